What follows belongs to an exercise in optimizing a design on an open flow for small area and a short achievable clock period; a production flow would make more cautious choices.
At most, simulation tests tie the RTL to the original design; equivalence was not proved.
Order is by start time. A run may have started before the one above it ended, and the first run may already hold edits.
Some runs may be left out. An edit can pass the tests and still lose a function that they never use.
The RTL of runs 7, 8 and 10 to 15 was laid out without a check of its function.

===== flow/design.v =====
`default_nettype none
package neoBusPkg;
  localparam int addrWidth = 18;
  localparam int dataWidth = 8;
  localparam logic [1:0] regionVirtual = 2'd0;
  localparam logic [1:0] regionDelta   = 2'd1;
  localparam logic [1:0] regionRaw     = 2'd2;
  localparam logic [1:0] regionReg     = 2'd3;
  localparam logic [3:0] regMaxLo  = 4'd0;
  localparam logic [3:0] regMaxHi  = 4'd1;
  localparam logic [3:0] regCtrl   = 4'd2;
  localparam logic [3:0] regStatus = 4'd3;
  localparam int ctrlInitBit  = 0;
  localparam int ctrlLimitBit = 1;
  localparam int ctrlRunBit   = 2;
  localparam int ctrlLoopBit  = 3;
  localparam int ctrl32Bit    = 4;
endpackage
`default_nettype wire
`default_nettype none
package neoPixelPkg;
  localparam int bufferEnd  = 255;
  localparam int bufferBits = 8;
  localparam int virtualEnd  = 63;
  localparam int virtualBits = 6;
  localparam int maxBits = 13;  
  typedef union packed {
    logic [15:0] raw;
    struct packed {
      logic [13:0] slot;
      logic [1:0]  lowBits;
    } pixel;
  } deltaEntry;
  localparam int bitPeriod = 8;
  localparam int highZero  = 2;
  localparam int highOne   = 5;
  localparam int resetGap  = 40;
  localparam int fifoDepth    = 4;
  localparam int encoderSlots = 1;
endpackage
`default_nettype wire
`timescale 1ns/1ps
`default_nettype none
module pixelRam #(
  parameter int dataBits  = 8,
  parameter int depthBits = 8
) (
  input  wire                 busClk,
  input  wire [depthBits-1:0] rdAddr,
  output logic [dataBits-1:0] rdData,
  input  wire                 wrEn,
  input  wire [depthBits-1:0] wrAddr,
  input  wire [dataBits-1:0]  wrData
);
  logic [dataBits-1:0] mem [2**depthBits];
  always_ff @(posedge busClk) begin
    if (wrEn) begin
      mem[wrAddr] <= wrData;
    end
    rdData <= mem[rdAddr];  
  end
endmodule
`default_nettype wire
`timescale 1ns/1ps
`default_nettype none
module neoRegisters (
  input  wire                                busClk,
  input  wire                                arstN,
  input  wire [neoBusPkg::addrWidth-1:0]     busAddr,
  input  wire [neoBusPkg::dataWidth-1:0]     busDataIn,
  input  wire                                busWrite,
  input  wire                                busRead,
  output logic [neoBusPkg::dataWidth-1:0]    busDataOut,
  output logic                               busReady,
  input  wire [neoPixelPkg::bufferBits-1:0]  pixelIx,
  output logic [7:0]                         pixelByte,
  input  wire                                frameDone,
  input  wire                                busy,
  output logic [neoPixelPkg::maxBits-1:0]    regMax,
  output logic                               regLimit,
  output logic                               regRun
);
  logic [1:0] region;
  logic [3:0] regIx;
  logic       virtualPending;  
  logic [1:0] virtualChan;
  logic [7:0] deltaLow;
  logic [15:0] deltaWord;
  neoPixelPkg::deltaEntry entry;
  logic [neoPixelPkg::virtualBits-1:0] deltaRdAddr;
  logic [neoPixelPkg::bufferBits-1:0]  pixelWrAddr;
  logic [neoPixelPkg::bufferBits-1:0]  mappedIx;
  logic pixelWrEn;
  logic deltaWrEn;
  logic ctrlInit;
  logic ctrlLimit;
  logic ctrlRun;
  logic ctrlLoop;
  logic ctrl32;
  logic [neoBusPkg::dataWidth-1:0] ctrlWord;
  assign region = busAddr[neoBusPkg::addrWidth-1 -: 2];
  assign regIx  = busAddr[3:0];
  assign deltaRdAddr = ctrl32 ? busAddr[neoPixelPkg::virtualBits+1:2]
                              : busAddr[neoPixelPkg::virtualBits-1:0];
  assign entry    = deltaWord;
  assign mappedIx = ctrl32 ? {entry.pixel.slot[neoPixelPkg::bufferBits-3:0], virtualChan}
                           : entry.raw[neoPixelPkg::bufferBits-1:0];
  assign pixelWrEn   = virtualPending || (busWrite && region == neoBusPkg::regionRaw);
  assign pixelWrAddr = virtualPending ? mappedIx : busAddr[neoPixelPkg::bufferBits-1:0];
  assign deltaWrEn = busWrite && region == neoBusPkg::regionDelta && busAddr[0];  
  assign busReady = ~virtualPending;
  assign regLimit = ctrlLimit;
  assign regRun   = ctrlRun & ~frameDone;  
  always_comb begin
    ctrlWord = '0;
    ctrlWord[neoBusPkg::ctrlInitBit]  = ctrlInit;
    ctrlWord[neoBusPkg::ctrlLimitBit] = ctrlLimit;
    ctrlWord[neoBusPkg::ctrlRunBit]   = ctrlRun;
    ctrlWord[neoBusPkg::ctrlLoopBit]  = ctrlLoop;
    ctrlWord[neoBusPkg::ctrl32Bit]    = ctrl32;
  end
  pixelRam #(.dataBits(8), .depthBits(neoPixelPkg::bufferBits)) pixelBuf (
    .busClk (busClk),
    .rdAddr (pixelIx),
    .rdData (pixelByte),
    .wrEn   (pixelWrEn),
    .wrAddr (pixelWrAddr),
    .wrData (busDataIn)
  );
  pixelRam #(.dataBits(16), .depthBits($clog2(neoPixelPkg::virtualEnd + 1))) deltaBuf (
    .busClk (busClk),
    .rdAddr (deltaRdAddr),
    .rdData (deltaWord),
    .wrEn   (deltaWrEn),
    .wrAddr (busAddr[neoPixelPkg::virtualBits:1]),
    .wrData ({busDataIn, deltaLow})
  );
  always_ff @(posedge busClk or negedge arstN) begin
    if (!arstN) begin
      virtualPending <= 1'b0;
      regMax         <= '0;
      ctrlInit       <= 1'b0;
      ctrlLimit      <= 1'b0;
      ctrlRun        <= 1'b0;
      ctrlLoop       <= 1'b0;
      ctrl32         <= 1'b0;
    end else begin
      virtualPending <= busWrite && region == neoBusPkg::regionVirtual;
      if (frameDone) ctrlRun <= ctrlLoop;  
      if (ctrlInit) begin
        ctrlInit  <= 1'b0;
        ctrlLimit <= 1'b0;
        ctrlRun   <= 1'b0;
        ctrlLoop  <= 1'b0;
        ctrl32    <= 1'b0;
      end
      if (busWrite && region == neoBusPkg::regionReg) begin
        case (regIx)
          neoBusPkg::regMaxLo: regMax[7:0] <= busDataIn;
          neoBusPkg::regMaxHi: regMax[neoPixelPkg::maxBits-1:8] <=
                                 busDataIn[neoPixelPkg::maxBits-9:0];
          neoBusPkg::regCtrl: begin
            ctrlInit  <= busDataIn[neoBusPkg::ctrlInitBit];
            ctrlLimit <= busDataIn[neoBusPkg::ctrlLimitBit];
            ctrlRun   <= busDataIn[neoBusPkg::ctrlRunBit];
            ctrlLoop  <= busDataIn[neoBusPkg::ctrlLoopBit];
            ctrl32    <= busDataIn[neoBusPkg::ctrl32Bit];
          end
          default: ;  
        endcase
      end
    end
  end
  always_ff @(posedge busClk) begin
    if (busWrite && region == neoBusPkg::regionVirtual) begin
      virtualChan <= busAddr[1:0];
    end
    if (busWrite && region == neoBusPkg::regionDelta && !busAddr[0]) begin
      deltaLow <= busDataIn;  
    end
    if (busRead) begin
      if (region == neoBusPkg::regionReg) begin
        case (regIx)
          neoBusPkg::regMaxLo:  busDataOut <= regMax[7:0];
          neoBusPkg::regMaxHi:  busDataOut <= {3'b000, regMax[neoPixelPkg::maxBits-1:8]};
          neoBusPkg::regCtrl:   busDataOut <= ctrlWord;
          neoBusPkg::regStatus: busDataOut <= {{(neoBusPkg::dataWidth-1){1'b0}}, busy};
          default:              busDataOut <= '0;
        endcase
      end else begin
        busDataOut <= '1;  
      end
    end
  end
endmodule
`default_nettype wire
`timescale 1ns/1ps
`default_nettype none
module pixelFetcher (
  input  wire                               busClk,
  input  wire                               arstN,
  input  wire                               regRun,
  input  wire                               regLimit,
  input  wire [neoPixelPkg::maxBits-1:0]    regMax,
  output logic [neoPixelPkg::bufferBits-1:0] pixelIx,
  input  wire [7:0]                         pixelByte,
  output logic                              busy,
  output logic                              linkValid,
  output logic [7:0]                        linkData,
  output logic                              linkLast,
  input  wire                               linkCredit
);
  typedef enum logic [1:0] {sIdle, sFetch, sWait} fetchState;
  fetchState state;
  logic [neoPixelPkg::bufferBits-1:0] ix;
  logic [2:0] credits;    
  logic readPending;      
  logic lastPending;
  logic atLast;
  logic issue;
  assign atLast = (ix == neoPixelPkg::bufferBits'(neoPixelPkg::bufferEnd)) ||
                  (regLimit && neoPixelPkg::maxBits'(ix) == regMax);
  assign issue = state == sFetch && regRun && credits != 3'd0 && !readPending;
  assign pixelIx    = ix;
  assign busy       = state != sIdle;
  assign linkValid = readPending;
  assign linkData  = pixelByte;
  assign linkLast  = lastPending;
  always_ff @(posedge busClk or negedge arstN) begin
    if (!arstN) begin
      state       <= sIdle;
      ix          <= '0;
      credits     <= 3'(neoPixelPkg::fifoDepth);
      readPending <= 1'b0;
      lastPending <= 1'b0;
    end else begin
      readPending <= issue;
      if (issue) lastPending <= atLast;
      credits <= credits - {2'b00, issue} + {2'b00, linkCredit};
      case (state)
        sIdle: begin
          if (regRun) begin
            state <= sFetch;
            ix    <= '0;
          end
        end
        sFetch: begin
          if (!regRun) begin
            state <= sIdle;  
          end else if (issue) begin
            if (atLast) state <= sWait;
            else ix <= ix + 1'b1;
          end
        end
        default: begin
          if (!regRun) state <= sIdle;  
        end
      endcase
    end
  end
endmodule
`default_nettype wire
`timescale 1ns/1ps
`default_nettype none
module pixelFifo (
  input  wire             busClk,
  input  wire             arstN,
  input  wire             inValid,
  input  wire [7:0]       inData,
  input  wire             inLast,
  output logic            inCredit,
  output logic            outValid,
  output logic [7:0]      outData,
  output logic            outLast,
  input  wire             outCredit
);
  logic [8:0] queue [neoPixelPkg::fifoDepth];  
  logic [1:0] wrPtr;
  logic [1:0] rdPtr;
  logic [2:0] count;
  logic [1:0] downCredits;
  logic deq;
  assign deq = count != 3'd0 && downCredits != 2'd0;
  always_ff @(posedge busClk) begin
    if (inValid) begin
      queue[wrPtr] <= {inLast, inData};  
    end
    if (deq) begin
      {outLast, outData} <= queue[rdPtr];
    end
  end
  always_ff @(posedge busClk or negedge arstN) begin
    if (!arstN) begin
      wrPtr          <= '0;
      rdPtr          <= '0;
      count          <= '0;
      downCredits    <= 2'(neoPixelPkg::encoderSlots);
      outValid  <= 1'b0;
      inCredit  <= 1'b0;
    end else begin
      if (inValid) wrPtr <= wrPtr + 1'b1;
      if (deq) rdPtr <= rdPtr + 1'b1;
      count         <= count + {2'b00, inValid} - {2'b00, deq};
      downCredits   <= downCredits - {1'b0, deq} + {1'b0, outCredit};
      outValid <= deq;
      inCredit <= deq;  
    end
  end
endmodule
`default_nettype wire
`timescale 1ns/1ps
`default_nettype none
module neoEncoder (
  input  wire             busClk,
  input  wire             arstN,
  input  wire             linkValid,
  input  wire [7:0]       linkData,
  input  wire             linkLast,
  output logic            linkCredit,
  output logic            neoData,
  output logic            frameDone
);
  typedef enum logic [1:0] {sIdle, sBits, sGap} encState;
  encState state;
  logic       slotFull;   
  logic [7:0] slotData;
  logic       slotLast;
  logic [7:0] shifter;
  logic       curLast;
  logic [2:0] phase;      
  logic [2:0] bitIx;
  logic [5:0] gapCnt;
  logic       periodEnd;
  logic       byteEnd;
  logic       load;
  assign periodEnd = state == sBits && phase == 3'(neoPixelPkg::bitPeriod - 1);
  assign byteEnd   = periodEnd && bitIx == 3'd7;
  assign load = slotFull && (state == sIdle || (byteEnd && !curLast));
  assign neoData = state == sBits &&
                   phase < (shifter[7] ? 3'(neoPixelPkg::highOne) : 3'(neoPixelPkg::highZero));
  always_ff @(posedge busClk) begin
    if (linkValid) begin
      slotData <= linkData;
      slotLast <= linkLast;
    end
    if (load) begin
      shifter <= slotData;
      curLast <= slotLast;
    end else if (periodEnd) begin
      shifter <= {shifter[6:0], 1'b0};  
    end
  end
  always_ff @(posedge busClk or negedge arstN) begin
    if (!arstN) begin
      state       <= sIdle;
      slotFull    <= 1'b0;
      phase       <= '0;
      bitIx       <= '0;
      gapCnt      <= '0;
      linkCredit <= 1'b0;
      frameDone   <= 1'b0;
    end else begin
      linkCredit <= load;  
      frameDone   <= 1'b0;
      if (load) slotFull <= 1'b0;
      else if (linkValid) slotFull <= 1'b1;
      if (load) begin
        state <= sBits;
        phase <= '0;
        bitIx <= '0;
      end else begin
        case (state)
          sBits: begin
            if (periodEnd) begin
              phase <= '0;
              bitIx <= bitIx + 1'b1;
              if (bitIx == 3'd7) begin
                state  <= curLast ? sGap : sIdle;
                gapCnt <= '0;
              end
            end else begin
              phase <= phase + 1'b1;
            end
          end
          sGap: begin
            if (gapCnt == 6'(neoPixelPkg::resetGap - 1)) begin
              state     <= sIdle;
              frameDone <= 1'b1;
            end else begin
              gapCnt <= gapCnt + 1'b1;
            end
          end
          default: ;
        endcase
      end
    end
  end
endmodule
`default_nettype wire
`timescale 1ns/1ps
`default_nettype none
module neoPixelTop (
  input  wire                             busClk,
  input  wire                             arstN,
  input  wire [neoBusPkg::addrWidth-1:0]  busAddr,
  input  wire [neoBusPkg::dataWidth-1:0]  busDataIn,
  input  wire                             busWrite,
  input  wire                             busRead,
  output wire [neoBusPkg::dataWidth-1:0]  busDataOut,
  output wire                             busReady,
  output wire                             neoData
);
  logic [neoPixelPkg::bufferBits-1:0] pixelIx;
  logic [7:0]                         pixelByte;
  logic [neoPixelPkg::maxBits-1:0]    regMax;
  logic regLimit;
  logic regRun;
  logic frameDone;
  logic busy;
  logic       fetchValid;
  logic [7:0] fetchData;
  logic       fetchLast;
  logic       fetchCredit;
  logic       encodeValid;
  logic [7:0] encodeData;
  logic       encodeLast;
  logic       encodeCredit;
  neoRegisters i_registers (
    .busClk     (busClk),
    .arstN      (arstN),
    .busAddr    (busAddr),
    .busDataIn  (busDataIn),
    .busWrite   (busWrite),
    .busRead    (busRead),
    .busDataOut (busDataOut),
    .busReady   (busReady),
    .pixelIx    (pixelIx),
    .pixelByte  (pixelByte),
    .frameDone  (frameDone),
    .busy       (busy),
    .regMax     (regMax),
    .regLimit   (regLimit),
    .regRun     (regRun)
  );
  pixelFetcher i_fetcher (
    .busClk    (busClk),
    .arstN     (arstN),
    .regRun    (regRun),
    .regLimit  (regLimit),
    .regMax    (regMax),
    .pixelIx   (pixelIx),
    .pixelByte (pixelByte),
    .busy      (busy),
    .linkValid  (fetchValid),
    .linkData   (fetchData),
    .linkLast   (fetchLast),
    .linkCredit (fetchCredit)
  );
  pixelFifo i_fifo (
    .busClk  (busClk),
    .arstN   (arstN),
    .inValid   (fetchValid),
    .inData    (fetchData),
    .inLast    (fetchLast),
    .inCredit  (fetchCredit),
    .outValid  (encodeValid),
    .outData   (encodeData),
    .outLast   (encodeLast),
    .outCredit (encodeCredit)
  );
  neoEncoder i_encoder (
    .busClk    (busClk),
    .arstN     (arstN),
    .linkValid  (encodeValid),
    .linkData   (encodeData),
    .linkLast   (encodeLast),
    .linkCredit (encodeCredit),
    .neoData   (neoData),
    .frameDone (frameDone)
  );
endmodule
`default_nettype wire

===== flow/run.sh =====
#!/bin/bash
# synth_recipe.tcl (not shown) runs the flow's synth.tcl, then flattens the netlist and writes it again
# the make line also repeats each setting of config.mk as NAME=value (left out here)
make -C /OpenROAD-flow-scripts/flow DESIGN_CONFIG=/design/flow/config.mk WORK_HOME=/design/flow/orfs CLKGATE_MAP_FILE= SYNTH_SCRIPT=/design/flow/synth_recipe.tcl finish

===== flow/config.mk =====
export PLATFORM = sky130hd
export DESIGN_NAME = neoPixelTop
export DESIGN_NICKNAME = neoPixelTop
export VERILOG_FILES = /design/flow/design.v
export SDC_FILE = /design/flow/constraint.sdc
export NUM_CORES = 4
export LEC_CHECK = 0
export CAP_MARGIN = 20
export CORE_MARGIN = 2
export CORE_UTILIZATION = 35
export SLEW_MARGIN = 20

===== flow/constraint.sdc =====
create_clock -name core_clock -period 6.0 [get_ports {busClk}]
set_input_delay 1.2000 -clock core_clock [delete_from_list [all_inputs] [get_ports {busClk}]]
set_output_delay 1.2000 -clock core_clock [all_outputs]
set_load 0.01 [all_outputs]

==> impl_metrics.ini, run 1 <==
[clock_tree]
root_buffer = clkbuf_16
numCtsBuffers = 289
clkTransAtPathRegs_ps = 60
cts_buffer_depth = 4
tritoncts = done
cts_setup_buffers = 0
cts_sinks = 2718
ctsResizeCount = 0
ctsHoldBuffers = 0
htreeDepth = 5
clkLatencyLatePin_ps = 910

[die]
ioPinCount = 40
die_height_microns = 554
core_sq_um = 300000
fp-row-count = 201
initial_core_util_pct = 35.3
dieArea_sq_um = 307000
dieWidth_microns = 554

[synthesis]
syn_area_per_cell_sq_um = 20.7
synth_area_sq_um = 106000
synthCells = 5119
synth-edff-count = 2641
yosys_warnings = 6
synth.yosys.seq_area_share_pct = 76.7
ys_seq_elements = 2718
synth_fp_nets = 5172
ys.flop_type = edfxtp_1
async_reset_ff_share_pct = 2.24
synth.distinct_cells = 65

[placed_design]
globalplace.congestion = 0.814
dp_cells = 9002
placed_cell_area_sq_um = 111000
dp_hpwl_mm = 153
io_buffer_count = 31

[critical_path]
path_delay_family = compound AO/OA/AOI/OAI gates
crit_chain = buf_4, mux4_2, a22oi_1, a21oi_1, a2111oi_0, a221oi_1, a31o_1
max_stage_delay_ps = 1140
path_class = reg2reg
slowest_stage = a2111oi_0
critPathLaunchType = flop
crit_path_end_kind = flop
worstPathArrival_ps = 5410
critPathBufInv = 1
crit_fanout = 34
required_ps = 6760

[sta]
tightest_slew_ps = 1310
grt_setup_unrepaired = false
post-route-period-util_pct = 77.5
fin_crit_ps = 4650
finalHoldViolCount = 0
finalSetupViolCount = 0
max_freq_ghz = 0.215
clock_skew_ps = 75.2
tns_ps = 0
relSlewSlack_pct = 10.7
slew_viol_final = 0

[worst_hold_path]
hold_class = in2async

[grt]
grt_pass1_wl_mm = 375
grt_usage_pct = 16.7
grt_max_degree = 165
grt_pass1_vias = 52312
antenna_found_initial = 12
grt.overflow.total = 0

[route]
drtIter0Drc = 5535
vias_per_cell = 5.35
first_pass_iters = 5
drc = 0
drt-total-wl_mm = 259
ant_nets = 0
wl_per_cell_microns = 27.3
vias = 50890

[layout]
drive_gt1_share_pct = 22.0
fin_util_pct = 40.1
final_nets = 5389
register_area_sq_um = 81200
nFillCells = 26491
syn_to_final_growth_pct = 13.6
instances_no_fill = 9513
fin_area_sq_um = 120000
multi_input_area_sq_um = 23200

[job]
drv_cap = 0

[status]
status = no timing/DRC/antenna violations
[kinds of logic (layout without fill, tap and decap cells)]
logic type,count (synthesis),after routing,synth area share [%]
DFF,2718,2718,76.7
muxes,968,968,16.0
and+or+nand+nor,663,663,2.61
AOI/OAI and AO/OA,399,399,2.68
buffers and inverters,324,758,1.56
xor gates and xnor gates,24,24,0.199
adders and majority gates,23,23,0.286
other,0,2,0
[worst paths after layout]
path	from	cells past startpoint	to	slack [ps]
setup reg to reg	i_fetcher.ix[0]$_DFFE_PN0P_	7	i_registers.pixelBuf.rdData[7]$_DFF_P_	1350
min in group core_clock	i_fifo.outData[0]$_DFFE_PP_	0	i_encoder.slotData[0]$_DFFE_PP_	410
setup / recovery	i_fetcher.ix[0]$_DFFE_PN0P_	7	i_registers.pixelBuf.rdData[7]$_DFF_P_	1350
hold / removal	arstN	1	i_encoder.bitIx[2]$_DFFE_PN0P_	410
max in group asynchronous	arstN	1	i_fetcher.ix[2]$_DFFE_PN0P_	4950
hold reg to reg	i_fifo.outData[0]$_DFFE_PP_	0	i_encoder.slotData[0]$_DFFE_PP_	410
[flip-flops by register name, summed over array words and instances, names as in the netlist, 6 cells and up]
signal,count
i_encoder.gapCnt,6
i_encoder.shifter,8
i_encoder.slotData,8
i_fetcher.ix,8
i_fifo.outData,8
i_fifo.queue,36
i_registers.busDataOut,8
i_registers.deltaBuf.mem,512
i_registers.deltaBuf.rdData,8
i_registers.deltaLow,8
i_registers.pixelBuf.mem,2048
i_registers.pixelBuf.rdData,8
i_registers.regMax,13
[layout make-up]
cell class / count / area share, %
Antenna cell: 2 / 0.00416
Clock buffer: 356 / 6.28
Clock inverter: 152 / 1.09
Inverter: 35 / 0.109
Multi-Input combinational cell: 2077 / 19.3
Sequential cell: 2718 / 67.5
Tap cell: 3958 / 4.12
Timing Repair Buffer: 215 / 1.64
[metrics by stage]
step	hold slack [ps]	setup WS (ps)
after global routing	425	1470
after floorplan	400	2810
after global placement	405	1020
after CTS	383	1510
after detailed placement	405	1050
final	407	1350
[cell usage after synthesis (6+ instances only)]
library cell / number / area share [%]
buf_2: 63 / 0.30
nor2_1: 408 / 1.4
o22ai_1: 17 / 0.10
nand3_1: 20 / 0.095
nor3_1: 11 / 0.052
and2_1: 12 / 0.071
a2111oi_0: 6 / 0.050
mux2_2: 23 / 0.24
mux2i_1: 368 / 3.5
nor2b_1: 13 / 0.077
o221ai_1: 11 / 0.091
nand3b_1: 9 / 0.064
inv_1: 34 / 0.12
a31o_1: 8 / 0.066
nand2_1: 150 / 0.53
and3_1: 6 / 0.035
dfrtp_1: 59 / 1.4
nand2b_1: 6 / 0.035
buf_1: 18 / 0.064
o21ai_0: 43 / 0.20
buf_4: 36 / 0.26
a221oi_1: 58 / 0.48
xor2_1: 10 / 0.083
edfxtp_1: 2641 / 75
xnor2_1: 14 / 0.12
mux4_2: 577 / 12
nand4_1: 8 / 0.047
buf_6: 25 / 0.27
a21oi_1: 73 / 0.35
ha_1: 21 / 0.25
dfxtp_1: 16 / 0.30
a22oi_1: 138 / 0.98
clkbuf_1: 143 / 0.51
[layout by cell type, fill, tap and decap left out, types with 20 or more instances in the layout]
master	count
ha_1	21
clkbuf_16	291
clkinv_2	42
clkinv_1	66
a21oi_1	73
clkbuf_1	62
inv_1	33
a22oi_1	138
clkdlybuf4s50_1	22
o21ai_0	43
mux2_2	23
dfrtp_1	54
mux4_2	577
buf_4	166
edfxtp_1	2641
nand2_1	141
a221oi_1	58
nor2_1	406
nand3_1	20
mux2i_1	364
[per-layer routing]
metal  track usage [%]  wire (microns)  share of wire, %
met5                 0              72             0.028
met4              5.69            9030               3.5
met3              3.16           18700               7.2
met2              26.9          124000                48
met1              22.6          107000                41
Power of run 1 is not shown: the default activity estimate is doubtful for this run.
==> inputs of run 2 (changes only) <==
==> flow/design.v (replaced) <==
`default_nettype none
package neoBusPkg;
  localparam int addrWidth = 18;
  localparam int dataWidth = 8;
  localparam logic [1:0] regionVirtual = 2'd0;
  localparam logic [1:0] regionDelta   = 2'd1;
  localparam logic [1:0] regionRaw     = 2'd2;
  localparam logic [1:0] regionReg     = 2'd3;
  localparam logic [3:0] regMaxLo  = 4'd0;
  localparam logic [3:0] regMaxHi  = 4'd1;
  localparam logic [3:0] regCtrl   = 4'd2;
  localparam logic [3:0] regStatus = 4'd3;
  localparam int ctrlInitBit  = 0;
  localparam int ctrlLimitBit = 1;
  localparam int ctrlRunBit   = 2;
  localparam int ctrlLoopBit  = 3;
  localparam int ctrl32Bit    = 4;
endpackage
`default_nettype wire
`default_nettype none
package neoPixelPkg;
  localparam int bufferEnd  = 255;
  localparam int bufferBits = 8;
  localparam int virtualEnd  = 63;
  localparam int virtualBits = 6;
  localparam int maxBits = 13;  
  typedef union packed {
    logic [15:0] raw;
    struct packed {
      logic [13:0] slot;
      logic [1:0]  lowBits;
    } pixel;
  } deltaEntry;
  localparam int bitPeriod = 8;
  localparam int highZero  = 2;
  localparam int highOne   = 5;
  localparam int resetGap  = 40;
  localparam int fifoDepth    = 4;
  localparam int encoderSlots = 1;
endpackage
`default_nettype wire
`timescale 1ns/1ps
`default_nettype none
module neoPixelTop (
  input  wire                             busClk,
  input  wire                             arstN,
  input  wire [neoBusPkg::addrWidth-1:0]  busAddr,
  input  wire [neoBusPkg::dataWidth-1:0]  busDataIn,
  input  wire                             busWrite,
  input  wire                             busRead,
  output logic [neoBusPkg::dataWidth-1:0] busDataOut,
  output logic                            busReady,
  output logic                            neoData
);
  logic [1:0] region;
  logic [3:0] regIx;
  logic       wrVirtual;
  logic       wrDelta;
  logic       wrRaw;
  logic       wrReg;
  assign region    = busAddr[neoBusPkg::addrWidth-1 -: 2];
  assign regIx     = busAddr[3:0];
  assign wrVirtual = busWrite && region == neoBusPkg::regionVirtual;
  assign wrDelta   = busWrite && region == neoBusPkg::regionDelta;
  assign wrRaw     = busWrite && region == neoBusPkg::regionRaw;
  assign wrReg     = busWrite && region == neoBusPkg::regionReg;
  logic        virtualPending;
  logic [12:0] regMax;
  logic        ctrlInit;
  logic        ctrlLimit;
  logic        ctrlRun;
  logic        ctrlLoop;
  logic        ctrl32;
  logic        frameDone;
  logic        regRun;
  logic        busy;
  assign virtualPending = ~busReady;
  assign regRun = ctrlRun & ~frameDone;  
  always_ff @(posedge busClk or negedge arstN) begin
    if (!arstN) begin
      busReady  <= 1'b1;
      regMax    <= '0;
      ctrlInit  <= 1'b0;
      ctrlLimit <= 1'b0;
      ctrlRun   <= 1'b0;
      ctrlLoop  <= 1'b0;
      ctrl32    <= 1'b0;
    end else begin
      busReady <= ~wrVirtual;  
      if (frameDone) ctrlRun <= ctrlLoop;  
      if (ctrlInit) begin
        ctrlInit  <= 1'b0;
        ctrlLimit <= 1'b0;
        ctrlRun   <= 1'b0;
        ctrlLoop  <= 1'b0;
        ctrl32    <= 1'b0;
      end
      if (wrReg) begin
        case (regIx)
          neoBusPkg::regMaxLo: regMax[7:0]  <= busDataIn;
          neoBusPkg::regMaxHi: regMax[12:8] <= busDataIn[4:0];
          neoBusPkg::regCtrl: begin
            ctrlInit  <= busDataIn[neoBusPkg::ctrlInitBit];
            ctrlLimit <= busDataIn[neoBusPkg::ctrlLimitBit];
            ctrlRun   <= busDataIn[neoBusPkg::ctrlRunBit];
            ctrlLoop  <= busDataIn[neoBusPkg::ctrlLoopBit];
            ctrl32    <= busDataIn[neoBusPkg::ctrl32Bit];
          end
          default: ;  
        endcase
      end
    end
  end
  always_ff @(posedge busClk) begin
    if (busRead) begin
      if (region == neoBusPkg::regionReg) begin
        case (regIx)
          neoBusPkg::regMaxLo:  busDataOut <= regMax[7:0];
          neoBusPkg::regMaxHi:  busDataOut <= {3'b000, regMax[12:8]};
          neoBusPkg::regCtrl:   busDataOut <= {3'b000, ctrl32, ctrlLoop, ctrlRun, ctrlLimit, ctrlInit};
          neoBusPkg::regStatus: busDataOut <= {7'd0, busy};
          default:              busDataOut <= '0;
        endcase
      end else begin
        busDataOut <= '1;  
      end
    end
  end
  logic [7:0] deltaLow;
  logic [7:0] deltaMem [64];
  logic       deltaWrEn;      
  logic [5:0] deltaRdAddr;    
  logic [7:0] deltaWord;
  logic [7:0] mappedIx;
  logic       pixWrEn;
  logic [7:0] pixWrAddr;
  logic [7:0] pixWrData;
  always_ff @(posedge busClk) begin
    if (wrDelta && !busAddr[0]) deltaLow <= busDataIn;  
    deltaRdAddr <= ctrl32 ? busAddr[7:2] : busAddr[5:0];
    if (deltaWrEn) deltaMem[pixWrAddr[6:1]] <= deltaLow;
  end
  assign deltaWord = deltaMem[deltaRdAddr];
  assign mappedIx  = ctrl32 ? {deltaWord[7:2], pixWrAddr[1:0]} : deltaWord;
  always_ff @(posedge busClk or negedge arstN) begin
    if (!arstN) begin
      deltaWrEn <= 1'b0;
      pixWrEn   <= 1'b0;
    end else begin
      deltaWrEn <= wrDelta && busAddr[0];
      pixWrEn   <= virtualPending || wrRaw;
    end
  end
  always_ff @(posedge busClk) begin
    pixWrAddr <= virtualPending ? mappedIx : busAddr[7:0];
    pixWrData <= busDataIn;
  end
  logic [7:0] pixMem [256];
  logic [7:0] ix;
  logic [7:0] cand [4];
  logic [1:0] candSel;
  logic [7:0] pixelByte;
  always_ff @(posedge busClk) begin
    if (pixWrEn) pixMem[pixWrAddr] <= pixWrData;
  end
  always_ff @(posedge busClk) begin
    for (int k = 0; k < 4; k++) begin
      if (pixWrEn && pixWrAddr == {2'(k), ix[5:0]}) cand[k] <= pixWrData;
      else cand[k] <= pixMem[{2'(k), ix[5:0]}];
    end
    candSel <= ix[7:6];
  end
  assign pixelByte = cand[candSel];
  typedef enum logic [1:0] {fIdle, fFetch, fWait} fetchState;
  fetchState fState;
  logic [2:0] credits;    
  logic readPending;      
  logic lastPending;
  logic atLast;
  logic issue;
  logic fifoCredit;
  assign atLast = ix == 8'd255 || (ctrlLimit && {5'd0, ix} == regMax);
  assign issue  = fState == fFetch && regRun && credits != 3'd0 && !readPending;
  assign busy   = fState != fIdle;
  always_ff @(posedge busClk or negedge arstN) begin
    if (!arstN) begin
      fState      <= fIdle;
      ix          <= '0;
      credits     <= 3'd4;
      readPending <= 1'b0;
      lastPending <= 1'b0;
    end else begin
      readPending <= issue;
      if (issue) lastPending <= atLast;
      credits <= credits - {2'b00, issue} + {2'b00, fifoCredit};
      case (fState)
        fIdle: begin
          if (regRun) begin
            fState <= fFetch;
            ix     <= '0;
          end
        end
        fFetch: begin
          if (!regRun) begin
            fState <= fIdle;  
          end else if (issue) begin
            if (atLast) fState <= fWait;
            else ix <= ix + 1'b1;
          end
        end
        default: begin
          if (!regRun) fState <= fIdle;  
        end
      endcase
    end
  end
  logic [8:0] queue [4];  
  logic [1:0] wrPtr;
  logic [1:0] rdPtr;
  logic [2:0] count;
  logic [1:0] downCredits;
  logic       deq;
  logic       encValid;
  logic [7:0] encData;
  logic       encLast;
  logic       encCredit;
  assign deq = count != 3'd0 && downCredits != 2'd0;
  always_ff @(posedge busClk) begin
    if (readPending) queue[wrPtr] <= {lastPending, pixelByte};
    if (deq) {encLast, encData} <= queue[rdPtr];
  end
  always_ff @(posedge busClk or negedge arstN) begin
    if (!arstN) begin
      wrPtr       <= '0;
      rdPtr       <= '0;
      count       <= '0;
      downCredits <= 2'd1;
      encValid    <= 1'b0;
      fifoCredit  <= 1'b0;
    end else begin
      if (readPending) wrPtr <= wrPtr + 1'b1;
      if (deq) rdPtr <= rdPtr + 1'b1;
      count       <= count + {2'b00, readPending} - {2'b00, deq};
      downCredits <= downCredits - {1'b0, deq} + {1'b0, encCredit};
      encValid    <= deq;
      fifoCredit  <= deq;
    end
  end
  typedef enum logic [1:0] {eIdle, eBits, eGap} encState;
  encState    eState, eStateN;
  logic       slotFull;
  logic [7:0] slotData;
  logic       slotLast;
  logic [7:0] shifter, shifterN;
  logic       curLast;
  logic [2:0] phase, phaseN;
  logic [2:0] bitIx, bitIxN;
  logic [5:0] gapCnt, gapCntN;
  logic       frameDoneN;
  logic       periodEnd;
  logic       byteEnd;
  logic       load;
  assign periodEnd = eState == eBits && phase == 3'd7;
  assign byteEnd   = periodEnd && bitIx == 3'd7;
  assign load      = slotFull && (eState == eIdle || (byteEnd && !curLast));
  always_comb begin
    eStateN    = eState;
    phaseN     = phase;
    bitIxN     = bitIx;
    gapCntN    = gapCnt;
    frameDoneN = 1'b0;
    if (load) begin
      eStateN = eBits;
      phaseN  = '0;
      bitIxN  = '0;
    end else begin
      case (eState)
        eBits: begin
          if (periodEnd) begin
            phaseN = '0;
            bitIxN = bitIx + 1'b1;
            if (bitIx == 3'd7) begin
              eStateN = curLast ? eGap : eIdle;
              gapCntN = '0;
            end
          end else begin
            phaseN = phase + 1'b1;
          end
        end
        eGap: begin
          if (gapCnt == 6'd39) begin
            eStateN    = eIdle;
            frameDoneN = 1'b1;
          end else begin
            gapCntN = gapCnt + 1'b1;
          end
        end
        default: ;
      endcase
    end
    if (load) shifterN = slotData;
    else if (periodEnd) shifterN = {shifter[6:0], 1'b0};  
    else shifterN = shifter;
  end
  always_ff @(posedge busClk) begin
    if (encValid) begin
      slotData <= encData;
      slotLast <= encLast;
    end
    shifter <= shifterN;
    if (load) curLast <= slotLast;
  end
  always_ff @(posedge busClk or negedge arstN) begin
    if (!arstN) begin
      eState    <= eIdle;
      slotFull  <= 1'b0;
      phase     <= '0;
      bitIx     <= '0;
      gapCnt    <= '0;
      encCredit <= 1'b0;
      frameDone <= 1'b0;
      neoData   <= 1'b0;
    end else begin
      eState    <= eStateN;
      phase     <= phaseN;
      bitIx     <= bitIxN;
      gapCnt    <= gapCntN;
      frameDone <= frameDoneN;
      encCredit <= load;  
      if (load) slotFull <= 1'b0;
      else if (encValid) slotFull <= 1'b1;
      neoData <= eStateN == eBits && phaseN < (shifterN[7] ? 3'd5 : 3'd2);
    end
  end
endmodule
`default_nettype wire
==> impl_metrics.ini, run 2 <==
[layout]
drive_gt1_share_pct = 26.1
instances_no_fill = 9130
nFillCells = 26202
mostFrequentLayoutCell = edfxtp_1
fin_area_sq_um = 120000
top_register = pixMem
final_nets = 5015
syn_to_final_growth_pct = 13.3
layout_common_cells = edfxtp_1 (2640), mux4_2 (776), nor2_1 (361)
largest_reg_flops = 2048

[clock_tree]
tritoncts = done
cts_sinks = 2733
cts_setup_buffers = 0
ctsResizeCount = 0
clkLatencyLatePin_ps = 860
htreeDepth = 5
root_buffer = clkbuf_16
numCtsBuffers = 291
cts_buffer_depth = 4
clkTransAtPathRegs_ps = 60
ctsHoldBuffers = 0

[die]
die_height_microns = 554
ioPinCount = 40
dieWidth_microns = 554
dieArea_sq_um = 307000
core_sq_um = 301000
initial_core_util_pct = 35.2
fp-row-count = 201

[grt]
antenna_found_initial = 7
grt_pass1_wl_mm = 363
grt_max_degree = 243
grt_usage_pct = 16.1
grt.overflow.total = 0
grt_pass1_vias = 50251

[synthesis]
synth_area_sq_um = 106000
yosysTopAreaCell = edfxtp_1
synth-edff-count = 2640
synth_fp_nets = 4846
synth-compound-area-share_pct = 1.07
yosys_warnings = 2
synth.distinct_cells = 68
synthAdderAreaFrac_pct = 0.286
ys.flop_type = edfxtp_1
ys_top_cells_by_area = edfxtp_1 (75%), mux4_2 (16%), dfrtp_1 (1.4%), nor2_1 (1.3%), mux2i_1 (0.58%)
netlist_top_cells_count = edfxtp_1 (2640), mux4_2 (776), nor2_1 (364)
synth.most_common_cell = edfxtp_1
ys_seq_elements = 2733
async_reset_ff_share_pct = 2.34
synth_xor_area_share_pct = 0.215
synthCells = 4793
syn_area_per_cell_sq_um = 22.1
synthSimpleGateAreaFrac_pct = 2.79
synthMuxAreaShare_pct = 17.4
synth_comb_area_leader = multiplexers
synth.yosys.seq_area_share_pct = 76.9
yosysTopAreaCellShare_pct = 74.8

[route]
first_pass_iters = 6
vias = 49113
vias_per_cell = 5.38
wl_per_cell_microns = 27.6
drc = 0
ant_nets = 0
drt-total-wl_mm = 252
drtIter0Drc = 5737

[worst_hold_path]
worstHoldPathCells = 0
whs_endpoint = slotData[7]$_DFFE_PP_
hold_start = encData[7]$_DFFE_PP_
hold_class = reg2reg

[job]
drv_cap = 0

[sta]
grt_setup_unrepaired = false
finalHoldViolCount = 0
tns_ps = 0
tightest_slew_ps = 1130
hold_ws_ps = 414
relSlewSlack_pct = 24.7
max_freq_ghz = 0.232
post-route-period-util_pct = 71.7
fin_crit_ps = 4300
slew_viol_final = 0
finalSetupViolCount = 0
clock_skew_ps = 65.0

[critical_path]
critPathLaunchType = flop
path_class = reg2reg
max_stage_delay_ps = 890
rr_worst_depth = 8
critPathBufInv = 2
crit_fanout = 30
rrSetupSlack_ps = 1700
slowest_stage = dfxtp_4
worstPathArrival_ps = 4840
r2r_end = queue[0][3]$_DFFE_PP_
path_delay_family = multiplexers
crit_path_end_kind = flop
required_ps = 6540
crit_chain = buf_4, buf_4, mux4_2, mux4_2, o22a_1, o211ai_1, o21ai_0, or3_1

[status]
status = no timing/DRC/antenna violations

[placed_design]
dp_hpwl_mm = 148
dp_cells = 8625
globalplace.congestion = 0.799
io_buffer_count = 31
placed_cell_area_sq_um = 111000
==> run 2: cell count changes in the layout (fill, tap and decap cells not counted), moves of 14 or more <==
cell	before	now
mux2i_1	364	61
mux4_2	577	776
a22oi_1	138	11
buf_4	166	94
a221oi_1	58	10
nor2_1	406	361
a21oi_1	73	29
o21ai_0	43	24
a211oi_1	3	18
dfxtp_4	0	15
a31oi_1	0	14
nor2b_1	9	23
==> run 2: cell type report <==
cell class                      count  area (sq um)  area share [%]
Antenna cell                        2          5.00         0.00417
Clock buffer                      366          7730            6.44
Clock inverter                    135          1100           0.914
Inverter                           32           125           0.104
Multi-Input combinational cell   1757         23100            19.2
Sequential cell                  2733         81500            67.9
Tap cell                         3958          4950            4.13
Timing Repair Buffer              147          1470            1.22
==> run 2: per-layer routing <==
metal / vias up / wire length, microns / track usage (%) / share of wire, %
met2: 1683 / 123000 / 26.3 / 49
met4: 0 / 7020 / 4.72 / 2.8
met1: 26674 / 106000 / 22.4 / 42
met3: 382 / 15300 / 2.49 / 6.1
met5: - / 0 / 0 / 0
li1: 20374 / - / - / -
==> run 2: kinds of logic after synthesis <==
group / count (synthesis)
mux: 869
xor+xnor: 26
fa+ha+maj: 23
flops: 2733
simple gates: 677
compound gates: 162
buf+inv: 303
==> run 2: metrics by stage <==
stage	util [%]	setup slack, ps
floorplan	-	1770
global placement	37.0	1660
detailed placement	37.0	1620
CTS	39.9	1620
global route	39.9	1470
finish	39.9	1700
==> run 2: worst reg2reg max path, cell delays in order, from the launching register on <==
cell	delay, ps
dfxtp_4	890
buf_4	600
buf_4	440
mux4_2	570
mux4_2	520
o22a_1	240
o211ai_1	150
o21ai_0	120
or3_1	470
==> run 2: worst max-delay path by stage <==
stage                               from  slack [ps]  cells past startpoint                      to
global route                        flop        1470                      8   queue[2][3]$_DFFE_PP_
detailed placement                  flop        1620                      8   queue[1][3]$_DFFE_PP_
finish                              flop        1700                      8   queue[0][3]$_DFFE_PP_
CTS                                 flop        1620                      8   queue[2][3]$_DFFE_PP_
floorplan           pixWrData[0]$_DFF_P_        1770                      0  pixMem[0][0]$_DFFE_PP_
global placement                    flop        1660                      8   queue[0][3]$_DFFE_PP_
Power of run 2 is not shown: the default activity estimate is doubtful for this run.
==> inputs of run 3 (changes only) <==
--- a/flow/config.mk
+++ b/flow/config.mk
@@ -8,4 +8,6 @@
 export CAP_MARGIN = 20
 export CORE_MARGIN = 2
 export CORE_UTILIZATION = 35
+export SETUP_SLACK_MARGIN = 3.3
 export SLEW_MARGIN = 20
+export TNS_END_PERCENT = 100
==> impl_metrics.ini, run 3 <==
[clock_tree]
ctsHoldBuffers = 0
root_buffer = clkbuf_16
clkLatencyLatePin_ps = 860
htreeDepth = 5
clkTransAtPathRegs_ps = 60
cts_buffer_depth = 4
tritoncts = done
numCtsBuffers = 285
cts_sinks = 2733

[layout]
final_nets = 5163
mostFrequentLayoutCell = edfxtp_1
nFillCells = 25646
largest_reg_flops = 2048
syn_to_final_growth_pct = 18.0
layout_common_cells = edfxtp_1 (2640), mux4_2 (776), clkbuf_16 (306)
top_register = pixMem
register_area_sq_um = 81500
fin_area_sq_um = 125000
instances_no_fill = 9291
drive_gt1_share_pct = 35.4
multi_input_area_sq_um = 25200

[sta]
relSlewSlack_pct = 25.9
tightest_slew_ps = 1110
slew_viol_final = 0
finalHoldViolCount = 0
setup_slack_ps = 2540
finalSetupViolCount = 0
fin_crit_ps = 3460
max_freq_ghz = 0.289
post-route-period-util_pct = 57.7
tns_ps = 0
clock_skew_ps = 71.8
grt_setup_unrepaired = true

[status]
status = no timing/DRC/antenna violations

[die]
fp-row-count = 201
ioPinCount = 40
die_height_microns = 554
core_sq_um = 301000
dieWidth_microns = 554
dieArea_sq_um = 307000
initial_core_util_pct = 35.2

[grt]
grt_pass1_wl_mm = 381
antenna_found_initial = 4
grt_pass1_vias = 51500
grt_max_degree = 201
grt.overflow.total = 0
grt_usage_pct = 17.0

[critical_path]
worstPathArrival_ps = 4030
required_ps = 6570
crit_fanout = 10
path_delay_family = multiplexers
rrSetupSlack_ps = 2540
slowest_stage = mux4_2
crit_chain = buf_4, buf_12, buf_4, bufbuf_16, mux4_2, mux4_2, mux4_2, o32a_4
path_class = reg2reg
critPathBufInv = 4
max_stage_delay_ps = 580
crit_path_end_kind = flop
critPathLaunchType = flop
cp_common_cell = mux4_2

[route]
wl_per_cell_microns = 28.8
ant_nets = 0
drt-total-wl_mm = 268
vias_per_cell = 5.46
first_pass_iters = 6
drc = 0
drtIter0Drc = 5782
vias = 50698

[synthesis]
synth_fp_nets = 4846
yosys_warnings = 2
yosysTopAreaCell = edfxtp_1
ys_top_cells_by_area = edfxtp_1 (75%), mux4_2 (16%), dfrtp_1 (1.4%), nor2_1 (1.3%), mux2i_1 (0.58%)
synth.yosys.seq_area_share_pct = 76.9
synth.distinct_cells = 68
synth.most_common_cell = edfxtp_1
ys.flop_type = edfxtp_1
yosysTopAreaCellShare_pct = 74.8
netlist_top_cells_count = edfxtp_1 (2640), mux4_2 (776), nor2_1 (364)
async_reset_ff_share_pct = 2.34
synth_area_sq_um = 106000
syn_area_per_cell_sq_um = 22.1
ys_seq_elements = 2733
synthCells = 4793
synth-edff-count = 2640

[placed_design]
post-place-ws_ps = 1780
dp_cells = 8622
placed_cell_area_sq_um = 111000
io_buffer_count = 31
dp_hpwl_mm = 149
globalplace.congestion = 0.800

[worst_hold_path]
hold_class = reg2reg

[job]
drv_cap = 0
-- run 3: cell counts after synthesis --
Identical to the previous run, type by type.
-- run 3: final timing paths --
| check | startpoint | to | depth (start not counted) |
|---|---|---|---|
| worst min-delay path | encData[3]$_DFFE_PP_ | slotData[3]$_DFFE_PP_ | 0 |
| worst min register to register | encData[3]$_DFFE_PP_ | slotData[3]$_DFFE_PP_ | 0 |
| max in group asynchronous | arstN | neoData$_DFF_PN0_ | 1 |
| worst max-delay path | flop | queue[3][7]$_DFFE_PP_ | 8 |
| worst max register to register | flop | queue[3][7]$_DFFE_PP_ | 8 |
| min in group asynchronous | arstN | deltaWrEn$_DFF_PN0_ | 1 |
-- run 3: kinds of logic after synthesis --
family / Yosys count / share of synthesized area (%)
buffers and inverters: 303 / 1.33
adders and majority gates: 23 / 0.286
AOI/OAI and AO/OA: 162 / 1.07
DFF: 2733 / 76.9
and+or+nand+nor: 677 / 2.79
muxes: 869 / 17.4
xor gates and xnor gates: 26 / 0.215
-- run 3: area by class of cell --
type | count | share of cell area, %
antenna | 4 | 0.00801
clock buffer | 364 | 6.16
clock inverter | 142 | 1.02
inverter | 32 | 0.109
multi-input combinational | 1757 | 20.2
sequential | 2733 | 65.2
tap | 3958 | 3.96
timing repair buffer | 301 | 3.38
-- run 3: through the flow --
step	utilization, %	hold WS (ps)
after floorplan	-	400
after global placement	37.0	400
after detailed placement	37.0	406
after CTS	41.1	415
after global routing	41.6	433
final	41.6	414
-- run 3: per-layer routing --
metal | global-route usage [%] | wire length (microns) | up-vias
met5 | 0 | 13 | -
met4 | 4.79 | 7710 | 2
met3 | 2.96 | 18600 | 396
met2 | 27.5 | 130000 | 1948
met1 | 23.6 | 112000 | 27602
li1 | - | - | 20750
-- run 3: timing repair --
action | CTS | global route
hold endpoints to repair | 0 | 0
cloned | 27 | 9
setup buffers | 79 | 44
pin swaps | 11 | 17
endpoints found under the setup margin | 2286 | 1351
resized for setup | 527 | 190
Power of run 3 is not shown: the default activity estimate is doubtful for this run.
==> inputs of run 4 (changes only) <==
--- a/flow/config.mk
+++ b/flow/config.mk
@@ -5,9 +5,11 @@
 export SDC_FILE = /design/flow/constraint.sdc
 export NUM_CORES = 4
 export LEC_CHECK = 0
+export ABC_CLOCK_PERIOD_IN_PS = 2700
 export CAP_MARGIN = 20
 export CORE_MARGIN = 2
 export CORE_UTILIZATION = 35
+export GPL_TIMING_DRIVEN = 1
 export SETUP_SLACK_MARGIN = 3.3
 export SLEW_MARGIN = 20
 export TNS_END_PERCENT = 100
==> impl_metrics.ini, run 4 <==
[status]
status = no timing/DRC/antenna violations

[synthesis]
synth-compound-area-share_pct = 1.07
synth.most_common_cell = edfxtp_1
synthSimpleGateAreaFrac_pct = 2.79
async_reset_ff_share_pct = 2.34
synthCells = 4793
synth.distinct_cells = 68
yosys_warnings = 2
synth_comb_area_leader = multiplexers
ys_top_cells_by_area = edfxtp_1 (75%), mux4_2 (16%), dfrtp_1 (1.4%), nor2_1 (1.3%), mux2i_1 (0.58%)
synthAdderAreaFrac_pct = 0.286
yosysTopAreaCellShare_pct = 74.8
yosysTopAreaCell = edfxtp_1
synthMuxAreaShare_pct = 17.4
synth-edff-count = 2640
syn_area_per_cell_sq_um = 22.1
netlist_top_cells_count = edfxtp_1 (2640), mux4_2 (776), nor2_1 (364)
synth.yosys.seq_area_share_pct = 76.9
synth_fp_nets = 4846
synth_area_sq_um = 106000
ys.flop_type = edfxtp_1
ys_seq_elements = 2733
synth_xor_area_share_pct = 0.215

[clock_tree]
clkLatencyLatePin_ps = 860
numCtsBuffers = 285
cts_buffer_depth = 4
clkTransAtPathRegs_ps = 60
root_buffer = clkbuf_16
ctsHoldBuffers = 0
cts_sinks = 2733
htreeDepth = 5
tritoncts = done

[sta]
finalSetupViolCount = 0
slew_viol_final = 0
grt_setup_unrepaired = true
max_freq_ghz = 0.289
relSlewSlack_pct = 25.9
tns_ps = 0
post-route-period-util_pct = 57.7
fin_crit_ps = 3460
finalHoldViolCount = 0
tightest_slew_ps = 1110
clock_skew_ps = 71.8

[route]
drt-total-wl_mm = 268
first_pass_iters = 6
vias_per_cell = 5.46
vias = 50698
drc = 0
wl_per_cell_microns = 28.8
drtIter0Drc = 5782
ant_nets = 0

[grt]
grt.overflow.total = 0
grt_pass1_wl_mm = 381
grt_max_degree = 201
antenna_found_initial = 4
grt_usage_pct = 17.0
grt_pass1_vias = 51500

[worst_hold_path]
hold_class = reg2reg

[placed_design]
dp_hpwl_mm = 149
io_buffer_count = 31
placed_cell_area_sq_um = 111000
globalplace.congestion = 0.800

[critical_path]
critPathLaunchType = flop
crit_fanout = 10
required_ps = 6570
crit_path_end_kind = flop
worstPathArrival_ps = 4030
path_class = reg2reg

[layout]
mostFrequentLayoutCell = edfxtp_1
largest_reg_flops = 2048
syn_to_final_growth_pct = 18.0
drive_gt1_share_pct = 35.4
final_nets = 5163
fin_area_sq_um = 125000
top_register = pixMem
layout_common_cells = edfxtp_1 (2640), mux4_2 (776), clkbuf_16 (306)

[die]
die_height_microns = 554
dieArea_sq_um = 307000
initial_core_util_pct = 35.2
fp-row-count = 201
ioPinCount = 40
core_sq_um = 301000
dieWidth_microns = 554

[job]
drv_cap = 0
==> run 4: final timing paths <==
| check | cells past startpoint | slack [ps] | end | start |
|---|---|---|---|---|
| worst max-delay path | 8 | 2540 | queue[3][7]$_DFFE_PP_ | flop |
| worst min-delay path | 0 | 410 | slotData[3]$_DFFE_PP_ | encData[3]$_DFFE_PP_ |
| worst max register to register | 8 | 2540 | queue[3][7]$_DFFE_PP_ | flop |
| worst min register to register | 0 | 410 | slotData[3]$_DFFE_PP_ | encData[3]$_DFFE_PP_ |
| max in group asynchronous | 1 | 4930 | neoData$_DFF_PN0_ | arstN |
| min in group asynchronous | 1 | 440 | deltaWrEn$_DFF_PN0_ | arstN |
==> run 4: cell families (layout without fill, tap and decap cells) <==
group           Yosys count  in the layout
compound gates          162            162
xor+xnor                 26             26
fa+ha+maj                23             23
buf+inv                 303            839
flops                  2733           2733
mux                     869            869
other cells               0              4
simple gates            677            677
==> run 4: metal layers <==
layer,vias to the layer above,share of wire (%),global-route usage [%]
li1,20750,-,-
met1,27602,42,23.6
met2,1948,48,27.5
met3,396,7.0,2.96
met4,2,2.9,4.79
met5,-,0.0049,0
==> run 4: critical path: stages (launching register included) <==
cell and delay [ps]:
dfxtp_4 410, buf_4 140, buf_12 130, buf_4 190
bufbuf_16 350, mux4_2 580, mux4_2 490, mux4_2 560
o32a_4 320
==> run 4: repair_timing <==
item | 4_1_cts | 5_1_grt
cloned | 27 | 9
setup buffers | 79 | 44
pin swaps | 11 | 17
setup endpoints to repair | 2286 | 1351
resized for setup | 527 | 190
==> run 4: area by class of cell <==
class | instances | area (sq um)
fill | 25646 | 176000
sequential | 2733 | 81500
multi-input combinational | 1757 | 25200
clock buffer | 364 | 7700
tap | 3958 | 4950
timing repair buffer | 301 | 4220
clock inverter | 142 | 1280
inverter | 32 | 136
antenna | 4 | 10.0
==> run 4: through the flow <==
step                hold slack [ps]  setup WS [ps]  instances  util (%)
floorplan                       400           3270       4793         -
global placement                400           1740       8622      37.0
detailed placement              406           1780       8622      37.0
CTS                             415           2560       9234      41.1
global route                    433           2540       9288      41.6
finish                          414           2540       9291      41.6
Power of run 4 is not shown: the default activity estimate is doubtful for this run.
==> inputs of run 5 (changes only) <==
--- a/flow/design.v
+++ b/flow/design.v
@@ -49,7 +49,7 @@
   input  wire                             busWrite,
   input  wire                             busRead,
   output logic [neoBusPkg::dataWidth-1:0] busDataOut,
-  output logic                            busReady,
+  output wire                             busReady,
   output logic                            neoData
 );
   logic [1:0] region;
@@ -74,11 +74,11 @@
   logic        frameDone;
   logic        regRun;
   logic        busy;
-  assign virtualPending = ~busReady;
+  assign busReady = ~virtualPending;
   assign regRun = ctrlRun & ~frameDone;  
   always_ff @(posedge busClk or negedge arstN) begin
     if (!arstN) begin
-      busReady  <= 1'b1;
+      virtualPending <= 1'b0;
       regMax    <= '0;
       ctrlInit  <= 1'b0;
       ctrlLimit <= 1'b0;
@@ -86,7 +86,7 @@
       ctrlLoop  <= 1'b0;
       ctrl32    <= 1'b0;
     end else begin
-      busReady <= ~wrVirtual;  
+      virtualPending <= wrVirtual;  
       if (frameDone) ctrlRun <= ctrlLoop;  
       if (ctrlInit) begin
         ctrlInit  <= 1'b0;
@@ -126,44 +126,44 @@
       end
     end
   end
-  logic [7:0] deltaLow;
-  logic [7:0] deltaMem [64];
-  logic       deltaWrEn;      
-  logic [5:0] deltaRdAddr;    
-  logic [7:0] deltaWord;
-  logic [7:0] mappedIx;
-  logic       pixWrEn;
-  logic [7:0] pixWrAddr;
-  logic [7:0] pixWrData;
+  logic [7:0]       deltaLow;
+  logic [63:0][7:0] deltaMem;
+  logic [5:0]       deltaRdAddr;
+  logic [3:0][7:0]  deltaCand;    
+  logic [1:0]       deltaSel;
+  logic [7:0]       deltaWord;
+  logic [1:0]       virtualChan;
+  logic [7:0]       mappedIx;
+  assign deltaRdAddr = ctrl32 ? busAddr[7:2] : busAddr[5:0];
   always_ff @(posedge busClk) begin
     if (wrDelta && !busAddr[0]) deltaLow <= busDataIn;  
-    deltaRdAddr <= ctrl32 ? busAddr[7:2] : busAddr[5:0];
-    if (deltaWrEn) deltaMem[pixWrAddr[6:1]] <= deltaLow;
-  end
-  assign deltaWord = deltaMem[deltaRdAddr];
-  assign mappedIx  = ctrl32 ? {deltaWord[7:2], pixWrAddr[1:0]} : deltaWord;
-  always_ff @(posedge busClk or negedge arstN) begin
-    if (!arstN) begin
-      deltaWrEn <= 1'b0;
-      pixWrEn   <= 1'b0;
-    end else begin
-      deltaWrEn <= wrDelta && busAddr[0];
-      pixWrEn   <= virtualPending || wrRaw;
+    for (int i = 0; i < 64; i++) begin
+      if (wrDelta && busAddr[0] && busAddr[6:1] == 6'(i)) deltaMem[i] <= deltaLow;
     end
+    for (int k = 0; k < 4; k++) deltaCand[k] <= deltaMem[{2'(k), deltaRdAddr[3:0]}];
+    deltaSel    <= deltaRdAddr[5:4];
+    virtualChan <= busAddr[1:0];
+  end
+  assign deltaWord = deltaCand[deltaSel];
+  assign mappedIx  = ctrl32 ? {deltaWord[7:2], virtualChan} : deltaWord;
+  logic        pixWrEn;
+  logic [7:0]  pixWrAddr;
+  logic [7:0]  pixWrData;
+  logic [255:0][7:0] pixMem;
+  logic [7:0]  ix;
+  logic [3:0][7:0] cand;    
+  logic [1:0]  candSel;
+  logic [7:0]  pixelByte;
+  always_ff @(posedge busClk or negedge arstN) begin
+    if (!arstN) pixWrEn <= 1'b0;
+    else        pixWrEn <= virtualPending || wrRaw;
   end
   always_ff @(posedge busClk) begin
     pixWrAddr <= virtualPending ? mappedIx : busAddr[7:0];
     pixWrData <= busDataIn;
-  end
-  logic [7:0] pixMem [256];
-  logic [7:0] ix;
-  logic [7:0] cand [4];
-  logic [1:0] candSel;
-  logic [7:0] pixelByte;
-  always_ff @(posedge busClk) begin
-    if (pixWrEn) pixMem[pixWrAddr] <= pixWrData;
-  end
-  always_ff @(posedge busClk) begin
+    for (int i = 0; i < 256; i++) begin
+      if (pixWrEn && pixWrAddr == 8'(i)) pixMem[i] <= pixWrData;
+    end
     for (int k = 0; k < 4; k++) begin
       if (pixWrEn && pixWrAddr == {2'(k), ix[5:0]}) cand[k] <= pixWrData;
       else cand[k] <= pixMem[{2'(k), ix[5:0]}];
==> flow/config.mk (replaced) <==
export PLATFORM = sky130hd
export DESIGN_NAME = neoPixelTop
export DESIGN_NICKNAME = neoPixelTop
export VERILOG_FILES = /design/flow/design.v
export SDC_FILE = /design/flow/constraint.sdc
export NUM_CORES = 4
export LEC_CHECK = 0
export CAP_MARGIN = 20
export CORE_MARGIN = 2
export CORE_UTILIZATION = 35
export SETUP_SLACK_MARGIN = 3.5
export SLEW_MARGIN = 20
export TNS_END_PERCENT = 100
==> impl_metrics.ini, run 5 <==
[status]
status = no timing/DRC/antenna violations

[clock_tree]
root_buffer = clkbuf_16
clkTransAtPathRegs_ps = 60
clkLatencyLatePin_ps = 870
ctsHoldBuffers = 0
cts_buffer_depth = 4
htreeDepth = 5
tritoncts = done
cts_sinks = 2788
numCtsBuffers = 294

[layout]
syn_to_final_growth_pct = 22.9
instances_no_fill = 10205
fin_area_sq_um = 133000
layout_common_cells = edfxtp_1 (2638), mux4_2 (562), clkbuf_16 (310)
final_nets = 5935
drive_gt1_share_pct = 35.8
nFillCells = 25969
largest_reg_flops = 2048
top_register = pixMem
mostFrequentLayoutCell = edfxtp_1

[synthesis]
synth.most_common_cell = edfxtp_1
synth.distinct_cells = 73
synth-edff-count = 2638
netlist_top_cells_count = edfxtp_1 (2638), mux4_2 (562), nor2_1 (362)
ys_seq_elements = 2788
synthCells = 5383
yosysTopAreaCell = edfxtp_1
synth_fp_nets = 5435
async_reset_ff_share_pct = 2.26
syn_area_per_cell_sq_um = 20.0
ys.flop_type = edfxtp_1
ys_top_cells_by_area = edfxtp_1 (73%), mux4_2 (12%), mux2i_1 (2.8%), dfxtp_1 (1.6%), dfrtp_1 (1.4%)
yosys_warnings = 1
synth.yosys.seq_area_share_pct = 76.5
synth_area_sq_um = 108000
yosysTopAreaCellShare_pct = 73.4

[sta]
max_freq_ghz = 0.348
finalSetupViolCount = 0
relSlewSlack_pct = 31.6
fin_crit_ps = 2870
tightest_slew_ps = 1030
finalHoldViolCount = 0
tns_ps = 0
post-route-period-util_pct = 47.9
slew_viol_final = 0
clock_skew_ps = 63.7
setup_slack_ps = 3130
grt_setup_unrepaired = true

[job]
drv_cap = 0

[critical_path]
critPathBufInv = 2
required_ps = 4800
path_class = reg2out
critPathLaunchType = flop
crit_path_end_kind = output port
max_stage_delay_ps = 390
crit_fanout = 2
path_delay_family = buffers and inverters
worstPathArrival_ps = 1670
cp.depth = 2
rr_worst_depth = 9
slowest_stage = dfrtp_2
crit_chain = clkinvlp_4, buf_6

[placed_design]
post-place-ws_ps = 1470
dp_cells = 9318
placed_cell_area_sq_um = 113000
io_buffer_count = 31
dp_hpwl_mm = 162
globalplace.congestion = 0.825

[route]
wl_per_cell_microns = 29.2
first_pass_iters = 5
drc = 0
vias_per_cell = 5.56
drt-total-wl_mm = 298
dr_wl_met2_mm = 141
drtIter0Drc = 6476
route.met3.wl_mm = 24.9
vias = 56762
wl_met1_mm = 121
ant_nets = 0
dr.max_layer_used = met5

[die]
die_height_microns = 559
initial_core_util_pct = 35.2
fp-row-count = 203
dieArea_sq_um = 313000
ioPinCount = 40
dieWidth_microns = 559
core_sq_um = 306000

[grt]
grt_pass1_vias = 56581
grt.overflow.total = 0
grt_max_degree = 184
grt_pass1_wl_mm = 419
grt_usage_pct = 18.4
antenna_found_initial = 12

[worst_hold_path]
hold_class = reg2reg
worstHoldPathCells = 0
run 5: timing repair:
item,CTS,global route
setup endpoints to repair,2684,1946
gates resized for setup,983,318
setup buffers,227,72
cloned,60,9
pin swaps,110,119
run 5: logic make-up (layout without fill, tap and decap cells):
group | Yosys count | after routing | share of synthesized area [%]
xor+xnor | 24 | 24 | 0.195
simple gates | 819 | 820 | 3.33
mux | 889 | 889 | 14.8
compound gates | 502 | 502 | 3.24
buf+inv | 339 | 1056 | 1.66
flops | 2788 | 2788 | 76.5
other cells | 0 | 4 | 0
fa+ha+maj | 22 | 22 | 0.269
run 5: per-layer routing:
| layer | vias up | track usage (%) |
|---|---|---|
| met3 | 582 | 3.19 |
| met4 | 6 | 6.50 |
| met1 | 30169 | 25.4 |
| li1 | 23183 | - |
| met5 | - | 0 |
| met2 | 2822 | 29.5 |
run 5: per-stage QoR:
step                hold slack (ps)  utilization, %
floorplan                       400               -
global placement                406            37.0
detailed placement              409            37.0
CTS                             425            42.5
global route                    431            43.3
finish                          421            43.3
run 5: worst paths after layout:
| check | start | endpoint | slack, ps |
|---|---|---|---|
| setup reg to reg | ix[0]$_DFFE_PN0P_ | cand[8]$_DFF_P_ | 3160 |
| hold / removal | encData[5]$_DFFE_PP_ | slotData[5]$_DFFE_PP_ | 420 |
| hold reg to reg | encData[5]$_DFFE_PP_ | slotData[5]$_DFFE_PP_ | 420 |
| setup / recovery | virtualPending$_DFF_PN0_ | busReady | 3130 |
| max in group asynchronous | arstN | ctrl32$_DFF_PN0_ | 4830 |
| min in group asynchronous | arstN | frameDone$_DFF_PN0_ | 470 |
run 5: final cells by class:
class / count / area [sq um] / area share, %
inverter: 24 / 103 / 0.0774
tap: 4100 / 5130 / 3.87
antenna: 4 / 10.0 / 0.00755
multi-input combinational: 2257 / 28200 / 21.3
sequential: 2788 / 82600 / 62.3
timing repair buffer: 518 / 7440 / 5.61
clock inverter: 136 / 1170 / 0.880
clock buffer: 378 / 7890 / 5.95
Power of run 5 is not shown: the default activity estimate is doubtful for this run.
==> inputs of run 6 (changes only) <==
--- a/flow/config.mk
+++ b/flow/config.mk
@@ -7,7 +7,8 @@
 export LEC_CHECK = 0
 export CAP_MARGIN = 20
 export CORE_MARGIN = 2
-export CORE_UTILIZATION = 35
+export CORE_UTILIZATION = 60
+export PLACE_DENSITY = 0.7
 export SETUP_SLACK_MARGIN = 3.5
 export SLEW_MARGIN = 20
 export TNS_END_PERCENT = 100
==> impl_metrics.ini, run 6 <==
[placed_design]
globalplace.congestion = 0.868
io_buffer_count = 31
dp_hpwl_mm = 151
dp_cells = 7571
placed_cell_area_sq_um = 111000

[critical_path]
crit_chain = buf_12, buf_16, mux4_2, mux4_2, o211ai_1, nand3_1
crit_path_end_kind = flop
path_class = reg2reg
cp-startpoint = ix[0]$_DFFE_PN0P_
max_stage_delay_ps = 570
critPathLaunchType = flop
required_ps = 6740
r2r-start = ix[0]$_DFFE_PN0P_
worstPathArrival_ps = 3550
cp_common_cell = mux4_2
slowest_stage = mux4_2
crit_fanout = 7

[route]
vias = 57360
wl_per_cell_microns = 34.7
drt-total-wl_mm = 292
ant_nets = 0
drc = 0
vias_per_cell = 6.82
first_pass_iters = 8
drtIter0Drc = 7761

[sta]
grt_setup_unrepaired = true
post-route-period-util_pct = 46.7
fin_crit_ps = 2800
slew_viol_final = 0
tns_ps = 0
clock_skew_ps = 42.6
finalSetupViolCount = 0
finalHoldViolCount = 0
tightest_slew_ps = 1200
relSlewSlack_pct = 20.0
max_freq_ghz = 0.357

[layout]
largest_reg_flops = 2048
top_register = pixMem
final_nets = 5905
mostFrequentLayoutCell = edfxtp_1
nFillCells = 9842
layout_common_cells = edfxtp_1 (2638), mux4_2 (562), clkbuf_16 (304)
syn_to_final_growth_pct = 19.7
instances_no_fill = 8411
fin_util_pct = 72.3
fin_area_sq_um = 129000
drive_gt1_share_pct = 35.4

[synthesis]
synth-edff-count = 2638
yosysTopAreaCellShare_pct = 73.4
synth.most_common_cell = edfxtp_1
async_reset_ff_share_pct = 2.26
synth_area_sq_um = 108000
syn_area_per_cell_sq_um = 20.0
synth.yosys.seq_area_share_pct = 76.5
yosys_warnings = 1
synth_fp_nets = 5435
synth.distinct_cells = 73
synthCells = 5383
ys.flop_type = edfxtp_1
netlist_top_cells_count = edfxtp_1 (2638), mux4_2 (562), nor2_1 (362)
ys_seq_elements = 2788
yosysTopAreaCell = edfxtp_1
ys_top_cells_by_area = edfxtp_1 (73%), mux4_2 (12%), mux2i_1 (2.8%), dfxtp_1 (1.6%), dfrtp_1 (1.4%)

[clock_tree]
numCtsBuffers = 288
htreeDepth = 5
root_buffer = clkbuf_16
cts_sinks = 2788
tritoncts = done
clkLatencyLatePin_ps = 930
cts_buffer_depth = 4
ctsHoldBuffers = 0
clkTransAtPathRegs_ps = 60

[worst_hold_path]
hold_class = in2async

[grt]
grt_max_degree = 215
grt_pass1_wl_mm = 409
grt_pass1_vias = 56616
grt.overflow.total = 0
antenna_found_initial = 4
grt_usage_pct = 31.4

[job]
drv_cap = 0

[die]
initial_core_util_pct = 60.4
fp-row-count = 155
dieArea_sq_um = 183000
die_height_microns = 428
ioPinCount = 40
core_sq_um = 179000
dieWidth_microns = 428

[status]
status = no timing/DRC/antenna violations
[run 6: cell counts after synthesis]
No cell type changed its count.
[run 6: what timing repair did]
action / 4_1_cts / 5_1_grt
setup endpoints to repair: 2696 / 1541
resized for setup: 1021 / 205
pin swaps: 102 / 88
cloned: 60 / 10
setup buffers: 199 / 78
[run 6: layer usage]
layer | wire [microns] | GRT usage [%] | part of all wire [%] | up-vias
li1 | - | - | - | 23047
met1 | 106000 | 42.5 | 36 | 30013
met2 | 141000 | 49.4 | 48 | 3526
met3 | 29400 | 6.91 | 10 | 774
met4 | 16200 | 14.8 | 5.5 | 0
met5 | 0 | 0 | 0 | -
[run 6: worst max-delay path, delay by kind of cell (launching register included)]
family / cells / cell delay, ps
muxes: 2 / 1130
AOI/OAI and AO/OA: 1 / 470
DFF: 1 / 450
buffers and inverters: 2 / 380
and+or+nand+nor: 1 / 180
[run 6: logic make-up after synthesis]
kind of cell	synth area share, %
AO/OA/AOI/OAI	3.24
AND/OR/NAND/NOR	3.33
buffers and inverters	1.66
adder cells (fa/ha/maj)	0.269
XOR/XNOR	0.195
flip-flops	76.5
multiplexers	14.8
[run 6: cell type report]
| type | count | area, sq um | area share (%) |
|---|---|---|---|
| Clock buffer | 384 | 7880 | 6.10 |
| Timing Repair Buffer | 491 | 6760 | 5.23 |
| Tap cell | 2355 | 2950 | 2.28 |
| Clock inverter | 106 | 820 | 0.635 |
| Inverter | 24 | 96.3 | 0.0746 |
| Antenna cell | 3 | 7.51 | 0.00581 |
| Sequential cell | 2788 | 82600 | 64.0 |
| Multi-Input combinational cell | 2260 | 28100 | 21.7 |
[run 6: worst paths after layout]
kind                                            end  slack [ps]  cells past startpoint
setup / recovery                    cand[9]$_DFF_P_        3200                      6
hold reg to reg               slotData[5]$_DFFE_PP_         420                      0
hold / removal             virtualPending$_DFF_PN0_         370                      1
max in group asynchronous         ix[0]$_DFFE_PN0P_        4970                      1
setup reg to reg                    cand[9]$_DFF_P_        3200                      6
min in group core_clock       slotData[5]$_DFFE_PP_         420                      0
[run 6: per-stage QoR]
| step | hold WS, ps | setup WS [ps] |
|---|---|---|
| floorplan | 400 | 3190 |
| global placement | 403 | 1620 |
| detailed placement | 408 | 1620 |
| CTS | 364 | 3250 |
| global route | 412 | 3230 |
| finish | 374 | 3200 |
Power of run 6 is not shown: the default activity estimate is doubtful for this run.
==> inputs of run 7 (changes only) <==
--- a/flow/design.v
+++ b/flow/design.v
@@ -140,11 +140,18 @@
     for (int i = 0; i < 64; i++) begin
       if (wrDelta && busAddr[0] && busAddr[6:1] == 6'(i)) deltaMem[i] <= deltaLow;
     end
-    for (int k = 0; k < 4; k++) deltaCand[k] <= deltaMem[{2'(k), deltaRdAddr[3:0]}];
+    for (int k = 0; k < 4; k++) deltaCand[k] <= deltaRd[k];
     deltaSel    <= deltaRdAddr[5:4];
     virtualChan <= busAddr[1:0];
   end
   assign deltaWord = deltaCand[deltaSel];
+  logic [3:0][7:0] deltaRd;
+  always_comb begin
+    deltaRd = '0;
+    for (int k = 0; k < 4; k++)
+      for (int i = 0; i < 16; i++)
+        deltaRd[k] = deltaRd[k] | ({8{deltaRdAddr[3:0] == 4'(i)}} & deltaMem[16*k + i]);
+  end
   assign mappedIx  = ctrl32 ? {deltaWord[7:2], virtualChan} : deltaWord;
   logic        pixWrEn;
   logic [7:0]  pixWrAddr;
@@ -166,11 +173,18 @@
     end
     for (int k = 0; k < 4; k++) begin
       if (pixWrEn && pixWrAddr == {2'(k), ix[5:0]}) cand[k] <= pixWrData;
-      else cand[k] <= pixMem[{2'(k), ix[5:0]}];
+      else cand[k] <= pixRd[k];
     end
     candSel <= ix[7:6];
   end
   assign pixelByte = cand[candSel];
+  logic [3:0][7:0] pixRd;
+  always_comb begin
+    pixRd = '0;
+    for (int k = 0; k < 4; k++)
+      for (int i = 0; i < 64; i++)
+        pixRd[k] = pixRd[k] | ({8{ix[5:0] == 6'(i)}} & pixMem[64*k + i]);
+  end
   typedef enum logic [1:0] {fIdle, fFetch, fWait} fetchState;
   fetchState fState;
   logic [2:0] credits;    
==> impl_metrics.ini, run 7 <==
[sta]
worstEndpointGrtRepair = cand[14]$_DFF_P_/D
endpoint_type = register data pin

[die]
die_height_microns = 420
initial_core_util_pct = 60.4
ioPinCount = 40
dieWidth_microns = 420
fp-row-count = 152

[placed_design]
io_buffer_count = 31
dp_hpwl_mm = 241
globalplace.congestion = 1.06

[grt]
grt_max_degree = 186
antenna_found_initial = 53

[clock_tree]
cts_buffer_depth = 4
numCtsBuffers = 289
htreeDepth = 5
cts_sinks = 2788
root_buffer = clkbuf_16
ctsHoldBuffers = 0

[synthesis]
synth.yosys.seq_area_share_pct = 79.5
ys_top_cells_by_area = edfxtp_1 (76%), a22oi_1 (5.9%), nor2_1 (1.8%), dfxtp_1 (1.7%), dfrtp_1 (1.5%)
yosysTopAreaCellShare_pct = 76.3
netlist_top_cells_count = edfxtp_1 (2638), a22oi_1 (815), nor2_1 (499)
yosys_warnings = 1
synth.most_common_cell = edfxtp_1
ys.flop_type = edfxtp_1
async_reset_ff_share_pct = 2.26
yosysTopAreaCell = edfxtp_1
synth_area_sq_um = 104000
syn_area_per_cell_sq_um = 16.9
synth-edff-count = 2638
synth_fp_nets = 6216
ys_seq_elements = 2788
synth.distinct_cells = 82
synthCells = 6160

[status]
status = aborted with a tool error
lastStage = global routing
error = [ERROR GRT-0229] Vertical edge usage exceeds the maximum allowed. (27, 58) usage=65535 limit=2200
-- run 7: changes by cell type after synthesis, sizes merged, moves of 70 or more --
cell / delta
mux4: -534
a221oi: +72
nand4: +121
a22oi: +724
a22o: +70
mux2i: -222
nor2: +147
-- run 7: cell families after synthesis --
kind of cell / Yosys count / share of synthesized area [%]
compound gates: 1434 / 10.4
xor+xnor: 24 / 0.202
fa+ha+maj: 26 / 0.328
buf+inv: 389 / 1.65
mux: 144 / 1.77
flops: 2788 / 79.5
simple gates: 1355 / 6.17
-- run 7: worst max-delay path by stage --
stage / slack (ps) / to
after global placement: 1370 / deltaMem[370]$_DFFE_PP_
after floorplan: 3270 / deltaCand[2]$_DFF_P_
after CTS: 3000 / pixMem[1771]$_DFFE_PP_
after detailed placement: 1310 / deltaMem[370]$_DFFE_PP_
-- run 7: timing repair --
action,4_1_cts
setup buffers,446
gates cloned,11
pin swaps,265
resized for setup,904
setup endpoints to repair,2517
-- run 7: through the flow --
step	setup WS [ps]	area, sq um	instances
3_3_place_gp	1370	109000	8469
2_1_floorplan	3270	105000	6160
4_1_cts	3000	127000	9407
3_5_place_dp	1310	109000	8470
==> inputs of run 8 (changes only) <==
--- a/flow/design.v
+++ b/flow/design.v
@@ -140,51 +140,59 @@
     for (int i = 0; i < 64; i++) begin
       if (wrDelta && busAddr[0] && busAddr[6:1] == 6'(i)) deltaMem[i] <= deltaLow;
     end
-    for (int k = 0; k < 4; k++) deltaCand[k] <= deltaRd[k];
+    for (int k = 0; k < 4; k++) deltaCand[k] <= deltaMem[{2'(k), deltaRdAddr[3:0]}];
     deltaSel    <= deltaRdAddr[5:4];
     virtualChan <= busAddr[1:0];
   end
   assign deltaWord = deltaCand[deltaSel];
-  logic [3:0][7:0] deltaRd;
-  always_comb begin
-    deltaRd = '0;
-    for (int k = 0; k < 4; k++)
-      for (int i = 0; i < 16; i++)
-        deltaRd[k] = deltaRd[k] | ({8{deltaRdAddr[3:0] == 4'(i)}} & deltaMem[16*k + i]);
-  end
   assign mappedIx  = ctrl32 ? {deltaWord[7:2], virtualChan} : deltaWord;
-  logic        pixWrEn;
-  logic [7:0]  pixWrAddr;
+  logic [7:0]  pixWrAddrN;
+  logic        pixWrEnN;
+  logic [15:0] pixWrHi;     
+  logic [15:0] pixWrLo;     
   logic [7:0]  pixWrData;
   logic [255:0][7:0] pixMem;
   logic [7:0]  ix;
+  logic [7:0]  ixLo;        
+  logic [7:0]  ixMid;       
   logic [3:0][7:0] cand;    
+  logic [3:0][7:0] pixRd;
+  logic [3:0]  candHit;
   logic [1:0]  candSel;
   logic [7:0]  pixelByte;
+  assign pixWrEnN   = virtualPending || wrRaw;
+  assign pixWrAddrN = virtualPending ? mappedIx : busAddr[7:0];
   always_ff @(posedge busClk or negedge arstN) begin
-    if (!arstN) pixWrEn <= 1'b0;
-    else        pixWrEn <= virtualPending || wrRaw;
+    if (!arstN) begin
+      pixWrHi <= '0;
+      pixWrLo <= '0;
+    end else begin
+      for (int i = 0; i < 16; i++) begin
+        pixWrHi[i] <= pixWrEnN && pixWrAddrN[7:4] == 4'(i);
+        pixWrLo[i] <= pixWrAddrN[3:0] == 4'(i);
+      end
+    end
   end
   always_ff @(posedge busClk) begin
-    pixWrAddr <= virtualPending ? mappedIx : busAddr[7:0];
     pixWrData <= busDataIn;
     for (int i = 0; i < 256; i++) begin
-      if (pixWrEn && pixWrAddr == 8'(i)) pixMem[i] <= pixWrData;
+      if (pixWrHi[i / 16] && pixWrLo[i % 16]) pixMem[i] <= pixWrData;
     end
+  end
+  always_comb begin
     for (int k = 0; k < 4; k++) begin
-      if (pixWrEn && pixWrAddr == {2'(k), ix[5:0]}) cand[k] <= pixWrData;
-      else cand[k] <= pixRd[k];
+      pixRd[k] = '0;
+      for (int m = 0; m < 8; m++)
+        for (int l = 0; l < 8; l++)
+          pixRd[k] = pixRd[k] | ({8{ixMid[m] && ixLo[l]}} & pixMem[64*k + 8*m + l]);
+      candHit[k] = pixWrHi[{2'(k), ix[5:4]}] && pixWrLo[ix[3:0]];
     end
+  end
+  always_ff @(posedge busClk) begin
+    for (int k = 0; k < 4; k++) cand[k] <= candHit[k] ? pixWrData : pixRd[k];
     candSel <= ix[7:6];
   end
   assign pixelByte = cand[candSel];
-  logic [3:0][7:0] pixRd;
-  always_comb begin
-    pixRd = '0;
-    for (int k = 0; k < 4; k++)
-      for (int i = 0; i < 64; i++)
-        pixRd[k] = pixRd[k] | ({8{ix[5:0] == 6'(i)}} & pixMem[64*k + i]);
-  end
   typedef enum logic [1:0] {fIdle, fFetch, fWait} fetchState;
   fetchState fState;
   logic [2:0] credits;    
@@ -200,6 +208,8 @@
     if (!arstN) begin
       fState      <= fIdle;
       ix          <= '0;
+      ixLo        <= 8'd1;
+      ixMid       <= 8'd1;
       credits     <= 3'd4;
       readPending <= 1'b0;
       lastPending <= 1'b0;
@@ -212,6 +222,8 @@
           if (regRun) begin
             fState <= fFetch;
             ix     <= '0;
+            ixLo   <= 8'd1;
+            ixMid  <= 8'd1;
           end
         end
         fFetch: begin
@@ -219,7 +231,11 @@
             fState <= fIdle;  
           end else if (issue) begin
             if (atLast) fState <= fWait;
-            else ix <= ix + 1'b1;
+            else begin
+              ix    <= ix + 1'b1;
+              ixLo  <= {ixLo[6:0], ixLo[7]};
+              if (ixLo[7]) ixMid <= {ixMid[6:0], ixMid[7]};
+            end
           end
         end
         default: begin
--- a/flow/config.mk
+++ b/flow/config.mk
@@ -8,6 +8,8 @@
 export CAP_MARGIN = 20
 export CORE_MARGIN = 2
 export CORE_UTILIZATION = 60
+export CTS_CLUSTER_DIAMETER = 80
+export CTS_CLUSTER_SIZE = 22
 export PLACE_DENSITY = 0.7
 export SETUP_SLACK_MARGIN = 3.5
 export SLEW_MARGIN = 20
==> impl_metrics.ini, run 8 <==
[status]
status = no timing/DRC/antenna violations

[sta]
clock_skew_ps = 48.3
hold_ws_ps = 320
relSlewSlack_pct = 10.6
grt_setup_unrepaired = true
finalHoldViolCount = 0
setup_slack_ps = 3070
tightest_slew_ps = 1340
finalSetupViolCount = 0
fin_crit_ps = 2930
slew_viol_final = 0
tns_ps = 0
max_freq_ghz = 0.342
post-route-period-util_pct = 48.8

[grt]
grt_pass1_wl_mm = 483
grt.overflow.total = 0
grt_pass1_vias = 61676
antenna_found_initial = 28
grt_max_degree = 237
grt_usage_pct = 38.6

[layout]
layout_common_cells = edfxtp_1 (2638), a22oi_1 (676), and2_1 (296)
fin_util_pct = 67.1
drive_gt1_share_pct = 16.7
final_nets = 6289
top_register = pixMem
largest_reg_flops = 2048
syn_to_final_growth_pct = 11.3
mostFrequentLayoutCell = edfxtp_1

[synthesis]
yosysTopAreaCellShare_pct = 73.9
ys_seq_elements = 2827
yosys_warnings = 1
netlist_top_cells_count = edfxtp_1 (2638), a22oi_1 (694), and2_1 (306)
synth_area_sq_um = 107000
async_reset_ff_share_pct = 3.89
ys_top_cells_by_area = edfxtp_1 (74%), a22oi_1 (4.9%), mux4_2 (3.3%), dfrtp_1 (2.5%), and2_1 (1.8%)
syn_area_per_cell_sq_um = 17.4
yosysTopAreaCell = edfxtp_1
synth.most_common_cell = edfxtp_1
ys.flop_type = edfxtp_1
synth.distinct_cells = 87
synth.yosys.seq_area_share_pct = 77.9
synth_fp_nets = 6222
synthCells = 6169
synth-edff-count = 2638

[die]
dieWidth_microns = 427
die_height_microns = 427
dieArea_sq_um = 182000
initial_core_util_pct = 60.2
fp-row-count = 155
ioPinCount = 40
core_sq_um = 178000

[route]
ant_nets = 0
wl_per_cell_microns = 41.3
drc = 0
vias_per_cell = 7.64
drtIter0Drc = 14438
vias = 66488
drt-total-wl_mm = 360
first_pass_iters = 8

[critical_path]
cp-startpoint = virtualPending$_DFF_PN0_
critPathLaunchType = flop
critPathBufInv = 2
crit_chain = clkinvlp_4, buf_6
slowest_stage = dfrtp_4
rrSetupSlack_ps = 3220
crit_fanout = 3
cp-endpoint = busReady
path_delay_family = flip-flops
r2r-start = ixMid[2]$_DFFE_PN0P_
rr_worst_depth = 6
worstPathArrival_ps = 1730
crit_path_end_kind = output port
cp.depth = 2
max_stage_delay_ps = 440
required_ps = 4800
r2r_end = cand[3]$_DFF_P_
path_class = reg2out

[worst_hold_path]
hold_class = in2async

[placed_design]
post-place-ws_ps = 1730
dp_hpwl_mm = 195
io_buffer_count = 31
globalplace.congestion = 0.969

[clock_tree]
numCtsBuffers = 148
htreeDepth = 4
cts_sinks = 2827
cts_buffer_depth = 3
clkTransAtPathRegs_ps = 90
tritoncts = done
clkLatencyLatePin_ps = 870
root_buffer = clkbuf_16
ctsHoldBuffers = 0

[job]
drv_cap = 0
[run 8: area by class of cell]
| class | instances | area (sq um) |
|---|---|---|
| inverter | 41 | 228 |
| fill | 11464 | 58600 |
| sequential | 2827 | 83700 |
| multi-input combinational | 2867 | 23500 |
| timing repair inverter | 1 | 3.75 |
| clock inverter | 17 | 208 |
| clock buffer | 229 | 4100 |
| timing repair buffer | 350 | 4730 |
| antenna | 19 | 47.5 |
| tap | 2355 | 2950 |
[run 8: worst min-delay path by stage]
stage                                    end  slack [ps]  cells past startpoint
detailed placement         curLast$_DFFE_PP_         410                      0
global placement           curLast$_DFFE_PP_         410                      0
global route        downCredits[1]$_DFF_PN0_         400                      2
CTS                 downCredits[1]$_DFF_PN0_         420                      2
floorplan                  curLast$_DFFE_PP_         400                      0
finish              downCredits[1]$_DFF_PN0_         320                      2
[run 8: what timing repair did]
action / CTS / global route
hold endpoints to repair: 0 / 0
gates resized for setup: 352 / 150
pin swaps: 63 / 87
gates cloned: 18 / 16
setup buffers: 96 / 50
endpoints found under the setup margin: 623 / 457
[run 8: logic make-up after synthesis]
| family | count (synthesis) | share of synthesized area [%] |
|---|---|---|
| muxes | 210 | 3.83 |
| adders and majority gates | 23 | 0.282 |
| xor gates and xnor gates | 20 | 0.163 |
| buffers and inverters | 476 | 2.02 |
| DFF | 2827 | 77.9 |
| AOI/OAI and AO/OA | 1485 | 10.2 |
| and+or+nand+nor | 1128 | 5.64 |
[run 8: worst register-to-register path, cell delays in order, from the launching register on]
cell and delay [ps]:
dfrtp_4 620, buf_12 200, buf_16 150, a22o_1 250, a222oi_1 920, and3_1 320
a31oi_2 170
[run 8: metrics by stage]
stage                     cell area, sq um  instances
after floorplan                     108000       6169
after global placement              110000       8258
after detailed placement            110000       8258
after CTS                           118000       8618
after global routing                119000       8691
final                               119000       8706
[run 8: routing by layer]
metal	wire (microns)	track usage (%)	part of all wire (%)
met3	58300	12.1	16
met2	158000	56.9	44
met1	114000	49.9	32
met4	28800	25.0	8.0
met5	227	0	0.063
Power of run 8 is not shown: the default activity estimate is doubtful for this run.
==> inputs of run 9 (changes only) <==
==> flow/design.v: back to that of run 5 <==
--- a/flow/config.mk
+++ b/flow/config.mk
@@ -8,8 +8,8 @@
 export CAP_MARGIN = 20
 export CORE_MARGIN = 2
 export CORE_UTILIZATION = 60
-export CTS_CLUSTER_DIAMETER = 80
-export CTS_CLUSTER_SIZE = 22
+export CTS_CLUSTER_DIAMETER = 100
+export CTS_CLUSTER_SIZE = 30
 export PLACE_DENSITY = 0.7
 export SETUP_SLACK_MARGIN = 3.5
 export SLEW_MARGIN = 20
==> impl_metrics.ini, run 9 <==
[clock_tree]
clkTransAtPathRegs_ps = 120
clkLatencyLatePin_ps = 810
numCtsBuffers = 103
cts_sinks = 2788
cts_buffer_depth = 3
tritoncts = done
htreeDepth = 3
root_buffer = clkbuf_16

[die]
ioPinCount = 40
fp-row-count = 155
initial_core_util_pct = 60.4
dieArea_sq_um = 183000
die_height_microns = 428
dieWidth_microns = 428
core_sq_um = 179000

[critical_path]
required_ps = 6690
crit_path_end_kind = flop
critPathLaunchType = flop
crit_fanout = 8
max_stage_delay_ps = 560
r2r-start = ix[0]$_DFFE_PN0P_
worstPathArrival_ps = 3460
rrSetupSlack_ps = 3220
crit_chain = buf_12, buf_16, buf_16, mux4_2, mux4_2, o211ai_1, nand3_1
path_class = reg2reg
cp-startpoint = ix[0]$_DFFE_PN0P_
slowest_stage = mux4_2

[route]
vias = 55808
ant_nets = 0
drc = 0
drtIter0Drc = 7487
vias_per_cell = 6.86
wl_per_cell_microns = 34.7
drt-total-wl_mm = 282
first_pass_iters = 8

[sta]
post-route-period-util_pct = 46.3
finalSetupViolCount = 0
tightest_slew_ps = 1170
finalHoldViolCount = 0
fin_crit_ps = 2780
grt_setup_unrepaired = true
max_freq_ghz = 0.360
clock_skew_ps = 25.7
tns_ps = 0
slew_viol_final = 0
relSlewSlack_pct = 21.9

[status]
status = no timing/DRC/antenna violations

[grt]
grt.overflow.total = 0
grt_max_degree = 215
grt_pass1_wl_mm = 391
grt_pass1_vias = 53848
grt_usage_pct = 30.0
antenna_found_initial = 2

[synthesis]
ys_top_cells_by_area = edfxtp_1 (73%), mux4_2 (12%), mux2i_1 (2.8%), dfxtp_1 (1.6%), dfrtp_1 (1.4%)
yosys_warnings = 1
synth_fp_nets = 5435
synth_area_sq_um = 108000
yosysTopAreaCell = edfxtp_1
synthCells = 5383
async_reset_ff_share_pct = 2.26
ys_seq_elements = 2788
netlist_top_cells_count = edfxtp_1 (2638), mux4_2 (562), nor2_1 (362)
synth.distinct_cells = 73
syn_area_per_cell_sq_um = 20.0
yosysTopAreaCellShare_pct = 73.4
ys.flop_type = edfxtp_1
synth.yosys.seq_area_share_pct = 76.5
synth-edff-count = 2638
synth.most_common_cell = edfxtp_1

[layout]
fin_util_pct = 69.4
final_nets = 5765
drive_gt1_share_pct = 33.3
instances_no_fill = 8141
register_area_sq_um = 82600
layout_common_cells = edfxtp_1 (2638), mux4_2 (562), buf_4 (271)
largest_reg_flops = 2048
nFillCells = 10527
mostFrequentLayoutCell = edfxtp_1
top_register = pixMem
multi_input_area_sq_um = 28100
syn_to_final_growth_pct = 15.0

[placed_design]
io_buffer_count = 31
globalplace.congestion = 0.868
dp_cells = 7571
dp_hpwl_mm = 151

[worst_hold_path]
hold_start = encData[5]$_DFFE_PP_
hold_class = reg2reg

[job]
drv_cap = 0
-- run 9: path summary, 6_finish.rpt --
path | endpoint | cells after the start
setup / recovery | cand[9]$_DFF_P_ | 7
hold / removal | slotData[5]$_DFFE_PP_ | 0
setup reg to reg | cand[9]$_DFF_P_ | 7
hold reg to reg | slotData[5]$_DFFE_PP_ | 0
max in group asynchronous | ix[5]$_DFFE_PN0P_ | 1
min in group asynchronous | virtualPending$_DFF_PN0_ | 1
-- run 9: cell families after synthesis --
family                     synth area share, %
buffers and inverters                     1.66
AOI/OAI and AO/OA                         3.24
and+or+nand+nor                           3.33
muxes                                     14.8
adders and majority gates                0.269
DFF                                       76.5
xor gates and xnor gates                 0.195
-- run 9: routing by layer --
| metal | wire, microns | track usage [%] | up-vias |
|---|---|---|---|
| met5 | 13 | 0 | - |
| met4 | 13400 | 13.1 | 2 |
| met3 | 28000 | 5.74 | 573 |
| met2 | 137000 | 47.6 | 3181 |
| met1 | 104000 | 41.3 | 29430 |
| li1 | - | - | 22622 |
-- run 9: worst max-delay path, delay by kind of cell, from the launching register on --
kind            cells  cell delay, ps
mux                 2            1040
flops               1             540
buf+inv             3             440
compound gates      1             440
simple gates        1             170
-- run 9: metrics by stage --
step | instance area, sq um | hold slack, ps | worst slack [ps]
after detailed placement | 111000 | 408 | 1620
after floorplan | 109000 | 400 | 3190
final | 124000 | 430 | 3220
after global routing | 124000 | 438 | 3180
after global placement | 111000 | 403 | 1620
after CTS | 121000 | 432 | 3210
-- run 9: cell type report --
cell class                      count  share of cell area (%)
Antenna cell                        1                 0.00202
Clock buffer                      165                    2.27
Clock inverter                     12                   0.107
Inverter                           24                  0.0777
Multi-Input combinational cell   2260                    22.7
Sequential cell                  2788                    66.6
Tap cell                         2355                    2.38
Timing Repair Buffer              536                    5.85
-- run 9: repair_timing --
action / 4_1_cts / 5_1_grt
pin swaps: 106 / 97
hold buffers: 0 / 0
setup buffers: 175 / 144
endpoints found under the hold margin: 0 / 0
setup endpoints to repair: 2696 / 2012
resized for setup: 984 / 259
cloned: 58 / 15
Power of run 9 is not shown: the default activity estimate is doubtful for this run.
==> inputs of run 10 (changes only) <==
--- a/flow/design.v
+++ b/flow/design.v
@@ -49,7 +49,7 @@
   input  wire                             busWrite,
   input  wire                             busRead,
   output logic [neoBusPkg::dataWidth-1:0] busDataOut,
-  output wire                             busReady,
+  output logic                            busReady,
   output logic                            neoData
 );
   logic [1:0] region;
@@ -74,7 +74,7 @@
   logic        frameDone;
   logic        regRun;
   logic        busy;
-  assign busReady = ~virtualPending;
+  always_ff @(posedge busClk) busReady <= ~wrVirtual;  
   assign regRun = ctrlRun & ~frameDone;  
   always_ff @(posedge busClk or negedge arstN) begin
     if (!arstN) begin
@@ -86,7 +86,7 @@
       ctrlLoop  <= 1'b0;
       ctrl32    <= 1'b0;
     end else begin
-      virtualPending <= wrVirtual;  
+      virtualPending <= wrVirtual;
       if (frameDone) ctrlRun <= ctrlLoop;  
       if (ctrlInit) begin
         ctrlInit  <= 1'b0;
@@ -146,28 +146,50 @@
   end
   assign deltaWord = deltaCand[deltaSel];
   assign mappedIx  = ctrl32 ? {deltaWord[7:2], virtualChan} : deltaWord;
-  logic        pixWrEn;
-  logic [7:0]  pixWrAddr;
+  logic [7:0]  pixWrAddrN;
+  logic        pixWrEnN;
+  logic [15:0] pixWrHi;     
+  logic [15:0] pixWrLo;     
   logic [7:0]  pixWrData;
   logic [255:0][7:0] pixMem;
   logic [7:0]  ix;
+  logic [7:0]  ixLo;        
+  logic [7:0]  ixMid;       
   logic [3:0][7:0] cand;    
+  logic [3:0][7:0] pixRd;
+  logic [3:0]  candHit;
   logic [1:0]  candSel;
   logic [7:0]  pixelByte;
+  assign pixWrEnN   = virtualPending || wrRaw;
+  assign pixWrAddrN = virtualPending ? mappedIx : busAddr[7:0];
   always_ff @(posedge busClk or negedge arstN) begin
-    if (!arstN) pixWrEn <= 1'b0;
-    else        pixWrEn <= virtualPending || wrRaw;
+    if (!arstN) begin
+      pixWrHi <= '0;
+      pixWrLo <= '0;
+    end else begin
+      for (int i = 0; i < 16; i++) begin
+        pixWrHi[i] <= pixWrEnN && pixWrAddrN[7:4] == 4'(i);
+        pixWrLo[i] <= pixWrAddrN[3:0] == 4'(i);
+      end
+    end
   end
   always_ff @(posedge busClk) begin
-    pixWrAddr <= virtualPending ? mappedIx : busAddr[7:0];
     pixWrData <= busDataIn;
     for (int i = 0; i < 256; i++) begin
-      if (pixWrEn && pixWrAddr == 8'(i)) pixMem[i] <= pixWrData;
+      if (pixWrHi[i / 16] && pixWrLo[i % 16]) pixMem[i] <= pixWrData;
     end
+  end
+  always_comb begin
     for (int k = 0; k < 4; k++) begin
-      if (pixWrEn && pixWrAddr == {2'(k), ix[5:0]}) cand[k] <= pixWrData;
-      else cand[k] <= pixMem[{2'(k), ix[5:0]}];
+      pixRd[k] = '0;
+      for (int m = 0; m < 8; m++)
+        for (int l = 0; l < 8; l++)
+          pixRd[k] = pixRd[k] | ({8{ixMid[m] && ixLo[l]}} & pixMem[64*k + 8*m + l]);
+      candHit[k] = pixWrHi[{2'(k), ix[5:4]}] && pixWrLo[ix[3:0]];
     end
+  end
+  always_ff @(posedge busClk) begin
+    for (int k = 0; k < 4; k++) cand[k] <= candHit[k] ? pixWrData : pixRd[k];
     candSel <= ix[7:6];
   end
   assign pixelByte = cand[candSel];
@@ -186,6 +208,8 @@
     if (!arstN) begin
       fState      <= fIdle;
       ix          <= '0;
+      ixLo        <= 8'd1;
+      ixMid       <= 8'd1;
       credits     <= 3'd4;
       readPending <= 1'b0;
       lastPending <= 1'b0;
@@ -198,6 +222,8 @@
           if (regRun) begin
             fState <= fFetch;
             ix     <= '0;
+            ixLo   <= 8'd1;
+            ixMid  <= 8'd1;
           end
         end
         fFetch: begin
@@ -205,7 +231,11 @@
             fState <= fIdle;  
           end else if (issue) begin
             if (atLast) fState <= fWait;
-            else ix <= ix + 1'b1;
+            else begin
+              ix    <= ix + 1'b1;
+              ixLo  <= {ixLo[6:0], ixLo[7]};
+              if (ixLo[7]) ixMid <= {ixMid[6:0], ixMid[7]};
+            end
           end
         end
         default: begin
--- a/flow/config.mk
+++ b/flow/config.mk
@@ -8,9 +8,9 @@
 export CAP_MARGIN = 20
 export CORE_MARGIN = 2
 export CORE_UTILIZATION = 60
-export CTS_CLUSTER_DIAMETER = 100
-export CTS_CLUSTER_SIZE = 30
+export CTS_CLUSTER_DIAMETER = 80
+export CTS_CLUSTER_SIZE = 22
 export PLACE_DENSITY = 0.7
-export SETUP_SLACK_MARGIN = 3.5
+export SETUP_SLACK_MARGIN = 3.4
 export SLEW_MARGIN = 20
 export TNS_END_PERCENT = 100
==> impl_metrics.ini, run 10 <==
[critical_path]
slowest_stage = nor4_4
max_stage_delay_ps = 560
cp-startpoint = ixLo[0]$_DFFE_PN1P_
path_class = reg2reg
worstPathArrival_ps = 3490
crit_chain = buf_12, inv_6, buf_4, o22a_1, o211ai_1, nor4_4, a31oi_2
required_ps = 6700
critPathBufInv = 3
crit_path_end_kind = flop
path_delay_family = buffers and inverters
r2r-start = ixLo[0]$_DFFE_PN1P_
crit_fanout = 12
critPathLaunchType = flop

[layout]
fin_util_pct = 66.8
layout_common_cells = edfxtp_1 (2638), a22oi_1 (694), and2_1 (300)
drive_gt1_share_pct = 15.8
mostFrequentLayoutCell = edfxtp_1
multi_input_area_sq_um = 23000
syn_to_final_growth_pct = 10.9
nFillCells = 11507
largest_reg_flops = 2048
top_register = pixMem
register_area_sq_um = 83700
final_nets = 6259
instances_no_fill = 8690

[clock_tree]
numCtsBuffers = 149
clkTransAtPathRegs_ps = 90
clkLatencyLatePin_ps = 840
cts_sinks = 2828
root_buffer = clkbuf_16
htreeDepth = 4
cts_buffer_depth = 3
tritoncts = done

[route]
drc = 0
wl_per_cell_microns = 41.2
drtIter0Drc = 14161
vias = 66366
vias_per_cell = 7.64
first_pass_iters = 7
ant_nets = 0
drt-total-wl_mm = 358

[sta]
relSlewSlack_pct = 21.9
max_freq_ghz = 0.358
finalHoldViolCount = 0
fin_crit_ps = 2790
grt_setup_unrepaired = true
tightest_slew_ps = 1170
tns_ps = 0
slew_viol_final = 0
clock_skew_ps = 40.2
finalSetupViolCount = 0
post-route-period-util_pct = 46.5

[grt]
grt.overflow.total = 0
grt_usage_pct = 38.9
antenna_found_initial = 18
grt_pass1_wl_mm = 486
grt_pass1_vias = 61561
grt_max_degree = 179

[synthesis]
synth.distinct_cells = 93
netlist_top_cells_count = edfxtp_1 (2638), a22oi_1 (698), and2_1 (310)
ys.flop_type = edfxtp_1
yosys_warnings = 1
async_reset_ff_share_pct = 3.89
synth.yosys.seq_area_share_pct = 78.1
synth_fp_nets = 6201
ys_seq_elements = 2828
ys_top_cells_by_area = edfxtp_1 (74%), a22oi_1 (4.9%), mux4_2 (3.3%), dfrtp_1 (2.5%), and2_1 (1.8%)
synthCells = 6148
synth-edff-count = 2638
syn_area_per_cell_sq_um = 17.4
synth.most_common_cell = edfxtp_1
yosysTopAreaCellShare_pct = 74.0
synth_area_sq_um = 107000
yosysTopAreaCell = edfxtp_1

[job]
drv_cap = 0

[placed_design]
dp_cells = 8243
globalplace.congestion = 0.957
io_buffer_count = 31
dp_hpwl_mm = 200

[die]
die_height_microns = 426
dieArea_sq_um = 182000
dieWidth_microns = 426
initial_core_util_pct = 60.2
ioPinCount = 40
fp-row-count = 155
core_sq_um = 178000

[status]
status = no timing/DRC/antenna violations

[worst_hold_path]
hold_class = in2async
==> run 10: layout make-up <==
type	count	share of cell area, %
inverters	44	0.212
repair buffers	345	3.67
well taps	2355	2.48
clock inverters	17	0.192
clock buffers	237	3.53
diodes	26	0.0548
repair inverters	1	0.00422
flip-flops and latches	2828	70.5
multi-input cells	2837	19.4
==> run 10: kinds of logic (layout without fill, tap and decap cells) <==
| kind of cell | after synthesis | in the layout | share of synthesized area [%] |
|---|---|---|---|
| flip-flops | 2828 | 2828 | 78.1 |
| AO/OA/AOI/OAI | 1481 | 1481 | 10.2 |
| AND/OR/NAND/NOR | 1104 | 1104 | 5.55 |
| buffers and inverters | 483 | 644 | 1.90 |
| multiplexers | 208 | 208 | 3.79 |
| adder cells (fa/ha/maj) | 23 | 23 | 0.283 |
| XOR/XNOR | 21 | 21 | 0.172 |
| other | 0 | 26 | 0 |
==> run 10: per-layer routing <==
metal	track usage, %	wire [microns]	vias to the layer above
met2	57.1	158000	6744
met5	0.582	188	-
met1	50.4	115000	32912
li1	-	-	25217
met3	12.7	56200	1485
met4	24.8	28900	8
==> run 10: worst paths after layout <==
path                                          to  slack [ps]  depth (start not counted)
max                             cand[23]$_DFF_P_        3210                          7
min                            neoData$_DFF_PN0_         310                          1
max reg2reg                     cand[23]$_DFF_P_        3210                          7
min reg2reg                slotData[5]$_DFFE_PP_         430                          0
max in group asynchronous   pixWrLo[2]$_DFF_PN0_        4340                          2
min in group core_clock    slotData[5]$_DFFE_PP_         430                          0
==> run 10: repair_timing <==
item,in CTS,in global routing
pin swaps,32,47
gates cloned,19,6
hold buffers,0,0
setup buffers,101,41
gates resized for setup,319,120
setup endpoints to repair,643,570
==> run 10: worst reg2reg max path, delay by kind of cell (launching register included) <==
| kind | cells | cell delay (ps) |
|---|---|---|
| and+or+nand+nor | 1 | 560 |
| DFF | 1 | 530 |
| AOI/OAI and AO/OA | 3 | 630 |
| buffers and inverters | 3 | 940 |
==> run 10: stage by stage <==
stage                     hold WS (ps)  cell area (sq um)  worst slack (ps)
after floorplan                    400             108000              3070
after global placement             403             110000              1510
after detailed placement           405             110000              1430
after CTS                          327             118000              3310
after global routing               356             119000              3270
final                              306             119000              3210
Power of run 10 is not shown: the default activity estimate is doubtful for this run.
==> inputs of run 11 (changes only) <==
--- a/flow/design.v
+++ b/flow/design.v
@@ -153,8 +153,6 @@
   logic [7:0]  pixWrData;
   logic [255:0][7:0] pixMem;
   logic [7:0]  ix;
-  logic [7:0]  ixLo;        
-  logic [7:0]  ixMid;       
   logic [3:0][7:0] cand;    
   logic [3:0][7:0] pixRd;
   logic [3:0]  candHit;
@@ -181,10 +179,7 @@
   end
   always_comb begin
     for (int k = 0; k < 4; k++) begin
-      pixRd[k] = '0;
-      for (int m = 0; m < 8; m++)
-        for (int l = 0; l < 8; l++)
-          pixRd[k] = pixRd[k] | ({8{ixMid[m] && ixLo[l]}} & pixMem[64*k + 8*m + l]);
+      pixRd[k] = pixMem[{2'(k), ix[5:0]}];
       candHit[k] = pixWrHi[{2'(k), ix[5:4]}] && pixWrLo[ix[3:0]];
     end
   end
@@ -208,8 +203,6 @@
     if (!arstN) begin
       fState      <= fIdle;
       ix          <= '0;
-      ixLo        <= 8'd1;
-      ixMid       <= 8'd1;
       credits     <= 3'd4;
       readPending <= 1'b0;
       lastPending <= 1'b0;
@@ -222,8 +215,6 @@
           if (regRun) begin
             fState <= fFetch;
             ix     <= '0;
-            ixLo   <= 8'd1;
-            ixMid  <= 8'd1;
           end
         end
         fFetch: begin
@@ -231,11 +222,7 @@
             fState <= fIdle;  
           end else if (issue) begin
             if (atLast) fState <= fWait;
-            else begin
-              ix    <= ix + 1'b1;
-              ixLo  <= {ixLo[6:0], ixLo[7]};
-              if (ixLo[7]) ixMid <= {ixMid[6:0], ixMid[7]};
-            end
+            else ix <= ix + 1'b1;
           end
         end
         default: begin
--- a/flow/config.mk
+++ b/flow/config.mk
@@ -8,8 +8,8 @@
 export CAP_MARGIN = 20
 export CORE_MARGIN = 2
 export CORE_UTILIZATION = 60
-export CTS_CLUSTER_DIAMETER = 80
-export CTS_CLUSTER_SIZE = 22
+export CTS_CLUSTER_DIAMETER = 90
+export CTS_CLUSTER_SIZE = 26
 export PLACE_DENSITY = 0.7
 export SETUP_SLACK_MARGIN = 3.4
 export SLEW_MARGIN = 20
==> impl_metrics.ini, run 11 <==
[placed_design]
io_buffer_count = 31
globalplace.congestion = 0.813
dp_hpwl_mm = 149

[die]
fp-row-count = 156
core_sq_um = 181000
initial_core_util_pct = 60.5
dieWidth_microns = 432
dieArea_sq_um = 186000
ioPinCount = 40
die_height_microns = 432

[clock_tree]
cts_sinks = 2812
cts_buffer_depth = 3
htreeDepth = 3
numCtsBuffers = 121
root_buffer = clkbuf_16
clkTransAtPathRegs_ps = 100
clkLatencyLatePin_ps = 820
tritoncts = done

[sta]
tns_ps = 0
post-route-period-util_pct = 47.7
clock_skew_ps = 41.8
slew_viol_final = 0
finalSetupViolCount = 0
tightest_slew_ps = 1170
grt_setup_unrepaired = true
fin_crit_ps = 2860
relSlewSlack_pct = 22.2
max_freq_ghz = 0.349
finalHoldViolCount = 0

[route]
drt-total-wl_mm = 278
wl_per_cell_microns = 33.7
vias_per_cell = 6.80
drc = 0
drtIter0Drc = 7744
ant_nets = 0
vias = 56240
first_pass_iters = 5

[grt]
antenna_found_initial = 19
grt_pass1_vias = 53845
grt_pass1_wl_mm = 385
grt.overflow.total = 0
grt_max_degree = 225
grt_usage_pct = 28.9

[synthesis]
synthCells = 5595
synth_fp_nets = 5647
synth-edff-count = 2638
synth_area_sq_um = 110000
synth.most_common_cell = edfxtp_1
synth.yosys.seq_area_share_pct = 75.8
synth.distinct_cells = 68
yosysTopAreaCell = edfxtp_1
netlist_top_cells_count = edfxtp_1 (2638), mux4_2 (514), mux2i_1 (329)
yosys_warnings = 1
yosysTopAreaCellShare_pct = 72.2
async_reset_ff_share_pct = 3.34
ys.flop_type = edfxtp_1
syn_area_per_cell_sq_um = 19.6
ys_top_cells_by_area = edfxtp_1 (72%), mux4_2 (11%), mux2i_1 (3.0%), dfrtp_1 (2.1%), and2_1 (1.7%)
ys_seq_elements = 2812

[critical_path]
worstPathArrival_ps = 3520
required_ps = 6650
crit_fanout = 8
path_class = reg2reg
rr_worst_depth = 6
critPathLaunchType = flop
crit_path_end_kind = flop

[status]
status = no timing/DRC/antenna violations

[layout]
syn_to_final_growth_pct = 11.2
mostFrequentLayoutCell = edfxtp_1
largest_reg_flops = 2048
top_register = pixMem
drive_gt1_share_pct = 24.0
final_nets = 5840
layout_common_cells = edfxtp_1 (2638), mux4_2 (514), mux2i_1 (313)
nFillCells = 11472

[worst_hold_path]
hold_class = in2async

[job]
drv_cap = 0
==> run 11: cell families after synthesis <==
family | count (synthesis) | share of synthesized area, %
buffers and inverters | 360 | 1.77
DFF | 2812 | 75.8
adders and majority gates | 22 | 0.265
muxes | 921 | 14.4
xor gates and xnor gates | 24 | 0.192
AOI/OAI and AO/OA | 612 | 3.72
and+or+nand+nor | 844 | 3.87
==> run 11: layout make-up <==
class	instances	area (sq um)	share of cell area, %
sequential	2812	83200	68.2
clock buffer	190	3330	2.73
antenna	28	70.1	0.0574
tap	2370	2970	2.43
inverter	28	151	0.124
timing repair buffer	396	5400	4.43
multi-input combinational	2429	26600	21.8
clock inverter	19	249	0.204
==> run 11: routing by layer <==
metal	wire length, microns	global-route usage [%]	vias up
li1	-	-	22981
met1	104000	41.3	29567
met2	136000	46.0	3163
met3	27200	4.65	521
met4	10600	10.6	8
met5	54	0	-
==> run 11: worst max-delay path, cell delays in order (launching register included) <==
cell	delay, ps
dfrtp_4	510
buf_16	190
buf_16	160
mux4_2	540
mux4_2	480
o211ai_1	550
a31oi_2	260
==> run 11: final timing paths <==
kind / slack, ps / start / endpoint
max: 3140 / ix[0]$_DFFE_PN0P_ / cand[18]$_DFF_P_
min: 400 / arstN / gapCnt[3]$_DFFE_PN0P_
max reg2reg: 3140 / ix[0]$_DFFE_PN0P_ / cand[18]$_DFF_P_
min reg2reg: 430 / encData[2]$_DFFE_PP_ / slotData[2]$_DFFE_PP_
max in group asynchronous: 4380 / arstN / ix[1]$_DFFE_PN0P_
min in group core_clock: 430 / encData[2]$_DFFE_PP_ / slotData[2]$_DFFE_PP_
==> run 11: metrics by stage <==
step                hold WS, ps  std cells  setup slack [ps]  util, %  cell area (sq um)
detailed placement          405       7782              1410     62.4             113000
global placement            404       7781              1420     62.4             113000
finish                      403       8272              3140     67.3             122000
global route                439       8249              3160     67.3             122000
floorplan                   400       5595              3050        -             110000
CTS                         395       8119              3180     65.9             119000
==> run 11: timing repair <==
action | in CTS | in global routing
setup buffers | 103 | 94
pin swaps | 41 | 46
gates resized for setup | 241 | 223
setup endpoints to repair | 649 | 565
hold buffers | 0 | 0
gates cloned | 25 | 31
Power of run 11 is not shown: the default activity estimate is doubtful for this run.
==> inputs of run 12 (changes only) <==
--- a/flow/design.v
+++ b/flow/design.v
@@ -148,46 +148,50 @@
   assign mappedIx  = ctrl32 ? {deltaWord[7:2], virtualChan} : deltaWord;
   logic [7:0]  pixWrAddrN;
   logic        pixWrEnN;
-  logic [15:0] pixWrHi;     
-  logic [15:0] pixWrLo;     
+  logic [15:0] pixWrHiN;    
+  logic [15:0] pixWrLoN;    
+  logic        fwdHit;      
+  logic [7:0]  fwdData;
   logic [7:0]  pixWrData;
   logic [255:0][7:0] pixMem;
   logic [7:0]  ix;
+  logic [7:0]  ixLo;        
+  logic [7:0]  ixMid;       
   logic [3:0][7:0] cand;    
   logic [3:0][7:0] pixRd;
-  logic [3:0]  candHit;
   logic [1:0]  candSel;
   logic [7:0]  pixelByte;
   assign pixWrEnN   = virtualPending || wrRaw;
   assign pixWrAddrN = virtualPending ? mappedIx : busAddr[7:0];
   always_ff @(posedge busClk or negedge arstN) begin
     if (!arstN) begin
-      pixWrHi <= '0;
-      pixWrLo <= '0;
+      pixWrHiN <= '1;
     end else begin
-      for (int i = 0; i < 16; i++) begin
-        pixWrHi[i] <= pixWrEnN && pixWrAddrN[7:4] == 4'(i);
-        pixWrLo[i] <= pixWrAddrN[3:0] == 4'(i);
-      end
+      for (int i = 0; i < 16; i++) pixWrHiN[i] <= !(pixWrEnN && pixWrAddrN[7:4] == 4'(i));
     end
   end
   always_ff @(posedge busClk) begin
     pixWrData <= busDataIn;
+    for (int i = 0; i < 16; i++) pixWrLoN[i] <= pixWrAddrN[3:0] != 4'(i);
     for (int i = 0; i < 256; i++) begin
-      if (pixWrHi[i / 16] && pixWrLo[i % 16]) pixMem[i] <= pixWrData;
+      if (!(pixWrHiN[i / 16] || pixWrLoN[i % 16])) pixMem[i] <= pixWrData;
     end
   end
   always_comb begin
     for (int k = 0; k < 4; k++) begin
-      pixRd[k] = pixMem[{2'(k), ix[5:0]}];
-      candHit[k] = pixWrHi[{2'(k), ix[5:4]}] && pixWrLo[ix[3:0]];
+      pixRd[k] = '0;
+      for (int m = 0; m < 8; m++)
+        for (int l = 0; l < 8; l++)
+          pixRd[k] = pixRd[k] | ({8{ixMid[m] && ixLo[l]}} & pixMem[64*k + 8*m + l]);
     end
   end
   always_ff @(posedge busClk) begin
-    for (int k = 0; k < 4; k++) cand[k] <= candHit[k] ? pixWrData : pixRd[k];
+    cand    <= pixRd;
     candSel <= ix[7:6];
+    fwdHit  <= !(pixWrHiN[ix[7:4]] || pixWrLoN[ix[3:0]]);
+    fwdData <= pixWrData;
   end
-  assign pixelByte = cand[candSel];
+  assign pixelByte = fwdHit ? fwdData : cand[candSel];
   typedef enum logic [1:0] {fIdle, fFetch, fWait} fetchState;
   fetchState fState;
   logic [2:0] credits;    
@@ -203,6 +207,8 @@
     if (!arstN) begin
       fState      <= fIdle;
       ix          <= '0;
+      ixLo        <= 8'd1;
+      ixMid       <= 8'd1;
       credits     <= 3'd4;
       readPending <= 1'b0;
       lastPending <= 1'b0;
@@ -215,6 +221,8 @@
           if (regRun) begin
             fState <= fFetch;
             ix     <= '0;
+            ixLo   <= 8'd1;
+            ixMid  <= 8'd1;
           end
         end
         fFetch: begin
@@ -222,7 +230,11 @@
             fState <= fIdle;  
           end else if (issue) begin
             if (atLast) fState <= fWait;
-            else ix <= ix + 1'b1;
+            else begin
+              ix    <= ix + 1'b1;
+              ixLo  <= {ixLo[6:0], ixLo[7]};
+              if (ixLo[7]) ixMid <= {ixMid[6:0], ixMid[7]};
+            end
           end
         end
         default: begin
--- a/flow/config.mk
+++ b/flow/config.mk
@@ -8,8 +8,8 @@
 export CAP_MARGIN = 20
 export CORE_MARGIN = 2
 export CORE_UTILIZATION = 60
-export CTS_CLUSTER_DIAMETER = 90
-export CTS_CLUSTER_SIZE = 26
+export CTS_CLUSTER_DIAMETER = 80
+export CTS_CLUSTER_SIZE = 22
 export PLACE_DENSITY = 0.7
 export SETUP_SLACK_MARGIN = 3.4
 export SLEW_MARGIN = 20
==> impl_metrics.ini, run 12 <==
[sta]
clock_skew_ps = 45.6
relSlewSlack_pct = 10.6
tns_ps = 0
post-route-period-util_pct = 52.5
fin_crit_ps = 3150
finalSetupViolCount = 0
tightest_slew_ps = 1340
grt_setup_unrepaired = true
finalHoldViolCount = 0
slew_viol_final = 0
max_freq_ghz = 0.317

[grt]
top_usage_layer = met2
use_met1_pct = 52.6
grt_pass1_wl_mm = 491
grtUsageMet2_pct = 55.0
grt.overflow.total = 0
met3_usage_pct = 16.9
grt_usage_pct = 40.0
antenna_found_initial = 30
grt_max_degree = 237
grt_pass1_vias = 62057

[clock_tree]
numCtsBuffers = 148
cts_buffer_depth = 3
clkLatencyLatePin_ps = 890
tritoncts = done
htreeDepth = 4
root_buffer = clkbuf_16
ctsHoldBuffers = 0
clkTransAtPathRegs_ps = 100
cts_sinks = 2837

[route]
wl_per_cell_microns = 42.8
drc = 0
ant_nets = 0
first_pass_iters = 14
drt-total-wl_mm = 374
vias = 67837
vias_per_cell = 7.78
drtIter0Drc = 16456

[placed_design]
io_buffer_count = 31
globalplace.congestion = 0.956
dp_hpwl_mm = 199
dp_cells = 8118

[critical_path]
crit_path_end_kind = flop
rrSetupSlack_ps = 2850
crit_fanout = 36
required_ps = 6580
worstPathArrival_ps = 3730
critPathLaunchType = flop
path_class = reg2reg

[synthesis]
syn_area_per_cell_sq_um = 17.7
ys.flop_type = edfxtp_1
synth.yosys.seq_area_share_pct = 79.5
async_reset_ff_share_pct = 3.31
ys_top_cells_by_area = edfxtp_1 (75%), a22oi_1 (4.1%), mux4_2 (3.5%), dfxtp_1 (2.0%), dfrtp_1 (1.8%)
synth_area_sq_um = 105000
yosysTopAreaCellShare_pct = 75.3
netlist_top_cells_count = edfxtp_1 (2638), a22oi_1 (571), nor2_1 (439)
synthCells = 5933
synth_comb_area_leader = compound AO/OA/AOI/OAI gates
synthMuxAreaShare_pct = 3.97
synth.distinct_cells = 65
synth_fp_nets = 5986
yosys_warnings = 1
synthSimpleGateAreaFrac_pct = 4.06
synth_xor_area_share_pct = 0.191
ys_seq_elements = 2837
synthAdderAreaFrac_pct = 0.288
synth.most_common_cell = edfxtp_1
synth-edff-count = 2638
yosysTopAreaCell = edfxtp_1
synth-compound-area-share_pct = 10.2

[job]
drv_cap = 0

[die]
dieWidth_microns = 423
core_sq_um = 174000
fp-row-count = 153
dieArea_sq_um = 179000
initial_core_util_pct = 60.5
ioPinCount = 40
die_height_microns = 423

[layout]
nFillCells = 10494
instances_no_fill = 8723
register_area_sq_um = 83800
multi_input_area_sq_um = 22300
mostFrequentLayoutCell = edfxtp_1
top_register = pixMem
layout_common_cells = edfxtp_1 (2638), a22oi_1 (543), buf_4 (367)
final_nets = 6330
syn_to_final_growth_pct = 15.2
drive_gt1_share_pct = 22.8
fin_util_pct = 69.6
largest_reg_flops = 2048

[status]
status = no timing/DRC/antenna violations

[worst_hold_path]
hold_class = in2async
## run 12: stage by stage
stage / worst slack [ps] / instance area, sq um / hold WS, ps
after CTS: 3030 / 118000 / 391
final: 2850 / 121000 / 370
after global placement: 1540 / 109000 / 402
after floorplan: 3200 / 106000 / 345
after global routing: 2920 / 121000 / 412
after detailed placement: 1500 / 109000 / 405
## run 12: timing repair
action	4_1_cts	5_1_grt
cloned	28	21
setup endpoints to repair	614	568
resized for setup	537	289
setup buffers	171	106
pin swaps	116	148
## run 12: cells by family (layout without fill, tap and decap cells)
kind of cell / after synthesis / count (layout)
flip-flops: 2837 / 2837
AO/OA/AOI/OAI: 1421 / 1421
AND/OR/NAND/NOR: 938 / 938
adder cells (fa/ha/maj): 23 / 23
multiplexers: 211 / 212
buffers and inverters: 480 / 923
other: 0 / 21
XOR/XNOR: 23 / 23
## run 12: worst paths after layout
kind                                 startpoint               endpoint  cells past startpoint
setup / recovery           ixMid[1]$_DFFE_PN0P_       cand[16]$_DFF_P_                      6
hold / removal                            arstN      neoData$_DFF_PN0_                      1
setup reg to reg           ixMid[1]$_DFFE_PN0P_       cand[16]$_DFF_P_                      6
hold reg to reg            encData[5]$_DFFE_PP_  slotData[5]$_DFFE_PP_                      0
max in group asynchronous                 arstN    ixLo[3]$_DFFE_PN0P_                      2
min in group core_clock    encData[5]$_DFFE_PP_  slotData[5]$_DFFE_PP_                      0
## run 12: worst max-delay path: stages (launching register included)
cell      delay (ps)
dfrtp_4          530
buf_4            160
buf_8            220
a222oi_1         950
o22ai_1          220
nor3_1           250
nand4_1          460
## run 12: routing by layer
metal,vias up,routed length (microns)
met4,40,31000
met2,7646,153000
met3,1814,70500
met1,33312,118000
met5,-,548
li1,25025,-
## run 12: area by class of cell
| type | instances | share of cell area, % |
|---|---|---|
| Multi-Input combinational cell | 2617 | 18.4 |
| Tap cell | 2325 | 2.40 |
| Sequential cell | 2837 | 69.1 |
| Timing Repair Buffer | 628 | 6.26 |
| Antenna cell | 21 | 0.0434 |
| Inverter | 43 | 0.232 |
| Timing Repair inverter | 2 | 0.0114 |
| Clock buffer | 229 | 3.38 |
| Clock inverter | 21 | 0.168 |
Power of run 12 is not shown: the default activity estimate is doubtful for this run.
==> inputs of run 13 (changes only) <==
--- a/flow/config.mk
+++ b/flow/config.mk
@@ -8,8 +8,8 @@
 export CAP_MARGIN = 20
 export CORE_MARGIN = 2
 export CORE_UTILIZATION = 60
-export CTS_CLUSTER_DIAMETER = 80
-export CTS_CLUSTER_SIZE = 22
+export CTS_CLUSTER_DIAMETER = 90
+export CTS_CLUSTER_SIZE = 26
 export PLACE_DENSITY = 0.7
 export SETUP_SLACK_MARGIN = 3.4
 export SLEW_MARGIN = 20
==> impl_metrics.ini, run 13 <==
[critical_path]
crit_chain = buf_6, buf_6, buf_4, bufbuf_16, a22oi_1, o22ai_1, or4_1, or4_1
max_stage_delay_ps = 680
required_ps = 6700
crit_fanout = 10
crit_path_end_kind = flop
critPathLaunchType = flop
path_class = reg2reg
critPathBufInv = 4
slowest_stage = or4_1
worstPathArrival_ps = 3790
path_delay_family = simple AND/OR/NAND/NOR gates

[route]
drtIter0Drc = 16724
vias_per_cell = 7.76
wl_per_cell_microns = 42.3
vias = 67109
ant_nets = 0
first_pass_iters = 10
drc = 0
drt-total-wl_mm = 366

[clock_tree]
cts_sinks = 2837
root_buffer = clkbuf_16
ctsHoldBuffers = 0
htreeDepth = 3
tritoncts = done
clkTransAtPathRegs_ps = 110
cts_buffer_depth = 3
numCtsBuffers = 121
clkLatencyLatePin_ps = 830

[layout]
mostFrequentLayoutCell = edfxtp_1
drive_gt1_share_pct = 22.2
nFillCells = 10656
final_nets = 6265
top_register = pixMem
largest_reg_flops = 2048
syn_to_final_growth_pct = 14.1
layout_common_cells = edfxtp_1 (2638), a22oi_1 (532), buf_4 (340)

[die]
initial_core_util_pct = 60.5
fp-row-count = 153
ioPinCount = 40
die_height_microns = 423
dieArea_sq_um = 179000
dieWidth_microns = 423
core_sq_um = 174000

[worst_hold_path]
hold_class = in2async

[grt]
grt_usage_pct = 39.7
grt_max_degree = 237
grt_pass1_vias = 61711
antenna_found_initial = 20
grt_pass1_wl_mm = 488
grt.overflow.total = 0

[synthesis]
yosysTopAreaCellShare_pct = 75.3
synth.distinct_cells = 65
synthCells = 5933
synth_area_sq_um = 105000
ys_seq_elements = 2837
synth.most_common_cell = edfxtp_1
ys.flop_type = edfxtp_1
yosys_warnings = 1
yosysTopAreaCell = edfxtp_1
synth_fp_nets = 5986
syn_area_per_cell_sq_um = 17.7
async_reset_ff_share_pct = 3.31
synth.yosys.seq_area_share_pct = 79.5
synth-edff-count = 2638
netlist_top_cells_count = edfxtp_1 (2638), a22oi_1 (571), nor2_1 (439)
ys_top_cells_by_area = edfxtp_1 (75%), a22oi_1 (4.1%), mux4_2 (3.5%), dfxtp_1 (2.0%), dfrtp_1 (1.8%)

[sta]
relSlewSlack_pct = 7.68
grt_setup_unrepaired = true
tns_ps = 0
max_freq_ghz = 0.324
post-route-period-util_pct = 51.5
fin_crit_ps = 3090
finalSetupViolCount = 0
tightest_slew_ps = 1380
slew_viol_final = 0
finalHoldViolCount = 0
clock_skew_ps = 44.2

[job]
drv_cap = 0

[placed_design]
globalplace.congestion = 0.956
io_buffer_count = 31
dp_hpwl_mm = 199

[status]
status = no timing/DRC/antenna violations
==> run 13: cell counts after synthesis <==
No cell type changed its count.
==> run 13: layer usage <==
| layer | GRT usage (%) | up-vias | wire length (microns) | part of all wire, % |
|---|---|---|---|---|
| li1 | - | 24868 | - | - |
| met1 | 52.8 | 33112 | 117000 | 32 |
| met2 | 55.2 | 7414 | 152000 | 42 |
| met3 | 16.7 | 1693 | 68600 | 19 |
| met4 | 23.2 | 22 | 28700 | 7.8 |
| met5 | 0 | - | 155 | 0.042 |
==> run 13: what timing repair did <==
action,in CTS,in global routing
gates cloned,29,11
setup buffers,179,70
pin swaps,134,158
hold endpoints to repair,0,0
resized for setup,574,247
setup endpoints to repair,615,578
==> run 13: final cells by class <==
class | instances | area [sq um] | area share, %
Antenna cell | 12 | 30.0 | 0.0250
Inverter | 43 | 253 | 0.211
Tap cell | 2325 | 2910 | 2.42
Clock inverter | 11 | 120 | 0.100
Timing Repair inverter | 1 | 5.00 | 0.00417
Timing Repair Buffer | 591 | 7140 | 5.95
Clock buffer | 210 | 3460 | 2.88
Sequential cell | 2837 | 83800 | 69.8
Multi-Input combinational cell | 2617 | 22300 | 18.6
==> run 13: logic make-up (layout without fill, tap and decap cells) <==
family	after synthesis	in the layout	synth area share, %
buf+inv	480	856	1.74
other cells	0	12	0
compound gates	1421	1421	10.2
mux	211	212	3.97
xor+xnor	23	23	0.191
simple gates	938	938	4.06
flops	2837	2837	79.5
fa+ha+maj	23	23	0.288
==> run 13: worst reg2reg max path: stages, from the launching register on <==
cell,delay (ps)
dfrtp_4,530
buf_6,150
buf_6,150
buf_4,160
bufbuf_16,320
a22oi_1,350
o22ai_1,160
or4_1,680
or4_1,470
==> run 13: stage by stage <==
| step | instances | hold slack, ps | area [sq um] | utilization (%) | setup slack [ps] |
|---|---|---|---|---|---|
| after floorplan | 5933 | 345 | 106000 | - | 3200 |
| after global placement | 8114 | 402 | 109000 | 62.8 | 1540 |
| after detailed placement | 8118 | 405 | 109000 | 62.8 | 1500 |
| after CTS | 8547 | 426 | 118000 | 67.7 | 3050 |
| after global routing | 8636 | 433 | 120000 | 69.0 | 2910 |
| final | 8647 | 417 | 120000 | 69.0 | 2910 |
==> run 13: final timing paths <==
check / to / start / slack, ps / depth (start not counted)
setup reg to reg: cand[24]$_DFF_P_ / ixMid[3]$_DFFE_PN0P_ / 2910 / 8
hold / removal: neoData$_DFF_PN0_ / arstN / 420 / 1
setup / recovery: cand[24]$_DFF_P_ / ixMid[3]$_DFFE_PN0P_ / 2910 / 8
min in group core_clock: slotData[1]$_DFFE_PP_ / encData[1]$_DFFE_PP_ / 430 / 0
hold reg to reg: slotData[1]$_DFFE_PP_ / encData[1]$_DFFE_PP_ / 430 / 0
max in group asynchronous: ixMid[1]$_DFFE_PN0P_ / arstN / 4400 / 2
Power of run 13 is not shown: the default activity estimate is doubtful for this run.
==> inputs of run 14 (changes only) <==
--- a/flow/design.v
+++ b/flow/design.v
@@ -156,10 +156,10 @@
   logic [255:0][7:0] pixMem;
   logic [7:0]  ix;
   logic [7:0]  ixLo;        
-  logic [7:0]  ixMid;       
-  logic [3:0][7:0] cand;    
-  logic [3:0][7:0] pixRd;
-  logic [1:0]  candSel;
+  logic [3:0]  ixMid;       
+  logic [7:0][7:0] cand;    
+  logic [7:0][7:0] pixRd;
+  logic [2:0]  candSel;
   logic [7:0]  pixelByte;
   assign pixWrEnN   = virtualPending || wrRaw;
   assign pixWrAddrN = virtualPending ? mappedIx : busAddr[7:0];
@@ -178,16 +178,16 @@
     end
   end
   always_comb begin
-    for (int k = 0; k < 4; k++) begin
+    for (int k = 0; k < 8; k++) begin
       pixRd[k] = '0;
-      for (int m = 0; m < 8; m++)
+      for (int m = 0; m < 4; m++)
         for (int l = 0; l < 8; l++)
-          pixRd[k] = pixRd[k] | ({8{ixMid[m] && ixLo[l]}} & pixMem[64*k + 8*m + l]);
+          pixRd[k] = pixRd[k] | ({8{ixMid[m] && ixLo[l]}} & pixMem[32*k + 8*m + l]);
     end
   end
   always_ff @(posedge busClk) begin
     cand    <= pixRd;
-    candSel <= ix[7:6];
+    candSel <= ix[7:5];
     fwdHit  <= !(pixWrHiN[ix[7:4]] || pixWrLoN[ix[3:0]]);
     fwdData <= pixWrData;
   end
@@ -208,7 +208,7 @@
       fState      <= fIdle;
       ix          <= '0;
       ixLo        <= 8'd1;
-      ixMid       <= 8'd1;
+      ixMid       <= 4'd1;
       credits     <= 3'd4;
       readPending <= 1'b0;
       lastPending <= 1'b0;
@@ -222,7 +222,7 @@
             fState <= fFetch;
             ix     <= '0;
             ixLo   <= 8'd1;
-            ixMid  <= 8'd1;
+            ixMid  <= 4'd1;
           end
         end
         fFetch: begin
@@ -233,7 +233,7 @@
             else begin
               ix    <= ix + 1'b1;
               ixLo  <= {ixLo[6:0], ixLo[7]};
-              if (ixLo[7]) ixMid <= {ixMid[6:0], ixMid[7]};
+              if (ixLo[7]) ixMid <= {ixMid[2:0], ixMid[3]};
             end
           end
         end
==> impl_metrics.ini, run 14 <==
[status]
status = no timing/DRC/antenna violations

[sta]
finalHoldViolCount = 0
post-route-period-util_pct = 46.5
max_freq_ghz = 0.359
finalSetupViolCount = 0
grt_setup_unrepaired = true
relSlewSlack_pct = 15.9
tns_ps = 0
slew_viol_final = 0
tightest_slew_ps = 1260
clock_skew_ps = 41.9
fin_crit_ps = 2790

[critical_path]
slowest_stage = dfrtp_4
worstPathArrival_ps = 3430
rr_worst_depth = 10
crit_path_end_kind = flop
cp.depth = 10
path_class = reg2reg
critPathBufInv = 4
cp_common_cell = buf_12
crit_chain = buf_6, buf_12, buf_12, and2_4, buf_12, a22o_1, a221oi_2, nand4_1, or3_4, nand4b_1
path_delay_family = simple AND/OR/NAND/NOR gates
required_ps = 6640
critPathLaunchType = flop
max_stage_delay_ps = 590
crit_fanout = 8

[placed_design]
dp_hpwl_mm = 183
io_buffer_count = 31
globalplace.congestion = 0.919

[synthesis]
yosysTopAreaCell = edfxtp_1
ys.flop_type = edfxtp_1
async_reset_ff_share_pct = 3.14
syn_area_per_cell_sq_um = 18.0
ys_top_cells_by_area = edfxtp_1 (75%), mux4_2 (3.6%), a22oi_1 (3.1%), dfxtp_1 (2.6%), a222oi_1 (2.2%)
synthCells = 5856
synth_area_sq_um = 106000
synth-edff-count = 2638
synth.distinct_cells = 72
netlist_top_cells_count = edfxtp_1 (2638), a22oi_1 (443), nor2_1 (407)
ys_seq_elements = 2866
yosysTopAreaCellShare_pct = 75.0
synth.most_common_cell = edfxtp_1
synth_fp_nets = 5909
synth.yosys.seq_area_share_pct = 79.8
yosys_warnings = 1

[layout]
layout_common_cells = edfxtp_1 (2638), a22oi_1 (440), nor2_1 (319)
final_nets = 5978
largest_reg_flops = 2048
nFillCells = 11200
drive_gt1_share_pct = 16.3
syn_to_final_growth_pct = 10.5
top_register = pixMem
mostFrequentLayoutCell = edfxtp_1

[die]
initial_core_util_pct = 60.6
dieWidth_microns = 424
dieArea_sq_um = 179000
ioPinCount = 40
die_height_microns = 424
core_sq_um = 174000
fp-row-count = 153

[route]
ant_nets = 0
first_pass_iters = 10
vias_per_cell = 7.43
vias = 62214
drc = 0
drtIter0Drc = 13702
wl_per_cell_microns = 39.0
drt-total-wl_mm = 327

[clock_tree]
numCtsBuffers = 121
clkTransAtPathRegs_ps = 110
clkLatencyLatePin_ps = 840
ctsHoldBuffers = 0
root_buffer = clkbuf_16
cts_buffer_depth = 3
cts_sinks = 2866
tritoncts = done
htreeDepth = 3

[grt]
antenna_found_initial = 16
grt_pass1_vias = 58232
grt_pass1_wl_mm = 449
grt_usage_pct = 35.7
grt_max_degree = 225
grt.overflow.total = 0

[job]
drv_cap = 0

[worst_hold_path]
hold_class = in2async
run 14: worst paths after layout:
kind                                    endpoint            startpoint  slack (ps)
setup reg to reg                cand[21]$_DFF_P_  ixMid[2]$_DFFE_PN0P_        3210
min in group core_clock    slotData[6]$_DFFE_PP_  encData[6]$_DFFE_PP_         420
max in group asynchronous    ixLo[6]$_DFFE_PN0P_                 arstN        4310
setup / recovery                cand[21]$_DFF_P_  ixMid[2]$_DFFE_PN0P_        3210
hold / removal                phase[0]$_DFF_PN0_                 arstN         290
hold reg to reg            slotData[6]$_DFFE_PP_  encData[6]$_DFFE_PP_         420
run 14: cells by family after synthesis:
family | Yosys count | synth area share [%]
flip-flops | 2866 | 79.8
AO/OA/AOI/OAI | 1331 | 9.85
multiplexers | 219 | 4.13
AND/OR/NAND/NOR | 945 | 4.04
buffers and inverters | 454 | 1.76
XOR/XNOR | 18 | 0.149
adder cells (fa/ha/maj) | 23 | 0.287
run 14: metrics by stage:
| stage | worst slack (ps) | utilization, % | hold slack [ps] | cell area, sq um | std cells |
|---|---|---|---|---|---|
| 6_report | 3210 | 66.9 | 291 | 117000 | 8369 |
| 3_5_place_dp | 1270 | 62.4 | 405 | 109000 | 7939 |
| 2_1_floorplan | 3070 | - | 342 | 106000 | 5856 |
| 5_1_grt | 3280 | 66.9 | 303 | 117000 | 8359 |
| 4_1_cts | 3240 | 66.2 | 280 | 116000 | 8310 |
| 3_3_place_gp | 1310 | 62.4 | 405 | 109000 | 7938 |
run 14: per-layer routing:
layer / GRT usage, % / vias up / routed length [microns]
met4: 17.9 / 12 / 21100
met5: 0 / - / 158
met1: 49.9 / 31263 / 111000
li1: - / 24131 / -
met3: 9.78 / 1076 / 50700
met2: 52.3 / 5732 / 143000
run 14: repair_timing:
action                     4_1_cts  5_1_grt
resized for setup              382      122
gates cloned                    13        6
pin swaps                       54       60
setup buffers                  126       35
setup endpoints to repair      667      467
run 14: cell type report:
class	count	area, sq um	area share (%)
antenna	10	25.0	0.0215
clock buffer	221	3450	2.96
clock inverter	11	151	0.130
inverter	33	178	0.152
multi-input combinational	2537	21100	18.1
sequential	2866	84300	72.3
tap	2325	2910	2.49
timing repair buffer	366	4540	3.89
run 14: worst reg2reg max path, delay by kind of cell (launching register included):
kind | cells | cell delay [ps]
flops | 1 | 590
buf+inv | 4 | 600
compound gates | 2 | 420
simple gates | 4 | 1010
Power of run 14 is not shown: the default activity estimate is doubtful for this run.
==> inputs of run 15 (changes only) <==
--- a/flow/design.v
+++ b/flow/design.v
@@ -150,8 +150,6 @@
   logic        pixWrEnN;
   logic [15:0] pixWrHiN;    
   logic [15:0] pixWrLoN;    
-  logic        fwdHit;      
-  logic [7:0]  fwdData;
   logic [7:0]  pixWrData;
   logic [255:0][7:0] pixMem;
   logic [7:0]  ix;
@@ -186,12 +184,14 @@
     end
   end
   always_ff @(posedge busClk) begin
-    cand    <= pixRd;
+    for (int k = 0; k < 8; k++) cand[k] <= fwdHitN[k] ? pixRd[k] : pixWrData;
     candSel <= ix[7:5];
-    fwdHit  <= !(pixWrHiN[ix[7:4]] || pixWrLoN[ix[3:0]]);
-    fwdData <= pixWrData;
   end
-  assign pixelByte = fwdHit ? fwdData : cand[candSel];
+  assign pixelByte = cand[candSel];
+  logic [7:0] fwdHitN;
+  always_comb begin
+    for (int k = 0; k < 8; k++) fwdHitN[k] = pixWrHiN[{3'(k), ix[4]}] || pixWrLoN[ix[3:0]];
+  end
   typedef enum logic [1:0] {fIdle, fFetch, fWait} fetchState;
   fetchState fState;
   logic [2:0] credits;    
==> impl_metrics.ini, run 15 <==
[clock_tree]
numCtsBuffers = 121
cts_buffer_depth = 3
root_buffer = clkbuf_16
clkTransAtPathRegs_ps = 100
tritoncts = done
clkLatencyLatePin_ps = 860
cts_sinks = 2857
htreeDepth = 3

[synthesis]
async_reset_ff_share_pct = 3.15
syn_area_per_cell_sq_um = 17.6
ys.flop_type = edfxtp_1
netlist_top_cells_count = edfxtp_1 (2638), a22oi_1 (571), nor2_1 (484)
synth-edff-count = 2638
ys_top_cells_by_area = edfxtp_1 (75%), a22oi_1 (4.0%), mux4_2 (3.5%), dfxtp_1 (2.4%), a222oi_1 (1.8%)
ys_seq_elements = 2857
yosysTopAreaCell = edfxtp_1
yosys_warnings = 1
yosysTopAreaCellShare_pct = 74.8
synthCells = 6020
synth_area_sq_um = 106000
synth.distinct_cells = 70
synth.yosys.seq_area_share_pct = 79.4
synth_fp_nets = 6073
synth.most_common_cell = edfxtp_1

[critical_path]
rrSetupSlack_ps = 3230
crit_fanout = 19
required_ps = 6690
critPathLaunchType = flop
worstPathArrival_ps = 3470
r2r-start = ixMid[0]$_DFFE_PN1P_
r2r_end = cand[55]$_DFF_P_
path_class = reg2reg
crit_path_end_kind = flop
cp-endpoint = cand[55]$_DFF_P_
cp-startpoint = ixMid[0]$_DFFE_PN1P_
rr_worst_depth = 7

[grt]
antenna_found_initial = 13
grt.overflow.total = 0
grt_pass1_wl_mm = 456
grt_usage_pct = 36.2
grt_pass1_vias = 59431
grt_max_degree = 209

[layout]
largest_reg_flops = 2048
fin_area_sq_um = 118000
drive_gt1_share_pct = 17.2
syn_to_final_growth_pct = 11.5
mostFrequentLayoutCell = edfxtp_1
instances_no_fill = 8582
final_nets = 6176
layout_common_cells = edfxtp_1 (2638), a22oi_1 (568), nor2_1 (388)
top_register = pixMem

[sta]
finalHoldViolCount = 0
grt_setup_unrepaired = true
slew_viol_final = 0
clock_skew_ps = 48.6
fin_crit_ps = 2770
tightest_slew_ps = 1320
tns_ps = 0
post-route-period-util_pct = 46.2
max_freq_ghz = 0.361
relSlewSlack_pct = 11.4
finalSetupViolCount = 0

[route]
drtIter0Drc = 13371
ant_nets = 0
vias_per_cell = 7.39
drc = 0
first_pass_iters = 9
vias = 63442
drt-total-wl_mm = 335
wl_per_cell_microns = 39.0

[placed_design]
dp_hpwl_mm = 183
placed_cell_area_sq_um = 109000
io_buffer_count = 31
globalplace.congestion = 0.917
dp_cells = 8103

[status]
status = no timing/DRC/antenna violations

[die]
dieWidth_microns = 424
fp-row-count = 154
core_sq_um = 176000
dieArea_sq_um = 180000
ioPinCount = 40
die_height_microns = 424
initial_core_util_pct = 60.3

[worst_hold_path]
hold_class = in2async

[job]
drv_cap = 0
==> run 15: routing by layer <==
metal | part of all wire, % | global-route usage, %
met1 | 34 | 49.3
met2 | 44 | 53.3
met3 | 15 | 10.4
met4 | 6.5 | 20.0
met5 | 0.049 | 0
==> run 15: kinds of logic after synthesis <==
family / share of synthesized area (%)
AO/OA/AOI/OAI: 10.1
XOR/XNOR: 0.165
adder cells (fa/ha/maj): 0.286
buffers and inverters: 1.76
flip-flops: 79.4
multiplexers: 4.18
AND/OR/NAND/NOR: 4.13
==> run 15: worst min-delay path by stage <==
stage	start	endpoint	slack, ps	depth (start not counted)
5_1_grt	encLast$_DFFE_PP_	slotLast$_DFFE_PP_	440	0
3_3_place_gp	slotLast$_DFFE_PP_	curLast$_DFFE_PP_	400	0
3_5_place_dp	encData[3]$_DFFE_PP_	slotData[3]$_DFFE_PP_	400	0
6_report	arstN	gapCnt[4]$_DFFE_PN0P_	430	1
2_1_floorplan	ix[7]$_DFFE_PN0P_	candSel[2]$_DFF_P_	390	0
4_1_cts	encData[5]$_DFFE_PP_	slotData[5]$_DFFE_PP_	430	0
==> run 15: worst max-delay path, stage by stage, from the launching register on <==
cell and delay [ps]:
dfstp_4 580, buf_16 220, inv_4 220, buf_16 280
o22a_1 190, o21ai_0 140, or4b_1 540, o32a_1 400
==> run 15: repair_timing <==
action                                  4_1_cts  5_1_grt
pin swaps                                    70       45
endpoints found under the setup margin      640      550
resized for setup                           447      129
setup buffers                               157       52
hold buffers                                  0        0
cloned                                       12       12
==> run 15: final cells by class <==
class	instances	area [sq um]
sequential	2857	84200
fill	11256	57700
multi-input combinational	2681	21700
timing repair buffer	417	5330
clock buffer	222	3550
tap	2340	2930
inverter	45	228
clock inverter	7	72.6
antenna	13	32.5
==> run 15: through the flow <==
step | hold slack [ps] | utilization [%] | setup WS [ps]
after floorplan | 386 | - | 3230
after global placement | 403 | 62.1 | 1300
after detailed placement | 405 | 62.1 | 1240
after CTS | 428 | 66.4 | 3290
after global routing | 444 | 67.1 | 3270
final | 425 | 67.2 | 3230
Power of run 15 is not shown: the default activity estimate is doubtful for this run.
==> inputs of run 16 (changes only) <==
--- a/flow/design.v
+++ b/flow/design.v
@@ -131,6 +131,10 @@
   logic [5:0]       deltaRdAddr;
   logic [3:0][7:0]  deltaCand;    
   logic [1:0]       deltaSel;
+  logic [7:0]       deltaWrHiN;   
+  logic [7:0]       deltaWrLoN;   
+  logic             deltaFwdHit;  
+  logic [7:0]       deltaFwdData;
   logic [7:0]       deltaWord;
   logic [1:0]       virtualChan;
   logic [7:0]       mappedIx;
@@ -138,23 +142,34 @@
   always_ff @(posedge busClk) begin
     if (wrDelta && !busAddr[0]) deltaLow <= busDataIn;  
     for (int i = 0; i < 64; i++) begin
-      if (wrDelta && busAddr[0] && busAddr[6:1] == 6'(i)) deltaMem[i] <= deltaLow;
+      if (!(deltaWrHiN[i / 8] || deltaWrLoN[i % 8])) deltaMem[i] <= deltaLow;
     end
+    for (int i = 0; i < 8; i++) deltaWrLoN[i] <= busAddr[3:1] != 3'(i);
     for (int k = 0; k < 4; k++) deltaCand[k] <= deltaMem[{2'(k), deltaRdAddr[3:0]}];
-    deltaSel    <= deltaRdAddr[5:4];
-    virtualChan <= busAddr[1:0];
+    deltaSel     <= deltaRdAddr[5:4];
+    deltaFwdHit  <= !(deltaWrHiN[deltaRdAddr[5:3]] || deltaWrLoN[deltaRdAddr[2:0]]);
+    deltaFwdData <= deltaLow;
+    virtualChan  <= busAddr[1:0];
   end
-  assign deltaWord = deltaCand[deltaSel];
+  always_ff @(posedge busClk or negedge arstN) begin
+    if (!arstN) begin
+      deltaWrHiN <= '1;
+    end else begin
+      for (int i = 0; i < 8; i++) deltaWrHiN[i] <= !(wrDelta && busAddr[0] && busAddr[6:4] == 3'(i));
+    end
+  end
+  assign deltaWord = deltaFwdHit ? deltaFwdData : deltaCand[deltaSel];
   assign mappedIx  = ctrl32 ? {deltaWord[7:2], virtualChan} : deltaWord;
   logic [7:0]  pixWrAddrN;
   logic        pixWrEnN;
   logic [15:0] pixWrHiN;    
   logic [15:0] pixWrLoN;    
+  logic        fwdHit;      
+  logic [7:0]  fwdData;
   logic [7:0]  pixWrData;
   logic [255:0][7:0] pixMem;
   logic [7:0]  ix;
-  logic [7:0]  ixLo;        
-  logic [3:0]  ixMid;       
+  logic [31:0] ixSel;       
   logic [7:0][7:0] cand;    
   logic [7:0][7:0] pixRd;
   logic [2:0]  candSel;
@@ -180,18 +195,16 @@
       pixRd[k] = '0;
       for (int m = 0; m < 4; m++)
         for (int l = 0; l < 8; l++)
-          pixRd[k] = pixRd[k] | ({8{ixMid[m] && ixLo[l]}} & pixMem[32*k + 8*m + l]);
+          pixRd[k] = pixRd[k] | ({8{ixSel[8*m + l]}} & pixMem[32*k + 8*m + l]);
     end
   end
   always_ff @(posedge busClk) begin
-    for (int k = 0; k < 8; k++) cand[k] <= fwdHitN[k] ? pixRd[k] : pixWrData;
+    cand    <= pixRd;
     candSel <= ix[7:5];
+    fwdHit  <= !(pixWrHiN[ix[7:4]] || pixWrLoN[ix[3:0]]);
+    fwdData <= pixWrData;
   end
-  assign pixelByte = cand[candSel];
-  logic [7:0] fwdHitN;
-  always_comb begin
-    for (int k = 0; k < 8; k++) fwdHitN[k] = pixWrHiN[{3'(k), ix[4]}] || pixWrLoN[ix[3:0]];
-  end
+  assign pixelByte = fwdHit ? fwdData : cand[candSel];
   typedef enum logic [1:0] {fIdle, fFetch, fWait} fetchState;
   fetchState fState;
   logic [2:0] credits;    
@@ -207,8 +220,7 @@
     if (!arstN) begin
       fState      <= fIdle;
       ix          <= '0;
-      ixLo        <= 8'd1;
-      ixMid       <= 4'd1;
+      ixSel       <= 32'd1;
       credits     <= 3'd4;
       readPending <= 1'b0;
       lastPending <= 1'b0;
@@ -221,8 +233,7 @@
           if (regRun) begin
             fState <= fFetch;
             ix     <= '0;
-            ixLo   <= 8'd1;
-            ixMid  <= 4'd1;
+            ixSel  <= 32'd1;
           end
         end
         fFetch: begin
@@ -232,8 +243,7 @@
             if (atLast) fState <= fWait;
             else begin
               ix    <= ix + 1'b1;
-              ixLo  <= {ixLo[6:0], ixLo[7]};
-              if (ixLo[7]) ixMid <= {ixMid[2:0], ixMid[3]};
+              ixSel <= {ixSel[30:0], ixSel[31]};
             end
           end
         end
==> impl_metrics.ini, run 16 <==
[status]
status = no timing/DRC/antenna violations

[synthesis]
yosysTopAreaCell = edfxtp_1
synthCells = 5704
ys.flop_type = edfxtp_1
synth_area_sq_um = 106000
syn_area_per_cell_sq_um = 18.5
yosysTopAreaCellShare_pct = 75.0
synth_fp_nets = 5757
netlist_top_cells_count = edfxtp_1 (2638), a22oi_1 (832), nor2_1 (356)
ys_top_cells_by_area = edfxtp_1 (75%), a22oi_1 (5.9%), mux4_2 (3.7%), dfxtp_1 (2.9%), dfrtp_1 (2.2%)
synth.yosys.seq_area_share_pct = 80.8
yosys_warnings = 1
async_reset_ff_share_pct = 4.05
synth.distinct_cells = 74
ys_seq_elements = 2911
synth-edff-count = 2638
synth.most_common_cell = edfxtp_1

[placed_design]
globalplace.congestion = 0.885
io_buffer_count = 31
dp_hpwl_mm = 169
post-place-ws_ps = 1630

[layout]
final_nets = 5740
drive_gt1_share_pct = 12.4
nFillCells = 11473
layout_common_cells = edfxtp_1 (2638), a22oi_1 (832), nor2_1 (312)
multi_input_area_sq_um = 18900
top_register = pixMem
register_area_sq_um = 85500
mostFrequentLayoutCell = edfxtp_1
syn_to_final_growth_pct = 7.86
largest_reg_flops = 2048

[die]
core_sq_um = 174000
fp-row-count = 153
dieArea_sq_um = 179000
initial_core_util_pct = 60.5
die_height_microns = 424
ioPinCount = 40
dieWidth_microns = 424

[grt]
antenna_found_initial = 11
grt.overflow.total = 0
grt_usage_pct = 34.0
grt_max_degree = 225
grt_pass1_vias = 55491
grt_pass1_wl_mm = 425

[critical_path]
cp-startpoint = candSel[0]$_DFF_P_
critPathBufInv = 1
slowest_stage = mux4_2
rrSetupSlack_ps = 3350
crit_path_end_kind = flop
max_stage_delay_ps = 660
worstPathArrival_ps = 3130
path_class = reg2reg
critPathLaunchType = flop
path_delay_family = multiplexers
crit_chain = buf_4, mux4_2, mux2i_1, o21ai_0
r2r-start = candSel[0]$_DFF_P_
r2r_end = queue[1][1]$_DFFE_PP_
crit_fanout = 16
required_ps = 6480
rr_worst_depth = 4

[sta]
finalHoldViolCount = 0
slew_viol_final = 0
tns_ps = 0
post-route-period-util_pct = 44.1
setup_slack_ps = 3350
tightest_slew_ps = 1340
relSlewSlack_pct = 10.7
clock_skew_ps = 44.0
max_freq_ghz = 0.378
finalSetupViolCount = 0
grt_setup_unrepaired = true
fin_crit_ps = 2650

[clock_tree]
clkLatencyLatePin_ps = 850
root_buffer = clkbuf_16
cts_buffer_depth = 3
cts_sinks = 2911
tritoncts = done
htreeDepth = 4
ctsHoldBuffers = 0
numCtsBuffers = 131
clkTransAtPathRegs_ps = 100

[route]
wl_per_cell_microns = 38.0
first_pass_iters = 8
ant_nets = 0
drtIter0Drc = 11204
vias = 58916
drt-total-wl_mm = 308
drc = 0
vias_per_cell = 7.26

[job]
drv_cap = 0

[worst_hold_path]
hold_class = in2async
==> run 16: changes by cell type in the layout (fill, tap and decap cells not counted), sizes merged, moves of 99 or more <==
cell    delta
a222oi   -191
a31oi    -104
nor2     -128
buf      -167
a21oi    -132
nand4     +99
a22oi    +261
==> run 16: per-layer routing <==
layer	wire, microns	up-vias	global-route usage (%)	part of all wire [%]
met5	279	-	0.565	0.091
met4	17800	24	17.3	5.8
met3	42700	890	8.57	14
met2	140000	4809	51.1	45
met1	107000	29945	46.8	35
li1	-	23248	-	-
==> run 16: worst max-delay path by stage <==
stage / to / slack [ps] / cells past startpoint
3_5_place_dp: deltaCand[16]$_DFF_P_ / 1630 / 6
4_1_cts: cand[28]$_DFF_P_ / 3260 / 5
6_report: queue[1][1]$_DFFE_PP_ / 3350 / 4
3_3_place_gp: deltaCand[16]$_DFF_P_ / 1670 / 6
5_1_grt: neoData$_DFF_PN0_ / 3280 / 12
2_1_floorplan: deltaCand[0]$_DFF_P_ / 3260 / 6
==> run 16: cells by family (layout without fill, tap and decap cells) <==
logic type	count (synthesis)	after routing	share of synthesized area [%]
adder cells (fa/ha/maj)	23	23	0.287
flip-flops	2911	2911	80.8
AND/OR/NAND/NOR	921	921	4.26
AO/OA/AOI/OAI	1201	1201	8.82
buffers and inverters	414	493	1.56
XOR/XNOR	18	18	0.149
multiplexers	216	217	4.14
other	0	10	0
==> run 16: what timing repair did <==
item / in CTS / in global routing
pin swaps: 1 / 4
setup endpoints to repair: 125 / 71
setup buffers: 48 / 26
gates cloned: 1 / 0
gates resized for setup: 82 / 25
==> run 16: cell type report <==
type	instances	share of cell area, %
flip-flops and latches	2911	75.0
multi-input cells	2380	16.6
clock buffers	214	3.26
well taps	2325	2.55
repair buffers	234	2.23
clock inverters	16	0.172
inverters	29	0.100
diodes	10	0.0220
==> run 16: through the flow <==
step | hold WS (ps) | instances | utilization [%] | cell area [sq um]
floorplan | 342 | 5704 | - | 106000
global placement | 406 | 7791 | 62.2 | 109000
detailed placement | 405 | 7797 | 62.3 | 109000
CTS | 362 | 8076 | 65.0 | 113000
global route | 393 | 8109 | 65.3 | 114000
finish | 357 | 8119 | 65.3 | 114000
Power of run 16 is not shown: the default activity estimate is doubtful for this run.
==> inputs of run 17 (changes only) <==
--- a/flow/config.mk
+++ b/flow/config.mk
@@ -11,6 +11,6 @@
 export CTS_CLUSTER_DIAMETER = 90
 export CTS_CLUSTER_SIZE = 26
 export PLACE_DENSITY = 0.7
-export SETUP_SLACK_MARGIN = 3.4
+export SETUP_SLACK_MARGIN = 3.55
 export SLEW_MARGIN = 20
 export TNS_END_PERCENT = 100
==> impl_metrics.ini, run 17 <==
[route]
ant_nets = 0
wl_per_cell_microns = 39.1
drt-total-wl_mm = 319
drtIter0Drc = 12196
first_pass_iters = 9
vias_per_cell = 7.36
drc = 0
vias = 60078

[synthesis]
synth.yosys.seq_area_share_pct = 80.8
ys.flop_type = edfxtp_1
netlist_top_cells_count = edfxtp_1 (2638), a22oi_1 (832), nor2_1 (356)
synth.most_common_cell = edfxtp_1
ys_seq_elements = 2911
synth_fp_nets = 5757
ys_top_cells_by_area = edfxtp_1 (75%), a22oi_1 (5.9%), mux4_2 (3.7%), dfxtp_1 (2.9%), dfrtp_1 (2.2%)
yosysTopAreaCellShare_pct = 75.0
synth.distinct_cells = 74
syn_area_per_cell_sq_um = 18.5
yosysTopAreaCell = edfxtp_1
synth_area_sq_um = 106000
synth-edff-count = 2638
async_reset_ff_share_pct = 4.05
yosys_warnings = 1
synthCells = 5704

[layout]
drive_gt1_share_pct = 13.8
layout_common_cells = edfxtp_1 (2638), a22oi_1 (826), nor2_1 (314)
nFillCells = 11288
final_nets = 5775
syn_to_final_growth_pct = 8.77
top_register = pixMem
largest_reg_flops = 2048
mostFrequentLayoutCell = edfxtp_1

[sta]
tightest_slew_ps = 1240
tns_ps = 0
relSlewSlack_pct = 16.8
fin_crit_ps = 2560
grt_setup_unrepaired = true
max_freq_ghz = 0.391
post-route-period-util_pct = 42.7
finalSetupViolCount = 0
setup_slack_ps = 3440
slew_viol_final = 0
clock_skew_ps = 43.8
finalHoldViolCount = 0

[die]
dieWidth_microns = 424
die_height_microns = 424
dieArea_sq_um = 179000
initial_core_util_pct = 60.5
ioPinCount = 40
fp-row-count = 153
core_sq_um = 174000

[critical_path]
cp-startpoint = busDataOut[1]$_SDFFCE_PP1P_
crit_fanout = 1
rr_worst_depth = 5
cp.depth = 1
critPathLaunchType = flop
worstPathArrival_ps = 1360
path_delay_family = flip-flops
path_class = reg2out
max_stage_delay_ps = 390
crit_chain = buf_2
required_ps = 4800
critPathBufInv = 1
crit_path_end_kind = output port
r2r-start = ixSel[21]$_DFFE_PN0P_
slowest_stage = edfxtp_1

[clock_tree]
root_buffer = clkbuf_16
tritoncts = done
ctsHoldBuffers = 0
clkTransAtPathRegs_ps = 100
numCtsBuffers = 132
cts_sinks = 2911
clkLatencyLatePin_ps = 850
htreeDepth = 4
cts_buffer_depth = 3

[placed_design]
globalplace.congestion = 0.877
post-place-ws_ps = 1510
io_buffer_count = 31
dp_hpwl_mm = 168

[worst_hold_path]
hold_class = in2async

[job]
drv_cap = 0

[status]
status = no timing/DRC/antenna violations

[grt]
grt_max_degree = 245
grt.overflow.total = 0
antenna_found_initial = 20
grt_pass1_vias = 56353
grt_pass1_wl_mm = 438
grt_usage_pct = 35.3
-- run 17: final timing paths --
path / slack [ps] / end
worst max-delay path: 3440 / busDataOut[1]
worst min-delay path: 370 / neoData$_DFF_PN0_
worst max register to register: 3480 / cand[16]$_DFF_P_
worst min register to register: 430 / slotLast$_DFFE_PP_
max in group asynchronous: 4370 / ixSel[18]$_DFFE_PN0P_
min in group core_clock: 430 / slotLast$_DFFE_PP_
-- run 17: what timing repair did --
item / in CTS / in global routing
resized for setup: 156 / 57
endpoints found under the hold margin: 0 / 0
pin swaps: 10 / 14
endpoints found under the setup margin: 183 / 130
gates cloned: 2 / 2
setup buffers: 96 / 21
-- run 17: final cells by class --
type | count | area, sq um | share of cell area (%)
Antenna cell | 18 | 45.0 | 0.0392
Clock buffer | 216 | 3760 | 3.27
Clock inverter | 17 | 209 | 0.182
Inverter | 29 | 116 | 0.101
Multi-Input combinational cell | 2379 | 19200 | 16.8
Sequential cell | 2911 | 85500 | 74.4
Tap cell | 2325 | 2910 | 2.53
Timing Repair Buffer | 268 | 3100 | 2.70
Timing Repair inverter | 1 | 6.26 | 0.00545
-- run 17: cells by family after synthesis --
group	count (synthesis)	share of synthesized area, %
mux	216	4.14
buf+inv	414	1.56
xor+xnor	18	0.149
flops	2911	80.8
compound gates	1201	8.82
simple gates	921	4.26
fa+ha+maj	23	0.287
-- run 17: metal layers --
layer / share of wire (%) / up-vias / global-route usage [%]
li1: - / 23334 / -
met1: 34 / 30469 / 47.7
met2: 45 / 5158 / 52.3
met3: 15 / 1103 / 9.97
met4: 6.7 / 14 / 19.7
met5: 0.039 / - / 0
-- run 17: stage by stage --
step                      hold WS [ps]  instances  area (sq um)  util (%)
after floorplan                    342       5704        106000         -
after global placement             401       7784        108000      62.2
after detailed placement           405       7787        109000      62.2
after CTS                          378       8118        114000      65.5
after global routing               408       8148        115000      65.8
final                              373       8164        115000      65.9
Power of run 17 is not shown: the default activity estimate is doubtful for this run.
==> inputs of run 18 (changes only) <==
--- a/flow/config.mk
+++ b/flow/config.mk
@@ -11,6 +11,6 @@
 export CTS_CLUSTER_DIAMETER = 90
 export CTS_CLUSTER_SIZE = 26
 export PLACE_DENSITY = 0.7
-export SETUP_SLACK_MARGIN = 3.55
+export SETUP_SLACK_MARGIN = 3.75
 export SLEW_MARGIN = 20
 export TNS_END_PERCENT = 100
==> impl_metrics.ini, run 18 <==
[critical_path]
crit_chain = buf_2
path_delay_family = flip-flops
crit_path_end_kind = output port
max_stage_delay_ps = 390
r2r_end = neoData$_DFF_PN0_
worstPathArrival_ps = 1360
r2r-start = phase[0]$_DFF_PN0_
crit_fanout = 1
critPathLaunchType = flop
cp.depth = 1
path_class = reg2out
rrSetupSlack_ps = 3600
slowest_stage = edfxtp_1
required_ps = 4800
rr_worst_depth = 11
critPathBufInv = 1

[layout]
syn_to_final_growth_pct = 10.6
largest_reg_flops = 2048
mostFrequentLayoutCell = edfxtp_1
nFillCells = 11046
final_nets = 5855
drive_gt1_share_pct = 17.1
layout_common_cells = edfxtp_1 (2638), a22oi_1 (814), nor2_1 (323)
top_register = pixMem

[route]
drt-total-wl_mm = 321
wl_per_cell_microns = 39.1
vias_per_cell = 7.32
drc = 0
ant_nets = 0
first_pass_iters = 21
vias = 60184
drtIter0Drc = 11305

[synthesis]
synth-edff-count = 2638
ys.flop_type = edfxtp_1
ys_seq_elements = 2911
yosysTopAreaCell = edfxtp_1
netlist_top_cells_count = edfxtp_1 (2638), a22oi_1 (832), nor2_1 (356)
synth.yosys.seq_area_share_pct = 80.8
async_reset_ff_share_pct = 4.05
synthAdderAreaFrac_pct = 0.287
syn_area_per_cell_sq_um = 18.5
synth.most_common_cell = edfxtp_1
synthCells = 5704
synthSimpleGateAreaFrac_pct = 4.26
synth_area_sq_um = 106000
synth_xor_area_share_pct = 0.149
synthMuxAreaShare_pct = 4.14
yosysTopAreaCellShare_pct = 75.0
ys_top_cells_by_area = edfxtp_1 (75%), a22oi_1 (5.9%), mux4_2 (3.7%), dfxtp_1 (2.9%), dfrtp_1 (2.2%)
synth.distinct_cells = 74
synth_fp_nets = 5757
synth_comb_area_leader = compound AO/OA/AOI/OAI gates
synth-compound-area-share_pct = 8.82
yosys_warnings = 1

[clock_tree]
root_buffer = clkbuf_16
tritoncts = done
clkLatencyLatePin_ps = 830
htreeDepth = 4
numCtsBuffers = 130
ctsHoldBuffers = 0
cts_sinks = 2911
clkTransAtPathRegs_ps = 100
cts_buffer_depth = 3

[die]
die_height_microns = 424
dieWidth_microns = 424
initial_core_util_pct = 60.5
core_sq_um = 174000
fp-row-count = 153
ioPinCount = 40
dieArea_sq_um = 179000

[sta]
grt_setup_unrepaired = true
finalHoldViolCount = 0
fin_crit_ps = 2560
post-route-period-util_pct = 42.6
clock_skew_ps = 27.0
tns_ps = 0
slew_viol_final = 0
relSlewSlack_pct = 16.2
tightest_slew_ps = 1250
finalSetupViolCount = 0
max_freq_ghz = 0.391

[grt]
grtUsageMet2_pct = 52.8
antenna_found_initial = 13
met3_usage_pct = 9.37
top_usage_layer = met2
grt_pass1_vias = 57122
use_met1_pct = 47.6
grt_pass1_wl_mm = 440
grt_usage_pct = 35.3
grt.overflow.total = 0
grt_max_degree = 239

[job]
drv_cap = 0

[status]
status = no timing/DRC/antenna violations

[placed_design]
globalplace.congestion = 0.889
io_buffer_count = 31
dp_hpwl_mm = 170

[worst_hold_path]
hold_class = in2async
==> run 18: cell counts after synthesis <==
Identical to the previous run, type by type.
==> run 18: cell families (layout without fill, tap and decap cells) <==
kind of cell	Yosys count	count (layout)
flops	2911	2911
compound gates	1201	1201
simple gates	921	921
buf+inv	414	599
mux	216	216
fa+ha+maj	23	23
xor+xnor	18	18
other cells	0	9
==> run 18: worst max-delay path by stage <==
stage,from,endpoint,slack [ps]
finish,busDataOut[4]$_SDFFCE_PP1P_,busDataOut[4],3440
CTS,busDataOut[4]$_SDFFCE_PP1P_,busDataOut[4],3390
floorplan,busAddr[0],deltaCand[13]$_DFF_P_,3440
detailed placement,busAddr[0],deltaCand[25]$_DFF_P_,1670
global placement,busAddr[0],deltaCand[29]$_DFF_P_,1740
global route,busDataOut[4]$_SDFFCE_PP1P_,busDataOut[4],3390
==> run 18: repair_timing <==
action / CTS / global route
cloned: 12 / 9
hold endpoints to repair: 0 / 0
setup endpoints to repair: 423 / 429
resized for setup: 319 / 121
pin swaps: 65 / 58
setup buffers: 135 / 32
==> run 18: metrics by stage <==
step	util [%]	setup slack, ps	instances	hold slack [ps]	cell area (sq um)
2_1_floorplan	-	3440	5704	342	106000
3_3_place_gp	62.3	1740	7803	405	109000
3_5_place_dp	62.3	1670	7804	406	109000
4_1_cts	66.3	3390	8170	365	116000
5_1_grt	66.9	3390	8216	415	117000
6_report	66.9	3440	8223	376	117000
==> run 18: layout make-up <==
class / instances / area [sq um] / area share (%)
Inverter: 29 / 116 / 0.0997
Sequential cell: 2911 / 85500 / 73.2
Antenna cell: 9 / 22.5 / 0.0193
Tap cell: 2325 / 2910 / 2.49
Multi-Input combinational cell: 2379 / 20000 / 17.1
Clock buffer: 210 / 3730 / 3.20
Timing Repair Buffer: 350 / 4400 / 3.77
Timing Repair inverter: 1 / 3.75 / 0.00322
Clock inverter: 9 / 88.8 / 0.0761
==> run 18: routing by layer <==
metal  share of wire [%]  wire [microns]
met1                  34          109000
met2                  45          144000
met3                  14           45700
met4                 7.0           22500
met5               0.040             128
Power of run 18 is not shown: the default activity estimate is doubtful for this run.

-- port drivers added, routing unchanged --
No port has a modelled driver above. Below, the same layouts with a new extraction and two added sets of constraints.
Step 1: set_driving_cell puts a clkbuf_16 on busClk and a buf_2 on each other input, an assumption about the parent block.
Step 2 also shifts input and output timing later by t, the mid clock arrival at the registers, as if the neighbouring blocks saw the same clock.
Slacks: ideal / step 1 / step 2; pairs: ideal / step 1.
run	t (ns)	setup WS [ns]	hold slack, ns	worst setup path at the end
run 1	0.984	1.351 / 1.351 / 0.848	0.407 / 0.341 / 0.407	input to register
run 2	0.924	1.698 / 1.698 / 1.698	0.414 / 0.383 / 0.414	register to register
run 3	0.917	2.537 / 2.537 / 2.537	0.414 / 0.373 / 0.414	register to register
run 4	0.917	2.537 / 2.537 / 2.537	0.414 / 0.373 / 0.414	register to register
run 5	0.949	3.126 / 3.009 / 2.579	0.421 / 0.378 / 0.421	input to register
run 6	0.995	3.196 / 3.196 / 2.503	0.374 / 0.306 / 0.419	input to register
run 8	0.930	3.075 / 2.986 / 2.648	0.320 / 0.267 / 0.434	input to register
run 9	0.887	3.224 / 3.224 / 2.670	0.430 / 0.399 / 0.430	input to register
run 10	0.921	3.209 / 3.209 / 2.496	0.306 / 0.250 / 0.425	input to register
run 11	0.885	3.138 / 3.138 / 2.547	0.403 / 0.344 / 0.427	input to register
run 12	0.957	2.849 / 2.849 / 2.544	0.370 / 0.305 / 0.425	input to register
run 13	0.903	2.911 / 2.911 / 2.582	0.417 / 0.353 / 0.426	input to register
run 14	0.905	3.213 / 3.213 / 2.502	0.291 / 0.230 / 0.424	input to register
run 15	0.922	3.229 / 3.229 / 2.562	0.425 / 0.364 / 0.425	input to register
run 16	0.921	3.351 / 3.289 / 2.649	0.357 / 0.306 / 0.425	input to register
run 17	0.916	3.441 / 3.349 / 2.693	0.373 / 0.325 / 0.427	input to register
run 18	0.910	3.442 / 3.351 / 2.883	0.376 / 0.331 / 0.424	input to register
After both steps setup and hold are still met in every run listed. For run 17, which loses most, drivers alone change the setup slack by -0.092 ns; drivers and shift together by -0.748 ns.
